Background: an optimization exercise with open tools, aiming at small area, a short achievable clock period and few clock cycles per item. Do not read the settings as production practice.
At most, simulation tests tie the RTL to the original design; equivalence was not proved.
Runs are listed by start time; runs that overlapped did not see each other's results, and the first one shown may already differ from the original design.
Some runs may be left out. An edit can pass the tests and still lose a function that they never use.
Function not checked in runs 2 to 4: the RTL went through the layout flow alone.
No activity file was given, so power comes from the tool's default toggle rates.

==> design.v <==
package alu_pkg;
    localparam logic [1:0] ALUOP_ADD   = 2'b00;
    localparam logic [1:0] ALUOP_SUB   = 2'b01;
    localparam logic [1:0] ALUOP_RTYPE = 2'b10;
    localparam logic [1:0] ALUOP_ITYPE = 2'b11;
    localparam logic [6:0] F7_BASE   = 7'b0000000;
    localparam logic [6:0] F7_ALT    = 7'b0100000;
    localparam logic [6:0] F7_MULDIV = 7'b0000001;
    typedef enum logic [4:0] {
        OP_ADD, OP_SUB, OP_SLL, OP_SLT, OP_SLTU, OP_XOR, OP_SRL, OP_SRA,
        OP_OR, OP_AND, OP_MUL, OP_MULH, OP_MULHSU, OP_MULHU,
        OP_DIV, OP_DIVU, OP_REM, OP_REMU, OP_ILLEGAL
    } alu_op_e;
    typedef enum logic [1:0] {S_IDLE, S_BUSY, S_DONE} state_e;
    function automatic alu_op_e base_op(logic [2:0] f3, logic alt);
        case (f3)
            3'b000:  base_op = alu_pkg::OP_ADD;
            3'b001:  base_op = alu_pkg::OP_SLL;
            3'b010:  base_op = alu_pkg::OP_SLT;
            3'b011:  base_op = alu_pkg::OP_SLTU;
            3'b100:  base_op = alu_pkg::OP_XOR;
            3'b101:  base_op = alt ? alu_pkg::OP_SRA : alu_pkg::OP_SRL;
            3'b110:  base_op = alu_pkg::OP_OR;
            default: base_op = alu_pkg::OP_AND;
        endcase
    endfunction
    function automatic alu_op_e decode_op(logic [1:0] aluop, logic [2:0] f3,
                                          logic [6:0] f7, logic imm_sra);
        decode_op = alu_pkg::OP_ILLEGAL;
        case (aluop)
            alu_pkg::ALUOP_ADD:   decode_op = alu_pkg::OP_ADD;
            alu_pkg::ALUOP_SUB:   decode_op = alu_pkg::OP_SUB;
            alu_pkg::ALUOP_ITYPE: decode_op = base_op(f3, imm_sra);
            default: begin
                if (f7 == alu_pkg::F7_BASE) begin
                    decode_op = base_op(f3, 1'b0);
                end else if (f7 == alu_pkg::F7_ALT) begin
                    if (f3 == 3'b000)      decode_op = alu_pkg::OP_SUB;
                    else if (f3 == 3'b101) decode_op = alu_pkg::OP_SRA;
                end else if (f7 == alu_pkg::F7_MULDIV) begin
                    case (f3)
                        3'b000:  decode_op = alu_pkg::OP_MUL;
                        3'b001:  decode_op = alu_pkg::OP_MULH;
                        3'b010:  decode_op = alu_pkg::OP_MULHSU;
                        3'b011:  decode_op = alu_pkg::OP_MULHU;
                        3'b100:  decode_op = alu_pkg::OP_DIV;
                        3'b101:  decode_op = alu_pkg::OP_DIVU;
                        3'b110:  decode_op = alu_pkg::OP_REM;
                        default: decode_op = alu_pkg::OP_REMU;
                    endcase
                end
            end
        endcase
    endfunction
    function automatic logic is_mul(alu_op_e op);
        is_mul = (op == alu_pkg::OP_MUL) || (op == alu_pkg::OP_MULH) || (op == alu_pkg::OP_MULHSU) || (op == alu_pkg::OP_MULHU);
    endfunction
    function automatic logic is_div(alu_op_e op);
        is_div = (op == alu_pkg::OP_DIV) || (op == alu_pkg::OP_DIVU) || (op == alu_pkg::OP_REM) || (op == alu_pkg::OP_REMU);
    endfunction
endpackage
module alu_muldiv_iter #(
    parameter int XLEN = 32
) (
    input  logic            clk,
    input  logic            rst,
    input  logic            start_i,
    input  alu_pkg::alu_op_e op_i,
    input  logic [XLEN-1:0] a_i,
    input  logic [XLEN-1:0] b_i,
    output logic            done_o,
    output logic [XLEN-1:0] result_o
);
    localparam int CW = $clog2(XLEN);
    logic              run_q;
    logic [CW-1:0]     cnt_q;
    alu_pkg::alu_op_e           op_q;
    logic [2*XLEN-1:0] acc_q, acc_d;    
    logic [XLEN-1:0]   m_q;             
    logic              negq_q, negr_q;  
    logic            a_sgn, b_sgn;
    logic [XLEN-1:0] a_mag, b_mag;
    assign a_sgn = ((op_i == alu_pkg::OP_MULH) || (op_i == alu_pkg::OP_MULHSU) || (op_i == alu_pkg::OP_DIV) || (op_i == alu_pkg::OP_REM)) && a_i[XLEN-1];
    assign b_sgn = ((op_i == alu_pkg::OP_MULH) || (op_i == alu_pkg::OP_DIV) || (op_i == alu_pkg::OP_REM)) && b_i[XLEN-1];
    assign a_mag = a_sgn ? -a_i : a_i;
    assign b_mag = b_sgn ? -b_i : b_i;
    logic [XLEN:0]     mul_sum;
    logic [2*XLEN-1:0] mul_nx, prod;
    assign mul_sum = {1'b0, acc_q[2*XLEN-1:XLEN]} + (acc_q[0] ? {1'b0, m_q} : '0);
    assign mul_nx  = {mul_sum, acc_q[XLEN-1:1]};
    assign prod    = negq_q ? -mul_nx : mul_nx;
    logic [XLEN:0]   r_sh;
    logic            ge;
    logic [XLEN-1:0] rsub, r_nx, q_nx;
    assign r_sh = {acc_q[2*XLEN-1:XLEN], acc_q[XLEN-1]};
    assign ge   = r_sh >= {1'b0, m_q};
    assign rsub = r_sh[XLEN-1:0] - m_q;    
    assign r_nx = ge ? rsub : r_sh[XLEN-1:0];
    assign q_nx = {acc_q[XLEN-2:0], ge};
    assign acc_d  = alu_pkg::is_mul(op_q) ? mul_nx : {r_nx, q_nx};
    assign done_o = run_q && (cnt_q == '0);
    always_comb begin
        result_o = '0;
        case (op_q)
            alu_pkg::OP_MUL:                     result_o = prod[XLEN-1:0];
            alu_pkg::OP_MULH, alu_pkg::OP_MULHSU, alu_pkg::OP_MULHU: result_o = prod[2*XLEN-1:XLEN];
            alu_pkg::OP_DIV, alu_pkg::OP_DIVU:            result_o = negq_q ? -q_nx : q_nx;
            default:                    result_o = negr_q ? -r_nx : r_nx;
        endcase
    end
    always_ff @(posedge clk or posedge rst) begin
        if (rst) begin
            run_q  <= 1'b0;
            cnt_q  <= '0;
            op_q   <= alu_pkg::OP_ADD;
            acc_q  <= '0;
            m_q    <= '0;
            negq_q <= 1'b0;
            negr_q <= 1'b0;
        end else if (start_i) begin
            run_q  <= 1'b1;
            cnt_q  <= CW'(XLEN - 1);
            op_q   <= op_i;
            negq_q <= a_sgn ^ b_sgn;
            negr_q <= a_sgn;
            if (alu_pkg::is_mul(op_i)) begin
                acc_q <= {{XLEN{1'b0}}, b_mag};
                m_q   <= a_mag;
            end else begin
                acc_q <= {{XLEN{1'b0}}, a_mag};
                m_q   <= b_mag;
            end
        end else if (run_q) begin
            acc_q <= acc_d;
            if (cnt_q == '0) run_q <= 1'b0;
            else             cnt_q <= cnt_q - 1'b1;
        end
    end
endmodule
module alu_iter #(
    parameter int XLEN = 32
) (
    input  logic            clk,
    input  logic            rst,
    input  logic            in_valid,
    output logic            in_ready,
    input  logic [XLEN-1:0] read_data1,
    input  logic [XLEN-1:0] read_data2,
    input  logic [XLEN-1:0] imm,
    input  logic            ALUSrc,
    input  logic [1:0]      ALUOp,
    input  logic [2:0]      funct3,
    input  logic [6:0]      funct7,
    output logic            out_valid,
    input  logic            out_ready,
    output logic [XLEN-1:0] ALU_result,
    output logic            zero,
    output logic            illegal
);
    localparam int SHW = $clog2(XLEN);
    localparam int SRAI_BIT = (XLEN > 10) ? 10 : XLEN - 1;
    localparam logic [XLEN-1:0] MIN_NEG = {1'b1, {(XLEN-1){1'b0}}};
    alu_pkg::state_e          state_q;
    logic            out_valid_q, zero_q, illegal_q;
    logic [XLEN-1:0] result_q;
    logic [XLEN-1:0] op_a, op_b, quick_res, eng_res;
    logic [SHW-1:0]  shamt;
    alu_pkg::alu_op_e         op;
    logic            accept, b_zero, div_ovf, special, start, eng_done;
    assign op_a  = read_data1;
    assign op_b  = ALUSrc ? imm : read_data2;
    assign shamt = op_b[SHW-1:0];
    assign op    = alu_pkg::decode_op(ALUOp, funct3, funct7, imm[SRAI_BIT]);
    assign in_ready = (state_q == alu_pkg::S_IDLE) || ((state_q == alu_pkg::S_DONE) && out_ready);
    assign accept       = in_valid && in_ready;
    assign b_zero  = (op_b == '0);
    assign div_ovf = (op == alu_pkg::OP_DIV || op == alu_pkg::OP_REM) && (op_a == MIN_NEG) && (op_b == '1);
    assign special = alu_pkg::is_div(op) && (b_zero || div_ovf);
    assign start   = accept && (alu_pkg::is_mul(op) || alu_pkg::is_div(op)) && !special;
    always_comb begin
        quick_res = '0;
        case (op)
            alu_pkg::OP_ADD:          quick_res = op_a + op_b;
            alu_pkg::OP_SUB:          quick_res = op_a - op_b;
            alu_pkg::OP_SLL:          quick_res = op_a << shamt;
            alu_pkg::OP_SLT:          quick_res = {{(XLEN-1){1'b0}}, $signed(op_a) < $signed(op_b)};
            alu_pkg::OP_SLTU:         quick_res = {{(XLEN-1){1'b0}}, op_a < op_b};
            alu_pkg::OP_XOR:          quick_res = op_a ^ op_b;
            alu_pkg::OP_SRL:          quick_res = op_a >> shamt;
            alu_pkg::OP_SRA:          quick_res = $unsigned($signed(op_a) >>> shamt);
            alu_pkg::OP_OR:           quick_res = op_a | op_b;
            alu_pkg::OP_AND:          quick_res = op_a & op_b;
            alu_pkg::OP_DIV, alu_pkg::OP_DIVU: quick_res = b_zero ? '1 : op_a;
            alu_pkg::OP_REM, alu_pkg::OP_REMU: quick_res = b_zero ? op_a : '0;
            default:         quick_res = '0;
        endcase
    end
    alu_muldiv_iter #(.XLEN(XLEN)) u_muldiv (
        .clk      (clk),
        .rst      (rst),
        .start_i  (start),
        .op_i     (op),
        .a_i      (op_a),
        .b_i      (op_b),
        .done_o   (eng_done),
        .result_o (eng_res)
    );
    always_ff @(posedge clk or posedge rst) begin
        if (rst) begin
            state_q     <= alu_pkg::S_IDLE;
            out_valid_q <= 1'b0;
            result_q    <= '0;
            zero_q      <= 1'b1;
            illegal_q   <= 1'b0;
        end else begin
            case (state_q)
                alu_pkg::S_IDLE, alu_pkg::S_DONE: begin
                    if (accept) begin
                        if (start) begin
                            state_q     <= alu_pkg::S_BUSY;
                            out_valid_q <= 1'b0;
                        end else begin
                            state_q     <= alu_pkg::S_DONE;
                            out_valid_q <= 1'b1;
                            result_q    <= quick_res;
                            zero_q      <= (quick_res == '0);
                            illegal_q   <= (op == alu_pkg::OP_ILLEGAL);
                        end
                    end else if ((state_q == alu_pkg::S_DONE) && out_ready) begin
                        state_q     <= alu_pkg::S_IDLE;
                        out_valid_q <= 1'b0;
                    end
                end
                alu_pkg::S_BUSY: begin
                    if (eng_done) begin
                        state_q     <= alu_pkg::S_DONE;
                        out_valid_q <= 1'b1;
                        result_q    <= eng_res;
                        zero_q      <= (eng_res == '0);
                        illegal_q   <= 1'b0;
                    end
                end
                default: begin
                    state_q     <= alu_pkg::S_IDLE;
                    out_valid_q <= 1'b0;
                end
            endcase
        end
    end
    assign out_valid  = out_valid_q;
    assign ALU_result = result_q;
    assign zero       = zero_q;
    assign illegal    = illegal_q;
endmodule
==> run.sh <==
#!/bin/bash
# synth_recipe.tcl (not shown) runs the flow's synth.tcl, then flattens the netlist and writes it again
# the make line also repeats each setting of config.mk as NAME=value (left out here)
make -C /OpenROAD-flow-scripts/flow DESIGN_CONFIG=/design/flow/config.mk WORK_HOME=/design/flow/orfs CLKGATE_MAP_FILE= SYNTH_SCRIPT=/design/flow/synth_recipe.tcl finish
==> config.mk <==
export PLATFORM = sky130hd
export DESIGN_NAME = alu_iter
export DESIGN_NICKNAME = alu_iter
export VERILOG_FILES = /design/flow/design.v
export SDC_FILE = /design/flow/constraint.sdc
export NUM_CORES = 4
export LEC_CHECK = 0
export CAP_MARGIN = 20
export CORE_MARGIN = 2
export CORE_UTILIZATION = 40
export SLEW_MARGIN = 20
==> constraint.sdc <==
create_clock -name core_clock -period 8.0 [get_ports {clk}]
set_input_delay 1.6000 -clock core_clock [delete_from_list [all_inputs] [get_ports {clk}]]
set_output_delay 1.6000 -clock core_clock [all_outputs]
set_load 0.01 [all_outputs]
==> impl_results.md, run 1 <==
* Pleak at 12.18 nW
* Seq/Total Area, Yosys at a little over an eighth
* Largest net degree at the start of global routing at 110
* Sw Ratio at 57.79%
* Routed WL per cell at between 20 and 30 um
* Sequential share of power at between 10% and 20%
* Final Util at around 45%
* Worst Path Class, Setup: in -> reg
* Hold-fix buffers, CTS at 0
* P&R area growth vs syn at 11.53%
* Max VDD drop at around 0.2 mV
* Critical path's largest stage delay at between 700 and 800 ps
* First DRT Iteration DRCs at around 4.3k
* Max-Cap Viols at 0
* #FFs+latches synth at 145
* CTS buffer count at 17
* Hold Fails Final Rpt at 0
* Final setup fails at 0
* Synthesized Nets at roughly 4.2k
* EDFF count, synth at 0
* Post-CTS sizing at 0
* Antenna-violating nets left at 0
* Clock-pin slew on the worst setup and hold paths at roughly 70 ps
* Startpoint Class: primary input
* Fin crit period at approximately 6700 ps
* FP Rows at 95
* Async SR Flop Fraction at between 90% and 100%
* Gr usage total at 36.05%
* Final worst slack at ~1300 ps
* Vias in the first global route at 29.80k
* Clk_skew at around 15 ps
* DP Wirelength at 102,100 um
* Post-CTS Setup Inserts at 0
* Arrival time at the worst endpoint at about 7100 ps
* Top FF cell, synth: dfrtp_1
* DRC at 0
* Worst-path maximum fanout at 37
* Hold path depth at 2
* Cell variety after synth at 100
* Slowest stage cell, crit path: a2111oi_0
* Worst slew margin at between 20% and 30%
* Slew Viols, Final at 0
* I/O pin count at 149
* Initial antenna violation count at 5
* Initial core utilization at between 40% and 50%
* R2R Setup Slk at approximately 1500 ps
* Core ar. at between 60,000 and 70,000 um2
* Mapped Area at ~27,000 um2
* Gate Count Post-Synth at ~3.9k
* Hold Path Origin: u_muldiv.m_q[28]$_DFFE_PP0P_
* Final nets at roughly 4.2k
* Worst-Margin Slew at approximately 1200 ps
* Inst Count DP at about 4.7k
* Syn avg cell area at between 6 and 7 um2
* Non-Filler Instances at around 4.8k
* TritonCTS clock tree: done
* Yosys warns at 2
* FMAX at around 150 MHz
* Via Count at ~32k
* Reg2Reg Launch Point: u_muldiv.acc_q[32]$_DFFE_PP0P_
* Worst Setup End Kind: flip-flop
* Worst endpoint required time at approximately 8400 ps
* Fin crit share at just over 80%
* CTS sink cnt at around 150
* Logic pwr share at between 70% and 80%
* Status: complete, no violations
* GP Congestion at approximately 1.1
* First-pass GRT wire length at around 190,000 um
* Worst path cell trace: buf_4, mux2i_4, clkinv_1, ha_1, fa_1, o21ba_2, nor4_1, o311a_1, nor3_1, o211ai_1, and4_1, a21oi_1, xnor2_1, a2111oi_0, nand4_1, nor4_1, buf_4, nand2_1, o22ai_1, a31o_1
* Clk latency of the worst-skew pair at 470 ps
* Worst R2R Path Depth at 20
* Cell-internal power at between 4 and 5 mW
* Root Buffer: clkbuf_16
* 1st-pass router iterations at 10
* RSZ-0062 raised after global routing: false
* Sw Pwr at 6.486 mW
* Congestion Overflow GR at 0
* DP Worst Slack at between 1000 and 1500 ps
* Die area at roughly 70,000 um2
* Die Width at ~260 um
* Min-delay worst type: reg -> reg
* Routed WL at between 100,000 and 150,000 um
* Via-to-Cell Ratio at between 6 and 7
* Reg2reg end: zero_q$_DFFE_PP1P_
* Clock share of power at around 7.7%
* Final setup TNS at 0 ps
* Die height at roughly 260 um
* Hold EP: u_muldiv.m_q[28]$_DFFE_PP0P_
* PortBufs at roughly 150
* PwrDens at 370.9 nW/um2
* CTS max path bufs at 2
* Fraction of layout cells with a size suffix above 1 at between 7 and 8%
* H-tree levels at 4
==> sequential cells by signal, summed over array words and instances, names as in the netlist <==
register,cells
u_muldiv.negr_q,1
u_muldiv.cnt_q,5
u_muldiv.negq_q,1
zero_q,1
u_muldiv.op_q,5
u_muldiv.run_q,1
illegal_q,1
u_muldiv.m_q,32
result_q,32
state_q,2
u_muldiv.acc_q,64
==> worst max-delay path, delay by kind of cell <==
family | cells | cell delay, ps
compound gates | 7 | 1870
xor+xnor | 1 | 130
fa+ha+maj | 2 | 680
buf+inv | 3 | 900
mux | 1 | 580
simple gates | 6 | 1270
==> per-stage QoR <==
| stage | hold WS (ps) | total power [mW] | cell area, um2 |
|---|---|---|---|
| 2_1_floorplan | 449.8 | 7.474 | 27140 |
| 3_3_place_gp | 462.4 | 10.01 | 29640 |
| 3_5_place_dp | 471.9 | 10.04 | 29640 |
| 4_1_cts | 488.7 | 10.96 | 30250 |
| 5_1_grt | 521.8 | 12.05 | 30250 |
| 6_report | 483.3 | 11.22 | 30260 |
==> synthesized netlist by cell type (all sizes together), types with 89 or more instances <==
master | n | area, um2
nand2 | 490 | 1839
nor2 | 351 | 1325
o21ai | 343 | 1717
a21oi | 320 | 1605
clkbuf | 264 | 992.2
ha | 169 | 2115
inv | 161 | 604.3
xnor2 | 157 | 1375
dfrtp | 144 | 3603
mux2i | 136 | 1361
nand3 | 110 | 550.5
o211ai | 104 | 785.8
nor3 | 89 | 445.4
==> cell families after synthesis <==
family / count (synthesis) / synth area share [%]
compound gates: 1284 / 30.37
buf+inv: 484 / 6.815
mux: 193 / 9.208
xor+xnor: 238 / 7.682
simple gates: 1401 / 24.46
fa+ha+maj: 173 / 8.087
flops: 145 / 13.38
==> layer usage <==
layer,routed length (um),track usage [%]
met5,21,0
met4,9720,23.19
met3,12350,5.444
met2,57260,56.88
met1,50700,45.98
==> worst max path at each step <==
stage | depth (start not counted) | end | slack [ps] | startpoint
3_5_place_dp | 18 | zero_q$_DFFE_PP1P_ | 1150 | ALUSrc
5_1_grt | 20 | zero_q$_DFFE_PP1P_ | 1100 | u_muldiv.acc_q[32]$_DFFE_PP0P_
2_1_floorplan | 21 | zero_q$_DFFE_PP1P_ | 980 | ALUSrc
6_report | 20 | zero_q$_DFFE_PP1P_ | 1350 | ALUSrc
4_1_cts | 18 | zero_q$_DFFE_PP1P_ | 1620 | ALUSrc
3_3_place_gp | 16 | zero_q$_DFFE_PP1P_ | 1190 | funct7[6]
==> cell type report <==
class | instances | area, um2
antenna | 4 | 10.01
sequential | 145 | 3635
clock buffer | 17 | 425.4
inverter | 163 | 616.8
multi-input combinational | 3289 | 21860
timing repair buffer | 271 | 2440
tap | 873 | 1092
fill | 7013 | 36890
clock inverter | 15 | 186.4
==> power groups by stage <==
stage                     combinational (mW)  sequential [mW]  clock [mW]
after floorplan                         6.13             1.35           0
after global placement                  8.41             1.60           0
after detailed placement                8.44             1.60           0
after CTS                               8.50             1.59       0.874
after global routing                    9.49             1.66       0.902
final                                   8.75             1.61       0.868
==> cell usage in the layout (no fill, tap or decap), drive strengths merged, types with 21 or more instances in the layout <==
cell type      count
nand2            490
nor2             351
o21ai            343
a21oi            320
ha               169
inv              169
xnor2            157
clkdlybuf4s50    147
dfrtp            144
mux2i            136
buf              124
nand3            110
o211ai           104
nor3              89
xor2              81
nand4             63
a31oi             58
o31ai             52
a211oi            52
mux4              44
nand2b            42
nor4              38
a21o              37
or3               36
and3              35
o22ai             33
or4               33
a221oi            23
o21bai            22
a2111oi           21
Testbench counts, summed over its fixed seeds: cycles 142,728, items 16,000.
==> run 2: changes to the inputs <==
==> design.v (replaced) <==
package alu_pkg;
    localparam logic [1:0] ALUOP_ADD   = 2'b00;
    localparam logic [1:0] ALUOP_SUB   = 2'b01;
    localparam logic [1:0] ALUOP_RTYPE = 2'b10;
    localparam logic [1:0] ALUOP_ITYPE = 2'b11;
    localparam logic [6:0] F7_BASE   = 7'b0000000;
    localparam logic [6:0] F7_ALT    = 7'b0100000;
    localparam logic [6:0] F7_MULDIV = 7'b0000001;
    localparam logic [2:0] PH_IDLE = 3'd0;   
    localparam logic [2:0] PH_MUL  = 3'd1;   
    localparam logic [2:0] PH_D1   = 3'd2;   
    localparam logic [2:0] PH_D2   = 3'd3;   
    localparam logic [2:0] PH_DIV  = 3'd4;   
    localparam logic [2:0] PH_FIN  = 3'd5;   
endpackage
module alu_iter #(
    parameter int XLEN = 32
) (
    input  logic            clk,
    input  logic            rst,
    input  logic            in_valid,
    output logic            in_ready,
    input  logic [XLEN-1:0] read_data1,
    input  logic [XLEN-1:0] read_data2,
    input  logic [XLEN-1:0] imm,
    input  logic            ALUSrc,
    input  logic [1:0]      ALUOp,
    input  logic [2:0]      funct3,
    input  logic [6:0]      funct7,
    output logic            out_valid,
    input  logic            out_ready,
    output logic [XLEN-1:0] ALU_result,
    output logic            zero,
    output logic            illegal
);
    logic [2:0]  ph_q;           
    logic        out_valid_q;
    logic        illegal_q;
    logic [31:0] lo_q;           
    logic [31:0] hi_q;           
    logic [4:0]  cnt_q;          
    logic        pb_q;           
    logic [31:0] op_a, op_b;
    assign op_a = read_data1;
    assign op_b = ALUSrc ? imm : read_data2;
    logic is_r, is_i, base_tab, alt, md;
    assign is_r     = (ALUOp == alu_pkg::ALUOP_RTYPE);
    assign is_i     = (ALUOp == alu_pkg::ALUOP_ITYPE);
    assign base_tab = is_i || (is_r && funct7 == alu_pkg::F7_BASE);
    assign alt      = is_r && (funct7 == alu_pkg::F7_ALT);
    assign md       = is_r && (funct7 == alu_pkg::F7_MULDIV);
    logic op_add, op_sub, op_sll, op_slt, op_sltu, op_xor, op_srl, op_sra, op_or, op_and;
    logic op_ill, op_mul, op_div;
    assign op_add  = (ALUOp == alu_pkg::ALUOP_ADD) || (base_tab && funct3 == 3'd0);
    assign op_sub  = (ALUOp == alu_pkg::ALUOP_SUB) || (alt && funct3 == 3'd0);
    assign op_sll  = base_tab && funct3 == 3'd1;
    assign op_slt  = base_tab && funct3 == 3'd2;
    assign op_sltu = base_tab && funct3 == 3'd3;
    assign op_xor  = base_tab && funct3 == 3'd4;
    assign op_srl  = base_tab && funct3 == 3'd5 && !(is_i && imm[10]);
    assign op_sra  = (base_tab && funct3 == 3'd5 && is_i && imm[10]) || (alt && funct3 == 3'd5);
    assign op_or   = base_tab && funct3 == 3'd6;
    assign op_and  = base_tab && funct3 == 3'd7;
    assign op_mul  = md && !funct3[2];
    assign op_div  = md && funct3[2];
    assign op_ill  = is_r && !(funct7 == alu_pkg::F7_BASE || funct7 == alu_pkg::F7_MULDIV ||
                               (funct7 == alu_pkg::F7_ALT && (funct3 == 3'd0 || funct3 == 3'd5)));
    logic mul_as, mul_ub, mul_hi;
    assign mul_as = funct3[1] ^ funct3[0];       
    assign mul_ub = funct3[1];                   
    assign mul_hi = funct3[1] | funct3[0];       
    logic div_rem, a_neg, b_neg, div_fix, b_zero;
    assign div_rem = funct3[1];
    assign a_neg   = !funct3[0] && op_a[31];
    assign b_neg   = !funct3[0] && op_b[31];
    assign div_fix = div_rem ? a_neg : (a_neg ^ b_neg);
    assign b_zero  = (op_b == 32'd0);
    logic [31:0] b_cmp;
    logic [4:0]  i0;
    assign b_cmp = b_neg ? ~op_b : op_b;
    always_comb begin
        i0 = 5'd31;
        for (int k = 0; k < 31; k++)
            if (b_cmp[k]) i0 = 5'(31 - k);
    end
    logic in_idle, in_mul, in_d1, in_d2, in_div, in_fin;
    assign in_idle = (ph_q == alu_pkg::PH_IDLE);
    assign in_mul  = (ph_q == alu_pkg::PH_MUL);
    assign in_d1   = (ph_q == alu_pkg::PH_D1);
    assign in_d2   = (ph_q == alu_pkg::PH_D2);
    assign in_div  = (ph_q == alu_pkg::PH_DIV);
    assign in_fin  = (ph_q == alu_pkg::PH_FIN);
    logic quick, start_mul, start_div;
    assign quick     = !(op_mul || (op_div && !b_zero));
    assign start_mul = in_idle && op_mul;
    assign start_div = in_idle && op_div && !b_zero;
    logic mul_last15, mul_more, div_last;
    assign mul_more   = mul_ub && op_b[31];           
    assign mul_last15 = in_mul && (cnt_q == 5'd15);
    assign div_last   = in_div && (cnt_q == 5'd0);
    logic free, done, accept;
    assign free   = !out_valid_q || out_ready;
    assign done   = (in_idle && quick) || (mul_last15 && !mul_more) || (in_mul && cnt_q == 5'd16) ||
                    (div_last && !div_fix) || in_fin;
    assign in_ready = free && done;
    assign accept   = in_valid && in_ready;
    logic b1, b0, bm, bneg, btwo, bone;
    always_comb begin
        if (in_idle) begin
            b1 = op_b[1]; b0 = op_b[0]; bm = 1'b0;
        end else if (cnt_q == 5'd16) begin
            b1 = 1'b0; b0 = 1'b0; bm = pb_q;
        end else begin
            b1 = lo_q[1]; b0 = lo_q[0]; bm = pb_q;
        end
    end
    assign bneg = b1 && !(b0 && bm);
    assign bone = b0 ^ bm;
    assign btwo = (b1 && !b0 && !bm) || (!b1 && b0 && bm);
    logic [34:0] xv, yv, t;
    logic        xinv, yinv, cin;
    logic [34:0] a_ext;
    assign a_ext = {{3{mul_as && op_a[31]}}, op_a};
    always_comb begin
        xv = '0; yv = '0; xinv = 1'b0; yinv = 1'b0;
        if (in_idle) begin
            if (op_mul) begin
                yv   = btwo ? {a_ext[33:0], 1'b0} : (bone ? a_ext : '0);
                yinv = bneg;
            end else if (op_div) begin
                xv   = {3'b000, op_a};
                xinv = a_neg && !b_zero;
            end else begin
                xv   = {{3{op_slt && op_a[31]}}, op_a};
                yv   = {{3{op_slt && op_b[31]}}, op_b};
                yinv = op_sub || op_slt || op_sltu;
            end
        end else if (in_mul) begin
            xv   = {{3{hi_q[31]}}, hi_q};
            yv   = btwo ? {a_ext[33:0], 1'b0} : (bone ? a_ext : '0);
            yinv = bneg;
        end else if (in_div) begin
            xv   = {2'b00, hi_q, lo_q[31]};
            yv   = {{3{b_neg}}, op_b};
            yinv = !b_neg;
        end else begin
            xv   = {3'b000, div_rem ? hi_q : lo_q};
            xinv = 1'b1;
        end
    end
    assign cin = xinv | yinv;
    logic [35:0] sum36;
    assign sum36 = {xv ^ {35{xinv}}, 1'b1} + {yv ^ {35{yinv}}, cin};
    assign t     = sum36[35:1];
    logic [31:0] sh_src, sh_l, sh_out;
    logic [30:0] sh_h;
    logic [4:0]  sh_s;
    logic        sh_left;
    assign sh_src  = (in_d1 || in_d2) ? lo_q : op_a;
    assign sh_left = in_d2 || (!in_d1 && op_sll);
    always_comb begin
        if (sh_left) begin
            sh_h = sh_src[31:1];
            sh_l = {sh_src[0], 31'd0};
        end else if (in_d1) begin
            sh_h = '0;
            sh_l = {1'b0, sh_src[31:1]};
        end else begin
            sh_h = {31{op_sra && sh_src[31]}};
            sh_l = sh_src;
        end
        if (in_d1 || in_d2) sh_s = cnt_q;
        else if (op_sll)    sh_s = ~op_b[4:0];
        else                sh_s = op_b[4:0];
    end
    logic [62:0] fs0;
    logic [46:0] fs1;
    logic [38:0] fs2;
    logic [34:0] fs3;
    logic [32:0] fs4;
    assign fs0    = {sh_h, sh_l};
    assign fs1    = sh_s[4] ? fs0[62:16] : fs0[46:0];
    assign fs2    = sh_s[3] ? fs1[46:8]  : fs1[38:0];
    assign fs3    = sh_s[2] ? fs2[38:4]  : fs2[34:0];
    assign fs4    = sh_s[1] ? fs3[34:2]  : fs3[32:0];
    assign sh_out = sh_s[0] ? fs4[32:1]  : fs4[31:0];
    logic [31:0] qres;
    always_comb begin
        qres = '0;
        if (op_add || op_sub || op_div)      qres = t[31:0];    
        if (op_slt || op_sltu)               qres = {31'd0, t[34]};
        if (op_xor)                          qres = op_a ^ op_b;
        if (op_or)                           qres = op_a | op_b;
        if (op_and)                          qres = op_a & op_b;
        if (op_sll || op_srl || op_sra)      qres = sh_out;
        if (op_div && !div_rem)              qres = '1;         
    end
    logic        q_bit;
    logic [31:0] r_nx;
    assign q_bit = !t[34];
    assign r_nx  = q_bit ? t[31:0] : xv[31:0];
    always_ff @(posedge clk or posedge rst) begin
        if (rst) begin
            ph_q        <= alu_pkg::PH_IDLE;
            out_valid_q <= 1'b0;
        end else begin
            out_valid_q <= accept || (out_valid_q && !out_ready);
            if (!in_valid || accept) begin
                ph_q <= alu_pkg::PH_IDLE;
            end else if (free) begin
                case (ph_q)
                    alu_pkg::PH_IDLE: begin
                        if (start_mul)      ph_q <= alu_pkg::PH_MUL;
                        else if (start_div) ph_q <= alu_pkg::PH_D1;
                    end
                    alu_pkg::PH_D1:  ph_q <= alu_pkg::PH_D2;
                    alu_pkg::PH_D2:  ph_q <= alu_pkg::PH_DIV;
                    alu_pkg::PH_DIV: if (cnt_q == 5'd0) ph_q <= alu_pkg::PH_FIN;
                    default: ;
                endcase
            end
        end
    end
    always_ff @(posedge clk) begin
        if (accept) illegal_q <= in_idle && op_ill;
        if (in_valid && free) begin
            case (ph_q)
                alu_pkg::PH_IDLE: begin
                    if (start_mul) begin
                        hi_q  <= t[33:2];
                        lo_q  <= {t[1:0], op_b[31:2]};
                        pb_q  <= op_b[1];
                        cnt_q <= 5'd1;
                    end else if (start_div) begin
                        lo_q  <= t[31:0];
                        cnt_q <= i0;
                    end else begin
                        lo_q  <= op_ill ? 32'd0 : qres;
                    end
                end
                alu_pkg::PH_MUL: begin
                    hi_q  <= t[33:2];
                    pb_q  <= lo_q[1];
                    cnt_q <= cnt_q + 5'd1;
                    if (cnt_q == 5'd16)
                        lo_q <= t[31:0];
                    else if (cnt_q == 5'd15 && mul_hi && !mul_more)
                        lo_q <= t[33:2];
                    else
                        lo_q <= {t[1:0], lo_q[31:2]};
                end
                alu_pkg::PH_D1: hi_q <= sh_out;
                alu_pkg::PH_D2: lo_q <= sh_out;
                alu_pkg::PH_DIV: begin
                    hi_q  <= r_nx;
                    cnt_q <= cnt_q - 5'd1;
                    if (cnt_q == 5'd0 && div_rem && !div_fix)
                        lo_q <= r_nx;
                    else
                        lo_q <= {lo_q[30:0], q_bit};
                end
                default: lo_q <= t[31:0];    
            endcase
        end
    end
    assign out_valid  = out_valid_q;
    assign ALU_result = lo_q;
    assign zero       = (lo_q == 32'd0);
    assign illegal    = illegal_q;
endmodule
==> impl_results.md, run 2 <==
* FP Rows at 76 (-20%)
* H-tree levels at 3 (-1)
* Worst endpoint required time at 8210 ps (-200 ps)
* Largest net degree at the start of global routing at 52 (-53%)
* Reg2reg end: lo_q[24]$_DFFE_PP_
* Worst Setup End Kind: flip-flop
* R2R Setup Slk at 850 ps (-620 ps)
* DP Worst Slack at -188.6 ps (-1334 ps)
* Grt peak-use layer: met2
* Congestion Overflow GR at 0 (unchanged)
* Final Util at 49.69% (+4.6 points)
* #FFs+latches synth at 75 (-48%)
* Hold Path Origin: out_valid_q$_DFF_PP0_
* Worst Path Class, Setup: in -> reg
* Clock share of power at 5.7% (-2.0 points)
* Arrival time at the worst endpoint at 8000 ps (+930 ps)
* 1st-pass router iterations at 10 (unchanged)
* Most instantiated library cell after synthesis: a21oi_1
* Post-synthesis compound-gate area fraction at 38.97% (+8.6 points)
* Final worst slack at 209.8 ps (-1138 ps)
* Initial antenna violation count at 3 (-2)
* First-pass GRT wire length at 158,100 um (-18%)
* Status: complete, no violations
* DRC at 0 (unchanged)
* Hold path depth at 2 (unchanged)
* TritonCTS clock tree: done
* PortBufs at 148 (unchanged)
* Vias in the first global route at 22.02k (-26%)
* Mapped Area at 17,570 um2 (-35%)
* Sw Pwr at 4.805 mW (-26%)
* Fillcell total at 4,409 (-37%)
* Adder-Cell Fraction of Synth Area at 7.777% (-0.31 points)
* Syn avg cell area at 6.971 um2 (+0.66%)
* Clk_skew at 13.16 ps (-2.080 ps)
* FMAX at 128.4 MHz (-15%)
* Seq/Total Area, Yosys at 12.71% (-0.67 points)
* Clk latency of the worst-skew pair at 380 ps (-90 ps)
* Worst R2R Path Depth at 22 (+10%)
* Worst path cell trace: clkdlybuf4s50_1, or4_1, or4_1, buf_4, o21ai_4, buf_4, a21oi_1, a311oi_1, xnor2_1, ha_1, buf_4, a221oi_1, buf_4, a41oi_4, nor2_1, o21ai_1, xnor2_1, o21ai_0, a221oi_1, buf_4, a211oi_1, o21ai_0, a32oi_1
* I/O pin count at 149 (unchanged)
* Max-Cap Viols at 0 (unchanged)
* Cell-internal power at 3.791 mW (-20%)
* Logic pwr share at 83.1% (+5.1 points)
* Simple-gate share of the synthesized area at 18.70% (-5.8 points)
* Share of the synthesized area in the top cell type at 12.14% (-1.1 points)
* Routed WL per cell at 33.96 um (+25%)
* Initial core utilization at 40.69% (+0.29 points)
* First DRT Iteration DRCs at 3,752 (-14%)
* Fin crit period at 7790 ps (+1138 ps)
* Synthesized Nets at 2,741 (-35%)
* Fin crit share at 97.38% (+14 points)
* Via-to-Cell Ratio at 7.275 (+9.2%)
* CP most frequent cell: buf_4
* Cell family with most CP delay: compound AO/OA/AOI/OAI gates
* Min-delay worst type: reg -> reg
* Worst-Margin Slew at 1258 ps (+97.28 ps)
* Synth top area cells: edfxtp_1 12%, a21oi_1 8.9%, mux2i_1 7.8%
* Hold-fix buffers, CTS at 0 (unchanged)
* P&R area growth vs syn at 22.11%
* Slew Viols, Final at 0 (unchanged)
* CTS buffer count at 9 (-8)
* Slowest stage cell, crit path: a211oi_1
* Critical path's largest stage delay at 950 ps (+190 ps)
* Crit path buf inv count at 6 (+3)
* Yosys top cell by area: edfxtp_1
* Via Count at 24.14k (-24%)
* Gate Count Post-Synth at 2,520 (-36%)
* Die height at 213.6 um (-19%)
* Routed WL at 112,700 um (-13%)
* Max VDD drop at 0.3982 mV (+97%)
* RSZ-0062 raised after global routing: false
* Die Width at 213.6 um (-19%)
* Cell variety after synth at 90 (-10%)
* Commonest non-fill, non-tap cell in the layout: a21oi_1
* Sw Ratio at 55.90% (-1.9 points)
* Met2 Use GR at 67.86% (+11 points)
* CTS max path bufs at 2 (unchanged)
* Reg2Reg Launch Point: ph_q[1]$_DFFE_PP0P_
* Top FF cell, synth: edfxtp_1
* CTS sink cnt at 75 (-48%)
* Most instantiated cells after synthesis: 312 x a21oi_1, 272 x nand2_1, 197 x nor2_1
* Gr usage total at 48.52% (+12 points)
* Antenna-violating nets left at 0 (unchanged)
* Root Buffer: clkbuf_16
* Sequential share of power at 11.2% (-3.1 points)
* Final setup fails at 0 (unchanged)
* Yosys warns at 1 (-1)
* Fraction of layout cells with a size suffix above 1 at 13.37% (+5.9 points)
* DP Wirelength at 87,070 um (-15%)
* Core ar. at 43,170 um2 (-36%)
* Biggest regs: hi_q x32, lo_q x32, cnt_q x5
* Met1 GRT Util at 61.11% (+15 points)
* Clock-pin slew on the worst setup and hold paths at 70 ps (about the same)
* Async SR Flop Fraction at 5.333% (-95 points)
* Startpoint Class: primary input
* PwrDens at 400.7 nW/um2 (+8.1%)
* Pleak at 8.574 nW (-30%)
* Worst-path maximum fanout at 6 (-84%)
* Post-synthesis xor/xnor area fraction at 5.427% (-2.3 points)
* Worst slew margin at 15.61% (-6.3 points)
* Final nets at 2,945 (-29%)
* Die area at 45,610 um2 (-35%)
* Hold EP: out_valid_q$_DFF_PP0_
* Largest family of logic cells by synthesized area: compound AO/OA/AOI/OAI gates
* EDFF count, synth at 71 (+71)
* Met3 GRT Util at 14.62% (+9.2 points)
* Hold Fails Final Rpt at 0 (unchanged)
* GP Congestion at 1.100 (+1.8%)
* Commonest cells after routing, fill and taps aside: 310 x a21oi_1, 271 x nand2_1, 260 x buf_4
* Post-synthesis mux area share at 9.280% (+0.072 points)
==> run 2: how the worst max path moves through the flow <==
stage / slack, ps / startpoint / end / depth (start not counted)
final: 210 / funct7[3] / lo_q[10]$_DFFE_PP_ / 23
after global routing: 40 / funct7[3] / lo_q[14]$_DFFE_PP_ / 27
after detailed placement: -190 / funct7[3] / lo_q[24]$_DFFE_PP_ / 24
after global placement: -10 / funct7[3] / lo_q[24]$_DFFE_PP_ / 25
after CTS: 190 / funct7[3] / lo_q[24]$_DFFE_PP_ / 24
after floorplan: 110 / funct7[3] / lo_q[29]$_DFFE_PP_ / 26
==> run 2: through the flow <==
stage / instance area (um2) / hold WS, ps / total power, mW / cells / TNS [ps]
final: 21450 / 728.7 / 8.597 / 3318 / 0
after global routing: 21440 / 760.4 / 8.929 / 3314 / 0
after floorplan: 17570 / 625.4 / 4.598 / 2520 / 0
after CTS: 21410 / 723.8 / 8.269 / 3313 / 0
after detailed placement: 21090 / 702.1 / 7.755 / 3297 / -262.9
after global placement: 21070 / 699.0 / 7.709 / 3295 / -13.35
==> run 2: timing repair <==
| action | CTS | global route |
|---|---|---|
| hold endpoints to repair | 0 | 0 |
| setup buffers | 0 | 0 |
| resized for setup | 0 | 5 |
| setup endpoints to repair | 0 | 3 |
==> run 2: final cells by class <==
cell class / count / area, um2 / share of cell area, %
multi-input cells: 2137 / 14260 / 66.47
repair buffers: 417 / 3583 / 16.70
flip-flops and latches: 75 / 2232 / 10.41
well taps: 585 / 732.0 / 3.412
inverters: 84 / 315.3 / 1.470
clock buffers: 11 / 232.7 / 1.085
clock inverters: 5 / 86.33 / 0.4025
diodes: 4 / 10.01 / 0.04666
==> run 2: routing by layer <==
metal | vias up | part of all wire, %
met5 | - | 0.0080
met4 | 2 | 11
met3 | 615 | 13
met2 | 2167 | 39
met1 | 11310 | 37
li1 | 10045 | -
==> run 2: kinds of logic after synthesis <==
group           after synthesis
simple gates                730
mux                         159
buf+inv                     308
flops                        75
xor+xnor                    108
compound gates             1032
fa+ha+maj                   108
==> run 2: worst register-to-register path, stage by stage (launching register included) <==
cell and delay (ps):
dfrtp_1 870, nor2_2 60, buf_4 280, nand2_4 500
buf_4 510, buf_4 380, o21ai_0 130, a211oi_1 890
xnor2_1 140, ha_1 450, nand4_1 180, inv_1 90
a21boi_1 80, o21ai_0 330, a2111oi_2 130, o31ai_1 490
xnor2_1 270, nor2_1 110, a2111oi_2 360, buf_4 170
a211oi_2 40, a2111oi_0 330, a211oi_1 90
==> run 2: power groups by stage <==
stage	Sequential [mW]	Combinational, mW	Clock (mW)
after floorplan	0.832	3.77	0
after global placement	0.946	6.76	0
after detailed placement	0.945	6.81	0
after CTS	0.939	6.85	0.484
after global routing	0.956	7.47	0.503
final	0.966	7.14	0.488
==> run 3: changes to the inputs <==
--- a/config.mk
+++ b/config.mk
@@ -8,4 +8,5 @@
 export CAP_MARGIN = 20
 export CORE_MARGIN = 2
 export CORE_UTILIZATION = 40
+export SETUP_SLACK_MARGIN = 2.5
 export SLEW_MARGIN = 20
==> impl_results.md, run 3 <==
* Clock-pin slew on the worst setup and hold paths at 80 ps (about the same)
* Root Buffer: clkbuf_16
* Met1 wire length at 43,790 um (+5.1%)
* First-pass GRT wire length at 165,900 um (+4.9%)
* Routed WL at 120,100 um (+6.6%)
* Fraction of layout cells with a size suffix above 1 at 21.12% (+7.7 points)
* #FFs+latches synth at 75 (unchanged)
* Final nets at 3,010 (+2.2%)
* Die area at 45,610 um2 (unchanged)
* Most instantiated library cell after synthesis: a21oi_1
* RSZ-0062 raised after global routing: true
* 1st-pass router iterations at 9 (-1)
* Synth top area cells: edfxtp_1 12%, a21oi_1 8.9%, mux2i_1 7.8%
* H-tree levels at 3 (unchanged)
* CTS max path bufs at 2 (unchanged)
* DP Worst Slack at 133.2 ps (+321.8 ps)
* Worst slew margin at 20.37% (+4.8 points)
* Async SR Flop Fraction at 5.333% (unchanged)
* CTS sink cnt at 75 (unchanged)
* Placed inst area at 21,080 um2 (about the same)
* Cell family with most CP delay: compound AO/OA/AOI/OAI gates
* Die height at 213.6 um (unchanged)
* Core ar. at 43,170 um2 (unchanged)
* Via Count at 25.03k (+3.7%)
* Commonest non-fill, non-tap cell in the layout: a21oi_1
* Status: complete, no violations
* I/O pin count at 149 (unchanged)
* Clk latency of the worst-skew pair at 400 ps (+20 ps)
* Worst Setup End Kind: flip-flop
* Pleak at 9.282 nW (+8.3%)
* PortBufs at 148 (unchanged)
* Yosys top cell by area: edfxtp_1
* Initial core utilization at 40.69% (unchanged)
* Worst path cell trace: buf_6, or4_4, or4_4, nor3_4, nor2_4, o31a_4, xnor2_4, fa_2, a21o_1, a21oi_4, o21ai_2, a31o_2, a221o_1, a22o_4, a21oi_4, buf_4, a2bb2oi_2, xor2_2, nor2_1, a21oi_1, o21ai_1, a211o_1, o21ai_1, a21oi_1
* R2R Setup Slk at 1200 ps (+350 ps)
* Worst-path maximum fanout at 5 (-1)
* GP Congestion at 1.114 (+1.3%)
* Synthesized Nets at 2,741 (unchanged)
* Max-Cap Viols at 0 (unchanged)
* Fin crit share at 87.91% (-9.5 points)
* Initial antenna violation count at 7 (+4)
* Startpoint Class: primary input
* Syn avg cell area at 6.971 um2 (unchanged)
* Routed WL per cell at 35.50 um (+4.5%)
* DRC at 0 (unchanged)
* Arrival time at the worst endpoint at 7180 ps (-820 ps)
* P&R area growth vs syn at 33.69%
* Vias in the first global route at 22.66k (+2.9%)
* Top layer in use: met5
* Fin area at 23,490 um2 (+9.5%)
* Commonest cells after routing, fill and taps aside: 291 x a21oi_1, 273 x buf_4, 265 x nand2_1
* Largest net degree at the start of global routing at 64 (+23%)
* Critical path's largest stage delay at 560 ps (-390 ps)
* CTS buffer count at 9 (unchanged)
* Max VDD drop at 0.3358 mV (-16%)
* Antenna-violating nets left at 0 (unchanged)
* TritonCTS clock tree: done
* Overall Power at 10.51 mW (+22%)
* Share of the synthesized area in the top cell type at 12.14% (unchanged)
* Die Width at 213.6 um (unchanged)
* Via-to-Cell Ratio at 7.397 (+1.7%)
* Final setup TNS at 0 ps (unchanged)
* Gate Count Post-Synth at 2,520 (unchanged)
* Worst Path Class, Setup: in -> reg
* Min-delay worst type: reg -> reg
* Cell variety after synth at 90 (unchanged)
* Final setup fails at 0 (unchanged)
* Top FF cell, synth: edfxtp_1
* Hold Fails Final Rpt at 0 (unchanged)
* Yosys warns at 1 (unchanged)
* Final worst slack at 967.5 ps (+757.7 ps)
* Congestion Overflow GR at 0 (unchanged)
* Crit path buf inv count at 2 (-4)
* Fin crit period at 7033 ps (-757.7 ps)
* EDFF count, synth at 71 (unchanged)
* Worst-Margin Slew at 1185 ps (-72.93 ps)
* Wire length on met3 at 19,060 um (+29%)
* Worst endpoint required time at 8150 ps (-60 ps)
* Most instantiated cells after synthesis: 312 x a21oi_1, 272 x nand2_1, 197 x nor2_1
* Gr usage total at 51.08% (+2.6 points)
* Clk_skew at 11.31 ps (-1.849 ps)
* Biggest regs: hi_q x32, lo_q x32, cnt_q x5
* FP Rows at 76 (unchanged)
* Mapped Area at 17,570 um2 (unchanged)
* Hold-fix buffers, CTS at 0 (unchanged)
* Slew Viols, Final at 0 (unchanged)
* Met2 WL at 45,870 um (+4.1%)
* First DRT Iteration DRCs at 4,432 (+18%)
* Seq/Total Area, Yosys at 12.71% (unchanged)
* DP Wirelength at 85,150 um (-2.2%)
* FMAX at 142.2 MHz (+11%)
* Slowest stage cell, crit path: or4_4
* PwrDens at 447.3 nW/um2 (+12%)
run 3: changes by cell type in the layout (fill, tap and decap cells not counted), sizes merged:
| cell | change |
|---|---|
| bufinv | -1 |
| clkdlybuf4s50 | -11 |
| buf | +65 |
| dlygate4sd2 | +6 |
| bufbuf | +3 |
| clkbuf | -1 |
| clkdlybuf4s15 | +1 |
| clkinv | +1 |
| inv | +2 |
run 3: cells by family (layout without fill, tap and decap cells):
group	after synthesis	count (layout)	share of synthesized area (%)
AO/OA/AOI/OAI	1032	1032	38.97
AND/OR/NAND/NOR	730	730	18.70
buffers and inverters	308	582	7.136
multiplexers	159	159	9.280
adder cells (fa/ha/maj)	108	108	7.777
XOR/XNOR	108	108	5.427
flip-flops	75	75	12.71
other	0	4	0
run 3: final timing paths:
| check | startpoint | to | depth (start not counted) |
|---|---|---|---|
| worst max-delay path | funct7[4] | lo_q[29]$_DFFE_PP_ | 24 |
| worst min-delay path | out_valid_q$_DFF_PP0_ | out_valid_q$_DFF_PP0_ | 2 |
| worst max register to register | ph_q[1]$_DFFE_PP0P_ | lo_q[29]$_DFFE_PP_ | 27 |
| worst min register to register | out_valid_q$_DFF_PP0_ | out_valid_q$_DFF_PP0_ | 2 |
| max in group asynchronous | rst | ph_q[2]$_DFFE_PP0P_ | 2 |
| min in group asynchronous | rst | out_valid_q$_DFF_PP0_ | 2 |
run 3: per-layer routing:
layer  global-route usage (%)  vias up
met4                    37.98        8
met1                    64.21    11705
li1                         -    10178
met2                    69.88     2431
met3                    20.08      703
met5                        0        -
run 3: area by class of cell:
type | count | area (um2)
Antenna cell | 4 | 10.01
Sequential cell | 75 | 2232
Clock buffer | 9 | 225.2
Inverter | 84 | 316.6
Multi-Input combinational cell | 2137 | 15370
Clock inverter | 7 | 73.82
Timing Repair Buffer | 482 | 4528
Tap cell | 585 | 732.0
Fill cell | 4198 | 19690
run 3: timing repair:
item	4_1_cts	5_1_grt
setup endpoints to repair	65	65
setup buffers	51	39
gates resized for setup	112	150
gates cloned	7	1
pin swaps	47	63
run 3: tightest hold or removal path, delay by kind of cell, from the launching register on:
family,cells,cell delay [ps]
DFF,1,360
and+or+nand+nor,2,300
run 3: stage by stage:
step                      utilization (%)  instances  hold slack (ps)
after floorplan                         -       2520            625.5
after global placement              48.83       3265            657.5
after detailed placement            48.83       3265            656.1
after CTS                           52.01       3339            678.4
after global routing                54.38       3379            762.4
final                               54.40       3383            684.4
run 3: power by group:
| group | internal [mW] | leakage (nW) | switching [mW] |
|---|---|---|---|
| clock | 0.245 | 0.148 | 0.232 |
| sequential | 0.683 | 0.721 | 0.356 |
| combinational | 3.98 | 8.41 | 5.01 |
==> run 4: changes to the inputs <==
==> design.v (replaced) <==
package alu_pkg;
    localparam logic [1:0] ALUOP_ADD   = 2'b00;
    localparam logic [1:0] ALUOP_SUB   = 2'b01;
    localparam logic [1:0] ALUOP_RTYPE = 2'b10;
    localparam logic [1:0] ALUOP_ITYPE = 2'b11;
    localparam logic [6:0] F7_BASE   = 7'b0000000;
    localparam logic [6:0] F7_ALT    = 7'b0100000;
    localparam logic [6:0] F7_MULDIV = 7'b0000001;
    localparam logic [2:0] PH_IDLE = 3'd0;   
    localparam logic [2:0] PH_MUL  = 3'd1;   
    localparam logic [2:0] PH_D1   = 3'd2;   
    localparam logic [2:0] PH_D2   = 3'd3;   
    localparam logic [2:0] PH_DIV  = 3'd4;   
    localparam logic [2:0] PH_FIN  = 3'd5;   
endpackage
module alu_iter #(
    parameter int XLEN = 32
) (
    input  logic            clk,
    input  logic            rst,
    input  logic            in_valid,
    output logic            in_ready,
    input  logic [XLEN-1:0] read_data1,
    input  logic [XLEN-1:0] read_data2,
    input  logic [XLEN-1:0] imm,
    input  logic            ALUSrc,
    input  logic [1:0]      ALUOp,
    input  logic [2:0]      funct3,
    input  logic [6:0]      funct7,
    output logic            out_valid,
    input  logic            out_ready,
    output logic [XLEN-1:0] ALU_result,
    output logic            zero,
    output logic            illegal
);
    logic [2:0]  ph_q;           
    logic        out_valid_q;
    logic        illegal_q;
    logic [31:0] lo_q;           
    logic [31:0] hi_q;           
    logic [4:0]  cnt_q;          
    logic        pb_q;           
    logic [31:0] op_a, op_b;
    assign op_a = read_data1;
    assign op_b = ALUSrc ? imm : read_data2;
    logic is_r, is_i, base_tab, alt, md;
    assign is_r     = (ALUOp == alu_pkg::ALUOP_RTYPE);
    assign is_i     = (ALUOp == alu_pkg::ALUOP_ITYPE);
    assign base_tab = is_i || (is_r && funct7 == alu_pkg::F7_BASE);
    assign alt      = is_r && (funct7 == alu_pkg::F7_ALT);
    assign md       = is_r && (funct7 == alu_pkg::F7_MULDIV);
    logic op_sum, op_slt, op_xor, op_or, op_and, op_sh, op_sra, op_sll;
    logic op_ill, op_mul, op_div;
    assign op_sum  = !ALUOp[1] || ((base_tab || alt) && funct3 == 3'd0);    
    assign op_slt  = base_tab && funct3[2:1] == 2'b01;                      
    assign op_xor  = base_tab && funct3 == 3'd4;
    assign op_or   = base_tab && funct3 == 3'd6;
    assign op_and  = base_tab && funct3 == 3'd7;
    assign op_sh   = (base_tab && funct3[1:0] == 2'b01) || (alt && funct3 == 3'd5);
    assign op_sll  = !funct3[2];                                            
    assign op_sra  = is_i ? imm[10] : alt;                                  
    assign op_mul  = md && !funct3[2];
    assign op_div  = md && funct3[2];
    assign op_ill  = is_r && !(funct7 == alu_pkg::F7_BASE || funct7 == alu_pkg::F7_MULDIV ||
                               (funct7 == alu_pkg::F7_ALT && (funct3 == 3'd0 || funct3 == 3'd5)));
    logic c_md, c_mul, c_div, c_inv, c_sext;
    assign c_md   = ALUOp[1] && !ALUOp[0] && funct7[0];
    assign c_mul  = c_md && !funct3[2];
    assign c_div  = c_md && funct3[2];
    assign c_inv  = (ALUOp == 2'b01) || (ALUOp[1] && funct3[2:1] == 2'b01) ||
                    (ALUOp == 2'b10 && funct7[5] && funct3 == 3'd0);
    assign c_sext = ALUOp[1] && funct3 == 3'd2;
    logic mul_as, mul_ub, mul_hi;
    assign mul_as = funct3[1] ^ funct3[0];       
    assign mul_ub = funct3[1];                   
    assign mul_hi = funct3[1] | funct3[0];       
    logic div_rem, a_neg, b_neg, div_fix, b_zero;
    assign div_rem = funct3[1];
    assign a_neg   = !funct3[0] && op_a[31];
    assign b_neg   = !funct3[0] && op_b[31];
    assign div_fix = div_rem ? a_neg : (a_neg ^ b_neg);
    assign b_zero  = (op_b == 32'd0);
    logic [31:0] b_cmp;
    logic [4:0]  i0;
    assign b_cmp = b_neg ? ~op_b : op_b;
    always_comb begin
        i0 = 5'd31;
        for (int k = 0; k < 31; k++)
            if (b_cmp[k]) i0 = 5'(31 - k);
    end
    logic in_idle, in_mul, in_d1, in_d2, in_div, in_fin;
    assign in_idle = (ph_q == alu_pkg::PH_IDLE);
    assign in_mul  = (ph_q == alu_pkg::PH_MUL);
    assign in_d1   = (ph_q == alu_pkg::PH_D1);
    assign in_d2   = (ph_q == alu_pkg::PH_D2);
    assign in_div  = (ph_q == alu_pkg::PH_DIV);
    assign in_fin  = (ph_q == alu_pkg::PH_FIN);
    logic quick, start_mul, start_div;
    assign quick     = !(op_mul || (op_div && !b_zero));
    assign start_mul = in_idle && op_mul;
    assign start_div = in_idle && op_div && !b_zero;
    logic mul_more, cnt7, cnt8, cnt0, mul_top, div_last;
    assign mul_more = mul_ub && op_b[31];           
    assign cnt7     = (cnt_q == 5'd7);
    assign cnt8     = (cnt_q == 5'd8);
    assign cnt0     = (cnt_q == 5'd0);
    assign mul_top  = in_mul && cnt7 && mul_hi && !mul_more;    
    assign div_last = (in_div || in_d2) && cnt0;
    logic free, done, accept, step;
    assign free   = !out_valid_q || out_ready;
    assign done   = (in_idle && quick) || (in_mul && cnt7 && !mul_more) || (in_mul && cnt8) ||
                    (div_last && !div_fix) || in_fin;
    assign in_ready = free && done;
    assign accept   = in_valid && in_ready;
    assign step     = in_valid && free;
    logic b3, b2, b1, b0, bm;
    always_comb begin
        if (in_idle) begin
            {b3, b2, b1, b0} = op_b[3:0]; bm = 1'b0;
        end else if (cnt8) begin
            {b3, b2, b1, b0} = 4'd0; bm = pb_q;
        end else begin
            {b3, b2, b1, b0} = lo_q[3:0]; bm = pb_q;
        end
    end
    logic n0, o0, w0, n1, o1, w1;    
    assign n0 = b1 && !(b0 && bm);
    assign o0 = b0 ^ bm;
    assign w0 = (b1 && !b0 && !bm) || (!b1 && b0 && bm);
    assign n1 = b3 && !(b2 && b1);
    assign o1 = b2 ^ b1;
    assign w1 = (b3 && !b2 && !b1) || (!b3 && b2 && b1);
    logic [36:0] xv, yv, zv, xo, yo, t;
    logic        xinv, yinv, cin_a, cin_b;
    logic [36:0] a_ext, pp0, pp1;
    assign a_ext = {{5{mul_as && op_a[31]}}, op_a};
    assign pp0   = w0 ? {a_ext[35:0], 1'b0} : (o0 ? a_ext : '0);
    assign pp1   = w1 ? {a_ext[33:0], 3'b0} : (o1 ? {a_ext[34:0], 2'b0} : '0);
    always_comb begin
        xv = '0; yv = '0; zv = '0; xinv = 1'b0; yinv = 1'b0; cin_b = 1'b0;
        if (in_idle && !c_mul && !c_div) begin
            xv   = {{5{c_sext && op_a[31]}}, op_a};
            yv   = {{5{c_sext && op_b[31]}}, op_b};
            yinv = c_inv;
        end else if (in_idle && c_div) begin
            xv   = {5'd0, op_a};
            xinv = a_neg && !b_zero;
        end else if (in_idle || in_mul) begin
            xv    = in_mul ? {{5{hi_q[31]}}, hi_q} : '0;
            yv    = pp0;
            yinv  = n0;
            zv    = n1 ? {~pp1[36:2], 2'b11} : pp1;
            cin_b = n1;
        end else if (in_div || in_d2) begin
            xv   = in_d2 ? {5'd0, hi_q} : {4'd0, hi_q, lo_q[31]};
            yv   = {{5{b_neg}}, op_b};
            yinv = !b_neg;
        end else begin
            xv   = {5'd0, div_rem ? hi_q : lo_q};
            xinv = 1'b1;
        end
    end
    assign cin_a = xinv | yinv;
    assign xo  = xv ^ {37{xinv}};
    assign yo  = yv ^ {37{yinv}};
    logic [36:0] cs_s, cs_c, ap, ag, cv;
    assign cs_s = xo ^ yo ^ zv;
    assign cs_c = (xo & yo) | (xo & zv) | (yo & zv);
    assign cv   = {cs_c[35:0], cin_a};
    logic [37:0] pg_g [0:6];
    logic [37:0] pg_p [0:6];
    assign ap = cs_s ^ cv;
    assign ag = cs_s & cv;
    assign pg_g[0] = {ag, cin_b};
    assign pg_p[0] = {ap, 1'b0};
    for (genvar l = 0; l < 6; l++) begin : g_lvl
        for (genvar i = 0; i < 38; i++) begin : g_bit
            if (((i >> l) & 1) != 0) begin : g_op
                localparam int J = ((i >> l) << l) - 1;
                assign pg_g[l+1][i] = pg_g[l][i] | (pg_p[l][i] & pg_g[l][J]);
                assign pg_p[l+1][i] = pg_p[l][i] & pg_p[l][J];
            end else begin : g_pass
                assign pg_g[l+1][i] = pg_g[l][i];
                assign pg_p[l+1][i] = pg_p[l][i];
            end
        end
    end
    assign t = ap ^ pg_g[6][36:0];
    logic [31:0] sh_src, sh_l, sh_out;
    logic [30:0] sh_h;
    logic [4:0]  sh_s;
    logic        sh_left, sh_dv;
    assign sh_dv   = in_d1 || in_d2;
    assign sh_src  = sh_dv ? lo_q : op_a;
    assign sh_left = !sh_dv && op_sll;
    always_comb begin
        if (in_d2) begin
            sh_h = sh_src[30:0];                   
            sh_l = '0;
        end else if (sh_left) begin
            sh_h = sh_src[31:1];                   
            sh_l = {sh_src[0], 31'd0};
        end else begin
            sh_h = {31{op_sra && !in_d1 && sh_src[31]}};
            sh_l = sh_src;                         
        end
        if (sh_dv)        sh_s = cnt_q;
        else if (op_sll)  sh_s = ~op_b[4:0];
        else              sh_s = op_b[4:0];
    end
    logic [62:0] fs0;
    logic [46:0] fs1;
    logic [38:0] fs2;
    logic [34:0] fs3;
    logic [32:0] fs4;
    assign fs0    = {sh_h, sh_l};
    assign fs1    = sh_s[4] ? fs0[62:16] : fs0[46:0];
    assign fs2    = sh_s[3] ? fs1[46:8]  : fs1[38:0];
    assign fs3    = sh_s[2] ? fs2[38:4]  : fs2[34:0];
    assign fs4    = sh_s[1] ? fs3[34:2]  : fs3[32:0];
    assign sh_out = sh_s[0] ? fs4[32:1]  : fs4[31:0];
    logic        q_bit;
    logic [31:0] r_nx;
    assign q_bit = !t[36];
    assign r_nx  = q_bit ? t[31:0] : xv[31:0];
    logic s_t, s_lt, s_xor, s_or, s_and, s_sh, s_ones, s_mshift, s_mtop, s_dshift, s_rnx, s_hold, s_dq;
    always_comb begin
        s_t = 1'b0; s_lt = 1'b0; s_xor = 1'b0; s_or = 1'b0; s_and = 1'b0; s_sh = 1'b0;
        s_ones = 1'b0; s_mshift = 1'b0; s_mtop = 1'b0; s_dshift = 1'b0; s_rnx = 1'b0; s_hold = 1'b0; s_dq = 1'b0;
        if (in_idle) begin
            s_t      = op_sum || (op_div && !(b_zero && !div_rem));
            s_lt     = op_slt;
            s_xor    = op_xor;
            s_or     = op_or;
            s_and    = op_and;
            s_sh     = op_sh;
            s_ones   = op_div && b_zero && !div_rem;
            s_mshift = op_mul;
        end else if (in_mul) begin
            s_t      = cnt8;
            s_mtop   = mul_top;
            s_mshift = !cnt8 && !mul_top;
        end else if (in_d1) begin
            s_hold   = 1'b1;
        end else if (in_d2) begin
            s_rnx    = cnt0 && div_rem && !div_fix;
            s_sh     = !(cnt0 && div_rem && !div_fix);
            s_dq     = !(cnt0 && div_rem && !div_fix);
        end else if (in_div) begin
            s_rnx    = cnt0 && div_rem && !div_fix;
            s_dshift = !(cnt0 && div_rem && !div_fix);
        end else begin
            s_t      = 1'b1;
        end
    end
    logic [31:0] lo_d, hi_d;
    assign lo_d = ({32{s_t}}      & t[31:0])
                | ({32{s_lt}}     & {31'd0, t[36]})
                | ({32{s_xor}}    & cs_s[31:0])
                | ({32{s_or}}     & (cs_s[31:0] | cs_c[31:0]))
                | ({32{s_and}}    & cs_c[31:0])
                | ({32{s_sh}}     & sh_out)
                | ({32{s_ones}})
                | ({32{s_mshift}} & {t[3:0], (in_idle ? op_b[31:4] : lo_q[31:4])})
                | ({32{s_mtop}}   & t[35:4])
                | ({32{s_dshift}} & {lo_q[30:0], q_bit})
                | ({32{s_rnx}}    & r_nx)
                | ({32{s_hold}}   & lo_q)
                | {31'd0, s_dq & q_bit};
    assign hi_d = in_d1 ? sh_out : ((in_d2 || in_div) ? r_nx : t[35:4]);
    always_ff @(posedge clk or posedge rst) begin
        if (rst) begin
            ph_q        <= alu_pkg::PH_IDLE;
            out_valid_q <= 1'b0;
        end else begin
            out_valid_q <= accept || (out_valid_q && !out_ready);
            if (!in_valid || accept) begin
                ph_q <= alu_pkg::PH_IDLE;
            end else if (free) begin
                case (ph_q)
                    alu_pkg::PH_IDLE: begin
                        if (start_mul)      ph_q <= alu_pkg::PH_MUL;
                        else if (start_div) ph_q <= alu_pkg::PH_D1;
                    end
                    alu_pkg::PH_D1:  ph_q <= alu_pkg::PH_D2;
                    alu_pkg::PH_D2:  ph_q <= cnt0 ? alu_pkg::PH_FIN : alu_pkg::PH_DIV;
                    alu_pkg::PH_DIV: if (cnt0) ph_q <= alu_pkg::PH_FIN;
                    default: ;
                endcase
            end
        end
    end
    always_ff @(posedge clk) begin
        if (accept) illegal_q <= in_idle && op_ill;
        if (step) begin
            lo_q <= lo_d;
            hi_q <= hi_d;
            pb_q <= in_idle ? op_b[3] : lo_q[3];
            if (in_idle)      cnt_q <= start_mul ? 5'd1 : i0;
            else if (in_mul)  cnt_q <= cnt_q + 5'd1;
            else if (in_div || in_d2) cnt_q <= cnt_q - 5'd1;
        end
    end
    assign out_valid  = out_valid_q;
    assign ALU_result = lo_q;
    assign zero       = (lo_q == 32'd0);
    assign illegal    = illegal_q;
endmodule
--- a/config.mk
+++ b/config.mk
@@ -8,5 +8,5 @@
 export CAP_MARGIN = 20
 export CORE_MARGIN = 2
 export CORE_UTILIZATION = 40
-export SETUP_SLACK_MARGIN = 2.5
+export SETUP_SLACK_MARGIN = 3.0
 export SLEW_MARGIN = 20
==> impl_results.md, run 4 <==
* Root Buffer: clkbuf_16
* Logic pwr share at 84.5% (-1.1 points)
* Async SR Flop Fraction at 5.333% (unchanged)
* Hold Fails Final Rpt at 0 (unchanged)
* Arrival time at the worst endpoint at 7420 ps (+240 ps)
* Cell family with most CP delay: compound AO/OA/AOI/OAI gates
* Final Util at 53.65% (-0.75 points)
* Worst-path maximum fanout at 5 (unchanged)
* Largest net degree at the start of global routing at 66 (+3.1%)
* Hold path depth at 2 (unchanged)
* FMAX at 137.8 MHz (-3.1%)
* H-tree levels at 3 (unchanged)
* Max VDD drop at 0.4610 mV (+37%)
* Die height at 206.6 um (-3.3%)
* Antenna-violating nets left at 0 (unchanged)
* Commonest cells after routing, fill and taps aside: 256 x nand2_1, 253 x buf_4, 208 x a21oi_1
* Sw Pwr at 6.049 mW (+8.0%)
* GP Congestion at 1.057 (-5.2%)
* Routed WL at 102,700 um (-14%)
* Core ar. at 40,650 um2 (-5.8%)
* PortBufs at 148 (unchanged)
* Reg2reg end: lo_q[28]$_DFFE_PP_
* EDFF count, synth at 71 (unchanged)
* Fillcell total at 3,969 (-5.5%)
* Max-Cap Viols at 0 (unchanged)
* Gr usage total at 47.07% (-4.0 points)
* Top layer in use: met5
* Critical path's largest stage delay at 550 ps (about the same)
* Die Width at 206.6 um (-3.3%)
* Min-delay worst type: reg -> reg
* Clk_skew at 17.21 ps (+5.895 ps)
* Clk latency of the worst-skew pair at 400 ps (about the same)
* #FFs+latches synth at 75 (unchanged)
* PwrDens at 510.7 nW/um2 (+14%)
* DRC at 0 (unchanged)
* R2R Setup Slk at 1010 ps (-190 ps)
* Syn avg cell area at 7.146 um2 (+2.5%)
* Cell variety after synth at 79 (-12%)
* Met1 wire length at 37,420 um (-15%)
* CTS max path bufs at 2 (unchanged)
* Most instantiated library cell after synthesis: nand2_1
* CTS sink cnt at 75 (unchanged)
* Synthesized Nets at 2,497 (-8.9%)
* TritonCTS clock tree: done
* P&R area growth vs syn at 32.87%
* Synth top area cells: edfxtp_1 13%, mux2i_1 9.1%, a21oi_1 7.3%
* Seq/Total Area, Yosys at 13.60% (+0.89 points)
* Via-to-Cell Ratio at 7.023 (-5.1%)
* Fraction of layout cells with a size suffix above 1 at 20.92% (-0.19 points)
* Vias in the first global route at 20.27k (-11%)
* Met2 WL at 41,060 um (-10%)
* Slowest stage cell, crit path: or4_4
* Slew Viols, Final at 0 (unchanged)
* Mapped Area at 16,410 um2 (-6.6%)
* CP most frequent cell: a21o_1
* Initial antenna violation count at 9 (+2)
* Fin area at 21,810 um2 (-7.1%)
* DP Worst Slack at -171.3 ps (-304.5 ps)
* Status: complete, no violations
* Worst-Margin Slew at 1216 ps (+30.62 ps)
* CTS buffer count at 9 (unchanged)
* Top FF cell, synth: edfxtp_1
* Reg2Reg Launch Point: cnt_q[2]$_DFFE_PP_
* Gate Count Post-Synth at 2,297 (-8.8%)
* Via Count at 21.71k (-13%)
* Commonest non-fill, non-tap cell in the layout: nand2_1
* Fin crit period at 7259 ps (+226.8 ps)
* Routed WL per cell at 33.23 um (-6.4%)
* Most instantiated cells after synthesis: 260 x nand2_1, 239 x a21oi_1, 196 x o21ai_0
* Final nets at 2,752 (-8.6%)
* Yosys warns at 3 (+2)
* Yosys top cell by area: edfxtp_1
* Worst R2R Path Depth at 29 (+7.4%)
* First-pass GRT wire length at 143,500 um (-13%)
* Biggest regs: hi_q x32, lo_q x32, cnt_q x5
* DP Wirelength at 76,500 um (-10%)
* I/O pin count at 149 (unchanged)
* Clock share of power at 4.2% (-0.3 points)
* Share of the synthesized area in the top cell type at 12.99% (+0.85 points)
* Cell-internal power at 5.089 mW (+3.8%)
* Final worst slack at 740.7 ps (-226.8 ps)
* Worst Path Class, Setup: in -> reg
* Startpoint Class: primary input
* First DRT Iteration DRCs at 3,680 (-17%)
* Initial core utilization at 40.38% (-0.31 points)
* Fin crit share at 90.74% (+2.8 points)
* RSZ-0062 raised after global routing: true
* Worst slew margin at 16.62% (-3.8 points)
* Die area at 42,670 um2 (-6.5%)
* Crit path buf inv count at 3 (+1)
* Sw Ratio at 54.31% (+1.0 points)
* Congestion Overflow GR at 0 (unchanged)
* Clock-pin slew on the worst setup and hold paths at 80 ps (about the same)
* Hold-fix buffers, CTS at 0 (unchanged)
* FP Rows at 74 (-2.6%)
* Placed inst area at 19,970 um2 (-5.2%)
* Hold EP: out_valid_q$_DFF_PP0_
* 1st-pass router iterations at 8 (-1)
* Worst Setup End Kind: flip-flop
* Pleak at 8.798 nW (-5.2%)
* Final setup fails at 0 (unchanged)
* Worst endpoint required time at 8160 ps (about the same)
* Sequential share of power at 11.2% (+1.3 points)
* Hold Path Origin: out_valid_q$_DFF_PP0_
* Wire length on met3 at 14,880 um (-22%)
[run 4: cells by family (layout without fill, tap and decap cells)]
| logic type | count (synthesis) | after routing | share of synthesized area, % |
|---|---|---|---|
| AOI/OAI and AO/OA | 844 | 845 | 33.40 |
| xor gates and xnor gates | 149 | 149 | 7.951 |
| adders and majority gates | 87 | 87 | 8.553 |
| buffers and inverters | 284 | 543 | 6.762 |
| DFF | 75 | 75 | 13.60 |
| muxes | 163 | 163 | 10.12 |
| other | 0 | 2 | 0 |
| and+or+nand+nor | 695 | 695 | 19.61 |
[run 4: timing repair]
action,CTS,global route
hold endpoints to repair,0,0
endpoints found under the setup margin,65,66
pin swaps,69,52
setup buffers,43,20
gates resized for setup,144,91
gates cloned,2,1
[run 4: per-stage QoR]
| stage | power [mW] | hold WS [ps] | TNS [ps] | cells |
|---|---|---|---|---|
| 5_1_grt | 11.54 | 733.2 | 0 | 3090 |
| 4_1_cts | 10.23 | 681.5 | 0 | 3067 |
| 3_3_place_gp | 9.004 | 635.4 | 0 | 3006 |
| 3_5_place_dp | 9.014 | 660.9 | -178.4 | 3006 |
| 6_report | 11.14 | 674.6 | 0 | 3091 |
| 2_1_floorplan | 5.795 | 588.6 | 0 | 2297 |
[run 4: power by group through the flow]
stage          registers (mW)  logic [mW]  clock network (mW)
2_1_floorplan            1.01        4.78                   0
3_3_place_gp             1.22        7.79                   0
3_5_place_dp             1.21        7.80                   0
4_1_cts                  1.21        8.57               0.462
5_1_grt                  1.24        9.83               0.480
6_report                 1.25        9.42               0.469
[run 4: cell type report]
type | instances | area [um2] | share of cell area [%]
well taps | 532 | 665.6 | 3.052
flip-flops and latches | 75 | 2232 | 10.24
diodes | 2 | 5.005 | 0.02295
clock buffers | 9 | 225.2 | 1.033
multi-input cells | 1939 | 14270 | 65.44
repair buffers | 443 | 4011 | 18.39
inverters | 84 | 315.3 | 1.446
clock inverters | 7 | 82.58 | 0.3787
[run 4: routing by layer]
layer	global-route usage, %	up-vias
li1	-	9109
met1	58.44	10245
met2	66.53	1825
met3	17.08	520
met4	34.29	10
met5	2.304	-
[run 4: tightest hold or removal path, cell delays in order (launching register included)]
cell and delay [ps]:
dfrtp_1 370, nand2b_1 150, o21ai_0 120
[run 4: how the worst max path moves through the flow]
stage	slack (ps)	cells past startpoint	endpoint	start
after global placement	90	25	hi_q[21]$_DFFE_PP_	read_data2[28]
after detailed placement	-170	30	lo_q[28]$_DFFE_PP_	imm[1]
after CTS	840	26	lo_q[23]$_DFFE_PP_	ALUOp[0]
final	740	26	lo_q[28]$_DFFE_PP_	read_data2[5]
after global routing	600	32	lo_q[28]$_DFFE_PP_	ALUSrc
after floorplan	810	30	lo_q[28]$_DFFE_PP_	ALUSrc
==> run 5: changes to the inputs <==
==> design.v (replaced) <==
package alu_pkg;
    localparam logic [1:0] ALUOP_ADD   = 2'b00;
    localparam logic [1:0] ALUOP_SUB   = 2'b01;
    localparam logic [1:0] ALUOP_RTYPE = 2'b10;
    localparam logic [1:0] ALUOP_ITYPE = 2'b11;
    localparam logic [6:0] F7_BASE   = 7'b0000000;
    localparam logic [6:0] F7_ALT    = 7'b0100000;
    localparam logic [6:0] F7_MULDIV = 7'b0000001;
    localparam int P_IDLE = 0;   
    localparam int P_MUL  = 1;   
    localparam int P_D1   = 2;   
    localparam int P_D2   = 3;   
    localparam int P_DIV  = 4;   
    localparam int P_FIN  = 5;   
endpackage
module alu_iter #(
    parameter int XLEN = 32
) (
    input  logic            clk,
    input  logic            rst,
    input  logic            in_valid,
    output logic            in_ready,
    input  logic [XLEN-1:0] read_data1,
    input  logic [XLEN-1:0] read_data2,
    input  logic [XLEN-1:0] imm,
    input  logic            ALUSrc,
    input  logic [1:0]      ALUOp,
    input  logic [2:0]      funct3,
    input  logic [6:0]      funct7,
    output logic            out_valid,
    input  logic            out_ready,
    output logic [XLEN-1:0] ALU_result,
    output logic            zero,
    output logic            illegal
);
    logic        v1_q;           
    logic [5:0]  ph_q;           
    logic [31:0] a_q, b_q;       
    logic        out_valid_q;
    logic        illegal_q;
    logic [31:0] lo_q;           
    logic [31:0] hi_q;           
    logic [4:0]  cnt_q;          
    logic        pb_q;           
    logic k_sum, k_slt, k_xor, k_or, k_and, k_sh, k_mul, k_div, k_ill;
    logic k_inv, k_sext, k_sll, k_sra;
    logic k_as, k_hi, k_more;              
    logic k_dz;                            
    logic k_rem, k_aneg, k_bneg;           
    logic [31:0] op_a, op_b;
    assign op_a = read_data1;
    assign op_b = ALUSrc ? imm : read_data2;
    logic is_r, is_i, base_tab, alt, md;
    assign is_r     = (ALUOp == alu_pkg::ALUOP_RTYPE);
    assign is_i     = (ALUOp == alu_pkg::ALUOP_ITYPE);
    assign base_tab = is_i || (is_r && funct7 == alu_pkg::F7_BASE);
    assign alt      = is_r && (funct7 == alu_pkg::F7_ALT);
    assign md       = is_r && (funct7 == alu_pkg::F7_MULDIV);
    logic d_sum, d_sub, d_slt, d_xor, d_or, d_and, d_sh, d_mul, d_div, d_ill;
    assign d_sum = !ALUOp[1] || ((base_tab || alt) && funct3 == 3'd0);    
    assign d_sub = (ALUOp == alu_pkg::ALUOP_SUB) || (alt && funct3 == 3'd0);
    assign d_slt = base_tab && funct3[2:1] == 2'b01;                      
    assign d_xor = base_tab && funct3 == 3'd4;
    assign d_or  = base_tab && funct3 == 3'd6;
    assign d_and = base_tab && funct3 == 3'd7;
    assign d_sh  = (base_tab && funct3[1:0] == 2'b01) || (alt && funct3 == 3'd5);
    assign d_mul = md && !funct3[2];
    assign d_div = md && funct3[2];
    assign d_ill = is_r && !(funct7 == alu_pkg::F7_BASE || funct7 == alu_pkg::F7_MULDIV ||
                             (funct7 == alu_pkg::F7_ALT && (funct3 == 3'd0 || funct3 == 3'd5)));
    logic in_idle, in_mul, in_d1, in_d2, in_div, in_fin;
    assign in_idle = ph_q[alu_pkg::P_IDLE];
    assign in_mul  = ph_q[alu_pkg::P_MUL];
    assign in_d1   = ph_q[alu_pkg::P_D1];
    assign in_d2   = ph_q[alu_pkg::P_D2];
    assign in_div  = ph_q[alu_pkg::P_DIV];
    assign in_fin  = ph_q[alu_pkg::P_FIN];
    logic div_go, div_fix;
    assign div_go  = k_div && !k_dz;
    assign div_fix = k_rem ? k_aneg : (k_aneg ^ k_bneg);
    logic cnt7, cnt8, cnt0, mul_top;
    assign cnt7    = (cnt_q == 5'd7);
    assign cnt8    = (cnt_q == 5'd8);
    assign cnt0    = (cnt_q == 5'd0);
    assign mul_top = cnt7 && k_hi && !k_more;       
    logic free, done, step, fin, capture;
    assign free    = !out_valid_q || out_ready;
    assign done    = (in_idle && !k_mul && !div_go) ||
                     (in_mul && ((cnt7 && !k_more) || cnt8)) ||
                     ((in_d2 || in_div) && cnt0 && !div_fix) || in_fin;
    assign step    = v1_q && free;
    assign fin     = step && done;
    assign in_ready = !v1_q || (done && free);
    assign capture = in_valid && in_ready;
    logic        a_neg_in, b_neg_in, bz_in;
    logic [5:0]  lz_b, lz_a;
    logic [6:0]  i0_d;
    logic [4:0]  i0;
    assign a_neg_in = !funct3[0] && op_a[31];
    assign b_neg_in = !funct3[0] && op_b[31];
    assign bz_in    = (op_b == 32'd0);
    alu_lzc32 u_lz_b (.x(b_neg_in ? ~op_b : op_b), .lz(lz_b));
    alu_lzc32 u_lz_a (.x(a_neg_in ? ~op_a : op_a), .lz(lz_a));
    assign i0_d = {1'b0, lz_b} - {1'b0, lz_a} + {6'd0, a_neg_in};
    assign i0   = i0_d[6] ? 5'd0 : (i0_d[5] ? 5'd31 : i0_d[4:0]);
    logic b3, b2, b1, b0, bm;
    always_comb begin
        if (in_idle) begin
            {b3, b2, b1, b0} = b_q[3:0]; bm = 1'b0;
        end else if (cnt8) begin
            {b3, b2, b1, b0} = 4'd0;     bm = pb_q;
        end else begin
            {b3, b2, b1, b0} = b_q[3:0]; bm = pb_q;
        end
    end
    logic n0, o0, w0, n1, o1, w1;    
    assign n0 = b1 && !(b0 && bm);
    assign o0 = b0 ^ bm;
    assign w0 = (b1 && !b0 && !bm) || (!b1 && b0 && bm);
    assign n1 = b3 && !(b2 && b1);
    assign o1 = b2 ^ b1;
    assign w1 = (b3 && !b2 && !b1) || (!b3 && b2 && b1);
    logic [36:0] xv, yv, zv, xo, yo, t;
    logic        xinv, yinv, cin_a, cin_b;
    logic [36:0] a_ext, pp0, pp1;
    assign a_ext = {{5{k_as && a_q[31]}}, a_q};
    assign pp0   = w0 ? {a_ext[35:0], 1'b0} : (o0 ? a_ext : '0);
    assign pp1   = w1 ? {a_ext[33:0], 3'b0} : (o1 ? {a_ext[34:0], 2'b0} : '0);
    always_comb begin
        xv = '0; yv = '0; zv = '0; xinv = 1'b0; yinv = 1'b0; cin_b = 1'b0;
        if (k_mul && (in_idle || in_mul)) begin
            xv    = in_mul ? {{5{hi_q[31]}}, hi_q} : '0;
            yv    = pp0;
            yinv  = n0;
            zv    = n1 ? {~pp1[36:2], 2'b11} : pp1;
            cin_b = n1;
        end else if (in_d2 || in_div) begin
            xv   = in_d2 ? {5'd0, hi_q} : {4'd0, hi_q, a_q[31]};
            yv   = {{5{k_bneg}}, b_q};
            yinv = !k_bneg;
        end else if (in_fin) begin
            xv   = {5'd0, k_rem ? hi_q : a_q};
            xinv = 1'b1;
        end else begin
            xv   = {{5{k_sext && a_q[31]}}, a_q};
            yv   = k_aneg ? '0 : {{5{k_sext && b_q[31]}}, b_q};
            yinv = k_inv;
            xinv = k_aneg;
        end
    end
    assign cin_a = xinv | yinv;
    assign xo  = xv ^ {37{xinv}};
    assign yo  = yv ^ {37{yinv}};
    logic [36:0] cs_s, cs_c, ap, ag, cv;
    assign cs_s = xo ^ yo ^ zv;
    assign cs_c = (xo & yo) | (xo & zv) | (yo & zv);
    assign cv   = {cs_c[35:0], cin_a};
    logic [37:0] pg_g [0:6];
    logic [37:0] pg_p [0:6];
    assign ap = cs_s ^ cv;
    assign ag = cs_s & cv;
    assign pg_g[0] = {ag, cin_b};
    assign pg_p[0] = {ap, 1'b0};
    for (genvar l = 0; l < 6; l++) begin : g_lvl
        for (genvar i = 0; i < 38; i++) begin : g_bit
            if (((i >> l) & 1) != 0) begin : g_op
                localparam int J = ((i >> l) << l) - 1;
                assign pg_g[l+1][i] = pg_g[l][i] | (pg_p[l][i] & pg_g[l][J]);
                assign pg_p[l+1][i] = pg_p[l][i] & pg_p[l][J];
            end else begin : g_pass
                assign pg_g[l+1][i] = pg_g[l][i];
                assign pg_p[l+1][i] = pg_p[l][i];
            end
        end
    end
    assign t = ap ^ pg_g[6][36:0];
    logic [31:0] sh_l, sh_out;
    logic [30:0] sh_h;
    logic [4:0]  sh_s;
    logic        sh_dv;
    assign sh_dv = !in_idle || k_div;       
    always_comb begin
        if (in_d2) begin
            sh_h = a_q[30:0];                      
            sh_l = '0;
        end else if (k_sll && !sh_dv) begin
            sh_h = a_q[31:1];                      
            sh_l = {a_q[0], 31'd0};
        end else begin
            sh_h = {31{k_sra && !sh_dv && a_q[31]}};
            sh_l = a_q;                            
        end
        if (sh_dv)        sh_s = cnt_q;
        else if (k_sll)   sh_s = ~b_q[4:0];
        else              sh_s = b_q[4:0];
    end
    logic [62:0] fs0;
    logic [46:0] fs1;
    logic [38:0] fs2;
    logic [34:0] fs3;
    logic [32:0] fs4;
    assign fs0    = {sh_h, sh_l};
    assign fs1    = sh_s[4] ? fs0[62:16] : fs0[46:0];
    assign fs2    = sh_s[3] ? fs1[46:8]  : fs1[38:0];
    assign fs3    = sh_s[2] ? fs2[38:4]  : fs2[34:0];
    assign fs4    = sh_s[1] ? fs3[34:2]  : fs3[32:0];
    assign sh_out = sh_s[0] ? fs4[32:1]  : fs4[31:0];
    logic        q_bit;
    logic [31:0] r_nx, q_nx;
    assign q_bit = !t[36];
    assign r_nx  = q_bit ? t[31:0] : xv[31:0];
    assign q_nx  = in_d2 ? {sh_out[31:1], q_bit} : {a_q[30:0], q_bit};
    logic [31:0] mlo_nx;                    
    assign mlo_nx = {t[3:0], b_q[31:4]};
    logic s_t, s_lt, s_xor, s_or, s_and, s_sh, s_ones, s_mlo, s_mtop, s_q, s_r;
    always_comb begin
        s_t = 1'b0; s_lt = 1'b0; s_xor = 1'b0; s_or = 1'b0; s_and = 1'b0; s_sh = 1'b0;
        s_ones = 1'b0; s_mlo = 1'b0; s_mtop = 1'b0; s_q = 1'b0; s_r = 1'b0;
        if (in_idle) begin
            s_t    = k_sum || (k_dz && k_rem);
            s_lt   = k_slt;
            s_xor  = k_xor;
            s_or   = k_or;
            s_and  = k_and;
            s_sh   = k_sh;
            s_ones = k_dz && !k_rem;
        end else if (in_mul) begin
            s_t    = cnt8;
            s_mtop = mul_top;
            s_mlo  = !cnt8 && !mul_top;
        end else if (in_d2 || in_div) begin
            s_r    = k_rem;
            s_q    = !k_rem;
        end else begin
            s_t    = 1'b1;
        end
    end
    logic [31:0] lo_d;
    assign lo_d = ({32{s_t}}    & t[31:0])
                | ({32{s_lt}}   & {31'd0, t[36]})
                | ({32{s_xor}}  & cs_s[31:0])
                | ({32{s_or}}   & (cs_s[31:0] | cs_c[31:0]))
                | ({32{s_and}}  & cs_c[31:0])
                | ({32{s_sh}}   & sh_out)
                | ({32{s_ones}})
                | ({32{s_mlo}}  & mlo_nx)
                | ({32{s_mtop}} & t[35:4])
                | ({32{s_q}}    & q_nx)
                | ({32{s_r}}    & r_nx);
    always_ff @(posedge clk or posedge rst) begin
        if (rst) begin
            v1_q        <= 1'b0;
            ph_q        <= 6'd1 << alu_pkg::P_IDLE;
            out_valid_q <= 1'b0;
        end else begin
            out_valid_q <= fin || (out_valid_q && !out_ready);
            if (capture) begin
                v1_q <= 1'b1;
                ph_q <= 6'd1 << alu_pkg::P_IDLE;
            end else if (fin) begin
                v1_q <= 1'b0;
                ph_q <= 6'd1 << alu_pkg::P_IDLE;
            end else if (step) begin
                ph_q[alu_pkg::P_IDLE] <= 1'b0;
                ph_q[alu_pkg::P_MUL]  <= in_mul || (in_idle && k_mul);
                ph_q[alu_pkg::P_D1]   <= in_idle && !k_mul && k_aneg;       
                ph_q[alu_pkg::P_D2]   <= in_d1 || (in_idle && !k_mul && !k_aneg);
                ph_q[alu_pkg::P_DIV]  <= (in_d2 || in_div) && !cnt0;
                ph_q[alu_pkg::P_FIN]  <= in_fin || ((in_d2 || in_div) && cnt0);
            end
        end
    end
    always_ff @(posedge clk) begin
        if (fin) begin
            lo_q      <= lo_d;
            illegal_q <= in_idle && k_ill;
        end
        if (capture) begin
            a_q    <= op_a;
            b_q    <= op_b;
            k_sum  <= d_sum;
            k_slt  <= d_slt;
            k_xor  <= d_xor;
            k_or   <= d_or;
            k_and  <= d_and;
            k_sh   <= d_sh;
            k_mul  <= d_mul;
            k_div  <= d_div;
            k_ill  <= d_ill;
            k_inv  <= d_sub || d_slt;
            k_sext <= d_slt && !funct3[0];
            k_sll  <= !funct3[2];
            k_sra  <= is_i ? imm[10] : alt;
            k_as   <= funct3[1] ^ funct3[0];               
            k_hi   <= funct3[1] | funct3[0];               
            k_more <= funct3[1] && op_b[31];               
            k_rem  <= funct3[1];
            k_dz   <= d_div && bz_in;
            k_aneg <= d_div && a_neg_in && !bz_in;
            k_bneg <= d_div && b_neg_in;
        end else if (step) begin
            if (in_idle && k_aneg)
                a_q <= t[31:0];                             
            else if (in_d2 || in_div)
                a_q <= q_nx;
            if (k_mul)
                b_q <= mlo_nx;
        end
        if (capture) begin
            cnt_q <= d_mul ? 5'd0 : i0;
        end else if (step) begin
            if (k_mul)                cnt_q <= cnt_q + 5'd1;
            else if (in_d2 || in_div) cnt_q <= cnt_q - 5'd1;
        end
        if (step) begin
            hi_q <= (in_d1 || (in_idle && k_div)) ? sh_out : ((in_d2 || in_div) ? r_nx : t[35:4]);
            pb_q <= b_q[3];
        end
    end
    assign out_valid  = out_valid_q;
    assign ALU_result = lo_q;
    assign zero       = (lo_q == 32'd0);
    assign illegal    = illegal_q;
endmodule
module alu_lzc32 (
    input  logic [31:0] x,
    output logic [5:0]  lz
);
    logic [15:0] v1;  logic [15:0] c1;         
    logic [7:0]  v2;  logic [15:0] c2;         
    logic [3:0]  v3;  logic [11:0] c3;         
    logic [1:0]  v4;  logic [7:0]  c4;         
    for (genvar i = 0; i < 16; i++) begin : g_l1
        assign v1[i] = x[2*i+1] | x[2*i];
        assign c1[i] = !x[2*i+1];
    end
    for (genvar i = 0; i < 8; i++) begin : g_l2
        assign v2[i]       = v1[2*i+1] | v1[2*i];
        assign c2[2*i+:2]  = v1[2*i+1] ? {1'b0, c1[2*i+1]} : {1'b1, c1[2*i]};
    end
    for (genvar i = 0; i < 4; i++) begin : g_l3
        assign v3[i]       = v2[2*i+1] | v2[2*i];
        assign c3[3*i+:3]  = v2[2*i+1] ? {1'b0, c2[4*i+2+:2]} : {1'b1, c2[4*i+:2]};
    end
    for (genvar i = 0; i < 2; i++) begin : g_l4
        assign v4[i]       = v3[2*i+1] | v3[2*i];
        assign c4[4*i+:4]  = v3[2*i+1] ? {1'b0, c3[6*i+3+:3]} : {1'b1, c3[6*i+:3]};
    end
    assign lz = !(v4[1] | v4[0]) ? 6'd32 : (v4[1] ? {2'b00, c4[7:4]} : {2'b01, c4[3:0]});
endmodule
==> impl_results.md, run 5 <==
* Status: complete, no violations
* Cell family with most CP delay: simple AND/OR/NAND/NOR gates
* Cell variety after synth at 97 (+23%)
* Share of the synthesized area in the top cell type at 21.62% (+8.6 points)
* Final setup fails at 0 (unchanged)
* Worst-Margin Slew at 1160 ps (-55.67 ps)
* Die height at 236.0 um (+14%)
* FP Rows at 85 (+15%)
* I/O pin count at 149 (unchanged)
* Die area at 55,710 um2 (+31%)
* Congestion Overflow GR at 0 (unchanged)
* Worst Setup End Kind: flip-flop
* Reg area at 4865 um2 (+120%)
* DP Wirelength at 80,780 um (+5.6%)
* Synth top area cells: edfxtp_1 22%, a21oi_1 7.0%, o21ai_0 5.3%
* Fillcell total at 4,849 (+22%)
* Top FF cell, synth: edfxtp_1
* Via Count at 26.43k (+22%)
* Yosys top cell by area: edfxtp_1
* H-tree levels at 4 (+1)
* CTS max path bufs at 2 (unchanged)
* Fin area at 29,160 um2 (+34%)
* P&R area growth vs syn at 35.43%
* Arrival time at the worst endpoint at 6400 ps (-1020 ps)
* Via-to-Cell Ratio at 7.054 (+0.44%)
* Area of the multi-input gates at 17,840 um2 (+25%)
* Hold Fails Final Rpt at 0 (unchanged)
* Yosys warns at 3 (unchanged)
* Initial antenna violation count at 4 (-5)
* Fraction of layout cells with a size suffix above 1 at 25.48% (+4.6 points)
* #FFs+latches synth at 163 (+120%)
* Worst Path Class, Setup: reg -> reg
* First DRT Iteration DRCs at 4,554 (+24%)
* TritonCTS clock tree: done
* CTS buffer count at 17 (+8)
* Worst endpoint required time at 8230 ps (+70 ps)
* GP Congestion at 1.031 (-2.4%)
* Antenna-violating nets left at 0 (unchanged)
* RSZ-0062 raised after global routing: true
* Slowest stage cell, crit path: dfstp_4
* Most instantiated library cell after synthesis: a21oi_1
* Inst Count DP at 3,464 (+15%)
* Initial core utilization at 40.25% (-0.13 points)
* CTS sink cnt at 163 (+120%)
* DRC at 0 (unchanged)
* Routed WL at 117,300 um (+14%)
* Gr usage total at 40.53% (-6.5 points)
* Placed inst area at 23,940 um2 (+20%)
* Fin crit period at 6177 ps (-1082 ps)
* Worst path cell trace: buf_12, nor2_1, nor2_1, buf_4, nor3_2, buf_6, xnor2_1, fa_1, ha_4, nand4_1, or4_4, or4_4, buf_6, buf_6, a2111oi_4, nor3_4, xor2_1, buf_4, o221ai_2, a221o_1
* Mapped Area at 21,530 um2 (+31%)
* CP most frequent cell: buf_6
* Fin crit share at 77.21% (-14 points)
* PortBufs at 148 (unchanged)
* Startpoint Class: flip-flop
* Seq/Total Area, Yosys at 22.55% (+9.0 points)
* Core ar. at 53,500 um2 (+32%)
* Hold-fix buffers, CTS at 0 (unchanged)
* Max-Cap Viols at 0 (unchanged)
* Final setup TNS at 0 ps (unchanged)
* Commonest non-fill, non-tap cell in the layout: a21oi_1
* First-pass GRT wire length at 167,500 um (+17%)
* EDFF count, synth at 155 (+120%)
* Synthesized Nets at 2,992 (+20%)
* Final nets at 3,249 (+18%)
* Worst-path maximum fanout at 32 (+27)
* Die Width at 236.0 um (+14%)
* Slew Viols, Final at 0 (unchanged)
* Non-Filler Instances at 3,747 (+21%)
* Gate Count Post-Synth at 2,780 (+21%)
* Async SR Flop Fraction at 4.908% (-0.43 points)
* Worst slew margin at 22.65% (+6.0 points)
* Most instantiated cells after synthesis: 302 x a21oi_1, 250 x nand2_1, 230 x o21ai_0
* Critical path's largest stage delay at 660 ps (+110 ps)
* Min-delay worst type: reg -> reg
* Commonest cells after routing, fill and taps aside: 264 x a21oi_1, 236 x nand2_1, 229 x buf_4
* 1st-pass router iterations at 8 (unchanged)
* Crit path buf inv count at 6 (+3)
* Clock-pin slew on the worst setup and hold paths at 80 ps (about the same)
* Clk_skew at 19.54 ps (+2.329 ps)
* Clk latency of the worst-skew pair at 490 ps (+90 ps)
* Root Buffer: clkbuf_16
* Vias in the first global route at 24.44k (+21%)
* Routed WL per cell at 31.32 um (-5.7%)
* Syn avg cell area at 7.746 um2 (+8.4%)
* FMAX at 161.9 MHz (+18%)
* Largest net degree at the start of global routing at 80 (+21%)
## run 5: final timing paths
| check | slack (ps) | end | cells after the start | startpoint |
|---|---|---|---|---|
| worst min-delay path | 540 | illegal_q$_DFFE_PP_ | 1 | k_ill$_DFFE_PP_ |
| worst max register to register | 1820 | lo_q[22]$_DFFE_PP_ | 20 | ph_q[0]$_DFFE_PP1P_ |
| worst max-delay path | 1820 | lo_q[22]$_DFFE_PP_ | 20 | ph_q[0]$_DFFE_PP1P_ |
| worst min register to register | 540 | illegal_q$_DFFE_PP_ | 1 | k_ill$_DFFE_PP_ |
| min in group asynchronous | 1380 | ph_q[3]$_DFFE_PP0P_ | 2 | rst |
| max in group asynchronous | 6310 | ph_q[0]$_DFFE_PP1P_ | 2 | rst |
## run 5: per-layer routing
metal	wire length, um	part of all wire (%)	vias up	global-route usage [%]
met5	31	0.026	-	0
met4	9755	8.3	4	26.44
li1	-	-	11068	-
met2	48730	42	2223	59.77
met1	42320	36	12569	51.21
met3	16510	14	569	12.37
## run 5: logic make-up after synthesis
| family | share of synthesized area, % |
|---|---|
| AOI/OAI and AO/OA | 32.58 |
| DFF | 22.55 |
| xor gates and xnor gates | 5.938 |
| adders and majority gates | 7.252 |
| muxes | 6.856 |
| and+or+nand+nor | 18.85 |
| buffers and inverters | 5.973 |
## run 5: final cells by class
cell class / count / area share [%]
Multi-Input combinational cell: 2310 / 61.18
Sequential cell: 163 / 16.68
Timing Repair Buffer: 479 / 16.28
Tap cell: 696 / 2.986
Clock buffer: 19 / 1.519
Inverter: 65 / 0.8795
Clock inverter: 13 / 0.4548
Timing Repair inverter: 1 / 0.01716
Antenna cell: 1 / 0.008581
## run 5: metrics by stage
stage          setup slack, ps  utilization, %  hold WS (ps)
6_report                  1823           54.52         535.1
5_1_grt                   1727           54.52         550.0
4_1_cts                   1958           52.56         538.2
3_5_place_dp             929.1           44.76         527.9
3_3_place_gp             917.2           44.76         514.6
2_1_floorplan             2251               -         502.6
## run 5: timing repair
action                                  CTS  global route
cloned                                   18             1
endpoints found under the hold margin     0             0
endpoints found under the setup margin  101           100
setup buffers                           182            46
resized for setup                       375           150
pin swaps                               144            77
## run 5: worst reg2reg max path, stage by stage (launching register included)
cell	delay (ps)
dfstp_4	660
buf_12	110
nor2_1	50
nor2_1	270
buf_4	350
nor3_2	90
buf_6	240
xnor2_1	420
fa_1	510
ha_4	300
nand4_1	210
or4_4	560
or4_4	540
buf_6	170
buf_6	110
a2111oi_4	340
nor3_4	100
xor2_1	250
buf_4	190
o221ai_2	120
a221o_1	320
Testbench counts for the RTL of run 5, summed over its fixed seeds: cycles 54,469, items 16,000.
Power of run 5 is not shown: default switching activity piles up to over one toggle a cycle in this logic, so the estimate is an artifact.
==> run 6: changes to the inputs <==
--- a/design.v
+++ b/design.v
@@ -41,7 +41,6 @@
     logic [31:0] lo_q;           
     logic [31:0] hi_q;           
     logic [4:0]  cnt_q;          
-    logic        pb_q;           
     logic k_sum, k_slt, k_xor, k_or, k_and, k_sh, k_mul, k_div, k_ill;
     logic k_inv, k_sext, k_sll, k_sra;
     logic k_as, k_hi, k_more;              
@@ -93,7 +92,7 @@
     assign in_ready = !v1_q || (done && free);
     assign capture = in_valid && in_ready;
     logic        a_neg_in, b_neg_in, bz_in;
-    logic [5:0]  lz_b, lz_a;
+    logic [5:0]  lz_b, lz_a, lz_b_q, lz_a_q;
     logic [6:0]  i0_d;
     logic [4:0]  i0;
     assign a_neg_in = !funct3[0] && op_a[31];
@@ -101,40 +100,29 @@
     assign bz_in    = (op_b == 32'd0);
     alu_lzc32 u_lz_b (.x(b_neg_in ? ~op_b : op_b), .lz(lz_b));
     alu_lzc32 u_lz_a (.x(a_neg_in ? ~op_a : op_a), .lz(lz_a));
-    assign i0_d = {1'b0, lz_b} - {1'b0, lz_a} + {6'd0, a_neg_in};
+    assign i0_d = {1'b0, lz_b_q} - {1'b0, lz_a_q} + {6'd0, k_aneg};
     assign i0   = i0_d[6] ? 5'd0 : (i0_d[5] ? 5'd31 : i0_d[4:0]);
-    logic b3, b2, b1, b0, bm;
-    always_comb begin
-        if (in_idle) begin
-            {b3, b2, b1, b0} = b_q[3:0]; bm = 1'b0;
-        end else if (cnt8) begin
-            {b3, b2, b1, b0} = 4'd0;     bm = pb_q;
-        end else begin
-            {b3, b2, b1, b0} = b_q[3:0]; bm = pb_q;
-        end
-    end
-    logic n0, o0, w0, n1, o1, w1;    
-    assign n0 = b1 && !(b0 && bm);
-    assign o0 = b0 ^ bm;
-    assign w0 = (b1 && !b0 && !bm) || (!b1 && b0 && bm);
-    assign n1 = b3 && !(b2 && b1);
-    assign o1 = b2 ^ b1;
-    assign w1 = (b3 && !b2 && !b1) || (!b3 && b2 && b1);
-    logic [36:0] xv, yv, zv, xo, yo, t;
-    logic        xinv, yinv, cin_a, cin_b;
-    logic [36:0] a_ext, pp0, pp1;
+    function automatic logic [5:0] booth2(input logic [3:0] b, input logic bm);
+        booth2 = {b[3] && !(b[2] && b[1]), b[2] ^ b[1],
+                  (b[3] && !b[2] && !b[1]) || (!b[3] && b[2] && b[1]),
+                  b[1] && !(b[0] && bm), b[0] ^ bm,
+                  (b[1] && !b[0] && !bm) || (!b[1] && b[0] && bm)};
+    endfunction
+    logic [5:0] bd_q;
+    logic       n0, o0, w0, n1, o1, w1;
+    assign {n1, o1, w1, n0, o0, w0} = bd_q;
+    logic [36:0] xv, yv, xo, yo, t;
+    logic        xinv, yinv;
+    logic [36:0] a_ext, pp0, pp1, mx, my, mz;
     assign a_ext = {{5{k_as && a_q[31]}}, a_q};
     assign pp0   = w0 ? {a_ext[35:0], 1'b0} : (o0 ? a_ext : '0);
     assign pp1   = w1 ? {a_ext[33:0], 3'b0} : (o1 ? {a_ext[34:0], 2'b0} : '0);
+    assign mx    = in_mul ? {{5{hi_q[31]}}, hi_q} : '0;       
+    assign my    = pp0 ^ {37{n0}};
+    assign mz    = n1 ? {~pp1[36:2], 2'b11} : pp1;
     always_comb begin
-        xv = '0; yv = '0; zv = '0; xinv = 1'b0; yinv = 1'b0; cin_b = 1'b0;
-        if (k_mul && (in_idle || in_mul)) begin
-            xv    = in_mul ? {{5{hi_q[31]}}, hi_q} : '0;
-            yv    = pp0;
-            yinv  = n0;
-            zv    = n1 ? {~pp1[36:2], 2'b11} : pp1;
-            cin_b = n1;
-        end else if (in_d2 || in_div) begin
+        xv = '0; yv = '0; xinv = 1'b0; yinv = 1'b0;
+        if (in_d2 || in_div) begin
             xv   = in_d2 ? {5'd0, hi_q} : {4'd0, hi_q, a_q[31]};
             yv   = {{5{k_bneg}}, b_q};
             yinv = !k_bneg;
@@ -148,18 +136,20 @@
             xinv = k_aneg;
         end
     end
-    assign cin_a = xinv | yinv;
     assign xo  = xv ^ {37{xinv}};
     assign yo  = yv ^ {37{yinv}};
-    logic [36:0] cs_s, cs_c, ap, ag, cv;
-    assign cs_s = xo ^ yo ^ zv;
-    assign cs_c = (xo & yo) | (xo & zv) | (yo & zv);
-    assign cv   = {cs_c[35:0], cin_a};
+    logic [36:0] cs_s, cs_c, ua, va, ap, ag;
+    logic        cin;
+    assign cs_s = mx ^ my ^ mz;
+    assign cs_c = (mx & my) | (mx & mz) | (my & mz);
+    assign ua   = k_mul ? cs_s : xo;
+    assign va   = k_mul ? {cs_c[35:0], n0} : yo;
+    assign cin  = k_mul ? n1 : (xinv | yinv);
     logic [37:0] pg_g [0:6];
     logic [37:0] pg_p [0:6];
-    assign ap = cs_s ^ cv;
-    assign ag = cs_s & cv;
-    assign pg_g[0] = {ag, cin_b};
+    assign ap = ua ^ va;
+    assign ag = ua & va;
+    assign pg_g[0] = {ag, cin};
     assign pg_p[0] = {ap, 1'b0};
     for (genvar l = 0; l < 6; l++) begin : g_lvl
         for (genvar i = 0; i < 38; i++) begin : g_bit
@@ -190,7 +180,7 @@
             sh_h = {31{k_sra && !sh_dv && a_q[31]}};
             sh_l = a_q;                            
         end
-        if (sh_dv)        sh_s = cnt_q;
+        if (sh_dv)        sh_s = i0;
         else if (k_sll)   sh_s = ~b_q[4:0];
         else              sh_s = b_q[4:0];
     end
@@ -238,9 +228,9 @@
     logic [31:0] lo_d;
     assign lo_d = ({32{s_t}}    & t[31:0])
                 | ({32{s_lt}}   & {31'd0, t[36]})
-                | ({32{s_xor}}  & cs_s[31:0])
-                | ({32{s_or}}   & (cs_s[31:0] | cs_c[31:0]))
-                | ({32{s_and}}  & cs_c[31:0])
+                | ({32{s_xor}}  & ap[31:0])
+                | ({32{s_or}}   & (ap[31:0] | ag[31:0]))
+                | ({32{s_and}}  & ag[31:0])
                 | ({32{s_sh}}   & sh_out)
                 | ({32{s_ones}})
                 | ({32{s_mlo}}  & mlo_nx)
@@ -296,6 +286,8 @@
             k_more <= funct3[1] && op_b[31];               
             k_rem  <= funct3[1];
             k_dz   <= d_div && bz_in;
+            lz_a_q <= lz_a;
+            lz_b_q <= lz_b;
             k_aneg <= d_div && a_neg_in && !bz_in;
             k_bneg <= d_div && b_neg_in;
         end else if (step) begin
@@ -306,16 +298,17 @@
             if (k_mul)
                 b_q <= mlo_nx;
         end
-        if (capture) begin
-            cnt_q <= d_mul ? 5'd0 : i0;
-        end else if (step) begin
-            if (k_mul)                cnt_q <= cnt_q + 5'd1;
+        if (step) begin
+            if (in_idle)              cnt_q <= k_mul ? 5'd1 : i0;
+            else if (k_mul)           cnt_q <= cnt_q + 5'd1;
             else if (in_d2 || in_div) cnt_q <= cnt_q - 5'd1;
         end
-        if (step) begin
+        if (step)
             hi_q <= (in_d1 || (in_idle && k_div)) ? sh_out : ((in_d2 || in_div) ? r_nx : t[35:4]);
-            pb_q <= b_q[3];
-        end
+        if (capture)
+            bd_q <= booth2(op_b[3:0], 1'b0);
+        else if (step)
+            bd_q <= booth2((in_mul && cnt7) ? 4'd0 : b_q[7:4], b_q[3]);
     end
     assign out_valid  = out_valid_q;
     assign ALU_result = lo_q;
==> impl_results.md, run 6 <==
* Share of the synthesized area in the top cell type at 22.34% (+0.72 points)
* Antenna-violating nets left at 0 (unchanged)
* Fin area at 28,180 um2 (-3.4%)
* Congestion Overflow GR at 0 (unchanged)
* Largest net degree at the start of global routing at 145 (+81%)
* Fin crit period at 4930 ps (-1247 ps)
* First DRT Iteration DRCs at 3,339 (-27%)
* Worst slew margin at 18.16% (-4.5 points)
* Final worst slack at 3070 ps (+1247 ps)
* Max-Cap Viols at 0 (unchanged)
* Final setup fails at 0 (unchanged)
* Startpoint Class: flip-flop
* GP Congestion at 0.9805 (-4.9%)
* Worst path cell trace: buf_12, nor2b_2, buf_12, a22oi_1, o21ai_1, xnor2_1, nor2_1, a21oi_1, ha_1, and4_1, o211ai_1, o211ai_2, buf_6, a21oi_4, nor3_4, nand2b_4, a21oi_4, fa_2, xor2_4, o21ai_0, a221o_1, a21oi_1, o21ai_1
* Gate Count Post-Synth at 2,980 (+7.2%)
* Min-delay worst type: reg -> reg
* Worst Path Class, Setup: reg -> reg
* Die Width at 244.4 um (+3.6%)
* Die height at 244.4 um (+3.6%)
* Fin crit share at 61.63% (-16 points)
* Die area at 59,740 um2 (+7.2%)
* Arrival time at the worst endpoint at 5170 ps (-1230 ps)
* Crit path buf inv count at 3 (-3)
* Top FF cell, synth: edfxtp_1
* Slowest stage cell, crit path: dfrtp_2
* Clock-pin slew on the worst setup and hold paths at 80 ps (about the same)
* Cell variety after synth at 88 (-9.3%)
* Hold-fix buffers, CTS at 0 (unchanged)
* Via-to-Cell Ratio at 6.601 (-6.4%)
* Initial core utilization at 40.23% (about the same)
* Routed WL per cell at 28.14 um (-10%)
* RSZ-0062 raised after global routing: true
* DRC at 0 (unchanged)
* #FFs+latches synth at 180 (+10%)
* Core ar. at 57,480 um2 (+7.4%)
* Synth top area cells: edfxtp_1 22%, nand2_1 7.0%, mux2i_1 6.3%
* EDFF count, synth at 172 (+11%)
* Synthesized Nets at 3,227 (+7.9%)
* Worst Setup End Kind: flip-flop
* Clk_skew at 22.38 ps (+2.849 ps)
* Cell family with most CP delay: compound AO/OA/AOI/OAI gates
* TritonCTS clock tree: done
* DP Worst Slack at 1589 ps (+659.9 ps)
* P&R area growth vs syn at 21.87%
* Syn avg cell area at 7.759 um2 (+0.17%)
* Via Count at 25.72k (-2.7%)
* Vias in the first global route at 23.65k (-3.2%)
* 1st-pass router iterations at 8 (unchanged)
* Most instantiated cells after synthesis: 430 x nand2_1, 239 x o21ai_0, 216 x nor2_1
* FP Rows at 88 (+3.5%)
* CTS max path bufs at 2 (unchanged)
* Async SR Flop Fraction at 4.444% (-0.46 points)
* FMAX at 202.8 MHz (+25%)
* Seq/Total Area, Yosys at 23.21% (+0.66 points)
* Worst-Margin Slew at 1219 ps (+58.64 ps)
* PortBufs at 148 (unchanged)
* Critical path's largest stage delay at 470 ps (-190 ps)
* Hold Fails Final Rpt at 0 (unchanged)
* Fraction of layout cells with a size suffix above 1 at 15.40% (-10 points)
* Commonest cells after routing, fill and taps aside: 427 x nand2_1, 209 x nor2_1, 193 x buf_4
* Worst endpoint required time at 8240 ps (about the same)
* Worst-path maximum fanout at 33 (+3.1%)
* Commonest non-fill, non-tap cell in the layout: nand2_1
* First-pass GRT wire length at 159,300 um (-4.9%)
* Gr usage total at 35.74% (-4.8 points)
* Final nets at 3,364 (+3.5%)
* Mapped Area at 23,120 um2 (+7.4%)
* CTS buffer count at 17 (unchanged)
* Placed inst area at 25,200 um2 (+5.3%)
* Clk latency of the worst-skew pair at 510 ps (+20 ps)
* I/O pin count at 149 (unchanged)
* Initial antenna violation count at 5 (+1)
* Status: complete, no violations
* Fillcell total at 5,666 (+17%)
* Most instantiated library cell after synthesis: nand2_1
* H-tree levels at 4 (unchanged)
* Routed WL at 109,600 um (-6.6%)
* Yosys warns at 3 (unchanged)
* Final setup TNS at 0 ps (unchanged)
* DP Wirelength at 79,840 um (-1.2%)
* CTS sink cnt at 180 (+10%)
* Slew Viols, Final at 0 (unchanged)
* Yosys top cell by area: edfxtp_1
* Root Buffer: clkbuf_16
run 6: path summary, 6_finish.rpt:
path | start | to | slack [ps] | depth (start not counted)
worst max register to register | ph_q[4]$_DFFE_PP0P_ | lo_q[28]$_DFFE_PP_ | 3070 | 23
min in group asynchronous | rst | ph_q[1]$_DFFE_PP0P_ | 1340 | 2
worst max-delay path | ph_q[4]$_DFFE_PP0P_ | lo_q[28]$_DFFE_PP_ | 3070 | 23
worst min register to register | k_ill$_DFFE_PP_ | illegal_q$_DFFE_PP_ | 540 | 1
max in group asynchronous | rst | ph_q[0]$_DFFE_PP1P_ | 6360 | 2
worst min-delay path | k_ill$_DFFE_PP_ | illegal_q$_DFFE_PP_ | 540 | 1
run 6: layout make-up:
cell class | count | area (um2) | area share, %
clock inverters | 15 | 175.2 | 0.6217
inverters | 124 | 469.2 | 1.665
flip-flops and latches | 180 | 5376 | 19.08
repair buffers | 376 | 3511 | 12.46
multi-input cells | 2418 | 17260 | 61.26
well taps | 765 | 957.2 | 3.397
clock buffers | 17 | 425.4 | 1.510
diodes | 1 | 2.502 | 0.008881
run 6: per-layer routing:
metal,track usage (%),share of wire [%]
met5,0,0.047
met4,22.17,7.0
met3,8.681,11
met2,53.77,43
met1,46.04,39
run 6: cells by family after synthesis:
logic type,Yosys count,share of synthesized area (%)
buffers and inverters,384,6.629
multiplexers,181,8.253
XOR/XNOR,176,6.700
flip-flops,180,23.21
adder cells (fa/ha/maj),134,8.680
AO/OA/AOI/OAI,974,28.32
AND/OR/NAND/NOR,951,18.21
run 6: through the flow:
stage          instances  util (%)  hold slack, ps
2_1_floorplan       2980         -           502.6
3_3_place_gp        3706     43.84           513.6
3_5_place_dp        3706     43.84           514.4
4_1_cts             3826     46.93           537.8
5_1_grt             3895     49.02           576.1
6_report            3896     49.02           535.7
run 6: worst reg2reg max path, cell delays in order, from the launching register on:
cell and delay (ps):
dfrtp_2 470, buf_12 220, nor2b_2 210, buf_12 240, a22oi_1 100, o21ai_1 170, xnor2_1 90, nor2_1 220
a21oi_1 100, ha_1 350, and4_1 210, o211ai_1 110, o211ai_2 200, buf_6 170, a21oi_4 100, nor3_4 170
nand2b_4 190, a21oi_4 60, fa_2 420, xor2_4 250, o21ai_0 110, a221o_1 280, a21oi_1 120, o21ai_1 100
run 6: timing repair:
action | in CTS | in global routing
setup endpoints to repair | 96 | 95
setup buffers | 86 | 67
gates cloned | 2 | 1
pin swaps | 27 | 65
endpoints found under the hold margin | 0 | 0
gates resized for setup | 109 | 154
Testbench counts for the RTL of run 6, summed over its fixed seeds: cycles 54,469, items 16,000.
Power of run 6 is left out for the same reason.
==> run 7: changes to the inputs <==
--- a/design.v
+++ b/design.v
@@ -38,13 +38,13 @@
     logic [31:0] a_q, b_q;       
     logic        out_valid_q;
     logic        illegal_q;
-    logic [31:0] lo_q;           
     logic [31:0] hi_q;           
     logic [4:0]  cnt_q;          
     logic k_sum, k_slt, k_xor, k_or, k_and, k_sh, k_mul, k_div, k_ill;
     logic k_inv, k_sext, k_sll, k_sra;
     logic k_as, k_hi, k_more;              
     logic k_dz;                            
+    logic xinv_q, yinv_q;                  
     logic k_rem, k_aneg, k_bneg;           
     logic [31:0] op_a, op_b;
     assign op_a = read_data1;
@@ -74,8 +74,10 @@
     assign in_d2   = ph_q[alu_pkg::P_D2];
     assign in_div  = ph_q[alu_pkg::P_DIV];
     assign in_fin  = ph_q[alu_pkg::P_FIN];
-    logic div_go, div_fix;
-    assign div_go  = k_div && !k_dz;
+    logic [6:0] i0_d;
+    logic div_go, div_fix, div_z;
+    assign div_z   = k_div && !k_dz && i0_d[6];    
+    assign div_go  = k_div && !k_dz && !i0_d[6];
     assign div_fix = k_rem ? k_aneg : (k_aneg ^ k_bneg);
     logic cnt7, cnt8, cnt0, mul_top;
     assign cnt7    = (cnt_q == 5'd7);
@@ -93,15 +95,14 @@
     assign capture = in_valid && in_ready;
     logic        a_neg_in, b_neg_in, bz_in;
     logic [5:0]  lz_b, lz_a, lz_b_q, lz_a_q;
-    logic [6:0]  i0_d;
     logic [4:0]  i0;
     assign a_neg_in = !funct3[0] && op_a[31];
     assign b_neg_in = !funct3[0] && op_b[31];
     assign bz_in    = (op_b == 32'd0);
-    alu_lzc32 u_lz_b (.x(b_neg_in ? ~op_b : op_b), .lz(lz_b));
+    alu_lzc32 u_lz_b (.x((b_neg_in ? ~op_b : op_b) | 32'd1), .lz(lz_b));
     alu_lzc32 u_lz_a (.x(a_neg_in ? ~op_a : op_a), .lz(lz_a));
     assign i0_d = {1'b0, lz_b_q} - {1'b0, lz_a_q} + {6'd0, k_aneg};
-    assign i0   = i0_d[6] ? 5'd0 : (i0_d[5] ? 5'd31 : i0_d[4:0]);
+    assign i0   = i0_d[4:0];      
     function automatic logic [5:0] booth2(input logic [3:0] b, input logic bm);
         booth2 = {b[3] && !(b[2] && b[1]), b[2] ^ b[1],
                   (b[3] && !b[2] && !b[1]) || (!b[3] && b[2] && b[1]),
@@ -112,7 +113,7 @@
     logic       n0, o0, w0, n1, o1, w1;
     assign {n1, o1, w1, n0, o0, w0} = bd_q;
     logic [36:0] xv, yv, xo, yo, t;
-    logic        xinv, yinv;
+    logic        xinv, yinv;           
     logic [36:0] a_ext, pp0, pp1, mx, my, mz;
     assign a_ext = {{5{k_as && a_q[31]}}, a_q};
     assign pp0   = w0 ? {a_ext[35:0], 1'b0} : (o0 ? a_ext : '0);
@@ -121,21 +122,19 @@
     assign my    = pp0 ^ {37{n0}};
     assign mz    = n1 ? {~pp1[36:2], 2'b11} : pp1;
     always_comb begin
-        xv = '0; yv = '0; xinv = 1'b0; yinv = 1'b0;
+        xv = '0; yv = '0;
         if (in_d2 || in_div) begin
             xv   = in_d2 ? {5'd0, hi_q} : {4'd0, hi_q, a_q[31]};
             yv   = {{5{k_bneg}}, b_q};
-            yinv = !k_bneg;
         end else if (in_fin) begin
             xv   = {5'd0, k_rem ? hi_q : a_q};
-            xinv = 1'b1;
         end else begin
             xv   = {{5{k_sext && a_q[31]}}, a_q};
             yv   = k_aneg ? '0 : {{5{k_sext && b_q[31]}}, b_q};
-            yinv = k_inv;
-            xinv = k_aneg;
         end
     end
+    assign xinv = xinv_q;
+    assign yinv = yinv_q;
     assign xo  = xv ^ {37{xinv}};
     assign yo  = yv ^ {37{yinv}};
     logic [36:0] cs_s, cs_c, ua, va, ap, ag;
@@ -202,10 +201,10 @@
     assign q_nx  = in_d2 ? {sh_out[31:1], q_bit} : {a_q[30:0], q_bit};
     logic [31:0] mlo_nx;                    
     assign mlo_nx = {t[3:0], b_q[31:4]};
-    logic s_t, s_lt, s_xor, s_or, s_and, s_sh, s_ones, s_mlo, s_mtop, s_q, s_r;
+    logic s_t, s_lt, s_xor, s_or, s_and, s_sh, s_ones, s_mlo, s_mtop, s_q, s_r, s_a;
     always_comb begin
         s_t = 1'b0; s_lt = 1'b0; s_xor = 1'b0; s_or = 1'b0; s_and = 1'b0; s_sh = 1'b0;
-        s_ones = 1'b0; s_mlo = 1'b0; s_mtop = 1'b0; s_q = 1'b0; s_r = 1'b0;
+        s_ones = 1'b0; s_mlo = 1'b0; s_mtop = 1'b0; s_q = 1'b0; s_r = 1'b0; s_a = 1'b0;
         if (in_idle) begin
             s_t    = k_sum || (k_dz && k_rem);
             s_lt   = k_slt;
@@ -214,6 +213,7 @@
             s_and  = k_and;
             s_sh   = k_sh;
             s_ones = k_dz && !k_rem;
+            s_a    = div_z && k_rem;
         end else if (in_mul) begin
             s_t    = cnt8;
             s_mtop = mul_top;
@@ -233,6 +233,7 @@
                 | ({32{s_and}}  & ag[31:0])
                 | ({32{s_sh}}   & sh_out)
                 | ({32{s_ones}})
+                | ({32{s_a}}    & a_q)
                 | ({32{s_mlo}}  & mlo_nx)
                 | ({32{s_mtop}} & t[35:4])
                 | ({32{s_q}}    & q_nx)
@@ -261,10 +262,8 @@
         end
     end
     always_ff @(posedge clk) begin
-        if (fin) begin
-            lo_q      <= lo_d;
+        if (fin)
             illegal_q <= in_idle && k_ill;
-        end
         if (capture) begin
             a_q    <= op_a;
             b_q    <= op_b;
@@ -304,15 +303,20 @@
             else if (in_d2 || in_div) cnt_q <= cnt_q - 5'd1;
         end
         if (step)
-            hi_q <= (in_d1 || (in_idle && k_div)) ? sh_out : ((in_d2 || in_div) ? r_nx : t[35:4]);
+            hi_q <= done ? lo_d :
+                    ((in_d1 || (in_idle && k_div)) ? sh_out : ((in_d2 || in_div) ? r_nx : t[35:4]));
+        if (capture)
+            {xinv_q, yinv_q} <= {d_div && a_neg_in && !bz_in, d_sub || d_slt};
+        else if (step)
+            {xinv_q, yinv_q} <= (in_fin || ((in_d2 || in_div) && cnt0)) ? 2'b10 : {1'b0, !k_bneg};
         if (capture)
             bd_q <= booth2(op_b[3:0], 1'b0);
         else if (step)
             bd_q <= booth2((in_mul && cnt7) ? 4'd0 : b_q[7:4], b_q[3]);
     end
     assign out_valid  = out_valid_q;
-    assign ALU_result = lo_q;
-    assign zero       = (lo_q == 32'd0);
+    assign ALU_result = hi_q;
+    assign zero       = (hi_q == 32'd0);
     assign illegal    = illegal_q;
 endmodule
 module alu_lzc32 (
==> impl_results.md, run 7 <==
* Final nets at 3,464 (+3.0%)
* P&R area growth vs syn at 25.09%
* RSZ-0062 raised after global routing: true
* Biggest regs: a_q x32, b_q x32, hi_q x32
* Fin crit share at 65.30% (+3.7 points)
* Hold Path Origin: k_ill$_DFFE_PP_
* Arrival time at the worst endpoint at 5480 ps (+310 ps)
* Reg2Reg Launch Point: bd_q[3]$_DFFE_PP_
* R2R Setup Slk at 2780 ps (-290 ps)
* Synth top area cells: edfxtp_1 19%, nand2_1 7.4%, o21ai_0 6.1%
* Die height at 241.2 um (-1.3%)
* Core ar. at 55,420 um2 (-3.6%)
* Yosys top cell by area: edfxtp_1
* Most instantiated library cell after synthesis: nand2_1
* EDFF count, synth at 140 (-19%)
* Mapped Area at 22,510 um2 (-2.7%)
* Clk_skew at 24.03 ps (+1.643 ps)
* Fin crit period at 5224 ps (+293.8 ps)
* Slowest stage cell, crit path: fa_1
* Die Width at 241.2 um (-1.3%)
* Gate Count Post-Synth at 3,048 (+2.3%)
* Commonest cells after routing, fill and taps aside: 437 x nand2_1, 224 x a21oi_1, 223 x nor2_1
* Critical path's largest stage delay at 550 ps (+80 ps)
* Seq/Total Area, Yosys at 19.58% (-3.6 points)
* Reg2reg end: hi_q[28]$_DFFE_PP_
* Worst endpoint required time at 8250 ps (about the same)
* Min-delay worst type: reg -> reg
* Share of the synthesized area in the top cell type at 18.68% (-3.7 points)
* Initial core utilization at 40.61% (+0.38 points)
* Fraction of layout cells with a size suffix above 1 at 18.07% (+2.7 points)
* Clk latency of the worst-skew pair at 500 ps (about the same)
* FP Rows at 86 (-2.3%)
* Hold-fix buffers, CTS at 0 (unchanged)
* Cell family with most CP delay: compound AO/OA/AOI/OAI gates
* First-pass GRT wire length at 167,000 um (+4.8%)
* Yosys warns at 3 (unchanged)
* Worst-Margin Slew at 1318 ps (+99.36 ps)
* Final setup TNS at 0 ps (unchanged)
* #FFs+latches synth at 148 (-18%)
* Largest net degree at the start of global routing at 145 (unchanged)
* Max-Cap Viols at 0 (unchanged)
* Syn avg cell area at 7.384 um2 (-4.8%)
* FMAX at 191.4 MHz (-5.6%)
* Async SR Flop Fraction at 5.405% (+0.96 points)
* CTS sink cnt at 148 (-18%)
* 1st-pass router iterations at 8 (unchanged)
* Hold Fails Final Rpt at 0 (unchanged)
* Root Buffer: clkbuf_16
* Initial antenna violation count at 4 (-1)
* Most instantiated cells after synthesis: 444 x nand2_1, 273 x o21ai_0, 252 x a21oi_1
* Worst Path Class, Setup: reg -> reg
* Worst R2R Path Depth at 23 (unchanged)
* Crit path buf inv count at 4 (+1)
* CTS buffer count at 17 (unchanged)
* TritonCTS clock tree: done
* Final setup fails at 0 (unchanged)
* Commonest non-fill, non-tap cell in the layout: nand2_1
* Startpoint Class: flip-flop
* Synthesized Nets at 3,294 (+2.1%)
* Routed WL per cell at 29.39 um (+4.4%)
* Via Count at 26.53k (+3.1%)
* Status: complete, no violations
* Top FF cell, synth: edfxtp_1
* GP Congestion at 1.008 (+2.8%)
* DRC at 0 (unchanged)
* Clock-pin slew on the worst setup and hold paths at 80 ps (about the same)
* Cell variety after synth at 88 (unchanged)
* Worst-path maximum fanout at 5 (-85%)
* Via-to-Cell Ratio at 6.663 (+0.94%)
* CTS max path bufs at 2 (unchanged)
* Worst Setup End Kind: flip-flop
* Worst slew margin at 11.49% (-6.7 points)
* Vias in the first global route at 24.63k (+4.1%)
* Antenna-violating nets left at 0 (unchanged)
* H-tree levels at 4 (unchanged)
* Hold EP: illegal_q$_DFFE_PP_
* Gr usage total at 39.35% (+3.6 points)
* PortBufs at 148 (unchanged)
* Hold path depth at 1 (unchanged)
* Routed WL at 117,000 um (+6.7%)
* Slew Viols, Final at 0 (unchanged)
* Die area at 58,180 um2 (-2.6%)
* First DRT Iteration DRCs at 3,493 (+4.6%)
* Congestion Overflow GR at 0 (unchanged)
* I/O pin count at 149 (unchanged)
* Worst path cell trace: buf_6, buf_6, buf_8, nand2_4, o21ai_4, xnor2_2, fa_1, a21oi_2, ha_4, nand4_1, a2111oi_4, o21ai_4, a2111oi_4, buf_4, nor3_4, nor2_1, nor2_2, fa_2, xnor2_2, a221oi_2, nand3_1, a221o_1, o211a_1
* DP Wirelength at 83,480 um (+4.6%)
## run 7: stage by stage
step	utilization (%)	hold WS [ps]	cell area, um2	setup slack, ps	cells
2_1_floorplan	-	500.7	22590	3002	3048
3_3_place_gp	44.31	520.0	24550	1572	3752
5_1_grt	50.79	571.8	28150	2637	3979
4_1_cts	48.68	554.5	26980	2949	3922
6_report	50.80	554.8	28150	2776	3981
3_5_place_dp	44.31	524.5	24550	1496	3752
## run 7: final cells by class
type,instances,area [um2]
clock inverter,15,182.7
sequential,148,4418
clock buffer,17,425.4
fill,5416,27260
tap,748,935.9
inverter,125,474.2
multi-input combinational,2512,17700
antenna,2,5.005
timing repair buffer,414,4008
## run 7: worst max path at each step
stage	cells past startpoint	startpoint	slack [ps]	end
6_report	23	bd_q[3]$_DFFE_PP_	2780	hi_q[28]$_DFFE_PP_
5_1_grt	23	bd_q[3]$_DFFE_PP_	2640	hi_q[28]$_DFFE_PP_
2_1_floorplan	24	ph_q[3]$_DFFE_PP0P_	3000	hi_q[28]$_DFFE_PP_
3_3_place_gp	19	k_rem$_DFFE_PP_	1570	hi_q[16]$_DFFE_PP_
3_5_place_dp	19	k_rem$_DFFE_PP_	1500	hi_q[16]$_DFFE_PP_
4_1_cts	19	bd_q[3]$_DFFE_PP_	2950	hi_q[4]$_DFFE_PP_
## run 7: layer usage
| metal | vias to the layer above | share of wire, % | wire length (um) | GRT usage [%] |
|---|---|---|---|---|
| met4 | 2 | 7.5 | 8812 | 24.52 |
| li1 | 11442 | - | - | - |
| met1 | 12699 | 39 | 45560 | 51.21 |
| met3 | 466 | 12 | 13850 | 10.50 |
| met5 | - | 0.011 | 13 | 0 |
| met2 | 1917 | 42 | 48770 | 57.77 |
## run 7: repair_timing
item | in CTS | in global routing
cloned | 7 | 2
endpoints found under the hold margin | 0 | 0
resized for setup | 156 | 170
pin swaps | 57 | 56
endpoints found under the setup margin | 71 | 54
setup buffers | 131 | 54
## run 7: logic make-up (layout without fill, tap and decap cells)
| logic type | count (synthesis) | count (layout) | synth area share (%) |
|---|---|---|---|
| AOI/OAI and AO/OA | 969 | 969 | 27.53 |
| xor gates and xnor gates | 176 | 176 | 6.849 |
| DFF | 148 | 148 | 19.58 |
| buffers and inverters | 389 | 571 | 6.805 |
| and+or+nand+nor | 1040 | 1041 | 21.08 |
| adders and majority gates | 133 | 133 | 8.862 |
| muxes | 193 | 193 | 9.301 |
| other | 0 | 2 | 0 |
## run 7: worst register-to-register path: stages, from the launching register on
cell and delay [ps]:
edfxtp_1 440, buf_6 160, buf_6 120, buf_8 130, nand2_4 70, o21ai_4 70, xnor2_2 150, fa_1 550
a21oi_2 80, ha_4 320, nand4_1 140, a2111oi_4 420, o21ai_4 160, a2111oi_4 360, buf_4 190, nor3_4 40
nor2_1 130, nor2_2 60, fa_2 390, xnor2_2 150, a221oi_2 210, nand3_1 120, a221o_1 300, o211a_1 210
Testbench counts for the RTL of run 7, summed over its fixed seeds: cycles 54,217, items 16,000.
Power of run 7 is left out for the same reason.
==> run 8: changes to the inputs <==
--- a/config.mk
+++ b/config.mk
@@ -8,5 +8,5 @@
 export CAP_MARGIN = 20
 export CORE_MARGIN = 2
 export CORE_UTILIZATION = 40
-export SETUP_SLACK_MARGIN = 3.0
+export SETUP_SLACK_MARGIN = 4.0
 export SLEW_MARGIN = 20
==> impl_results.md, run 8 <==
* Clock-pin slew on the worst setup and hold paths at 80 ps (about the same)
* Die Width at 241.2 um (unchanged)
* DP Wirelength at 83,410 um (about the same)
* FP Rows at 86 (unchanged)
* Final setup TNS at 0 ps (unchanged)
* GP Congestion at 1.020 (+1.3%)
* Crit path buf inv count at 6 (+2)
* Fin crit period at 5110 ps (-113.9 ps)
* Die area at 58,180 um2 (unchanged)
* Core ar. at 55,420 um2 (unchanged)
* Fraction of layout cells with a size suffix above 1 at 25.85% (+7.8 points)
* Congestion Overflow GR at 0 (unchanged)
* CTS max path bufs at 2 (unchanged)
* H-tree levels at 4 (unchanged)
* Biggest regs: a_q x32, b_q x32, hi_q x32
* Via-to-Cell Ratio at 6.626 (-0.56%)
* #FFs+latches synth at 148 (unchanged)
* Cell variety after synth at 88 (unchanged)
* Vias in the first global route at 24.97k (+1.4%)
* Slowest stage cell, crit path: edfxtp_1
* Routed WL at 120,300 um (+2.8%)
* TritonCTS clock tree: done
* First-pass GRT wire length at 168,500 um (+0.86%)
* Startpoint Class: flip-flop
* CTS buffer count at 17 (unchanged)
* First DRT Iteration DRCs at 3,905 (+12%)
* P&R area growth vs syn at 36.26%
* Worst Setup End Kind: flip-flop
* Worst slew margin at 31.40% (+20 points)
* Die height at 241.2 um (unchanged)
* Synthesized Nets at 3,294 (unchanged)
* Worst-path maximum fanout at 10 (+5)
* PortBufs at 148 (unchanged)
* Most instantiated cells after synthesis: 444 x nand2_1, 273 x o21ai_0, 252 x a21oi_1
* Antenna-violating nets left at 0 (unchanged)
* CTS sink cnt at 148 (unchanged)
* FMAX at 195.7 MHz (+2.2%)
* Worst-Margin Slew at 1022 ps (-296.6 ps)
* Status: complete, no violations
* Clk latency of the worst-skew pair at 510 ps (about the same)
* Mapped Area at 22,510 um2 (unchanged)
* Final nets at 3,568 (+3.0%)
* Fillcell total at 5,214 (-3.7%)
* Gr usage total at 39.78% (+0.43 points)
* Clk_skew at 20.43 ps (-3.598 ps)
* Gate Count Post-Synth at 3,048 (unchanged)
* Hold Fails Final Rpt at 0 (unchanged)
* Worst Path Class, Setup: reg -> reg
* Slew Viols, Final at 0 (unchanged)
* Seq/Total Area, Yosys at 19.58% (unchanged)
* Critical path's largest stage delay at 590 ps (+40 ps)
* Max-Cap Viols at 0 (unchanged)
* DRC at 0 (unchanged)
* RSZ-0062 raised after global routing: true
* Min-delay worst type: reg -> reg
* Worst endpoint required time at 8260 ps (about the same)
* Share of the synthesized area in the top cell type at 18.68% (unchanged)
* Most instantiated library cell after synthesis: nand2_1
* Arrival time at the worst endpoint at 5370 ps (-110 ps)
* Fin crit share at 63.88% (-1.4 points)
* Yosys top cell by area: edfxtp_1
* Yosys warns at 3 (unchanged)
* Via Count at 27.07k (+2.0%)
* I/O pin count at 149 (unchanged)
* Largest net degree at the start of global routing at 88 (-39%)
* Initial core utilization at 40.61% (unchanged)
* Worst path cell trace: buf_4, nand2_1, o21ai_1, xnor2_1, fa_1, a21oi_2, ha_1, nand4_1, a2111oi_4, o21ai_4, a2111oi_4, buf_4, buf_6, o21ai_4, a21oi_2, buf_6, buf_4, buf_6, o21ai_0, a311oi_2, a21oi_1, o21a_1
* Initial antenna violation count at 3 (-1)
* Routed WL per cell at 29.44 um (+0.17%)
* Root Buffer: clkbuf_16
* Async SR Flop Fraction at 5.405% (unchanged)
* EDFF count, synth at 140 (unchanged)
* Commonest cells after routing, fill and taps aside: 429 x nand2_1, 246 x buf_4, 214 x nor2_1
* Cell family with most CP delay: compound AO/OA/AOI/OAI gates
* Top FF cell, synth: edfxtp_1
* Hold-fix buffers, CTS at 0 (unchanged)
* Commonest non-fill, non-tap cell in the layout: nand2_1
* 1st-pass router iterations at 8 (unchanged)
* Synth top area cells: edfxtp_1 19%, nand2_1 7.4%, o21ai_0 6.1%
* Syn avg cell area at 7.384 um2 (unchanged)
* Final setup fails at 0 (unchanged)
run 8: cell counts after synthesis:
No cell type changed its count.
run 8: worst paths after layout:
| check | startpoint | end | slack, ps | cells after the start |
|---|---|---|---|---|
| min | k_ill$_DFFE_PP_ | illegal_q$_DFFE_PP_ | 560 | 1 |
| max reg2reg | a_q[9]$_DFFE_PP_ | hi_q[31]$_DFFE_PP_ | 2890 | 22 |
| min in group asynchronous | rst | ph_q[1]$_DFFE_PP0P_ | 1390 | 2 |
| max | a_q[9]$_DFFE_PP_ | hi_q[31]$_DFFE_PP_ | 2890 | 22 |
| max in group asynchronous | rst | ph_q[3]$_DFFE_PP0P_ | 6230 | 2 |
| min reg2reg | k_ill$_DFFE_PP_ | illegal_q$_DFFE_PP_ | 560 | 1 |
run 8: area by class of cell:
type	instances	area, um2	share of cell area, %
diodes	2	5.005	0.01632
clock buffers	17	425.4	1.387
clock inverters	15	157.7	0.5141
inverters	125	481.7	1.571
multi-input cells	2515	19170	62.51
flip-flops and latches	148	4415	14.40
well taps	748	935.9	3.052
repair buffers	515	5076	16.55
run 8: cells by family (layout without fill, tap and decap cells):
kind of cell,count (synthesis),after routing,share of synthesized area [%]
flops,148,148,19.58
xor+xnor,176,176,6.849
fa+ha+maj,133,133,8.862
simple gates,1040,1043,21.08
buf+inv,389,672,6.805
compound gates,969,970,27.53
other cells,0,2,0
mux,193,193,9.301
run 8: worst reg2reg max path, delay by kind of cell (launching register included):
family,cells,cell delay [ps]
buf+inv,6,860
xor+xnor,1,120
flops,1,590
fa+ha+maj,2,930
simple gates,2,210
compound gates,11,2150
run 8: timing repair:
action | 4_1_cts | 5_1_grt
gates resized for setup | 471 | 211
setup buffers | 214 | 67
pin swaps | 125 | 116
gates cloned | 4 | 6
endpoints found under the hold margin | 0 | 0
endpoints found under the setup margin | 169 | 152
run 8: per-stage QoR:
stage | cells | cell area, um2 | setup slack (ps) | hold WS, ps | utilization (%)
detailed placement | 3760 | 24700 | 1227 | 525.6 | 44.58
CTS | 4010 | 29100 | 3032 | 562.6 | 52.51
finish | 4085 | 30670 | 2890 | 555.5 | 55.34
floorplan | 3048 | 22830 | 3152 | 500.7 | -
global placement | 3760 | 24700 | 1300 | 519.8 | 44.58
global route | 4084 | 30660 | 2726 | 575.0 | 55.33
run 8: routing by layer:
layer | GRT usage [%] | up-vias | part of all wire, %
li1 | - | 11654 | -
met2 | 58.71 | 1923 | 42
met3 | 10.72 | 501 | 12
met1 | 51.05 | 12984 | 39
met5 | 0 | - | 0.021
met4 | 25.89 | 4 | 8.0
Power of run 8 is left out for the same reason.
==> run 9: changes to the inputs <==
--- a/design.v
+++ b/design.v
@@ -38,6 +38,7 @@
     logic [31:0] a_q, b_q;       
     logic        out_valid_q;
     logic        illegal_q;
+    logic [31:0] lo_q;           
     logic [31:0] hi_q;           
     logic [4:0]  cnt_q;          
     logic k_sum, k_slt, k_xor, k_or, k_and, k_sh, k_mul, k_div, k_ill;
@@ -262,8 +263,10 @@
         end
     end
     always_ff @(posedge clk) begin
-        if (fin)
+        if (fin) begin
+            lo_q      <= lo_d;
             illegal_q <= in_idle && k_ill;
+        end
         if (capture) begin
             a_q    <= op_a;
             b_q    <= op_b;
@@ -303,8 +306,7 @@
             else if (in_d2 || in_div) cnt_q <= cnt_q - 5'd1;
         end
         if (step)
-            hi_q <= done ? lo_d :
-                    ((in_d1 || (in_idle && k_div)) ? sh_out : ((in_d2 || in_div) ? r_nx : t[35:4]));
+            hi_q <= (in_d1 || (in_idle && k_div)) ? sh_out : ((in_d2 || in_div) ? r_nx : t[35:4]);
         if (capture)
             {xinv_q, yinv_q} <= {d_div && a_neg_in && !bz_in, d_sub || d_slt};
         else if (step)
@@ -315,8 +317,8 @@
             bd_q <= booth2((in_mul && cnt7) ? 4'd0 : b_q[7:4], b_q[3]);
     end
     assign out_valid  = out_valid_q;
-    assign ALU_result = hi_q;
-    assign zero       = (hi_q == 32'd0);
+    assign ALU_result = lo_q;
+    assign zero       = (lo_q == 32'd0);
     assign illegal    = illegal_q;
 endmodule
 module alu_lzc32 (
--- a/config.mk
+++ b/config.mk
@@ -8,5 +8,5 @@
 export CAP_MARGIN = 20
 export CORE_MARGIN = 2
 export CORE_UTILIZATION = 40
-export SETUP_SLACK_MARGIN = 4.0
+export SETUP_SLACK_MARGIN = 3.0
 export SLEW_MARGIN = 20
==> impl_results.md, run 9 <==
* EDFF count, synth at 172 (+23%)
* Worst slew margin at 17.51% (-14 points)
* CTS sink cnt at 180 (+22%)
* Congestion Overflow GR at 0 (unchanged)
* 1st-pass router iterations at 9 (+1)
* Startpoint Class: flip-flop
* Core ar. at 57,700 um2 (+4.1%)
* Synthesized Nets at 3,283 (-0.33%)
* Arrival time at the worst endpoint at 5350 ps (-20 ps)
* Die height at 245.8 um (+1.9%)
* H-tree levels at 4 (unchanged)
* Routed WL at 125,600 um (+4.4%)
* Yosys warns at 3 (unchanged)
* Worst-Margin Slew at 1228 ps (+206.3 ps)
* First-pass GRT wire length at 175,900 um (+4.4%)
* Inst Count DP at 3,758 (-0.053%)
* Top FF cell, synth: edfxtp_1
* Routed WL per cell at 31.89 um (+8.3%)
* FP Rows at 88 (+2.3%)
* Commonest non-fill, non-tap cell in the layout: nand2_1
* Initial antenna violation count at 4 (+1)
* Hold Fails Final Rpt at 0 (unchanged)
* Die area at 60,400 um2 (+3.8%)
* Vias in the first global route at 24.55k (-1.7%)
* #FFs+latches synth at 180 (+22%)
* R2R Setup Slk at 2830 ps (-60 ps)
* First DRT Iteration DRCs at 4,185 (+7.2%)
* Syn avg cell area at 7.698 um2 (+4.3%)
* TritonCTS clock tree: done
* PortBufs at 148 (unchanged)
* Final setup TNS at 0 ps (unchanged)
* Gate Count Post-Synth at 3,037 (-0.36%)
* CTS buffer count at 17 (unchanged)
* Reg2reg end: lo_q[9]$_DFFE_PP_
* CTS max path bufs at 2 (unchanged)
* Gr usage total at 40.06% (+0.28 points)
* Worst Path Class, Setup: reg -> reg
* Fin crit period at 5174 ps (+63.79 ps)
* Largest family of logic cells by synthesized area: compound AO/OA/AOI/OAI gates
* Slew Viols, Final at 0 (unchanged)
* Worst Setup End Kind: flip-flop
* Fraction of layout cells with a size suffix above 1 at 14.64% (-11 points)
* Initial core utilization at 40.52% (-0.091 points)
* Hold EP: illegal_q$_DFFE_PP_
* Min-delay worst type: reg -> reg
* Clock-pin slew on the worst setup and hold paths at 90 ps (about the same)
* Hold Path Origin: k_ill$_DFFE_PP_
* Max-Cap Viols at 0 (unchanged)
* DRC at 0 (unchanged)
* Worst-path maximum fanout at 10 (unchanged)
* Final setup fails at 0 (unchanged)
* Cell variety after synth at 95 (+8.0%)
* Share of the synthesized area in the top cell type at 22.09% (+3.4 points)
* Clk latency of the worst-skew pair at 500 ps (about the same)
* Yosys top cell by area: edfxtp_1
* Mapped Area at 23,380 um2 (+3.9%)
* Post-synthesis compound-gate area fraction at 29.22% (+1.7 points)
* RSZ-0062 raised after global routing: true
* Placed inst area at 25,500 um2 (+3.2%)
* Most instantiated library cell after synthesis: nand2_1
* DP Wirelength at 90,050 um (+8.0%)
* Final nets at 3,403 (-4.6%)
* Non-Filler Instances at 3,938 (-3.6%)
* I/O pin count at 149 (unchanged)
* Worst endpoint required time at 8170 ps (-90 ps)
* Async SR Flop Fraction at 4.444% (-0.96 points)
* FMAX at 193.3 MHz (-1.2%)
* Die Width at 245.8 um (+1.9%)
* Seq/Total Area, Yosys at 22.95% (+3.4 points)
* GP Congestion at 1.061 (+4.0%)
* Reg2Reg Launch Point: lz_a_q[0]$_SDFFCE_PN0P_
* Commonest cells after routing, fill and taps aside: 444 x nand2_1, 231 x nor2_1, 188 x o21ai_0
* Fin area at 28,410 um2 (-7.4%)
* Adder-Cell Fraction of Synth Area at 8.531% (-0.33 points)
* Clk_skew at 23.82 ps (+3.393 ps)
* Hold-fix buffers, CTS at 0 (unchanged)
* Fin crit share at 64.67% (+0.80 points)
* Largest net degree at the start of global routing at 131 (+49%)
* Synth top area cells: edfxtp_1 22%, nand2_1 7.2%, mux2i_1 5.7%
* Status: complete, no violations
* Most instantiated cells after synthesis: 450 x nand2_1, 241 x o21ai_0, 235 x nor2_1
* P&R area growth vs syn at 21.53%
* Via-to-Cell Ratio at 6.865 (+3.6%)
* Worst hold slack at 546.0 ps (-9.575 ps)
* Simple-gate share of the synthesized area at 19.33% (-1.8 points)
* Post-synthesis xor/xnor area fraction at 6.556% (-0.29 points)
* Antenna-violating nets left at 0 (unchanged)
* Post-synthesis mux area share at 7.097% (-2.2 points)
* Hold path depth at 1 (unchanged)
* Root Buffer: clkbuf_16
* Via Count at 27.04k (-0.11%)
* Worst R2R Path Depth at 14 (-36%)
run 9: cell count changes after synthesis, moves of 16 or more:
| cell | previous run | this run |
|---|---|---|
| a21oi_1 | 252 | 194 |
| a221o_1 | 18 | 48 |
| a22oi_1 | 73 | 96 |
| edfxtp_1 | 140 | 172 |
| inv_1 | 125 | 109 |
| mux2_2 | 51 | 26 |
| nand3_1 | 63 | 40 |
| nor3b_1 | 30 | 3 |
| o2111ai_1 | 12 | 31 |
| o211ai_1 | 14 | 44 |
| o21ai_0 | 273 | 241 |
run 9: cells by family after synthesis:
family	count (synthesis)
buffers and inverters	378
DFF	180
xor gates and xnor gates	175
muxes	161
and+or+nand+nor	1004
adders and majority gates	133
AOI/OAI and AO/OA	1006
run 9: what timing repair did:
action | CTS | global route
cloned | 2 | 6
gates resized for setup | 83 | 170
endpoints found under the hold margin | 0 | 0
pin swaps | 18 | 49
setup buffers | 79 | 57
setup endpoints to repair | 93 | 93
run 9: cell type report:
type	count	area [um2]
Antenna cell	3	7.507
Multi-Input combinational cell	2482	17490
Tap cell	765	957.2
Inverter	111	416.7
Timing Repair Buffer	365	3527
Clock inverter	15	211.5
Clock buffer	17	425.4
Fill cell	5696	29280
Sequential cell	180	5373
run 9: routing by layer:
metal	global-route usage (%)	part of all wire [%]
met1	52.23	39
met2	59.71	42
met3	9.691	11
met4	24.19	7.3
met5	0	0.010
run 9: critical path, cell delays in order, from the launching register on:
cell and delay (ps):
edfxtp_1 400, ha_1 280, inv_1 50, ha_1 200
fa_2 270, nand3_4 130, a211oi_4 550, nor3_4 120
buf_4 200, buf_4 190, a21oi_1 660, nor3_1 120
or4_4 610, mux2i_1 740, o221ai_2 300
run 9: through the flow:
stage	util [%]	setup slack, ps
final	49.24	2826
after detailed placement	44.21	1328
after floorplan	-	3000
after global routing	49.23	2831
after CTS	47.17	2998
after global placement	44.21	1353
run 9: how the worst max path moves through the flow:
stage | start | end | slack [ps] | cells past startpoint
5_1_grt | k_rem$_DFFE_PP_ | lo_q[0]$_DFFE_PP_ | 2830 | 18
3_5_place_dp | ph_q[3]$_DFFE_PP0P_ | lo_q[12]$_DFFE_PP_ | 1330 | 17
4_1_cts | k_rem$_DFFE_PP_ | lo_q[0]$_DFFE_PP_ | 3000 | 19
6_report | lz_a_q[0]$_SDFFCE_PN0P_ | lo_q[9]$_DFFE_PP_ | 2830 | 14
3_3_place_gp | ph_q[3]$_DFFE_PP0P_ | lo_q[12]$_DFFE_PP_ | 1350 | 17
2_1_floorplan | ph_q[3]$_DFFE_PP0P_ | lo_q[28]$_DFFE_PP_ | 3000 | 24
Testbench counts for the RTL of run 9, summed over its fixed seeds: cycles 54,217, items 16,000.
Power of run 9 is left out for the same reason.
==> run 10: changes to the inputs <==
--- a/config.mk
+++ b/config.mk
@@ -10,3 +10,4 @@
 export CORE_UTILIZATION = 40
 export SETUP_SLACK_MARGIN = 3.0
 export SLEW_MARGIN = 20
+export TNS_END_PERCENT = 5
==> impl_results.md, run 10 <==
* Initial antenna violation count at 5 (+1)
* Clock-pin slew on the worst setup and hold paths at 100 ps (about the same)
* H-tree levels at 4 (unchanged)
* Seq/Total Area, Yosys at 22.95% (unchanged)
* Worst Setup End Kind: flip-flop
* Cell family with most CP delay: compound AO/OA/AOI/OAI gates
* Root Buffer: clkbuf_16
* CTS max path bufs at 2 (unchanged)
* Hold path depth at 1 (unchanged)
* Slowest stage cell, crit path: nor3_2
* Worst-Margin Slew at 1237 ps (+8.679 ps)
* Final nets at 3,394 (-0.26%)
* Clk_skew at 26.12 ps (+2.301 ps)
* Routed WL at 126,300 um (+0.54%)
* RSZ-0062 raised after global routing: true
* Final setup TNS at 0 ps (unchanged)
* First-pass GRT wire length at 176,400 um (+0.23%)
* Fin area at 28,050 um2 (-1.3%)
* Max-Cap Viols at 0 (unchanged)
* Worst slew margin at 16.93% (-0.58 points)
* Fin crit share at 64.58% (-0.089 points)
* Largest net degree at the start of global routing at 113 (-14%)
* Die Width at 245.8 um (unchanged)
* GP Congestion at 1.031 (-2.8%)
* Synthesized Nets at 3,283 (unchanged)
* Syn avg cell area at 7.698 um2 (unchanged)
* Commonest non-fill, non-tap cell in the layout: nand2_1
* Initial core utilization at 40.52% (unchanged)
* Min-delay worst type: reg -> reg
* Mapped Area at 23,380 um2 (unchanged)
* Critical path's largest stage delay at 720 ps (-20 ps)
* Most instantiated library cell after synthesis: nand2_1
* Die height at 245.8 um (unchanged)
* 1st-pass router iterations at 6 (-3)
* Via Count at 26.81k (-0.84%)
* First DRT Iteration DRCs at 3,904 (-6.7%)
* DP Worst Slack at 1527 ps (+198.7 ps)
* FMAX at 193.5 MHz (+0.14%)
* Final setup fails at 0 (unchanged)
* Gr usage total at 40.23% (+0.16 points)
* Yosys warns at 3 (unchanged)
* DP Wirelength at 89,610 um (-0.49%)
* FP Rows at 88 (unchanged)
* Core ar. at 57,700 um2 (unchanged)
* I/O pin count at 149 (unchanged)
* Crit path buf inv count at 3 (unchanged)
* Die area at 60,400 um2 (unchanged)
* Clk latency of the worst-skew pair at 530 ps (+30 ps)
* Status: complete, no violations
* R2R Setup Slk at 2830 ps (about the same)
* Startpoint Class: flip-flop
* DRC at 0 (unchanged)
* Worst R2R Path Depth at 15 (+1)
* Antenna-violating nets left at 0 (unchanged)
* Worst endpoint required time at 8270 ps (+100 ps)
* PortBufs at 148 (unchanged)
* TritonCTS clock tree: done
* Fraction of layout cells with a size suffix above 1 at 13.45% (-1.2 points)
* Slew Viols, Final at 0 (unchanged)
* Worst-path maximum fanout at 10 (unchanged)
* Arrival time at the worst endpoint at 5430 ps (+80 ps)
* CTS buffer count at 17 (unchanged)
* Hold-fix buffers, CTS at 0 (unchanged)
* Most instantiated cells after synthesis: 450 x nand2_1, 241 x o21ai_0, 235 x nor2_1
* Congestion Overflow GR at 0 (unchanged)
* Cell variety after synth at 95 (unchanged)
* Routed WL per cell at 32.14 um (+0.77%)
* Worst path cell trace: inv_1, ha_1, inv_1, ha_1, fa_2, nand3_4, buf_4, and4_4, nor3_2, a22oi_1, mux2_2, a22o_1, a21oi_1, mux2i_1, o221ai_2
* EDFF count, synth at 172 (unchanged)
* Hold Fails Final Rpt at 0 (unchanged)
* Via-to-Cell Ratio at 6.824 (-0.61%)
* Synth top area cells: edfxtp_1 22%, nand2_1 7.2%, mux2i_1 5.7%
* #FFs+latches synth at 180 (unchanged)
* Levels on crit path at 15 (+1)
* CTS sink cnt at 180 (unchanged)
* Placed inst area at 25,550 um2 (+0.20%)
* Fin crit period at 5167 ps (-7.080 ps)
* Gate Count Post-Synth at 3,037 (unchanged)
* P&R area growth vs syn at 19.96%
* Async SR Flop Fraction at 4.444% (unchanged)
* Final worst slack at 2833 ps (+7.080 ps)
* Share of the synthesized area in the top cell type at 22.09% (unchanged)
* Top FF cell, synth: edfxtp_1
* Vias in the first global route at 24.72k (+0.71%)
* Commonest cells after routing, fill and taps aside: 444 x nand2_1, 232 x nor2_1, 198 x o21ai_0
* Worst Path Class, Setup: reg -> reg
* Yosys top cell by area: edfxtp_1
-- run 10: stage by stage --
step | instances | util, % | hold slack [ps]
4_1_cts | 3856 | 46.77 | 549.9
6_report | 3929 | 48.61 | 546.2
2_1_floorplan | 3037 | - | 502.6
3_5_place_dp | 3764 | 44.29 | 511.0
5_1_grt | 3926 | 48.60 | 581.1
3_3_place_gp | 3764 | 44.29 | 523.3
-- run 10: logic make-up after synthesis --
kind of cell             after synthesis  share of synthesized area (%)
AO/OA/AOI/OAI                       1006                          29.22
adder cells (fa/ha/maj)              133                          8.531
buffers and inverters                378                          6.321
flip-flops                           180                          22.95
XOR/XNOR                             175                          6.556
AND/OR/NAND/NOR                     1004                          19.33
multiplexers                         161                          7.097
-- run 10: cell type report --
cell class / instances / area, um2
repair buffers: 357 / 3381
well taps: 765 / 957.2
clock buffers: 17 / 425.4
clock inverters: 15 / 234.0
multi-input cells: 2481 / 17250
flip-flops and latches: 180 / 5373
fillers: 5735 / 29650
diodes: 3 / 7.507
inverters: 111 / 416.7
-- run 10: what timing repair did --
item,in CTS,in global routing
gates resized for setup,70,124
setup buffers,58,63
pin swaps,17,26
cloned,2,7
endpoints found under the setup margin,137,115
hold endpoints to repair,0,0
-- run 10: per-layer routing --
layer	share of wire [%]	track usage [%]	vias up
met5	0.11	0	-
met4	7.4	25.94	6
met3	11	9.233	436
met2	42	59.52	1931
met1	40	52.49	12963
li1	-	-	11474
-- run 10: path summary, 6_finish.rpt --
path                                      from                    end
setup / recovery           lz_b_q[0]$_DFFE_PP_      lo_q[4]$_DFFE_PP_
hold / removal                 k_ill$_DFFE_PP_    illegal_q$_DFFE_PP_
setup reg to reg           lz_b_q[0]$_DFFE_PP_      lo_q[4]$_DFFE_PP_
hold reg to reg                k_ill$_DFFE_PP_    illegal_q$_DFFE_PP_
max in group asynchronous                  rst    ph_q[0]$_DFFE_PP1P_
min in group asynchronous                  rst  out_valid_q$_DFF_PP0_
-- run 10: worst reg2reg max path, cell delays in order, from the launching register on --
cell and delay (ps):
edfxtp_1 380, inv_1 70, ha_1 220, inv_1 60, ha_1 180, fa_2 260
nand3_4 130, buf_4 180, and4_4 210, nor3_2 720, a22oi_1 380, mux2_2 410
a22o_1 240, a21oi_1 480, mux2i_1 470, o221ai_2 510
Power of run 10 is left out for the same reason.
==> run 11: changes to the inputs <==
--- a/config.mk
+++ b/config.mk
@@ -7,7 +7,7 @@
 export LEC_CHECK = 0
 export CAP_MARGIN = 20
 export CORE_MARGIN = 2
-export CORE_UTILIZATION = 40
+export CORE_UTILIZATION = 55
+export PLACE_DENSITY = 0.7
 export SETUP_SLACK_MARGIN = 3.0
 export SLEW_MARGIN = 20
-export TNS_END_PERCENT = 5
==> impl_results.md, run 11 <==
* TritonCTS clock tree: done
* EDFF count, synth at 172 (unchanged)
* Fin crit share at 65.14% (+0.56 points)
* Via-to-Cell Ratio at 7.762 (+14%)
* Gate Count Post-Synth at 3,037 (unchanged)
* Hold-fix buffers, CTS at 0 (unchanged)
* Routed WL at 125,300 um (-0.78%)
* Min-delay worst type: reg -> reg
* Die area at 44,170 um2 (-27%)
* Root Buffer: clkbuf_16
* Core ar. at 41,950 um2 (-27%)
* I/O pin count at 149 (unchanged)
* CTS buffer count at 17 (unchanged)
* Post-synthesis mux area share at 7.097% (unchanged)
* Worst endpoint required time at 8110 ps (-160 ps)
* Final nets at 3,422 (+0.82%)
* PortBufs at 148 (unchanged)
* Commonest cells after routing, fill and taps aside: 442 x nand2_1, 230 x nor2_1, 188 x buf_4
* DRC at 0 (unchanged)
* Clk latency of the worst-skew pair at 500 ps (-30 ps)
* 1st-pass router iterations at 9 (+3)
* Worst-path maximum fanout at 14 (+4)
* GP Congestion at 1.051 (+2.0%)
* Hold Fails Final Rpt at 0 (unchanged)
* Antenna-violating nets left at 0 (unchanged)
* Status: complete, no violations
* Mapped Area at 23,380 um2 (unchanged)
* Fraction of layout cells with a size suffix above 1 at 15.93% (+2.5 points)
* Routed WL per cell at 33.58 um (+4.5%)
* Commonest non-fill, non-tap cell in the layout: nand2_1
* FP Rows at 75 (-15%)
* Initial antenna violation count at 4 (-1)
* First-pass GRT wire length at 175,900 um (-0.23%)
* CTS max path bufs at 2 (unchanged)
* Clk_skew at 18.73 ps (-7.395 ps)
* First DRT Iteration DRCs at 5,116 (+31%)
* #FFs+latches synth at 180 (unchanged)
* Largest family of logic cells by synthesized area: compound AO/OA/AOI/OAI gates
* Die Width at 210.2 um (-14%)
* Gr usage total at 54.37% (+14 points)
* Final setup TNS at 0 ps (unchanged)
* Synth top area cells: edfxtp_1 22%, nand2_1 7.2%, mux2i_1 5.7%
* Slew Viols, Final at 0 (unchanged)
* DP Wirelength at 83,580 um (-6.7%)
* Arrival time at the worst endpoint at 5320 ps (-110 ps)
* Yosys top cell by area: edfxtp_1
* Via Count at 28.95k (+8.0%)
* Hold path depth at 1 (unchanged)
* Worst Setup End Kind: flip-flop
* H-tree levels at 4 (unchanged)
* Syn avg cell area at 7.698 um2 (unchanged)
* Die height at 210.2 um (-14%)
* Worst slew margin at 13.64% (-3.3 points)
* Startpoint Class: flip-flop
* Most instantiated library cell after synthesis: nand2_1
* Congestion Overflow GR at 0 (unchanged)
* Initial core utilization at 55.73% (+15 points)
* Final setup fails at 0 (unchanged)
* Synthesized Nets at 3,283 (unchanged)
* Top FF cell, synth: edfxtp_1
* Fin crit period at 5212 ps (+44.83 ps)
* CTS sink cnt at 180 (unchanged)
* Cell variety after synth at 95 (unchanged)
* Yosys warns at 3 (unchanged)
* Simple-gate share of the synthesized area at 19.33% (unchanged)
* P&R area growth vs syn at 21.95%
* FMAX at 191.9 MHz (-0.86%)
* Worst Path Class, Setup: reg -> reg
* Async SR Flop Fraction at 4.444% (unchanged)
* Post-synthesis xor/xnor area fraction at 6.556% (unchanged)
* Vias in the first global route at 26.47k (+7.1%)
* Worst R2R Path Depth at 16 (+1)
* Worst-Margin Slew at 1279 ps (+42.05 ps)
* Share of the synthesized area in the top cell type at 22.09% (unchanged)
* RSZ-0062 raised after global routing: true
* Max-Cap Viols at 0 (unchanged)
* Post-synthesis compound-gate area fraction at 29.22% (unchanged)
* Clock-pin slew on the worst setup and hold paths at 80 ps (-20 ps)
* Seq/Total Area, Yosys at 22.95% (unchanged)
* Adder-Cell Fraction of Synth Area at 8.531% (unchanged)
* Largest net degree at the start of global routing at 142 (+26%)
* Most instantiated cells after synthesis: 450 x nand2_1, 241 x o21ai_0, 235 x nor2_1
* Fillcell total at 3,322 (-42%)
==> run 11: cell counts after synthesis <==
Identical to the previous run, type by type.
==> run 11: layer usage <==
metal / wire length, um / vias up / global-route usage (%)
met5: 70 / - / 0
met4: 13460 / 8 / 43.41
met3: 22340 / 986 / 24.36
met2: 48820 / 3051 / 76.95
met1: 40590 / 13379 / 63.61
li1: - / 11528 / -
==> run 11: critical path: stages, from the launching register on <==
cell      delay [ps]
dfrtp_4          590
nor2b_4          340
buf_6            290
a22oi_1          110
o21ai_1          200
xnor2_1          210
o21ai_2          120
fa_2             410
a211oi_4         290
o211ai_1         130
buf_4            200
a41o_1           320
a221o_1          370
a21oi_1          240
xnor2_1          350
a21oi_1          330
o221ai_1         330
==> run 11: layout make-up <==
| type | instances | area (um2) | area share (%) |
|---|---|---|---|
| multi-input combinational | 2481 | 17730 | 62.17 |
| inverter | 111 | 416.7 | 1.461 |
| timing repair buffer | 385 | 3746 | 13.14 |
| tap | 539 | 674.4 | 2.365 |
| clock inverter | 14 | 138.9 | 0.4871 |
| sequential | 180 | 5375 | 18.85 |
| antenna | 2 | 5.005 | 0.01755 |
| clock buffer | 18 | 429.2 | 1.505 |
==> run 11: repair_timing <==
action,4_1_cts,5_1_grt
gates cloned,4,6
pin swaps,40,82
setup buffers,102,61
setup endpoints to repair,94,86
endpoints found under the hold margin,0,0
gates resized for setup,139,181
==> run 11: through the flow <==
step | util [%] | hold WS (ps) | instance area, um2 | setup slack [ps] | instances
after floorplan | - | 502.6 | 23430 | 3000 | 3037
after global placement | 59.93 | 509.1 | 25140 | 1472 | 3523
after detailed placement | 59.93 | 525.2 | 25140 | 1473 | 3523
after CTS | 64.84 | 552.7 | 27200 | 2974 | 3661
after global routing | 67.96 | 574.0 | 28510 | 2850 | 3728
final | 67.97 | 558.2 | 28510 | 2788 | 3730
==> run 11: kinds of logic after synthesis <==
logic type | count (synthesis)
XOR/XNOR | 175
AO/OA/AOI/OAI | 1006
adder cells (fa/ha/maj) | 133
flip-flops | 180
AND/OR/NAND/NOR | 1004
multiplexers | 161
buffers and inverters | 378
==> run 11: path summary, 6_finish.rpt <==
check / startpoint / to / slack (ps)
worst max-delay path: ph_q[3]$_DFFE_PP0P_ / lo_q[9]$_DFFE_PP_ / 2790
worst min-delay path: k_ill$_DFFE_PP_ / illegal_q$_DFFE_PP_ / 560
max in group asynchronous: rst / ph_q[0]$_DFFE_PP1P_ / 6290
worst min register to register: k_ill$_DFFE_PP_ / illegal_q$_DFFE_PP_ / 560
worst max register to register: ph_q[3]$_DFFE_PP0P_ / lo_q[9]$_DFFE_PP_ / 2790
min in group asynchronous: rst / ph_q[2]$_DFFE_PP0P_ / 1380
Power of run 11 is left out for the same reason.
==> run 12: changes to the inputs <==
--- a/design.v
+++ b/design.v
@@ -95,14 +95,16 @@
     assign in_ready = !v1_q || (done && free);
     assign capture = in_valid && in_ready;
     logic        a_neg_in, b_neg_in, bz_in;
-    logic [5:0]  lz_b, lz_a, lz_b_q, lz_a_q;
+    logic [5:0]  lz_b, lz_a;
+    logic [6:0]  i0_in, i0_q;
     logic [4:0]  i0;
     assign a_neg_in = !funct3[0] && op_a[31];
     assign b_neg_in = !funct3[0] && op_b[31];
     assign bz_in    = (op_b == 32'd0);
     alu_lzc32 u_lz_b (.x((b_neg_in ? ~op_b : op_b) | 32'd1), .lz(lz_b));
     alu_lzc32 u_lz_a (.x(a_neg_in ? ~op_a : op_a), .lz(lz_a));
-    assign i0_d = {1'b0, lz_b_q} - {1'b0, lz_a_q} + {6'd0, k_aneg};
+    assign i0_in = {1'b0, lz_b} - {1'b0, lz_a} + {6'd0, a_neg_in};
+    assign i0_d  = i0_q;
     assign i0   = i0_d[4:0];      
     function automatic logic [5:0] booth2(input logic [3:0] b, input logic bm);
         booth2 = {b[3] && !(b[2] && b[1]), b[2] ^ b[1],
@@ -288,8 +290,7 @@
             k_more <= funct3[1] && op_b[31];               
             k_rem  <= funct3[1];
             k_dz   <= d_div && bz_in;
-            lz_a_q <= lz_a;
-            lz_b_q <= lz_b;
+            i0_q   <= i0_in;
             k_aneg <= d_div && a_neg_in && !bz_in;
             k_bneg <= d_div && b_neg_in;
         end else if (step) begin
--- a/config.mk
+++ b/config.mk
@@ -7,7 +7,6 @@
 export LEC_CHECK = 0
 export CAP_MARGIN = 20
 export CORE_MARGIN = 2
-export CORE_UTILIZATION = 55
-export PLACE_DENSITY = 0.7
+export CORE_UTILIZATION = 40
 export SETUP_SLACK_MARGIN = 3.0
 export SLEW_MARGIN = 20
==> impl_results.md, run 12 <==
* Async SR Flop Fraction at 4.571% (+0.13 points)
* H-tree levels at 4 (unchanged)
* Clk_skew at 30.03 ps (+11.30 ps)
* Status: complete, no violations
* Non-Filler Instances at 3,881 (+4.0%)
* Via-to-Cell Ratio at 6.755 (-13%)
* Initial antenna violation count at 2 (-2)
* Gate Count Post-Synth at 2,952 (-2.8%)
* Antenna-violating nets left at 0 (unchanged)
* Grt peak-use layer: met2
* RSZ-0062 raised after global routing: true
* Core ar. at 56,170 um2 (+34%)
* Root Buffer: clkbuf_16
* #FFs+latches synth at 175 (-2.8%)
* Met2 Use GR at 55.76% (-21 points)
* Fin crit period at 5012 ps (-199.5 ps)
* Worst-path maximum fanout at 11 (-3)
* Yosys warns at 3 (unchanged)
* FP Rows at 87 (+16%)
* Die area at 58,550 um2 (+33%)
* Hold EP: illegal_q$_DFFE_PP_
* Mapped Area at 22,650 um2 (-3.1%)
* Fin crit share at 62.65% (-2.5 points)
* Worst Setup End Kind: flip-flop
* Initial core utilization at 40.33% (-15 points)
* Cell variety after synth at 92 (-3.2%)
* EDFF count, synth at 167 (-2.9%)
* First-pass GRT wire length at 164,500 um (-6.5%)
* Top FF cell, synth: edfxtp_1
* Worst R2R Path Depth at 20 (+4)
* Hold Fails Final Rpt at 0 (unchanged)
* Die Width at 242.0 um (+15%)
* Seq/Total Area, Yosys at 23.03% (+0.073 points)
* Most instantiated cells after synthesis: 460 x nand2_1, 259 x o21ai_0, 218 x a21oi_1
* Slew Viols, Final at 0 (unchanged)
* Final setup fails at 0 (unchanged)
* Commonest cells after routing, fill and taps aside: 456 x nand2_1, 202 x o21ai_0, 199 x nor2_1
* DP Wirelength at 82,650 um (-1.1%)
* Most instantiated library cell after synthesis: nand2_1
* Hold path depth at 1 (unchanged)
* GP Congestion at 1.076 (+2.4%)
* Syn avg cell area at 7.674 um2 (-0.31%)
* Fraction of layout cells with a size suffix above 1 at 15.88% (-0.053 points)
* FMAX at 199.5 MHz (+4.0%)
* Arrival time at the worst endpoint at 5210 ps (-110 ps)
* Worst-Margin Slew at 1252 ps (-26.44 ps)
* Startpoint Class: flip-flop
* Final setup TNS at 0 ps (unchanged)
* DRC at 0 (unchanged)
* Met3 GRT Util at 10.89% (-13 points)
* Routed WL per cell at 30.83 um (-8.2%)
* Final worst slack at 2988 ps (+199.5 ps)
* Worst endpoint required time at 8200 ps (+90 ps)
* R2R Setup Slk at 2990 ps (+200 ps)
* Synth top area cells: edfxtp_1 22%, nand2_1 7.6%, o21ai_0 5.7%
* Clock-pin slew on the worst setup and hold paths at 100 ps (+20 ps)
* Vias in the first global route at 23.51k (-11%)
* Min-delay worst type: reg -> reg
* DP Worst Slack at 1695 ps (+222.3 ps)
* Die height at 242.0 um (+15%)
* CTS buffer count at 17 (unchanged)
* Commonest non-fill, non-tap cell in the layout: nand2_1
* 1st-pass router iterations at 6 (-3)
* Largest net degree at the start of global routing at 71 (-50%)
* Hold-fix buffers, CTS at 0 (unchanged)
* P&R area growth vs syn at 23.98%
* CTS sink cnt at 175 (-2.8%)
* Routed WL at 119,600 um (-4.5%)
* Final nets at 3,357 (-1.9%)
* Met1 GRT Util at 49.45% (-14 points)
* Inst Count DP at 3,666 (+4.1%)
* Worst Path Class, Setup: reg -> reg
* Synthesized Nets at 3,198 (-2.6%)
* PortBufs at 148 (unchanged)
* Share of the synthesized area in the top cell type at 22.14% (+0.045 points)
* Worst slew margin at 16.32% (+2.7 points)
* Max-Cap Viols at 0 (unchanged)
* First DRT Iteration DRCs at 3,993 (-22%)
* Hold Path Origin: k_ill$_DFFE_PP_
* Congestion Overflow GR at 0 (unchanged)
* Via Count at 26.22k (-9.5%)
* Gr usage total at 38.13% (-16 points)
* Clk latency of the worst-skew pair at 530 ps (+30 ps)
* TritonCTS clock tree: done
* I/O pin count at 149 (unchanged)
* Yosys top cell by area: edfxtp_1
* Reg2reg end: lo_q[28]$_DFFE_PP_
* Reg2Reg Launch Point: ph_q[4]$_DFFE_PP0P_
* CTS max path bufs at 2 (unchanged)
==> run 12: cell types whose count changed after synthesis, sizes merged, moves of 13 or more <==
cell	before	now
a21oi	194	220
a21o	20	33
nand3	40	53
nor3b	3	29
nor2	235	210
a221oi	59	37
or3	36	13
o211ai	44	22
clkbuf	213	188
o21ai	254	267
a22oi	96	35
buf	54	68
nor3	70	54
==> run 12: cell type report <==
type                    instances  area (um2)
flip-flops and latches        175        5226
well taps                     756       945.9
multi-input cells            2413       16910
clock buffers                  17       425.4
fillers                      5551       28080
diodes                          1       2.502
repair buffers                388        3923
clock inverters                15       212.7
inverters                     116       435.4
==> run 12: layer usage <==
layer,wire length [um],vias to the layer above
met5,0,-
met4,9332,0
met3,16190,452
met2,49280,2163
met1,44830,12453
li1,-,11147
==> run 12: per-stage QoR <==
step	area (um2)	util [%]	hold WS (ps)
2_1_floorplan	22730	-	502.6
3_3_place_gp	24650	43.88	510.6
3_5_place_dp	24680	43.95	525.0
4_1_cts	26520	47.21	534.7
5_1_grt	28080	50.00	562.3
6_report	28080	50.00	534.6
==> run 12: cells by family after synthesis <==
group                      share of synthesized area [%]
AOI/OAI and AO/OA                                  28.17
buffers and inverters                              6.562
xor gates and xnor gates                           6.843
muxes                                              7.142
adders and majority gates                          8.804
DFF                                                23.03
and+or+nand+nor                                    19.45
==> run 12: repair_timing <==
item | in CTS | in global routing
endpoints found under the hold margin | 0 | 0
pin swaps | 19 | 57
resized for setup | 100 | 174
setup buffers | 73 | 92
gates cloned | 6 | 10
setup endpoints to repair | 88 | 77
==> run 12: worst max-delay path: stages, from the launching register on <==
cell	delay (ps)
dfrtp_2	490
buf_4	210
o21ai_4	160
buf_12	160
buf_12	120
buf_4	170
nand2_1	60
o21ai_1	160
xor2_1	180
nor2_1	60
a21oi_1	300
ha_4	230
nand4_1	250
nor2_4	230
nand2_1	140
o311a_4	430
fa_2	370
xor2_2	270
o21ai_0	150
a221oi_1	270
o211ai_1	250
==> run 12: how the worst max path moves through the flow <==
stage | from | to | slack (ps) | cells after the start
after floorplan | ALUSrc | i0_q[6]$_DFFE_PP_ | 2980 | 21
after global placement | ALUSrc | i0_q[6]$_DFFE_PP_ | 1740 | 22
after detailed placement | funct3[0] | i0_q[6]$_DFFE_PP_ | 1690 | 19
after CTS | bd_q[0]$_DFFE_PP_ | lo_q[26]$_DFFE_PP_ | 2970 | 18
after global routing | ph_q[4]$_DFFE_PP0P_ | lo_q[27]$_DFFE_PP_ | 2870 | 19
final | ph_q[4]$_DFFE_PP0P_ | lo_q[28]$_DFFE_PP_ | 2990 | 20
Testbench counts for the RTL of run 12, summed over its fixed seeds: cycles 54,217, items 16,000.
Power of run 12 is left out for the same reason.
==> run 13: changes to the inputs <==
--- a/design.v
+++ b/design.v
@@ -39,6 +39,7 @@
     logic        out_valid_q;
     logic        illegal_q;
     logic [31:0] lo_q;           
+    logic        out_hi_q;       
     logic [31:0] hi_q;           
     logic [4:0]  cnt_q;          
     logic k_sum, k_slt, k_xor, k_or, k_and, k_sh, k_mul, k_div, k_ill;
@@ -80,11 +81,10 @@
     assign div_z   = k_div && !k_dz && i0_d[6];    
     assign div_go  = k_div && !k_dz && !i0_d[6];
     assign div_fix = k_rem ? k_aneg : (k_aneg ^ k_bneg);
-    logic cnt7, cnt8, cnt0, mul_top;
+    logic cnt7, cnt8, cnt0;
     assign cnt7    = (cnt_q == 5'd7);
     assign cnt8    = (cnt_q == 5'd8);
     assign cnt0    = (cnt_q == 5'd0);
-    assign mul_top = cnt7 && k_hi && !k_more;       
     logic free, done, step, fin, capture;
     assign free    = !out_valid_q || out_ready;
     assign done    = (in_idle && !k_mul && !div_go) ||
@@ -204,10 +204,10 @@
     assign q_nx  = in_d2 ? {sh_out[31:1], q_bit} : {a_q[30:0], q_bit};
     logic [31:0] mlo_nx;                    
     assign mlo_nx = {t[3:0], b_q[31:4]};
-    logic s_t, s_lt, s_xor, s_or, s_and, s_sh, s_ones, s_mlo, s_mtop, s_q, s_r, s_a;
+    logic s_t, s_lt, s_xor, s_or, s_and, s_sh, s_ones, s_q, s_a;
     always_comb begin
         s_t = 1'b0; s_lt = 1'b0; s_xor = 1'b0; s_or = 1'b0; s_and = 1'b0; s_sh = 1'b0;
-        s_ones = 1'b0; s_mlo = 1'b0; s_mtop = 1'b0; s_q = 1'b0; s_r = 1'b0; s_a = 1'b0;
+        s_ones = 1'b0; s_q = 1'b0; s_a = 1'b0;
         if (in_idle) begin
             s_t    = k_sum || (k_dz && k_rem);
             s_lt   = k_slt;
@@ -217,14 +217,9 @@
             s_sh   = k_sh;
             s_ones = k_dz && !k_rem;
             s_a    = div_z && k_rem;
-        end else if (in_mul) begin
-            s_t    = cnt8;
-            s_mtop = mul_top;
-            s_mlo  = !cnt8 && !mul_top;
         end else if (in_d2 || in_div) begin
-            s_r    = k_rem;
             s_q    = !k_rem;
-        end else begin
+        end else if (in_fin) begin
             s_t    = 1'b1;
         end
     end
@@ -237,10 +232,7 @@
                 | ({32{s_sh}}   & sh_out)
                 | ({32{s_ones}})
                 | ({32{s_a}}    & a_q)
-                | ({32{s_mlo}}  & mlo_nx)
-                | ({32{s_mtop}} & t[35:4])
-                | ({32{s_q}}    & q_nx)
-                | ({32{s_r}}    & r_nx);
+                | ({32{s_q}}    & q_nx);
     always_ff @(posedge clk or posedge rst) begin
         if (rst) begin
             v1_q        <= 1'b0;
@@ -267,6 +259,7 @@
     always_ff @(posedge clk) begin
         if (fin) begin
             lo_q      <= lo_d;
+            out_hi_q  <= k_mul || ((in_d2 || in_div) && k_rem);
             illegal_q <= in_idle && k_ill;
         end
         if (capture) begin
@@ -307,7 +300,10 @@
             else if (in_d2 || in_div) cnt_q <= cnt_q - 5'd1;
         end
         if (step)
-            hi_q <= (in_d1 || (in_idle && k_div)) ? sh_out : ((in_d2 || in_div) ? r_nx : t[35:4]);
+            hi_q <= (in_d1 || (in_idle && k_div)) ? sh_out :
+                    (in_d2 || in_div) ? r_nx :
+                    (in_mul && cnt8)  ? t[31:0] :
+                    (in_mul && cnt7 && !k_hi && !k_more) ? mlo_nx : t[35:4];
         if (capture)
             {xinv_q, yinv_q} <= {d_div && a_neg_in && !bz_in, d_sub || d_slt};
         else if (step)
@@ -318,8 +314,8 @@
             bd_q <= booth2((in_mul && cnt7) ? 4'd0 : b_q[7:4], b_q[3]);
     end
     assign out_valid  = out_valid_q;
-    assign ALU_result = lo_q;
-    assign zero       = (lo_q == 32'd0);
+    assign ALU_result = out_hi_q ? hi_q : lo_q;
+    assign zero       = (ALU_result == 32'd0);
     assign illegal    = illegal_q;
 endmodule
 module alu_lzc32 (
==> impl_results.md, run 13 <==
* Clk latency of the worst-skew pair at 520 ps (about the same)
* H-tree levels at 4 (unchanged)
* Synth top area cells: edfxtp_1 22%, nand2_1 7.3%, o21ai_0 5.6%
* Worst slew margin at 14.31% (-2.0 points)
* Vias in the first global route at 23.95k (+1.9%)
* Fillcell total at 5,663 (+2.0%)
* CTS max path bufs at 2 (unchanged)
* DRC at 0 (unchanged)
* Reg2reg end: a_q[29]$_DFFE_PP_
* Routed WL at 119,400 um (-0.22%)
* Mapped Area at 23,160 um2 (+2.2%)
* Synthesized Nets at 3,236 (+1.2%)
* Final nets at 3,341 (-0.48%)
* Commonest cells after routing, fill and taps aside: 449 x nand2_1, 233 x o21ai_0, 180 x a21oi_1
* Worst-path maximum fanout at 18 (+7)
* Congestion Overflow GR at 0 (unchanged)
* Reg2Reg Launch Point: ph_q[3]$_DFFE_PP0P_
* Hold Fails Final Rpt at 0 (unchanged)
* Hold path depth at 2 (+1)
* Reg area at 5255 um2 (+0.55%)
* Most instantiated cells after synthesis: 452 x nand2_1, 261 x o21ai_0, 202 x a21oi_1
* Arrival time at the worst endpoint at 5230 ps (+20 ps)
* Clock-pin slew on the worst setup and hold paths at 80 ps (-20 ps)
* Die Width at 244.6 um (+1.1%)
* Cell variety after synth at 90 (-2.2%)
* GP Congestion at 1.019 (-5.3%)
* Hold-fix buffers, CTS at 0 (unchanged)
* Worst R2R Path Depth at 19 (-5.0%)
* Antenna-violating nets left at 0 (unchanged)
* Startpoint Class: flip-flop
* Routed WL per cell at 30.82 um (about the same)
* Gate Count Post-Synth at 2,990 (+1.3%)
* Status: complete, no violations
* Fin crit period at 4987 ps (-25.15 ps)
* Die area at 59,830 um2 (+2.2%)
* Fin crit share at 62.34% (-0.31 points)
* Hold Path Origin: out_valid_q$_DFF_PP0_
* Yosys warns at 3 (unchanged)
* R2R Setup Slk at 3010 ps (+30 ps)
* Final setup TNS at 0 ps (unchanged)
* TritonCTS clock tree: done
* Yosys top cell by area: edfxtp_1
* FP Rows at 88 (+1.1%)
* Hold EP: out_valid_q$_DFF_PP0_
* CTS sink cnt at 176 (+0.57%)
* #FFs+latches synth at 176 (+0.57%)
* Min-delay worst type: reg -> reg
* Initial antenna violation count at 1 (-1)
* Via-to-Cell Ratio at 6.765 (+0.15%)
* Initial core utilization at 40.29% (about the same)
* Worst Path Class, Setup: reg -> reg
* Slew Viols, Final at 0 (unchanged)
* Most instantiated library cell after synthesis: nand2_1
* Core ar. at 57,480 um2 (+2.3%)
* DP Wirelength at 83,190 um (+0.65%)
* Syn avg cell area at 7.745 um2 (+0.93%)
* FMAX at 200.5 MHz (+0.50%)
* Gr usage total at 38.44% (+0.31 points)
* P&R area growth vs syn at 20.48%
* Fraction of layout cells with a size suffix above 1 at 15.51% (-0.37 points)
* PortBufs at 148 (unchanged)
* Commonest non-fill, non-tap cell in the layout: nand2_1
* Top FF cell, synth: edfxtp_1
* Via Count at 26.20k (-0.053%)
* First DRT Iteration DRCs at 3,810 (-4.6%)
* Final setup fails at 0 (unchanged)
* Share of the synthesized area in the top cell type at 21.79% (-0.35 points)
* Largest net degree at the start of global routing at 80 (+13%)
* Worst Setup End Kind: flip-flop
* Max-Cap Viols at 0 (unchanged)
* Seq/Total Area, Yosys at 22.66% (-0.37 points)
* Clk_skew at 15.51 ps (-14.51 ps)
* Worst-Margin Slew at 1276 ps (+23.97 ps)
* First-pass GRT wire length at 168,400 um (+2.4%)
* Root Buffer: clkbuf_16
* I/O pin count at 149 (unchanged)
* Ant diodes at 0 (-1)
* Worst endpoint required time at 8240 ps (+40 ps)
* Area of the multi-input gates at 17,220 um2 (+1.8%)
* CTS buffer count at 17 (unchanged)
* 1st-pass router iterations at 8 (+2)
* RSZ-0062 raised after global routing: true
* Die height at 244.6 um (+1.1%)
* Async SR Flop Fraction at 4.545% (-0.026 points)
* EDFF count, synth at 168 (+0.60%)
run 13: cell types whose count changed in the layout (fill, tap and decap cells not counted), sizes merged, moves of 25 or more:
cell,before,now
a211oi,16,41
a22oi,35,96
buf,233,202
mux2,32,57
nor2,210,185
nor3b,29,1
o211ai,22,58
o22ai,48,15
run 13: repair_timing:
| action | 4_1_cts | 5_1_grt |
|---|---|---|
| cloned | 5 | 3 |
| setup buffers | 61 | 63 |
| endpoints found under the setup margin | 104 | 79 |
| pin swaps | 13 | 48 |
| resized for setup | 93 | 138 |
run 13: layer usage:
layer / global-route usage [%] / up-vias / wire length (um) / share of wire [%]
li1: - / 11223 / - / -
met1: 49.29 / 12463 / 44710 / 37
met2: 56.45 / 2064 / 49710 / 42
met3: 9.589 / 447 / 14520 / 12
met4: 26.69 / 4 / 10300 / 8.6
met5: 1.471 / - / 132 / 0.11
run 13: per-stage QoR:
step	hold slack [ps]	utilization [%]	cell area, um2	std cells	worst slack, ps
final	566.4	48.54	27900	3873	3013
after global routing	607.2	48.54	27900	3873	2829
after CTS	567.7	46.62	26800	3807	2934
after detailed placement	540.3	43.81	25180	3709	1379
after global placement	537.1	43.81	25180	3709	1405
after floorplan	485.4	-	23230	2990	2968
run 13: worst max-delay path, cell delays in order (launching register included):
cell,delay (ps)
dfrtp_4,550
buf_12,210
nor2_2,70
buf_6,150
buf_4,140
a221oi_2,300
xnor2_1,180
nor2_1,60
a21oi_1,190
ha_1,360
a21oi_1,220
nand2_1,100
a221o_2,430
a21o_4,260
or2_4,280
buf_4,140
a311oi_2,560
a211oi_1,250
a21oi_1,180
a21oi_1,60
run 13: layout make-up:
class,instances,share of cell area (%)
Clock buffer,18,1.574
Clock inverter,14,0.5695
Inverter,104,1.422
Multi-Input combinational cell,2441,61.72
Sequential cell,176,18.83
Tap cell,765,3.431
Timing Repair Buffer,355,12.44
run 13: cells by family after synthesis:
| family | synth area share [%] |
|---|---|
| xor+xnor | 6.505 |
| buf+inv | 6.646 |
| simple gates | 18.69 |
| compound gates | 28.84 |
| fa+ha+maj | 8.612 |
| mux | 8.051 |
| flops | 22.66 |
run 13: worst max path at each step:
stage	startpoint	to	slack (ps)	cells past startpoint
3_3_place_gp	imm[31]	i0_q[6]$_DFFE_PP_	1400	19
4_1_cts	a_q[25]$_DFFE_PP_	hi_q[12]$_DFFE_PP_	2930	16
5_1_grt	k_rem$_DFFE_PP_	hi_q[7]$_DFFE_PP_	2830	20
3_5_place_dp	imm[31]	i0_q[6]$_DFFE_PP_	1380	19
2_1_floorplan	ALUSrc	i0_q[6]$_DFFE_PP_	2970	19
6_report	ph_q[3]$_DFFE_PP0P_	a_q[29]$_DFFE_PP_	3010	19
Testbench counts for the RTL of run 13, summed over its fixed seeds: cycles 54,217, items 16,000.
Power of run 13 is left out for the same reason.
==> run 14: changes to the inputs <==
--- a/config.mk
+++ b/config.mk
@@ -8,5 +8,5 @@
 export CAP_MARGIN = 20
 export CORE_MARGIN = 2
 export CORE_UTILIZATION = 40
-export SETUP_SLACK_MARGIN = 3.0
+export SETUP_SLACK_MARGIN = 3.5
 export SLEW_MARGIN = 20
==> impl_results.md, run 14 <==
* Worst endpoint required time at 8240 ps (about the same)
* Worst Setup End Kind: flip-flop
* CTS sink cnt at 176 (unchanged)
* Reg area at 5259 um2 (about the same)
* Crit path buf inv count at 4 (unchanged)
* FP Rows at 88 (unchanged)
* Cell family with most CP delay: compound AO/OA/AOI/OAI gates
* Syn avg cell area at 7.745 um2 (unchanged)
* Fin crit share at 61.13% (-1.2 points)
* Cell variety after synth at 90 (unchanged)
* P&R area growth vs syn at 31.15%
* Hold-fix buffers, CTS at 0 (unchanged)
* DRC at 0 (unchanged)
* Initial antenna violation count at 6 (+5)
* Levels on crit path at 21 (+2)
* Fillcell total at 5,460 (-3.6%)
* Worst Path Class, Setup: reg -> reg
* Min-delay worst type: reg -> reg
* Synthesized Nets at 3,236 (unchanged)
* Final setup TNS at 0 ps (unchanged)
* Arrival time at the worst endpoint at 5140 ps (-90 ps)
* Mapped Area at 23,160 um2 (unchanged)
* R2R Setup Slk at 3110 ps (+100 ps)
* Gate Count Post-Synth at 2,990 (unchanged)
* Initial core utilization at 40.29% (unchanged)
* Largest net degree at the start of global routing at 79 (-1.3%)
* Worst R2R Path Depth at 21 (+2)
* FMAX at 204.5 MHz (+2.0%)
* Seq/Total Area, Yosys at 22.66% (unchanged)
* Top FF cell, synth: edfxtp_1
* Hold Path Origin: k_ill$_DFFE_PP_
* Congestion Overflow GR at 0 (unchanged)
* Routed WL at 127,200 um (+6.5%)
* Worst slew margin at 24.20% (+9.9 points)
* Die area at 59,830 um2 (unchanged)
* Async SR Flop Fraction at 4.545% (unchanged)
* Commonest non-fill, non-tap cell in the layout: nand2_1
* Fraction of layout cells with a size suffix above 1 at 22.95% (+7.4 points)
* H-tree levels at 4 (unchanged)
* DP Wirelength at 82,190 um (-1.2%)
* Yosys warns at 3 (unchanged)
* Hold Fails Final Rpt at 0 (unchanged)
* Die height at 244.6 um (unchanged)
* Yosys top cell by area: edfxtp_1
* Status: complete, no violations
* Share of the synthesized area in the top cell type at 21.79% (unchanged)
* Most instantiated library cell after synthesis: nand2_1
* CTS max path bufs at 2 (unchanged)
* Startpoint Class: flip-flop
* Worst-Margin Slew at 1134 ps (-141.9 ps)
* GP Congestion at 1.011 (-0.76%)
* Routed WL per cell at 31.86 um (+3.4%)
* RSZ-0062 raised after global routing: true
* Vias in the first global route at 25.24k (+5.4%)
* Synth top area cells: edfxtp_1 22%, nand2_1 7.3%, o21ai_0 5.6%
* Final nets at 3,457 (+3.5%)
* CTS buffer count at 17 (unchanged)
* Fin crit period at 4891 ps (-96.46 ps)
* PortBufs at 148 (unchanged)
* Worst-path maximum fanout at 7 (-11)
* Most instantiated cells after synthesis: 452 x nand2_1, 261 x o21ai_0, 202 x a21oi_1
* Commonest cells after routing, fill and taps aside: 441 x nand2_1, 227 x buf_4, 181 x o21ai_0
* Via Count at 27.27k (+4.1%)
* EDFF count, synth at 168 (unchanged)
* Critical path's largest stage delay at 450 ps (-110 ps)
* CP startpoint: ph_q[5]$_DFFE_PP0P_
* Root Buffer: clkbuf_16
* Antenna-violating nets left at 0 (unchanged)
* I/O pin count at 149 (unchanged)
* Reg2reg end: hi_q[26]$_DFFE_PP_
* 1st-pass router iterations at 9 (+1)
* Core ar. at 57,480 um2 (unchanged)
* #FFs+latches synth at 176 (unchanged)
* TritonCTS clock tree: done
* Clock-pin slew on the worst setup and hold paths at 80 ps (about the same)
* Gr usage total at 41.00% (+2.6 points)
* Slew Viols, Final at 0 (unchanged)
* Max-Cap Viols at 0 (unchanged)
* Final setup fails at 0 (unchanged)
* Slowest stage cell, crit path: dfrtp_2
* Area of the multi-input gates at 18,410 um2 (+6.9%)
* Reg2Reg Launch Point: ph_q[5]$_DFFE_PP0P_
* Crit path to: hi_q[26]$_DFFE_PP_
* Die Width at 244.6 um (unchanged)
* Via-to-Cell Ratio at 6.832 (+0.99%)
* First-pass GRT wire length at 178,400 um (+5.9%)
* Worst path cell trace: and2_4, nor2_4, clkbuf_16, a22oi_1, o21ai_0, xor2_1, nor2_1, a21oi_2, ha_4, a21oi_4, o21ai_4, a211o_4, o211a_4, nor3_4, buf_4, o21a_4, nor2_4, buf_12, buf_12, o311ai_2, o32ai_2
* First DRT Iteration DRCs at 4,011 (+5.3%)
* Clk latency of the worst-skew pair at 520 ps (about the same)
* Clk_skew at 13.32 ps (-2.198 ps)
[run 14: cell counts after synthesis]
No cell type changed its count.
[run 14: layout make-up]
type                    count  share of cell area, %
diodes                      3                0.02472
flip-flops and latches    176                  17.31
repair buffers            469                  15.76
clock buffers              20                  1.438
clock inverters            12                 0.3502
multi-input cells        2442                  60.62
repair inverters            1                0.02472
inverters                 104                  1.318
well taps                 765                  3.152
[run 14: how the worst min path moves through the flow]
stage,endpoint,slack [ps],cells past startpoint
2_1_floorplan,ph_q[2]$_DFFE_PP0P_,490,2
3_3_place_gp,illegal_q$_DFFE_PP_,530,1
3_5_place_dp,out_valid_q$_DFF_PP0_,560,2
4_1_cts,illegal_q$_DFFE_PP_,580,1
5_1_grt,illegal_q$_DFFE_PP_,590,1
6_report,illegal_q$_DFFE_PP_,570,1
[run 14: layer usage]
layer | GRT usage [%] | share of wire (%)
met2 | 60.77 | 42
met3 | 12.01 | 13
met4 | 27.35 | 8.4
met1 | 51.56 | 37
met5 | 0 | 0.058
[run 14: per-stage QoR]
step	std cells	hold slack [ps]	cell area, um2	worst slack (ps)	utilization (%)
final	3992	567.8	30370	3109	52.84
after global routing	3989	586.3	30360	3057	52.83
after CTS	3935	577.3	29120	3351	50.67
after detailed placement	3707	555.3	25230	1370	43.89
after global placement	3707	532.9	25230	1454	43.89
after floorplan	2990	485.4	23350	3040	-
[run 14: repair_timing]
item                       CTS  global route
gates resized for setup    385           165
pin swaps                  116            89
setup endpoints to repair  176            87
gates cloned                15             4
setup buffers              181            47
[run 14: cells by family after synthesis]
group / Yosys count / share of synthesized area, %
buffers and inverters: 375 / 6.646
adders and majority gates: 133 / 8.612
DFF: 176 / 22.66
and+or+nand+nor: 959 / 18.69
xor gates and xnor gates: 172 / 6.505
AOI/OAI and AO/OA: 1009 / 28.84
muxes: 166 / 8.051
[run 14: worst register-to-register path, cell delays in order (launching register included)]
cell,delay [ps]
dfrtp_2,450
and2_4,220
nor2_4,240
clkbuf_16,210
a22oi_1,70
o21ai_0,280
xor2_1,180
nor2_1,70
a21oi_2,210
ha_4,250
a21oi_4,230
o21ai_4,110
a211o_4,390
o211a_4,290
nor3_4,290
buf_4,180
o21a_4,180
nor2_4,80
buf_12,130
buf_12,120
o311ai_2,290
o32ai_2,140
Power of run 14 is left out for the same reason.
==> run 15: changes to the inputs <==
--- a/config.mk
+++ b/config.mk
@@ -8,5 +8,6 @@
 export CAP_MARGIN = 20
 export CORE_MARGIN = 2
 export CORE_UTILIZATION = 40
-export SETUP_SLACK_MARGIN = 3.5
+export SETUP_SLACK_MARGIN = 3.0
 export SLEW_MARGIN = 20
+export TNS_END_PERCENT = 5
==> impl_results.md, run 15 <==
* Arrival time at the worst endpoint at 5360 ps (+220 ps)
* Final setup fails at 0 (unchanged)
* CP most frequent cell: inv_1
* I/O pin count at 149 (unchanged)
* CTS sink cnt at 176 (unchanged)
* Largest net degree at the start of global routing at 147 (+86%)
* Area of the multi-input gates at 16,950 um2 (-7.9%)
* PortBufs at 148 (unchanged)
* Clk latency of the worst-skew pair at 530 ps (about the same)
* Hold Path Origin: k_ill$_DFFE_PP_
* Seq/Total Area, Yosys at 22.66% (unchanged)
* Root Buffer: clkbuf_16
* Synthesized Nets at 3,236 (unchanged)
* Status: complete, no violations
* EDFF count, synth at 168 (unchanged)
* Met2 Use GR at 54.89% (-5.9 points)
* FMAX at 196.6 MHz (-3.9%)
* Worst Setup End Kind: flip-flop
* Fin crit share at 63.58% (+2.5 points)
* DRC at 0 (unchanged)
* Via Count at 25.77k (-5.5%)
* CTS max path bufs at 2 (unchanged)
* Critical path's largest stage delay at 500 ps (+50 ps)
* Worst endpoint required time at 8270 ps (+30 ps)
* Clock-pin slew on the worst setup and hold paths at 80 ps (about the same)
* H-tree levels at 4 (unchanged)
* Final nets at 3,296 (-4.7%)
* Most instantiated library cell after synthesis: nand2_1
* Mapped Area at 23,160 um2 (unchanged)
* Met1 GRT Util at 47.56% (-4.0 points)
* Worst-Margin Slew at 1141 ps (+6.239 ps)
* Yosys warns at 3 (unchanged)
* Syn avg cell area at 7.745 um2 (unchanged)
* GP Congestion at 1.037 (+2.6%)
* Worst slew margin at 22.34% (-1.9 points)
* Slew Viols, Final at 0 (unchanged)
* Hold Fails Final Rpt at 0 (unchanged)
* Final setup TNS at 0 ps (unchanged)
* Hold EP: illegal_q$_DFFE_PP_
* Via-to-Cell Ratio at 6.730 (-1.5%)
* Slowest stage cell, crit path: clkdlybuf4s50_1
* Reg2Reg Launch Point: ph_q[5]$_DFFE_PP0P_
* Worst Path Class, Setup: in -> reg
* R2R Setup Slk at 2990 ps (-120 ps)
* Fraction of layout cells with a size suffix above 1 at 12.67% (-10 points)
* Antenna-violating nets left at 0 (unchanged)
* Cell variety after synth at 90 (unchanged)
* DP Wirelength at 79,700 um (-3.0%)
* Yosys top cell by area: edfxtp_1
* Gr usage total at 37.34% (-3.7 points)
* Initial core utilization at 40.29% (unchanged)
* Hold path depth at 1 (unchanged)
* Die area at 59,830 um2 (unchanged)
* Die Width at 244.6 um (unchanged)
* Crit path buf inv count at 6 (+2)
* P&R area growth vs syn at 16.77%
* Vias in the first global route at 24.05k (-4.7%)
* Commonest cells after routing, fill and taps aside: 449 x nand2_1, 240 x o21ai_0, 191 x a21oi_1
* Synth top area cells: edfxtp_1 22%, nand2_1 7.3%, o21ai_0 5.6%
* TritonCTS clock tree: done
* Reg2reg end: hi_q[12]$_DFFE_PP_
* Cell family with most CP delay: compound AO/OA/AOI/OAI gates
* RSZ-0062 raised after global routing: true
* Die height at 244.6 um (unchanged)
* #FFs+latches synth at 176 (unchanged)
* Gate Count Post-Synth at 2,990 (unchanged)
* Grt peak-use layer: met2
* Min-delay worst type: reg -> reg
* Worst path cell trace: clkdlybuf4s50_1, mux2i_4, buf_4, buf_4, a2111oi_1, a31oi_1, a21oi_1, o21ai_0, o211ai_1, nand2_1, mux2_4, o211a_1, ha_1, inv_1, ha_2, inv_1, fa_2, inv_1, a21o_1, a21oi_2, o21bai_1, a21oi_1
* Fillcell total at 5,704 (+4.5%)
* Routed WL per cell at 29.65 um (-6.9%)
* CTS buffer count at 17 (unchanged)
* Clk_skew at 23.99 ps (+10.68 ps)
* First-pass GRT wire length at 164,600 um (-7.7%)
* Reg area at 5255 um2 (about the same)
* Initial antenna violation count at 3 (-3)
* Commonest non-fill, non-tap cell in the layout: nand2_1
* Startpoint Class: primary input
* Worst R2R Path Depth at 19 (-9.5%)
* First DRT Iteration DRCs at 3,684 (-8.2%)
* FP Rows at 88 (unchanged)
* Most instantiated cells after synthesis: 452 x nand2_1, 261 x o21ai_0, 202 x a21oi_1
* Max-Cap Viols at 0 (unchanged)
* Worst-path maximum fanout at 7 (unchanged)
* Async SR Flop Fraction at 4.545% (unchanged)
* Congestion Overflow GR at 0 (unchanged)
* 1st-pass router iterations at 7 (-2)
* Routed WL at 113,600 um (-11%)
* Top FF cell, synth: edfxtp_1
* Share of the synthesized area in the top cell type at 21.79% (unchanged)
* Core ar. at 57,480 um2 (unchanged)
* Fin crit period at 5087 ps (+196.1 ps)
* Met3 GRT Util at 10.05% (-2.0 points)
run 15: cell counts after synthesis:
Identical to the previous run, type by type.
run 15: layout make-up:
cell class	instances	share of cell area, %
Timing Repair inverter	1	0.02776
Antenna cell	2	0.01851
Inverter	104	1.471
Sequential cell	176	19.43
Multi-Input combinational cell	2443	62.68
Tap cell	765	3.540
Timing Repair Buffer	307	10.51
Clock inverter	15	0.7450
Clock buffer	17	1.573
run 15: how the worst max path moves through the flow:
stage          startpoint                end  cells after the start
3_5_place_dp    funct3[0]  i0_q[6]$_DFFE_PP_                     22
3_3_place_gp    funct3[0]  i0_q[6]$_DFFE_PP_                     22
2_1_floorplan      ALUSrc  i0_q[6]$_DFFE_PP_                     19
4_1_cts            imm[1]  i0_q[6]$_DFFE_PP_                     21
5_1_grt         funct3[0]  i0_q[6]$_DFFE_PP_                     21
6_report          imm[31]  i0_q[6]$_DFFE_PP_                     22
run 15: cell families (layout without fill, tap and decap cells):
| logic type | after synthesis | after routing | synth area share, % |
|---|---|---|---|
| adders and majority gates | 133 | 133 | 8.612 |
| muxes | 166 | 166 | 8.051 |
| DFF | 176 | 176 | 22.66 |
| and+or+nand+nor | 959 | 962 | 18.69 |
| buffers and inverters | 375 | 444 | 6.646 |
| other | 0 | 2 | 0 |
| xor gates and xnor gates | 172 | 172 | 6.505 |
| AOI/OAI and AO/OA | 1009 | 1010 | 28.84 |
run 15: layer usage:
metal,wire [um],part of all wire (%)
met1,42450,37
met3,14430,13
met4,9179,8.1
met2,47480,42
met5,13,0.011
run 15: timing repair:
action,4_1_cts,5_1_grt
pin swaps,10,17
setup buffers,66,27
setup endpoints to repair,93,66
resized for setup,70,56
cloned,5,0
hold buffers,0,0
run 15: through the flow:
| step | utilization, % | area (um2) | setup WS (ps) | cells | hold slack [ps] |
|---|---|---|---|---|---|
| floorplan | - | 23230 | 2968 | 2990 | 485.4 |
| global placement | 43.67 | 25100 | 1660 | 3698 | 524.9 |
| detailed placement | 43.67 | 25100 | 1586 | 3698 | 536.3 |
| CTS | 46.29 | 26610 | 2963 | 3801 | 553.6 |
| global route | 47.04 | 27040 | 2715 | 3828 | 582.3 |
| finish | 47.05 | 27040 | 2913 | 3830 | 546.5 |
Power of run 15 is left out for the same reason.
==> run 16: changes to the inputs <==
--- a/config.mk
+++ b/config.mk
@@ -8,6 +8,5 @@
 export CAP_MARGIN = 20
 export CORE_MARGIN = 2
 export CORE_UTILIZATION = 40
-export SETUP_SLACK_MARGIN = 3.0
+export SETUP_SLACK_MARGIN = 2.5
 export SLEW_MARGIN = 20
-export TNS_END_PERCENT = 5
==> impl_results.md, run 16 <==
* Status: complete, no violations
* Routed WL at 114,700 um (+1.0%)
* Post-synthesis compound-gate area fraction at 28.84% (unchanged)
* Gr usage total at 37.49% (+0.16 points)
* DP Wirelength at 80,990 um (+1.6%)
* #FFs+latches synth at 176 (unchanged)
* Post-synthesis xor/xnor area fraction at 6.505% (unchanged)
* Seq/Total Area, Yosys at 22.66% (unchanged)
* Adder-Cell Fraction of Synth Area at 8.612% (unchanged)
* Mapped Area at 23,160 um2 (unchanged)
* Vias in the first global route at 24.09k (+0.14%)
* Final setup fails at 0 (unchanged)
* RSZ-0062 raised after global routing: true
* EDFF count, synth at 168 (unchanged)
* FMAX at 184.0 MHz (-6.4%)
* Die height at 244.6 um (unchanged)
* Yosys warns at 3 (unchanged)
* Via Count at 25.87k (+0.37%)
* Syn avg cell area at 7.745 um2 (unchanged)
* Fin crit share at 67.95% (+4.4 points)
* H-tree levels at 4 (unchanged)
* Slew Viols, Final at 0 (unchanged)
* Clk latency of the worst-skew pair at 530 ps (about the same)
* Synthesized Nets at 3,236 (unchanged)
* CTS max path bufs at 2 (unchanged)
* Gate Count Post-Synth at 2,990 (unchanged)
* Min-delay worst type: reg -> reg
* Worst Path Class, Setup: reg -> reg
* TritonCTS clock tree: done
* Via-to-Cell Ratio at 6.833 (+1.5%)
* Worst endpoint required time at 8330 ps (+60 ps)
* Most instantiated library cell after synthesis: nand2_1
* First-pass GRT wire length at 165,000 um (+0.27%)
* GP Congestion at 1.062 (+2.4%)
* PortBufs at 148 (unchanged)
* Worst-path maximum fanout at 11 (+4)
* Synth top area cells: edfxtp_1 22%, nand2_1 7.3%, o21ai_0 5.6%
* Clock-pin slew on the worst setup and hold paths at 80 ps (about the same)
* Cell variety after synth at 90 (unchanged)
* Routed WL per cell at 30.31 um (+2.2%)
* Post-synthesis mux area share at 8.051% (unchanged)
* Fillcell total at 5,681 (-0.40%)
* Core ar. at 57,480 um2 (unchanged)
* Fraction of layout cells with a size suffix above 1 at 10.11% (-2.6 points)
* Worst Setup End Kind: flip-flop
* FP Rows at 88 (unchanged)
* Die Width at 244.6 um (unchanged)
* Final setup TNS at 0 ps (unchanged)
* 1st-pass router iterations at 6 (-1)
* Clk_skew at 20.24 ps (-3.752 ps)
* P&R area growth vs syn at 14.14%
* Async SR Flop Fraction at 4.545% (unchanged)
* I/O pin count at 149 (unchanged)
* Max-Cap Viols at 0 (unchanged)
* Worst slew margin at 21.06% (-1.3 points)
* Top FF cell, synth: edfxtp_1
* Slowest stage cell, crit path: edfxtp_1
* First DRT Iteration DRCs at 3,651 (-0.90%)
* Most instantiated cells after synthesis: 452 x nand2_1, 261 x o21ai_0, 202 x a21oi_1
* Root Buffer: clkbuf_16
* Largest net degree at the start of global routing at 147 (unchanged)
* Commonest non-fill, non-tap cell in the layout: nand2_1
* CTS buffer count at 17 (unchanged)
* Fin crit period at 5436 ps (+349.1 ps)
* Hold-fix buffers, CTS at 0 (unchanged)
* Startpoint Class: flip-flop
* Largest family of logic cells by synthesized area: compound AO/OA/AOI/OAI gates
* Worst-Margin Slew at 1159 ps (+18.83 ps)
* Initial antenna violation count at 4 (+1)
* Commonest cells after routing, fill and taps aside: 449 x nand2_1, 255 x o21ai_0, 199 x a21oi_1
* Antenna-violating nets left at 0 (unchanged)
* Critical path's largest stage delay at 790 ps (+290 ps)
* DRC at 0 (unchanged)
* CTS sink cnt at 176 (unchanged)
* Worst path cell trace: nand2_1, o21ai_0, xnor2_1, fa_1, a21oi_1, ha_1, a21oi_1, o21ai_2, a221o_1, a21o_1, or2_2, a21oi_2, fa_2, o211ai_1, o21ai_0, o221ai_1
* Die area at 59,830 um2 (unchanged)
* Simple-gate share of the synthesized area at 18.69% (unchanged)
* Arrival time at the worst endpoint at 5760 ps (+400 ps)
* Final nets at 3,250 (-1.4%)
* Initial core utilization at 40.29% (unchanged)
* Yosys top cell by area: edfxtp_1
* Congestion Overflow GR at 0 (unchanged)
* Hold Fails Final Rpt at 0 (unchanged)
* Share of the synthesized area in the top cell type at 21.79% (unchanged)
run 16: per-layer routing:
metal	routed length, um	up-vias	global-route usage, %
met5	29	-	0
met2	47510	2014	54.08
li1	-	11036	-
met1	43770	12409	48.09
met3	14810	406	11.08
met4	8620	4	25.61
run 16: logic make-up after synthesis:
group | count (synthesis)
AO/OA/AOI/OAI | 1009
AND/OR/NAND/NOR | 959
buffers and inverters | 375
flip-flops | 176
XOR/XNOR | 172
multiplexers | 166
adder cells (fa/ha/maj) | 133
run 16: path summary, 6_finish.rpt:
check | startpoint | to | slack (ps) | cells after the start
worst min register to register | k_ill$_DFFE_PP_ | illegal_q$_DFFE_PP_ | 550 | 1
worst max-delay path | a_q[14]$_DFFE_PP_ | hi_q[27]$_DFFE_PP_ | 2560 | 16
min in group asynchronous | rst | ph_q[3]$_DFFE_PP0P_ | 1390 | 2
worst max register to register | a_q[14]$_DFFE_PP_ | hi_q[27]$_DFFE_PP_ | 2560 | 16
max in group asynchronous | rst | ph_q[1]$_DFFE_PP0P_ | 6230 | 2
worst min-delay path | k_ill$_DFFE_PP_ | illegal_q$_DFFE_PP_ | 550 | 1
run 16: repair_timing:
| action | CTS | global route |
|---|---|---|
| setup buffers | 18 | 25 |
| setup endpoints to repair | 51 | 42 |
| gates resized for setup | 23 | 44 |
| pin swaps | 2 | 4 |
| cloned | 2 | 1 |
run 16: area by class of cell:
cell class              instances  area (um2)  share of cell area, %
well taps                     765       957.2                  3.621
clock buffers                  17       425.4                  1.609
flip-flops and latches        176        5255                  19.88
repair inverters                1       5.005                0.01893
multi-input cells            2441       16710                  63.21
repair buffers                263        2481                  9.387
inverters                     104       397.9                  1.505
diodes                          4       10.01                0.03787
clock inverters                15       191.4                 0.7243
run 16: critical path, delay by kind of cell (launching register included):
family | cells | cell delay [ps]
AO/OA/AOI/OAI | 10 | 2240
XOR/XNOR | 1 | 150
adder cells (fa/ha/maj) | 3 | 1610
flip-flops | 1 | 790
AND/OR/NAND/NOR | 2 | 450
run 16: per-stage QoR:
stage	cells	worst slack (ps)	area (um2)	utilization, %	hold WS, ps
final	3786	2564	26430	45.99	545.1
after global routing	3782	2433	26420	45.97	558.4
after CTS	3756	2501	26020	45.27	541.5
after detailed placement	3704	1496	25130	43.72	539.9
after global placement	3704	1619	25120	43.71	513.8
after floorplan	2990	2592	23160	-	485.4
Power of run 16 is left out for the same reason.
==> run 17: changes to the inputs <==
--- a/config.mk
+++ b/config.mk
@@ -8,5 +8,6 @@
 export CAP_MARGIN = 20
 export CORE_MARGIN = 2
 export CORE_UTILIZATION = 40
-export SETUP_SLACK_MARGIN = 2.5
+export SETUP_SLACK_MARGIN = 3.5
 export SLEW_MARGIN = 20
+export TNS_END_PERCENT = 5
==> impl_results.md, run 17 <==
* Fraction of layout cells with a size suffix above 1 at 20.82% (+11 points)
* Initial core utilization at 40.29% (unchanged)
* Worst slew margin at 16.90% (-4.2 points)
* Worst path cell trace: buf_6, buf_12, o21ai_0, xnor2_1, fa_1, a21oi_2, ha_4, a21oi_4, o21ai_4, a221o_2, a21o_1, or2_4, buf_4, a221o_1, xor2_1, buf_4, a211oi_1, nor3_1
* Fillcell total at 5,394 (-5.1%)
* Status: complete, no violations
* Hold Fails Final Rpt at 0 (unchanged)
* Share of the synthesized area in the top cell type at 21.79% (unchanged)
* Worst-path maximum fanout at 16 (+5)
* Crit path buf inv count at 4 (+4)
* Final nets at 3,447 (+6.1%)
* 1st-pass router iterations at 11 (+5)
* Routed WL at 124,700 um (+8.7%)
* I/O pin count at 149 (unchanged)
* Cell variety after synth at 90 (unchanged)
* Clk latency of the worst-skew pair at 520 ps (about the same)
* Hold-fix buffers, CTS at 0 (unchanged)
* Clk_skew at 17.11 ps (-3.129 ps)
* Inst Count DP at 3,707 (+0.081%)
* Hold EP: illegal_q$_DFFE_PP_
* TritonCTS clock tree: done
* CP most frequent cell: buf_4
* PortBufs at 148 (unchanged)
* Arrival time at the worst endpoint at 5220 ps (-540 ps)
* Initial antenna violation count at 1 (-3)
* Fin area at 29,580 um2 (+12%)
* Yosys top cell by area: edfxtp_1
* CTS sink cnt at 176 (unchanged)
* Async SR Flop Fraction at 4.545% (unchanged)
* Die Width at 244.6 um (unchanged)
* Placed inst area at 25,190 um2 (+0.24%)
* Fin crit share at 62.18% (-5.8 points)
* DP Wirelength at 83,640 um (+3.3%)
* RSZ-0062 raised after global routing: true
* Via-to-Cell Ratio at 6.790 (-0.62%)
* Min-delay worst type: reg -> reg
* EDFF count, synth at 168 (unchanged)
* Congestion Overflow GR at 0 (unchanged)
* Worst-Margin Slew at 1235 ps (+76.05 ps)
* Final setup TNS at 0 ps (unchanged)
* Hold Path Origin: k_ill$_DFFE_PP_
* Largest net degree at the start of global routing at 93 (-37%)
* Yosys warns at 3 (unchanged)
* GP Congestion at 1.034 (-2.6%)
* Syn avg cell area at 7.745 um2 (unchanged)
* Non-Filler Instances at 3,980 (+5.1%)
* Mapped Area at 23,160 um2 (unchanged)
* H-tree levels at 4 (unchanged)
* Fin crit period at 4974 ps (-461.3 ps)
* Most instantiated library cell after synthesis: nand2_1
* R2R Setup Slk at 3030 ps (+460 ps)
* FMAX at 201.0 MHz (+9.3%)
* Clock-pin slew on the worst setup and hold paths at 80 ps (about the same)
* CTS max path bufs at 2 (unchanged)
* #FFs+latches synth at 176 (unchanged)
* Cell family with most CP delay: compound AO/OA/AOI/OAI gates
* FP Rows at 88 (unchanged)
* Slowest stage cell, crit path: a221o_2
* Commonest cells after routing, fill and taps aside: 445 x nand2_1, 248 x buf_4, 192 x o21ai_0
* Die area at 59,830 um2 (unchanged)
* Most instantiated cells after synthesis: 452 x nand2_1, 261 x o21ai_0, 202 x a21oi_1
* Commonest non-fill, non-tap cell in the layout: nand2_1
* Reg2reg end: hi_q[30]$_DFFE_PP_
* Reg2Reg Launch Point: bd_q[3]$_DFFE_PP_
* First-pass GRT wire length at 177,200 um (+7.4%)
* Max-Cap Viols at 0 (unchanged)
* Worst Path Class, Setup: reg -> reg
* Core ar. at 57,480 um2 (unchanged)
* Slew Viols, Final at 0 (unchanged)
* Die height at 244.6 um (unchanged)
* Synthesized Nets at 3,236 (unchanged)
* Startpoint Class: flip-flop
* Synth top area cells: edfxtp_1 22%, nand2_1 7.3%, o21ai_0 5.6%
* First DRT Iteration DRCs at 4,344 (+19%)
* Final setup fails at 0 (unchanged)
* Antenna-violating nets left at 0 (unchanged)
* P&R area growth vs syn at 27.73%
* Seq/Total Area, Yosys at 22.66% (unchanged)
* Gr usage total at 40.62% (+3.1 points)
* Worst Setup End Kind: flip-flop
* Hold path depth at 1 (unchanged)
* Routed WL per cell at 31.33 um (+3.4%)
* Critical path's largest stage delay at 490 ps (-300 ps)
* Root Buffer: clkbuf_16
* Vias in the first global route at 25.25k (+4.8%)
* Gate Count Post-Synth at 2,990 (unchanged)
* Worst R2R Path Depth at 18 (+2)
* DRC at 0 (unchanged)
* Worst endpoint required time at 8250 ps (-80 ps)
* Via Count at 27.03k (+4.5%)
* CTS buffer count at 17 (unchanged)
* Top FF cell, synth: edfxtp_1
[run 17: cell counts after synthesis]
Identical to the previous run, type by type.
[run 17: logic make-up (layout without fill, tap and decap cells)]
logic type      Yosys count  in the layout  share of synthesized area (%)
simple gates            959            960                          18.69
buf+inv                 375            597                          6.646
compound gates         1009           1010                          28.84
xor+xnor                172            172                          6.505
other cells               0              1                              0
flops                   176            176                          22.66
mux                     166            166                          8.051
fa+ha+maj               133            133                          8.612
[run 17: repair_timing]
action | CTS | global route
pin swaps | 100 | 97
cloned | 8 | 2
setup endpoints to repair | 182 | 87
hold endpoints to repair | 0 | 0
setup buffers | 197 | 32
gates resized for setup | 298 | 113
[run 17: through the flow]
stage / setup slack (ps) / utilization, % / hold slack, ps
final: 3026 / 51.46 / 541.6
after global routing: 3019 / 51.46 / 564.3
after CTS: 3300 / 50.05 / 549.7
after detailed placement: 1692 / 43.83 / 530.7
after global placement: 1773 / 43.83 / 534.0
after floorplan: 2976 / - / 485.4
[run 17: layout make-up]
type                       count  area, um2  area share [%]
antenna                        1      2.502        0.008460
clock buffer                  17      425.4           1.438
clock inverter                15      171.4          0.5795
inverter                     104      400.4           1.354
multi-input combinational   2441      17790           60.15
sequential                   176       5255           17.77
tap                          765      957.2           3.236
timing repair buffer         461       4576           15.47
[run 17: worst max-delay path by stage]
stage	start	to	slack [ps]	cells after the start
final	bd_q[3]$_DFFE_PP_	hi_q[30]$_DFFE_PP_	3030	18
after global routing	bd_q[3]$_DFFE_PP_	hi_q[30]$_DFFE_PP_	3020	18
after CTS	ALUSrc	i0_q[6]$_DFFE_PP_	3300	21
after detailed placement	bd_q[4]$_DFFE_PP_	hi_q[26]$_DFFE_PP_	1690	18
after global placement	bd_q[4]$_DFFE_PP_	hi_q[26]$_DFFE_PP_	1770	18
after floorplan	ALUSrc	i0_q[6]$_DFFE_PP_	2980	19
[run 17: worst reg2reg max path: cells and delay by family, from the launching register on]
family	cells	cell delay, ps
DFF	1	460
adders and majority gates	2	710
buffers and inverters	4	650
xor gates and xnor gates	2	290
AOI/OAI and AO/OA	8	2210
and+or+nand+nor	2	390
[run 17: metal layers]
layer | part of all wire (%) | up-vias | global-route usage [%]
li1 | - | 11456 | -
met1 | 37 | 12927 | 51.09
met2 | 41 | 2157 | 59.20
met3 | 14 | 485 | 12.95
met4 | 8.6 | 0 | 27.51
met5 | 0 | - | 0
Power of run 17 is left out for the same reason.
==> run 18: changes to the inputs <==
--- a/design.v
+++ b/design.v
@@ -315,7 +315,7 @@
     end
     assign out_valid  = out_valid_q;
     assign ALU_result = out_hi_q ? hi_q : lo_q;
-    assign zero       = (ALU_result == 32'd0);
+    assign zero       = out_hi_q ? (hi_q == 32'd0) : (lo_q == 32'd0);
     assign illegal    = illegal_q;
 endmodule
 module alu_lzc32 (
--- a/config.mk
+++ b/config.mk
@@ -8,6 +8,6 @@
 export CAP_MARGIN = 20
 export CORE_MARGIN = 2
 export CORE_UTILIZATION = 40
-export SETUP_SLACK_MARGIN = 3.5
+export SETUP_SLACK_MARGIN = 3.0
 export SLEW_MARGIN = 20
 export TNS_END_PERCENT = 5
==> impl_results.md, run 18 <==
* Status: complete, no violations
* Core ar. at 57,700 um2 (+0.38%)
* Max VDD drop at 0.6999 mV
* Area of the multi-input gates at 17,480 um2 (-1.7%)
* Worst-path maximum fanout at 34 (+18)
* Fin crit share at 64.59% (+2.4 points)
* Worst R2R Path Depth at 19 (+1)
* Overall Power at about 12 mW
* Initial antenna violation count at 2 (+1)
* Clock share of power at 7.5%
* Root Buffer: clkbuf_16
* FP Rows at 88 (unchanged)
* Routed WL at 119,600 um (-4.1%)
* Most instantiated cells after synthesis: 486 x nand2_1, 249 x a21oi_1, 228 x o21ai_0
* Final nets at 3,448 (+0.029%)
* Initial core utilization at 40.52% (+0.23 points)
* Worst hold slack at 541.8 ps (+0.1380 ps)
* Seq/Total Area, Yosys at 22.44% (-0.22 points)
* PortBufs at 148 (unchanged)
* Via-to-Cell Ratio at 6.762 (-0.41%)
* Cell variety after synth at 96 (+6.7%)
* TritonCTS clock tree: done
* Final Util at 49.51% (-1.9 points)
* Die Width at 245.8 um (+0.47%)
* DP Worst Slack at 1287 ps (-405.9 ps)
* Reg area at 5261 um2 (+0.12%)
* Reg2reg end: hi_q[23]$_DFFE_PP_
* Inst Count DP at 3,769 (+1.7%)
* Final setup TNS at 0 ps (unchanged)
* Slew Viols, Final at 0 (unchanged)
* #FFs+latches synth at 176 (unchanged)
* Worst slew margin at 21.97% (+5.1 points)
* Worst Path Class, Setup: reg -> out
* Yosys top cell by area: edfxtp_1
* Sequential share of power at 15.4%
* Largest net degree at the start of global routing at 153 (+65%)
* Commonest cells after routing, fill and taps aside: 480 x nand2_1, 207 x a21oi_1, 204 x buf_4
* PwrDens at around 430 nW/um2
* DRC at 0 (unchanged)
* Via Count at 26.94k (-0.31%)
* Share of the synthesized area in the top cell type at 21.58% (-0.21 points)
* Die area at 60,400 um2 (+0.95%)
* Clk_skew at 17.28 ps (+0.1677 ps)
* Sw Pwr at 6.761 mW
* I/O pin count at 149 (unchanged)
* Placed inst area at 25,310 um2 (+0.48%)
* CTS max path bufs at 2 (unchanged)
* RSZ-0062 raised after global routing: true
* Synth top area cells: edfxtp_1 22%, nand2_1 7.8%, a21oi_1 5.3%
* FMAX at 193.5 MHz (-3.7%)
* H-tree levels at 4 (unchanged)
* Startpoint Class: flip-flop
* Gate Count Post-Synth at 3,065 (+2.5%)
* First-pass GRT wire length at 169,300 um (-4.5%)
* Fin area at 28,570 um2 (-3.4%)
* Gr usage total at 37.91% (-2.7 points)
* CTS buffer count at 17 (unchanged)
* Non-Filler Instances at 3,984 (+0.10%)
* Syn avg cell area at 7.628 um2 (-1.5%)
* Routed WL per cell at 30.03 um (-4.2%)
* Reg2Reg Launch Point: ph_q[5]$_DFFE_PP0P_
* R2R Setup Slk at 2860 ps (-170 ps)
* Hold-fix buffers, CTS at 0 (unchanged)
* Antenna-violating nets left at 0 (unchanged)
* Most instantiated library cell after synthesis: nand2_1
* Congestion Overflow GR at 0 (unchanged)
* Final worst slack at 2832 ps (-193.2 ps)
* Commonest non-fill, non-tap cell in the layout: nand2_1
* 1st-pass router iterations at 10 (-1)
* Clk latency of the worst-skew pair at 490 ps (-30 ps)
* Hold EP: illegal_q$_DFFE_PP_
* Worst Setup End Kind: output port
* Hold path depth at 1 (unchanged)
* Min-delay worst type: reg -> reg
* Yosys warns at 3 (unchanged)
* Final setup fails at 0 (unchanged)
* CTS sink cnt at 176 (unchanged)
* DP Wirelength at 82,390 um (-1.5%)
* Arrival time at the worst endpoint at 3570 ps (-1650 ps)
* Mapped Area at 23,380 um2 (+0.96%)
* Hold Path Origin: k_ill$_DFFE_PP_
* First DRT Iteration DRCs at 4,096 (-5.7%)
* Synthesized Nets at 3,311 (+2.3%)
* Fillcell total at 5,582 (+3.5%)
* Logic pwr share at between 70 and 80%
* Hold Fails Final Rpt at 0 (unchanged)
* Pleak at about 11 nW
* Die height at 245.8 um (+0.47%)
* EDFF count, synth at 168 (unchanged)
* Fin crit period at 5168 ps (+193.2 ps)
* Sw Ratio at 54.48%
* P&R area growth vs syn at 22.19%
* Worst endpoint required time at 6400 ps (-1850 ps)
* Max-Cap Viols at 0 (unchanged)
* Vias in the first global route at 25.10k (-0.59%)
* Async SR Flop Fraction at 4.545% (unchanged)
* Cell-internal power at between 5 and 6 mW
* Worst-Margin Slew at 1170 ps (-64.95 ps)
* Clock-pin slew on the worst setup and hold paths at 90 ps (about the same)
* Top FF cell, synth: edfxtp_1
* Fraction of layout cells with a size suffix above 1 at 17.60% (-3.2 points)
* GP Congestion at 1.009 (-2.4%)
==> run 18: changes by cell type after synthesis, sizes merged, moves of 16 or more <==
cell	change
nor3b	+17
o22ai	+17
nand2	+33
a21oi	+49
o21ai	-36
a22oi	-70
inv	+24
o21a	-22
nor2	+17
o211ai	-16
==> run 18: timing repair <==
| item | 4_1_cts | 5_1_grt |
|---|---|---|
| resized for setup | 154 | 120 |
| setup endpoints to repair | 83 | 60 |
| gates cloned | 5 | 6 |
| setup buffers | 125 | 43 |
| pin swaps | 39 | 44 |
==> run 18: area by class of cell <==
cell class                 count  share of cell area (%)
sequential                   176                   18.42
multi-input combinational   2487                   61.20
timing repair buffer         392                   13.02
antenna                        4                 0.03504
clock buffer                  17                   1.489
inverter                     128                   1.721
clock inverter                15                  0.7708
tap                          765                   3.351
==> run 18: cell families (layout without fill, tap and decap cells) <==
| logic type | count (synthesis) | after routing | synth area share [%] |
|---|---|---|---|
| flops | 176 | 176 | 22.44 |
| simple gates | 1052 | 1055 | 20.50 |
| mux | 182 | 182 | 8.621 |
| fa+ha+maj | 133 | 133 | 8.530 |
| compound gates | 945 | 946 | 26.39 |
| xor+xnor | 171 | 171 | 6.470 |
| buf+inv | 406 | 552 | 7.043 |
| other cells | 0 | 4 | 0 |
==> run 18: how the worst max path moves through the flow <==
stage | startpoint | end | slack (ps) | cells past startpoint
global route | ph_q[5]$_DFFE_PP0P_ | hi_q[28]$_DFFE_PP_ | 2790 | 23
global placement | funct3[0] | i0_q[6]$_DFFE_PP_ | 1310 | 20
finish | out_hi_q$_DFFE_PP_ | zero | 2830 | 6
CTS | out_hi_q$_DFFE_PP_ | zero | 2980 | 7
detailed placement | funct3[0] | i0_q[6]$_DFFE_PP_ | 1290 | 20
floorplan | ALUSrc | i0_q[6]$_DFFE_PP_ | 2980 | 21
==> run 18: worst max-delay path: stages, from the launching register on <==
cell and delay [ps]:
edfxtp_1 360, buf_4 270, nor4_1 840, nand4_1 200, or4_1 570, o21ai_0 220
clkdlybuf4s50_1 590
==> run 18: per-layer routing <==
| metal | vias up | GRT usage (%) | wire length (um) |
|---|---|---|---|
| li1 | 11433 | - | - |
| met4 | 5 | 24.55 | 10070 |
| met2 | 2042 | 55.77 | 49420 |
| met3 | 559 | 11.71 | 15800 |
| met1 | 12902 | 47.71 | 44130 |
| met5 | - | 1.552 | 196 |
==> run 18: power by group through the flow <==
stage / logic, mW / clock network [mW] / registers [mW]
2_1_floorplan: 5.28 / 0 / 1.60
3_3_place_gp: 7.42 / 0 / 2.03
3_5_place_dp: 7.52 / 0 / 2.03
4_1_cts: 8.39 / 0.935 / 1.88
5_1_grt: 9.96 / 0.968 / 1.90
6_report: 9.56 / 0.933 / 1.91
Testbench counts for the RTL of run 18, summed over its fixed seeds: cycles 54,217, items 16,000.
==> run 19: changes to the inputs <==
--- a/design.v
+++ b/design.v
@@ -315,7 +315,7 @@
     end
     assign out_valid  = out_valid_q;
     assign ALU_result = out_hi_q ? hi_q : lo_q;
-    assign zero       = out_hi_q ? (hi_q == 32'd0) : (lo_q == 32'd0);
+    assign zero       = (ALU_result == 32'd0);
     assign illegal    = illegal_q;
 endmodule
 module alu_lzc32 (
--- a/config.mk
+++ b/config.mk
@@ -10,4 +10,4 @@
 export CORE_UTILIZATION = 40
 export SETUP_SLACK_MARGIN = 3.0
 export SLEW_MARGIN = 20
-export TNS_END_PERCENT = 5
+export TNS_END_PERCENT = 1
==> impl_results.md, run 19 <==
* RSZ-0062 raised after global routing: true
* Initial core utilization at 40.29% (-0.23 points)
* PortBufs at 148 (unchanged)
* DRC at 0 (unchanged)
* Top FF cell, synth: edfxtp_1
* GP Congestion at 1.037 (+2.8%)
* I/O pin count at 149 (unchanged)
* 1st-pass router iterations at 6 (-4)
* Congestion Overflow GR at 0 (unchanged)
* Cell variety after synth at 90 (-6.3%)
* CTS sink cnt at 176 (unchanged)
* Via Count at 25.63k (-4.9%)
* DP Wirelength at 79,700 um (-3.3%)
* FMAX at 194.0 MHz (+0.23%)
* TritonCTS clock tree: done
* Yosys top cell by area: edfxtp_1
* Routed WL per cell at 29.69 um (-1.1%)
* Slew Viols, Final at 0 (unchanged)
* Final setup TNS at 0 ps (unchanged)
* Startpoint Class: flip-flop
* Gr usage total at 37.34% (-0.58 points)
* Yosys warns at 3 (unchanged)
* #FFs+latches synth at 176 (unchanged)
* Async SR Flop Fraction at 4.545% (unchanged)
* Clk latency of the worst-skew pair at 530 ps (+40 ps)
* Initial antenna violation count at 3 (+1)
* Hold Fails Final Rpt at 0 (unchanged)
* Worst path cell trace: buf_12, buf_4, o21ai_0, xnor2_1, fa_1, a21oi_2, ha_2, a21oi_1, o21ai_1, a221o_2, a21o_1, or2_2, a221o_1, xor2_2, a2111oi_1, o32ai_1
* Arrival time at the worst endpoint at 5400 ps (+1830 ps)
* Worst slew margin at 20.88% (-1.1 points)
* Commonest cells after routing, fill and taps aside: 449 x nand2_1, 251 x o21ai_0, 195 x a21oi_1
* Fin crit period at 5156 ps (-11.79 ps)
* P&R area growth vs syn at 15.84%
* EDFF count, synth at 168 (unchanged)
* Worst Setup End Kind: flip-flop
* CTS max path bufs at 2 (unchanged)
* Fin area at 26,820 um2 (-6.1%)
* Worst-Margin Slew at 1174 ps (+3.880 ps)
* Final Util at 46.67% (-2.8 points)
* Synth top area cells: edfxtp_1 22%, nand2_1 7.3%, o21ai_0 5.6%
* Commonest non-fill, non-tap cell in the layout: nand2_1
* FP Rows at 88 (unchanged)
* Most instantiated cells after synthesis: 452 x nand2_1, 261 x o21ai_0, 202 x a21oi_1
* Critical path's largest stage delay at 560 ps (-280 ps)
* First-pass GRT wire length at 164,600 um (-2.8%)
* Most instantiated library cell after synthesis: nand2_1
* Die Width at 244.6 um (-0.47%)
* Final nets at 3,284 (-4.8%)
* Die height at 244.6 um (-0.47%)
* CTS buffer count at 17 (unchanged)
* First DRT Iteration DRCs at 3,634 (-11%)
* Core ar. at 57,480 um2 (-0.38%)
* Mapped Area at 23,160 um2 (-0.95%)
* Hold-fix buffers, CTS at 0 (unchanged)
* Root Buffer: clkbuf_16
* Die area at 59,830 um2 (-0.94%)
* Routed WL at 113,400 um (-5.2%)
* Final setup fails at 0 (unchanged)
* Min-delay worst type: reg -> reg
* Largest net degree at the start of global routing at 147 (-3.9%)
* Via-to-Cell Ratio at 6.712 (-0.75%)
* Seq/Total Area, Yosys at 22.66% (+0.22 points)
* Status: complete, no violations
* Antenna-violating nets left at 0 (unchanged)
* Slowest stage cell, crit path: fa_1
* Clk_skew at 19.82 ps (+2.542 ps)
* Synthesized Nets at 3,236 (-2.3%)
* Fin crit share at 64.45% (-0.15 points)
* Placed inst area at 25,100 um2 (-0.83%)
* Gate Count Post-Synth at 2,990 (-2.4%)
* Worst endpoint required time at 8240 ps (+1840 ps)
* Share of the synthesized area in the top cell type at 21.79% (+0.21 points)
* Syn avg cell area at 7.745 um2 (+1.5%)
* Worst-path maximum fanout at 17 (-50%)
* Fraction of layout cells with a size suffix above 1 at 11.77% (-5.8 points)
* H-tree levels at 4 (unchanged)
* Vias in the first global route at 24.05k (-4.2%)
* Clock-pin slew on the worst setup and hold paths at 80 ps (about the same)
* Worst Path Class, Setup: reg -> reg
* Max-Cap Viols at 0 (unchanged)
[run 19: path summary, 6_finish.rpt]
path / from / endpoint / slack, ps / cells after the start
max: bd_q[3]$_DFFE_PP_ / hi_q[26]$_DFFE_PP_ / 2840 / 16
min: k_ill$_DFFE_PP_ / illegal_q$_DFFE_PP_ / 550 / 1
max reg2reg: bd_q[3]$_DFFE_PP_ / hi_q[26]$_DFFE_PP_ / 2840 / 16
min reg2reg: k_ill$_DFFE_PP_ / illegal_q$_DFFE_PP_ / 550 / 1
max in group asynchronous: rst / ph_q[0]$_DFFE_PP1P_ / 6330 / 2
min in group asynchronous: rst / v1_q$_DFFE_PP0P_ / 1370 / 2
[run 19: final cells by class]
| class | instances | area [um2] |
|---|---|---|
| repair inverters | 1 | 7.507 |
| flip-flops and latches | 176 | 5253 |
| clock buffers | 17 | 425.4 |
| well taps | 765 | 957.2 |
| repair buffers | 295 | 2734 |
| clock inverters | 15 | 201.4 |
| multi-input cells | 2443 | 16840 |
| diodes | 2 | 5.005 |
| fillers | 5724 | 30650 |
| inverters | 104 | 397.9 |
[run 19: timing repair]
item | in CTS | in global routing
setup buffers | 66 | 15
pin swaps | 10 | 6
gates resized for setup | 70 | 18
endpoints found under the setup margin | 93 | 66
gates cloned | 5 | 0
[run 19: cells by family (layout without fill, tap and decap cells)]
group,after synthesis,count (layout),share of synthesized area (%)
other,0,2,0
AND/OR/NAND/NOR,959,962,18.69
AO/OA/AOI/OAI,1009,1010,28.84
adder cells (fa/ha/maj),133,133,8.612
buffers and inverters,375,432,6.646
flip-flops,176,176,22.66
multiplexers,166,166,8.051
XOR/XNOR,172,172,6.505
[run 19: metrics by stage]
stage / worst slack, ps / std cells / hold slack [ps]
after detailed placement: 1586 / 3698 / 536.3
final: 2844 / 3818 / 545.9
after global routing: 2715 / 3816 / 582.3
after global placement: 1660 / 3698 / 524.9
after CTS: 2963 / 3801 / 553.6
after floorplan: 2968 / 2990 / 485.4
[run 19: layer usage]
metal	GRT usage (%)	up-vias	part of all wire (%)
li1	-	11118	-
met1	47.56	12301	38
met2	54.89	1836	42
met3	10.05	368	12
met4	25.75	2	8.2
met5	0	-	0.011
[run 19: critical path: cells and delay by family (launching register included)]
family | cells | cell delay (ps)
AND/OR/NAND/NOR | 1 | 350
flip-flops | 1 | 460
buffers and inverters | 2 | 350
AO/OA/AOI/OAI | 9 | 2450
XOR/XNOR | 2 | 340
adder cells (fa/ha/maj) | 2 | 900
Testbench counts for the RTL of run 19, summed over its fixed seeds: cycles 54,217, items 16,000.
Power of run 19 is not shown: default switching activity piles up to over one toggle a cycle in this logic, so the estimate is an artifact.

-- afterwards: timing with drivers on the ports --
How much do the figures lean on ideal ports? The routed layouts below were timed once more, with nothing changed but the port constraints. Step 1 (the two cells are an assumption about what drives the block):
set clk [get_ports {clk}]
set_driving_cell -lib_cell sky130_fd_sc_hd__clkbuf_16 $clk
set_driving_cell -lib_cell sky130_fd_sc_hd__buf_2 [delete_from_list [all_inputs] $clk]
Step 2, shift: input delay + t, output delay - t, t = (earliest + latest rising clock arrival at the registers) / 2. This alone moves slack from input paths to output paths. a / b / c = ideal ports / drivers / drivers and shift; a / b = the first two.
run	shift t [ns]	slack for setup (ns)	hold WS [ns]
run 1	0.524	1.347 / 1.384 / 0.860	0.483 / 0.483 / 0.483
run 2	0.428	0.210 / 0.240 / -0.188	0.729 / 0.729 / 0.729
run 3	0.455	0.967 / 0.995 / 0.540	0.684 / 0.684 / 0.684
run 4	0.447	0.741 / 0.760 / 0.314	0.675 / 0.675 / 0.675
run 5	0.538	1.823 / 1.823 / 1.823	0.535 / 0.535 / 0.535
run 6	0.568	3.070 / 3.070 / 2.808	0.536 / 0.536 / 0.536
run 7	0.556	2.776 / 2.776 / 2.756	0.555 / 0.555 / 0.555
run 8	0.567	2.890 / 2.890 / 2.890	0.556 / 0.556 / 0.556
run 9	0.553	2.826 / 2.826 / 2.692	0.546 / 0.546 / 0.546
run 10	0.579	2.833 / 2.833 / 2.717	0.546 / 0.546 / 0.546
run 11	0.548	2.788 / 2.788 / 2.788	0.558 / 0.558 / 0.558
run 12	0.578	2.988 / 2.988 / 2.593	0.535 / 0.535 / 0.535
run 13	0.587	3.013 / 2.976 / 2.578	0.566 / 0.566 / 0.566
run 14	0.579	3.109 / 3.109 / 2.656	0.568 / 0.568 / 0.568
run 15	0.585	2.913 / 2.893 / 2.369	0.546 / 0.546 / 0.546
run 16	0.577	2.564 / 2.564 / 2.192	0.545 / 0.545 / 0.545
run 17	0.579	3.026 / 3.026 / 2.679	0.542 / 0.542 / 0.542
run 18	0.550	2.832 / 2.767 / 2.385	0.542 / 0.542 / 0.542
run 19	0.581	2.844 / 2.844 / 2.369	0.546 / 0.546 / 0.546
With both steps, setup timing fails in run 2, where it was met with ideal ports. The setup slack of run 15, which loses most, moves by -0.020 ns with the drivers and by -0.544 ns with both steps.
